Context: an optimization exercise on an open-source flow, tuned for small area. The choices shown serve that exercise and are no tape-out recipe.
RTL that was checked went through simulation tests only; none was proved equivalent to the original.
The runs stand in the order in which they began. Some may have run side by side, so a run need not build on the results above it, and the first need not be the original design.
Not every run is shown, and edits may drop behaviour that the tests do not exercise.
For runs 3, 4, 17, 20 to 22 and 28, only the layout was checked, not whether the RTL still works.
Power figures rest on the tool's default switching activity, not on a simulated workload.

[run.sh]
#!/bin/bash
# synth_recipe.tcl (not shown) runs the flow's synth.tcl, then flattens the netlist and writes it again
# the make line also repeats each setting of config.mk as NAME=value (left out here)
make -C /OpenROAD-flow-scripts/flow DESIGN_CONFIG=/design/flow/config.mk WORK_HOME=/design/flow/orfs CLKGATE_MAP_FILE= SYNTH_SCRIPT=/design/flow/synth_recipe.tcl finish
[config.mk]
export PLATFORM = sky130hd
export DESIGN_NAME = sepr_top
export DESIGN_NICKNAME = sepr_top
export VERILOG_FILES = /design/flow/design.v
export SDC_FILE = /design/flow/constraint.sdc
export NUM_CORES = 4
export LEC_CHECK = 0
export CAP_MARGIN = 20
export CORE_MARGIN = 2
export CORE_UTILIZATION = 40
export SLEW_MARGIN = 20
[constraint.sdc]
create_clock -name core_clock -period 10.0 [get_ports {core_clk}]
set_input_delay 2.0000 -clock core_clock [delete_from_list [all_inputs] [get_ports {core_clk}]]
set_output_delay 2.0000 -clock core_clock [all_outputs]
set_load 0.01 [all_outputs]
[design.v]
package sepr_pkg;
   localparam int unsigned addr_w = 32;
   localparam int unsigned len_w = 20;
   localparam int unsigned word_bytes = 4;
   localparam logic last_op_read = 1'b0;
   typedef enum logic [2:0] {
      st_idle    = 3'b000,     
      st_rd_ptr  = 3'b001,     
      st_rd_hdr  = 3'b010,     
      st_rd_data = 3'b011,     
      st_updt    = 3'b100      
   } sepr_state_t;
endpackage
import sepr_pkg::*;
module sepr_ctrl_fsm (
   input  logic core_clk,
   input  logic uctl_rst_n,
   input  logic get_rd_ptrs,       
   input  logic wr_addr_en,        
   input  logic hdr_rd,            
   input  logic rd,                
   input  logic updt_rd_buf,       
   input  logic mem_ack,
   input  logic dma_dn,
   input  logic ept_updt_dn,
   input  logic buf_empty_in,      
   output logic rd_ptrs_rcvd,
   output logic buf_empty,
   output logic hdr_rd_dn,
   output logic transfer_dn,
   output logic buf_updt_dn,
   output logic mem_rd,
   output logic dma_start,
   output logic ept_req_data,
   output logic ept_updt_req,
   output logic ld_ptr,            
   output logic ld_hdr,            
   output logic wr_addr_load,      
   output logic xfer_done          
);
   sepr_pkg::sepr_state_t state;
   sepr_pkg::sepr_state_t state_nxt;
   logic        mem_rd_nxt;
   logic        dma_start_nxt;
   logic        ept_updt_req_nxt;
   logic        buf_updt_dn_nxt;
   logic        dma_dn_q;          
   always_comb begin
      state_nxt        = state;
      mem_rd_nxt       = mem_rd;           
      dma_start_nxt    = 1'b0;             
      ept_updt_req_nxt = ept_updt_req;     
      buf_updt_dn_nxt  = 1'b0;
      rd_ptrs_rcvd     = 1'b0;
      buf_empty        = 1'b0;
      hdr_rd_dn        = 1'b0;
      transfer_dn      = 1'b0;
      ept_req_data     = 1'b0;
      ld_ptr           = 1'b0;
      ld_hdr           = 1'b0;
      wr_addr_load     = 1'b0;
      xfer_done        = 1'b0;
      case (state)
         st_idle: begin
            if (get_rd_ptrs) begin
               ept_req_data = 1'b1;         
               ld_ptr       = 1'b1;
               wr_addr_load = wr_addr_en;
               state_nxt    = st_rd_ptr;
            end else if (hdr_rd) begin
               mem_rd_nxt = 1'b1;
               state_nxt  = st_rd_hdr;
            end else if (rd) begin
               dma_start_nxt = 1'b1;
               state_nxt     = st_rd_data;
            end else if (updt_rd_buf) begin
               ept_updt_req_nxt = 1'b1;
               state_nxt        = st_updt;
            end
         end
         st_rd_ptr: begin
            rd_ptrs_rcvd = 1'b1;
            buf_empty    = buf_empty_in;     
            state_nxt    = st_idle;
         end
         st_rd_hdr: begin
            if (mem_ack) begin
               mem_rd_nxt = 1'b0;
               ld_hdr     = 1'b1;            
               hdr_rd_dn  = 1'b1;
               state_nxt  = st_idle;
            end
         end
         st_rd_data: begin
            if (dma_dn_q) begin
               transfer_dn = 1'b1;
               xfer_done   = 1'b1;
               state_nxt   = st_idle;
            end
         end
         st_updt: begin
            if (ept_updt_dn) begin
               ept_updt_req_nxt = 1'b0;
               buf_updt_dn_nxt  = 1'b1;
            end
            if (!updt_rd_buf) state_nxt = st_idle;    
         end
         default: state_nxt = st_idle;
      endcase
   end
   always_ff @(posedge core_clk or negedge uctl_rst_n) begin
      if (!uctl_rst_n) begin
         state        <= st_idle;
         mem_rd       <= 1'b0;
         dma_start    <= 1'b0;
         ept_updt_req <= 1'b0;
         buf_updt_dn  <= 1'b0;     
         dma_dn_q     <= 1'b0;     
      end else begin
         state        <= state_nxt;
         mem_rd       <= mem_rd_nxt;
         dma_start    <= dma_start_nxt;
         ept_updt_req <= ept_updt_req_nxt;
         buf_updt_dn  <= buf_updt_dn_nxt;
         dma_dn_q     <= dma_dn;
      end
   end
endmodule
import sepr_pkg::*;
module sepr_ptr_regs (
   input  logic              core_clk,
   input  logic              uctl_rst_n,
   input  logic              ld_ptr,           
   input  logic              ld_hdr,           
   input  logic [addr_w-1:0] ept_start_addr,
   input  logic [addr_w-1:0] ept_end_addr,
   input  logic [addr_w-1:0] ept_rd_ptr,
   input  logic [addr_w-1:0] ept_wr_ptr,
   input  logic              ept_last_op,
   input  logic [addr_w-1:0] mem_rd_data,      
   input  logic              mem_dval,
   output logic [addr_w-1:0] start_addr,
   output logic [addr_w-1:0] end_addr,
   output logic [addr_w-1:0] rd_ptr,
   output logic [addr_w-1:0] next_rd_ptr,      
   output logic              buf_empty
);
   logic [addr_w-1:0] wr_ptr;
   logic              last_op;
   always_ff @(posedge core_clk or negedge uctl_rst_n) begin
      if (!uctl_rst_n) begin
         start_addr <= '0;
         end_addr   <= '0;
         wr_ptr     <= '0;
         last_op    <= 1'b0;
      end else if (ld_ptr) begin
         start_addr <= ept_start_addr;
         end_addr   <= ept_end_addr;
         wr_ptr     <= ept_wr_ptr;
         last_op    <= ept_last_op;
      end
   end
   always_ff @(posedge core_clk or negedge uctl_rst_n) begin
      if (!uctl_rst_n) begin
         rd_ptr <= '0;
      end else if (ld_ptr) begin
         rd_ptr <= ept_rd_ptr;
      end else if (ld_hdr) begin
         if (rd_ptr > end_addr)
            rd_ptr <= start_addr;                    
         else
            rd_ptr <= rd_ptr + addr_w'(word_bytes);  
      end
   end
   always_ff @(posedge core_clk) begin
      if (mem_dval) next_rd_ptr <= mem_rd_data;     
   end
   assign buf_empty = (wr_ptr == rd_ptr) && (last_op == last_op_read);
endmodule
import sepr_pkg::*;
module sepr_xfer_calc (
   input  logic              core_clk,
   input  logic              uctl_rst_n,
   input  logic              wr_addr_load,      
   input  logic              xfer_done,         
   input  logic [addr_w-1:0] start_addr,
   input  logic [addr_w-1:0] end_addr,
   input  logic [addr_w-1:0] rd_ptr,
   input  logic [addr_w-1:0] next_rd_ptr,       
   input  logic [addr_w-1:0] cfg_sys_wr_addr,
   output logic [len_w-1:0]  dma_len,
   output logic [addr_w-1:0] sys_wr_addr
);
   logic [addr_w-1:0] hdr_word;       
   logic [1:0]        hdr_lsb;        
   logic [addr_w-1:0] pad;            
   logic [addr_w-1:0] xfer_len;
   logic [addr_w-1:0] xfer_len_rnd;   
   assign hdr_word = {next_rd_ptr[addr_w-1:2], 2'b00};
   assign hdr_lsb  = next_rd_ptr[1:0];
   assign pad      = (hdr_lsb == 2'b00) ? '0
                   : addr_w'(word_bytes) - addr_w'(hdr_lsb);
   always_comb begin
      if (rd_ptr <= next_rd_ptr) begin
         xfer_len = hdr_word - rd_ptr - pad;
      end else begin
         xfer_len = (end_addr + addr_w'(word_bytes) - rd_ptr)
                  + (hdr_word - start_addr) - pad;
      end
   end
   assign dma_len = xfer_len[len_w-1:0];
   assign xfer_len_rnd = {xfer_len[addr_w-1:2], 2'b00}
                       + ((xfer_len[1:0] != 2'b00) ? addr_w'(word_bytes) : '0);
   always_ff @(posedge core_clk or negedge uctl_rst_n) begin
      if (!uctl_rst_n) begin
         sys_wr_addr <= '0;
      end else if (wr_addr_load) begin
         sys_wr_addr <= cfg_sys_wr_addr;               
      end else if (xfer_done) begin
         sys_wr_addr <= sys_wr_addr + xfer_len_rnd;    
      end
   end
endmodule
import sepr_pkg::*;
module sepr_top (
   input  logic              core_clk,
   input  logic              uctl_rst_n,
   input  logic              get_rd_ptrs,
   input  logic              wr_addr_en,
   input  logic              hdr_rd,
   input  logic              rd,
   input  logic              updt_rd_buf,
   output logic              rd_ptrs_rcvd,
   output logic              buf_empty,
   output logic              hdr_rd_dn,
   output logic              transfer_dn,
   output logic              buf_updt_dn,
   input  logic [addr_w-1:0] mem_rd_data,
   input  logic              mem_ack,
   input  logic              mem_dval,
   output logic [addr_w-1:0] mem_addr,
   output logic              mem_rd,
   input  logic              dma_dn,
   input  logic [addr_w-1:0] cfg_sys_wr_addr,
   output logic              dma_start,
   output logic [addr_w-1:0] dma_laddr,
   output logic [len_w-1:0]  dma_len,
   output logic [addr_w-1:0] dma_ep_start_addr,
   output logic [addr_w-1:0] dma_ep_end_addr,
   output logic [addr_w-1:0] sys_wr_addr,
   input  logic [addr_w-1:0] ept_start_addr,
   input  logic [addr_w-1:0] ept_end_addr,
   input  logic [addr_w-1:0] ept_rd_ptr,
   input  logic [addr_w-1:0] ept_wr_ptr,
   input  logic              ept_last_op,
   input  logic              ept_updt_dn,
   output logic              ept_req_data,
   output logic              ept_updt_req,
   output logic [addr_w-1:0] ept_wr_rd_ptr
);
   logic              ld_ptr;
   logic              ld_hdr;
   logic              wr_addr_load;
   logic              xfer_done;
   logic              ptr_buf_empty;    
   logic [addr_w-1:0] start_addr;
   logic [addr_w-1:0] end_addr;
   logic [addr_w-1:0] rd_ptr;
   logic [addr_w-1:0] next_rd_ptr;
   sepr_ctrl_fsm i_ctrl_fsm (
      .core_clk, .uctl_rst_n, .get_rd_ptrs, .wr_addr_en, .hdr_rd, .rd, .updt_rd_buf,
      .mem_ack, .dma_dn, .ept_updt_dn, .buf_empty_in(ptr_buf_empty),
      .rd_ptrs_rcvd, .buf_empty, .hdr_rd_dn, .transfer_dn, .buf_updt_dn,
      .mem_rd, .dma_start, .ept_req_data, .ept_updt_req,
      .ld_ptr, .ld_hdr, .wr_addr_load, .xfer_done
   );
   sepr_ptr_regs i_ptr_regs (
      .core_clk, .uctl_rst_n, .ld_ptr, .ld_hdr,
      .ept_start_addr, .ept_end_addr, .ept_rd_ptr, .ept_wr_ptr, .ept_last_op,
      .mem_rd_data, .mem_dval,
      .start_addr, .end_addr, .rd_ptr, .next_rd_ptr, .buf_empty(ptr_buf_empty)
   );
   sepr_xfer_calc i_xfer_calc (
      .core_clk, .uctl_rst_n, .wr_addr_load, .xfer_done,
      .start_addr, .end_addr, .rd_ptr, .next_rd_ptr, .cfg_sys_wr_addr,
      .dma_len, .sys_wr_addr
   );
   assign mem_addr          = rd_ptr;     
   assign dma_laddr         = rd_ptr;     
   assign dma_ep_start_addr = start_addr;
   assign dma_ep_end_addr   = end_addr;
   assign ept_wr_rd_ptr     = {next_rd_ptr[addr_w-1:2], 2'b00};    
endmodule
==> results.toml, run 1 <==
[final_layout]
drive_gt1_share_pct = 3.01
final_cell_area_um2 = 24400
layout_commonest_cell = "clkdlybuf4s50_1"
final_nets = 3157
areaGrowthSynthToFinish_pct = 27.3
mostFrequentLayoutCells = "420 x clkdlybuf4s50_1, 360 x nand2_1, 301 x inv_1"

[placement]
placed_area_um2 = 23600
hpwl_um = 53200
port-buffer-count = 422
dp_slack_ns = 2.82
routabilityCongestion = 0.883

[cts]
clk_pin_slew_ns = 0.07
post-cts-setup-buffer-count = 0
cts_tree = "done"
clkLatencyLatePin_ns = 0.56
cts_inserted_buffers = 25
cts_resized = 0
clkSinkCount = 201
cts.hold.buffers_added = 0
htreeDepth = 1
clock_path_buffers = 3
cts_root_buf = "clkbuf_16"

[worst_setup_path]
start_kind = "flip-flop"
cp.arrival_ns = 5.64
slowest_stage = "clkdlybuf4s50_1"
crit_family = "compound AO/OA/AOI/OAI gates"
required_ns = 8.00
slowest_delay_ns = 0.62
end_kind = "output port"
cp_common_cell = "inv_1"
crit_fanout = 12
crit_type = "flip-flop to output port"
cp_cell_sequence = "ha_1, inv_1, fa_1, inv_1, fa_1, inv_1, ha_1, a21o_1, a2111o_1, a211oi_1, nor2_1, a21oi_1, o21bai_1, a21oi_1, xor2_1, o21ai_0, clkdlybuf4s50_1"
crit_buf_inv = 4

[sta]
fin_ws_ns = 2.36
holdWs_ns = 0.482
setup_violations = 0
hold_viol_final = 0
slew_violations = 0
max_freq_ghz = 0.131
worst_pin_slew_ns = 1.17
tns_ns = 0
relSlewSlack_pct = 22.0
period_needed_ns = 7.64
clock_skew_ns = 0.0164
rsz0062_at_grt = "no"
finalCritPeriodShare_pct = 76.4

[worst_hold_path]
hp-class = "flip-flop to flip-flop"

[synthesis]
synth.distinct_cells = 82
yosys_warnings = 3
synth_area_um2 = 19200
syn_inst = 2315
synthFlopType = "dfrtp_1"
seq_area_frac_synth_pct = 27.0
synth_edf_count = 32
ys_async_sr_fraction_pct = 84.1
avgSynthCellArea_um2 = 8.29
ys_ff_latch = 201

[grt]
grt.total_usage_pct = 26.2
gr-total-overflow = 0
antenna_found_initial = 6
grt_max_degree = 108
grt_first_pass_wirelength_um = 101000
grt_pass1_vias = 17100

[routing]
vias_per_cell = 5.30
vias = 17400
post_drt_wl_per_cell_um = 20.2
drtIter0Drc = 1372
ant_nets = 0
drtPass1Iterations = 7
wl_um = 66100
route.detailed.drc = 0

[floorplanning]
die_y_um = 223
fp.dieW_um = 223
fp-row-count = 80
core_um2 = 47500
io_pins = 425
die_area_um2 = 49700
initial_core_util_pct = 40.4

[status]
status = "complete, no violations"

[job]
drv_cap = 0
==> routing by layer <==
| metal | global-route usage [%] | share of wire [%] |
|---|---|---|
| met1 | 36.5 | 46 |
| met2 | 42.8 | 46 |
| met3 | 4.64 | 6.7 |
| met4 | 4.94 | 1.7 |
| met5 | 0 | 0.073 |
==> sequential cells by signal (all words and copies together) (netlist names), 3 cells and up <==
signal,cells
i_ctrl_fsm.state,3
i_ptr_regs.end_addr,32
i_ptr_regs.next_rd_ptr,32
i_ptr_regs.rd_ptr,32
i_ptr_regs.start_addr,32
i_ptr_regs.wr_ptr,32
i_xfer_calc.sys_wr_addr,32
==> layout make-up <==
| class | count | area [µm²] |
|---|---|---|
| tap | 615 | 769 |
| antenna | 2 | 5.00 |
| clock buffer | 34 | 701 |
| fill | 4470 | 23100 |
| clock inverter | 11 | 160 |
| multi-input combinational | 1674 | 12100 |
| inverter | 302 | 1140 |
| timing repair buffer | 437 | 4340 |
| sequential | 201 | 5190 |
==> cells in the mapped netlist (21+ instances only) <==
| library cell | n | share of area, % |
|---|---|---|
| edfxtp_1 | 32 | 5.0 |
| xor2_1 | 54 | 2.5 |
| o21ai_0 | 151 | 3.9 |
| buf_4 | 64 | 2.5 |
| and3_1 | 23 | 0.75 |
| nand2b_1 | 23 | 0.75 |
| fa_1 | 69 | 7.2 |
| nand2_1 | 361 | 7.1 |
| a21o_1 | 47 | 1.8 |
| clkbuf_1 | 66 | 1.3 |
| o21a_1 | 21 | 0.82 |
| nand3_1 | 44 | 1.1 |
| a21oi_1 | 148 | 3.9 |
| nor2_1 | 115 | 2.2 |
| ha_1 | 243 | 16 |
| dfrtp_1 | 169 | 22 |
| nor3_1 | 25 | 0.65 |
| nand4_1 | 27 | 0.88 |
| inv_1 | 302 | 5.9 |
| xnor2_1 | 55 | 2.5 |
| a31oi_1 | 27 | 0.88 |
==> path summary, 6_finish.rpt <==
| check | endpoint | slack, ns | start | cells past startpoint |
|---|---|---|---|---|
| max in group asynchronous | i_xfer_calc.sys_wr_addr[21] | 7.05 | uctl_rst_n | 2 |
| min in group asynchronous | i_ptr_regs.wr_ptr[0] | 1.52 | uctl_rst_n | 1 |
| min reg2reg | i_xfer_calc.sys_wr_addr[1] | 0.48 | i_xfer_calc.sys_wr_addr[1] | 2 |
| max reg2reg | i_xfer_calc.sys_wr_addr[28] | 2.78 | i_ptr_regs.rd_ptr[8] | 25 |
| max | dma_len[17] | 2.36 | i_ptr_regs.rd_ptr[8] | 17 |
| min | i_xfer_calc.sys_wr_addr[1] | 0.48 | i_xfer_calc.sys_wr_addr[1] | 2 |
==> worst reg2reg max path, stage by stage, from the launching register on <==
cell and delay [ns]:
dfrtp_1 0.56, ha_1 0.40, inv_1 0.07, fa_1 0.50, inv_1 0.05, fa_1 0.49
inv_1 0.04, ha_1 0.36, a21o_1 0.20, a2111o_1 0.41, a211oi_1 0.28, nor2_1 0.13
a21oi_1 0.29, o21bai_1 0.10, a21oi_1 0.19, xor2_1 0.08, o21ai_0 0.31, ha_1 0.31
ha_1 0.34, nand4_1 0.14, o31ai_1 0.48, o221ai_1 0.28, a31oi_1 0.43, a21oi_1 0.16
o2111a_1 0.26, o31a_1 0.24
==> kinds of logic (layout without fill, tap and decap cells) <==
kind of cell / Yosys count / in the layout / share of synthesized area, %
flops: 201 / 201 / 27.0
other cells: 1 / 4 / 0.0195
buf+inv: 441 / 784 / 9.90
mux: 15 / 15 / 0.789
simple gates: 697 / 697 / 16.4
compound gates: 539 / 539 / 17.8
xor+xnor: 109 / 109 / 4.97
fa+ha+maj: 312 / 312 / 23.0
==> stage by stage <==
step	instances	utilization, %
finish	3276	51.4
global route	3275	51.4
CTS	3274	51.3
detailed placement	3229	49.5
global placement	3229	49.5
floorplan	2316	-
Power of run 1 is not shown: default switching activity piles up to over one toggle a cycle in this logic, so the estimate is an artifact.
==> inputs of run 2 (changes only) <==
--- a/design.v
+++ b/design.v
@@ -40,87 +40,28 @@
 );
-   sepr_pkg::sepr_state_t state;
-   sepr_pkg::sepr_state_t state_nxt;
-   logic        mem_rd_nxt;
-   logic        dma_start_nxt;
-   logic        ept_updt_req_nxt;
-   logic        buf_updt_dn_nxt;
-   logic        dma_dn_q;          
-   always_comb begin
-      state_nxt        = state;
-      mem_rd_nxt       = mem_rd;           
-      dma_start_nxt    = 1'b0;             
-      ept_updt_req_nxt = ept_updt_req;     
-      buf_updt_dn_nxt  = 1'b0;
-      rd_ptrs_rcvd     = 1'b0;
-      buf_empty        = 1'b0;
-      hdr_rd_dn        = 1'b0;
-      transfer_dn      = 1'b0;
-      ept_req_data     = 1'b0;
-      ld_ptr           = 1'b0;
-      ld_hdr           = 1'b0;
-      wr_addr_load     = 1'b0;
-      xfer_done        = 1'b0;
-      case (state)
-         st_idle: begin
-            if (get_rd_ptrs) begin
-               ept_req_data = 1'b1;         
-               ld_ptr       = 1'b1;
-               wr_addr_load = wr_addr_en;
-               state_nxt    = st_rd_ptr;
-            end else if (hdr_rd) begin
-               mem_rd_nxt = 1'b1;
-               state_nxt  = st_rd_hdr;
-            end else if (rd) begin
-               dma_start_nxt = 1'b1;
-               state_nxt     = st_rd_data;
-            end else if (updt_rd_buf) begin
-               ept_updt_req_nxt = 1'b1;
-               state_nxt        = st_updt;
-            end
-         end
-         st_rd_ptr: begin
-            rd_ptrs_rcvd = 1'b1;
-            buf_empty    = buf_empty_in;     
-            state_nxt    = st_idle;
-         end
-         st_rd_hdr: begin
-            if (mem_ack) begin
-               mem_rd_nxt = 1'b0;
-               ld_hdr     = 1'b1;            
-               hdr_rd_dn  = 1'b1;
-               state_nxt  = st_idle;
-            end
-         end
-         st_rd_data: begin
-            if (dma_dn_q) begin
-               transfer_dn = 1'b1;
-               xfer_done   = 1'b1;
-               state_nxt   = st_idle;
-            end
-         end
-         st_updt: begin
-            if (ept_updt_dn) begin
-               ept_updt_req_nxt = 1'b0;
-               buf_updt_dn_nxt  = 1'b1;
-            end
-            if (!updt_rd_buf) state_nxt = st_idle;    
-         end
-         default: state_nxt = st_idle;
-      endcase
-   end
-   always_ff @(posedge core_clk or negedge uctl_rst_n) begin
-      if (!uctl_rst_n) begin
-         state        <= st_idle;
+   logic updt_q;                   
+   assign ept_req_data = get_rd_ptrs;
+   assign ld_ptr       = get_rd_ptrs;
+   assign wr_addr_load = get_rd_ptrs & wr_addr_en;
+   assign hdr_rd_dn    = mem_ack & mem_rd;
+   assign ld_hdr       = hdr_rd_dn;
+   assign xfer_done    = transfer_dn;
+   always_ff @(posedge core_clk or negedge uctl_rst_n) begin
+      if (!uctl_rst_n) begin
+         rd_ptrs_rcvd <= 1'b0;
+         buf_empty    <= 1'b0;
          mem_rd       <= 1'b0;
          dma_start    <= 1'b0;
+         transfer_dn  <= 1'b0;
          ept_updt_req <= 1'b0;
-         buf_updt_dn  <= 1'b0;     
-         dma_dn_q     <= 1'b0;     
+         buf_updt_dn  <= 1'b0;
+         updt_q       <= 1'b0;
       end else begin
-         state        <= state_nxt;
-         mem_rd       <= mem_rd_nxt;
-         dma_start    <= dma_start_nxt;
-         ept_updt_req <= ept_updt_req_nxt;
-         buf_updt_dn  <= buf_updt_dn_nxt;
-         dma_dn_q     <= dma_dn;
+         rd_ptrs_rcvd <= get_rd_ptrs;
+         buf_empty    <= get_rd_ptrs & buf_empty_in;
+         mem_rd       <= hdr_rd | (mem_rd & ~mem_ack);
+         dma_start    <= rd;
+         transfer_dn  <= dma_dn;
+         ept_updt_req <= (updt_rd_buf & ~updt_q) | (ept_updt_req & ~ept_updt_dn);
+         buf_updt_dn  <= ept_updt_dn;
+         updt_q       <= updt_rd_buf;
       end
@@ -145,6 +86,4 @@
    output logic [addr_w-1:0] next_rd_ptr,      
-   output logic              buf_empty
-);
-   logic [addr_w-1:0] wr_ptr;
-   logic              last_op;
+   output logic              buf_empty         
+);
    always_ff @(posedge core_clk or negedge uctl_rst_n) begin
@@ -153,4 +92,2 @@
          end_addr   <= '0;
-         wr_ptr     <= '0;
-         last_op    <= 1'b0;
       end else if (ld_ptr) begin
@@ -158,4 +95,2 @@
          end_addr   <= ept_end_addr;
-         wr_ptr     <= ept_wr_ptr;
-         last_op    <= ept_last_op;
       end
@@ -175,5 +110,5 @@
    always_ff @(posedge core_clk) begin
-      if (mem_dval) next_rd_ptr <= mem_rd_data;     
-   end
-   assign buf_empty = (wr_ptr == rd_ptr) && (last_op == last_op_read);
+      if (mem_dval) next_rd_ptr <= mem_rd_data;
+   end
+   assign buf_empty = (ept_wr_ptr == ept_rd_ptr) && (ept_last_op == last_op_read);
 endmodule
@@ -193,22 +128,12 @@
 );
-   logic [addr_w-1:0] hdr_word;       
-   logic [1:0]        hdr_lsb;        
-   logic [addr_w-1:0] pad;            
+   logic              hdr_nz;         
+   logic [addr_w-1:0] hdr_end;        
+   logic              wrap;           
    logic [addr_w-1:0] xfer_len;
-   logic [addr_w-1:0] xfer_len_rnd;   
-   assign hdr_word = {next_rd_ptr[addr_w-1:2], 2'b00};
-   assign hdr_lsb  = next_rd_ptr[1:0];
-   assign pad      = (hdr_lsb == 2'b00) ? '0
-                   : addr_w'(word_bytes) - addr_w'(hdr_lsb);
-   always_comb begin
-      if (rd_ptr <= next_rd_ptr) begin
-         xfer_len = hdr_word - rd_ptr - pad;
-      end else begin
-         xfer_len = (end_addr + addr_w'(word_bytes) - rd_ptr)
-                  + (hdr_word - start_addr) - pad;
-      end
-   end
+   assign hdr_nz  = |next_rd_ptr[1:0];
+   assign hdr_end = next_rd_ptr - (hdr_nz ? addr_w'(word_bytes) : '0);
+   assign wrap    = rd_ptr > next_rd_ptr;
+   assign xfer_len = hdr_end - rd_ptr
+                   + (wrap ? end_addr + addr_w'(word_bytes) - start_addr : '0);
    assign dma_len = xfer_len[len_w-1:0];
-   assign xfer_len_rnd = {xfer_len[addr_w-1:2], 2'b00}
-                       + ((xfer_len[1:0] != 2'b00) ? addr_w'(word_bytes) : '0);
    always_ff @(posedge core_clk or negedge uctl_rst_n) begin
@@ -217,5 +142,6 @@
       end else if (wr_addr_load) begin
-         sys_wr_addr <= cfg_sys_wr_addr;               
+         sys_wr_addr <= cfg_sys_wr_addr;
       end else if (xfer_done) begin
-         sys_wr_addr <= sys_wr_addr + xfer_len_rnd;    
+         sys_wr_addr[addr_w-1:2] <= sys_wr_addr[addr_w-1:2] + xfer_len[addr_w-1:2]
+                                  + (addr_w-2)'(|xfer_len[1:0]);
       end
==> run 2 against run 1 <==
  * Sequential share of layout area shrank 0.30 points
  * Final area down 15%
  * Non-clock buffer count shrank 4
  * Maximum frequency is 13% lower
  * Still clean
  * Critical path type unchanged
  * Synthesized cell count down 19%
  * Utilization rose by 1.2 points
  * Die area decreased by 16%
  * Wire length is 15% lower
  * Count of clock-buffer cells in the layout decreased by 13
  * Worst hold slack got worse by 0.034 ns
  * Cell count decreased by 16%
  * Register-to-register slack worse by 0.90 ns
==> results.toml, run 2 <==
[worst_hold_path]
worstHoldStart = "i_ctrl_fsm.updt_q"
hp-class = "flip-flop to flip-flop"
hold_path_depth = 1
hold_path_end = "i_ctrl_fsm.ept_updt_req"

[power]
powerDensity_nw_per_um2 = 343
total_power_mw = 7.14
ir_drop_mv = 0.209
p_leak_nw = 9.34

[cts]
cts_inserted_buffers = 17
cts_tree = "done"
cts.hold.buffers_added = 0
clk_pin_slew_ns = 0.07
htreeDepth = 4
clock_path_buffers = 2
clkLatencyLatePin_ns = 0.48
clkSinkCount = 168
post-cts-setup-buffer-count = 0
cts_resized = 0
cts_root_buf = "clkbuf_16"

[synthesis]
synth_area_um2 = 16000
yosysMostFrequentCell = "ha_1"
avgSynthCellArea_um2 = 8.56
syn_inst = 1871
ys_top_cells_by_count = "210 x ha_1, 209 x nand2_1, 205 x inv_1, 149 x o21ai_0, 136 x dfrtp_1"
synth_edf_count = 32
ys_async_sr_fraction_pct = 81.0
synth.distinct_cells = 75
synthTopCellsByArea = "dfrtp_1 21%, ha_1 16%, edfxtp_1 6.0%"
synth_area_leader_cell = "dfrtp_1"
seq_area_frac_synth_pct = 27.3
synthFlopType = "dfrtp_1"
ys_ff_latch = 168
synth_top_area_share_pct = 21.3
yosys_warnings = 3

[sta]
hold_viol_final = 0
max_freq_ghz = 0.114
slew_violations = 0
clock_skew_ns = 0.0114
rsz0062_at_grt = "no"
period_needed_ns = 8.81
tns_ns = 0
worst_pin_slew_ns = 0.886
relSlewSlack_pct = 40.9
holdWs_ns = 0.448
setup_violations = 0
finalCritPeriodShare_pct = 88.1

[final_layout]
layout_commonest_cell = "clkdlybuf4s50_1"
areaGrowthSynthToFinish_pct = 30.1
final_core_util_pct = 52.5
drive_gt1_share_pct = 3.84
final_nets = 2658
mostFrequentLayoutCells = "419 x clkdlybuf4s50_1, 210 x ha_1, 209 x nand2_1"
fillers = 3789

[worst_setup_path]
end_kind = "output port"
crit_buf_inv = 4
reg2regPathDepth = 35
slowest_delay_ns = 0.60
r2r-end = "i_xfer_calc.sys_wr_addr[31]"
r2r_setup_slack_ns = 1.88
crit_fanout = 20
startpoint = "i_ptr_regs.rd_ptr[8]"
crit_family = "compound AO/OA/AOI/OAI gates"
cp_common_cell = "a21o_1"
required_ns = 8.00
slowest_stage = "clkdlybuf4s50_1"
start_kind = "flip-flop"
cp.arrival_ns = 6.81
reg2reg_from = "i_ptr_regs.rd_ptr[8]"
crit_type = "flip-flop to output port"

[routing]
post_drt_wl_per_cell_um = 20.6
vias_per_cell = 5.28
route.detailed.drc = 0
drtIter0Drc = 1178
wl_um = 56400
vias = 14500
drtPass1Iterations = 5
ant_nets = 0

[grt]
grt_pass1_vias = 14800
grt_first_pass_wirelength_um = 85500
grt.total_usage_pct = 27.2
antenna_found_initial = 1
gr-total-overflow = 0
grt_max_degree = 93

[floorplanning]
fp.dieW_um = 204
core_um2 = 39600
die_area_um2 = 41600
initial_core_util_pct = 40.4
io_pins = 425
fp-row-count = 73
die_y_um = 204

[status]
status = "complete, no violations"

[job]
drv_cap = 0

[placement]
port-buffer-count = 422
routabilityCongestion = 0.899
hpwl_um = 46000
## run 2: changes by cell type after synthesis, moves of 18 or more
cell	previous run	this run
nor2_1	115	94
nand2_1	361	209
mux2_2	1	23
dfrtp_1	169	136
clkbuf_1	66	48
inv_1	302	205
fa_1	69	43
ha_1	243	210
## run 2: area by class of cell
type,count,area (µm²),area share [%]
Antenna cell,1,2.50,0.0120
Clock buffer,21,492,2.36
Clock inverter,10,82.6,0.396
Inverter,205,769,3.69
Multi-Input combinational cell,1376,10200,48.8
Sequential cell,168,4360,21.0
Tap cell,525,657,3.15
Timing Repair Buffer,433,4300,20.6
## run 2: cells by family (layout without fill, tap and decap cells)
family | count (synthesis) | after routing | share of synthesized area [%]
and+or+nand+nor | 488 | 488 | 14.3
AOI/OAI and AO/OA | 485 | 485 | 18.7
buffers and inverters | 328 | 669 | 9.33
adders and majority gates | 253 | 253 | 21.8
DFF | 168 | 168 | 27.3
xor gates and xnor gates | 108 | 108 | 5.91
muxes | 40 | 40 | 2.68
other | 1 | 3 | 0.0234
## run 2: per-stage QoR
step	instance area (µm²)	instances	worst slack [ns]
after CTS	20800	2738	1.15
after global placement	20300	2707	1.75
after floorplan	16000	1872	2.56
after detailed placement	20300	2707	1.70
after global routing	20800	2738	0.754
final	20800	2739	1.19
## run 2: worst max path at each step
stage,to,cells after the start,slack (ns)
2_1_floorplan,i_xfer_calc.sys_wr_addr[31],35,2.56
3_5_place_dp,dma_len[16],25,1.70
4_1_cts,dma_len[16],25,1.15
5_1_grt,dma_len[16],25,0.75
6_report,dma_len[16],25,1.19
3_3_place_gp,dma_len[16],25,1.75
## run 2: where the power goes
group / total, mW / switching [mW] / internal, mW
Clock: 0.678 / 0.322 / 0.355
Combinational: 5.46 / 2.95 / 2.51
Sequential: 1.00 / 0.171 / 0.831
## run 2: worst reg2reg max path, delay by kind of cell (launching register included)
kind                       cells  cell delay (ns)
adders and majority gates      6             2.02
and+or+nand+nor                7             1.36
AOI/OAI and AO/OA             18             3.54
buffers and inverters          3             0.33
xor gates and xnor gates       1             0.19
DFF                            1             0.56
## run 2: layer usage
metal,vias to the layer above,GRT usage [%],routed length (µm)
li1,7081,-,-
met1,6810,35.5,25200
met2,498,43.8,25600
met3,76,6.17,3860
met4,0,10.7,1780
met5,-,0,0
==> inputs of run 3 (changes only) <==
--- a/design.v
+++ b/design.v
@@ -128,11 +128,38 @@
 );
+   function automatic logic [addr_w:0] rca(input logic [addr_w-1:0] a, input logic [addr_w-1:0] b,
+                                           input logic ci);
+      logic [addr_w-1:0] s;
+      logic              c;
+      c = ci;
+      for (int i = 0; i < addr_w; i++) begin
+         s[i] = a[i] ^ b[i] ^ c;
+         c    = (a[i] & b[i]) | (c & (a[i] ^ b[i]));
+      end
+      rca = {c, s};
+   endfunction
+   function automatic logic [addr_w-3:0] rinc(input logic [addr_w-3:0] a, input logic ci);
+      logic [addr_w-3:0] s;
+      logic              c;
+      c = ci;
+      for (int i = 0; i < addr_w-2; i++) begin
+         s[i] = a[i] ^ c;
+         c    = a[i] & c;
+      end
+      rinc = s;
+   endfunction
    logic              hdr_nz;         
-   logic [addr_w-1:0] hdr_end;        
+   logic [addr_w:0]   d_sum;          
    logic              wrap;           
+   logic [addr_w:0]   t_sum;          
+   logic [addr_w-1:0] y;
+   logic [addr_w:0]   c_sum;
    logic [addr_w-1:0] xfer_len;
-   assign hdr_nz  = |next_rd_ptr[1:0];
-   assign hdr_end = next_rd_ptr - (hdr_nz ? addr_w'(word_bytes) : '0);
-   assign wrap    = rd_ptr > next_rd_ptr;
-   assign xfer_len = hdr_end - rd_ptr
-                   + (wrap ? end_addr + addr_w'(word_bytes) - start_addr : '0);
+   assign hdr_nz = |next_rd_ptr[1:0];
+   assign d_sum  = rca(next_rd_ptr, ~rd_ptr, 1'b1);
+   assign wrap   = ~d_sum[addr_w];
+   assign t_sum  = rca(end_addr, ~start_addr, 1'b1);
+   assign y      = wrap ? t_sum[addr_w-1:0] : {{(addr_w-2){hdr_nz}}, 2'b00};
+   assign c_sum  = rca(d_sum[addr_w-1:0], y, 1'b0);
+   assign xfer_len = {rinc(c_sum[addr_w-1:2], wrap & ~hdr_nz)
+, c_sum[1:0]};
    assign dma_len = xfer_len[len_w-1:0];
@@ -144,4 +171,4 @@
       end else if (xfer_done) begin
-         sys_wr_addr[addr_w-1:2] <= sys_wr_addr[addr_w-1:2] + xfer_len[addr_w-1:2]
-                                  + (addr_w-2)'(|xfer_len[1:0]);
+         sys_wr_addr[addr_w-1:2] <= rca({2'b00, sys_wr_addr[addr_w-1:2]}, {2'b00, xfer_len[addr_w-1:2]},
+                                        |xfer_len[1:0]);
       end
==> run 3 against run 2 <==
  * Critical path type is now flip-flop to flip-flop
  * Count of clock-buffer cells in the layout shrank 1
  * Now fails the layout checks on negative setup slack
  * Maximum frequency fell by 64%
  * Combinational power fell by about 40%
  * Register-to-register slack worse by 16 ns
  * Synthesized cell count decreased by 31%
==> results.toml, run 3 <==
[status]
status = "complete, but fails checks"
failed_checks = "negative setup slack"

[worst_setup_path]
end_kind = "flip-flop"
start_kind = "flip-flop"
crit_fanout = 3
slowest_delay_ns = 0.50
r2r-end = "i_xfer_calc.sys_wr_addr[31]"
crit_end = "i_xfer_calc.sys_wr_addr[31]"
crit_type = "flip-flop to flip-flop"
slowest_stage = "fa_2"
worstSetupPathDepth = 79
cp.arrival_ns = 24.60
crit_buf_inv = 7
reg2regPathDepth = 79
required_ns = 10.30
r2r_setup_slack_ns = -14.30
crit_family = "adder cells"
cp_common_cell = "fa_2"
reg2reg_from = "i_ptr_regs.next_rd_ptr[0]"
startpoint = "i_ptr_regs.next_rd_ptr[0]"

[placement]
port-buffer-count = 422
dp_slack_ns = -14.90
hpwl_um = 35500
routabilityCongestion = 0.836
dpl.cell_count = 2116
placed_area_um2 = 18100

[floorplanning]
die_area_um2 = 33200
die_y_um = 182
core_um2 = 31400
io_pins = 425
initial_core_util_pct = 40.5
fp.dieW_um = 182
fp-row-count = 65

[routing]
drtIter0Drc = 539
vias = 10900
post_drt_wl_per_cell_um = 20.7
route.detailed.drc = 0
vias_per_cell = 5.03
wl_um = 44700
ant_nets = 0
drtPass1Iterations = 6

[sta]
setup_violations = 50
worst_pin_slew_ns = 1.00
relSlewSlack_pct = 33.0
holdWs_ns = 0.438
period_needed_ns = 24.30
hold_viol_final = 0
max_freq_ghz = 0.0412
rsz0062_at_grt = "yes"
fin_ws_ns = -14.30
clock_skew_ns = 0.0110
slew_violations = 0
finalCritPeriodShare_pct = 243
tns_ns = -438.55

[cts]
clock_path_buffers = 2
clk_pin_slew_ns = 0.06
cts_inserted_buffers = 17
cts_tree = "done"
clkLatencyLatePin_ns = 0.45
htreeDepth = 4
clkSinkCount = 168
cts_root_buf = "clkbuf_16"

[grt]
gr-total-overflow = 0
antenna_found_initial = 5
grt_first_pass_wirelength_um = 67100
grt_max_degree = 97
grt_pass1_vias = 11200
grt.total_usage_pct = 27.1

[synthesis]
synth.distinct_cells = 52
synthTopCellsByArea = "dfrtp_1 27%, fa_1 19%, edfxtp_1 7.6%"
syn_inst = 1293
synth_edf_count = 32
ys_top_cells_by_count = "197 x inv_1, 155 x nand2_1, 136 x dfrtp_1, 120 x fa_1, 119 x o21ai_0"
synth_top_area_share_pct = 26.8
yosys_warnings = 3
synthFlopType = "dfrtp_1"
seq_area_frac_synth_pct = 34.3
yosysMostFrequentCell = "inv_1"
ys_async_sr_fraction_pct = 81.0
avgSynthCellArea_um2 = 9.83
synth_area_um2 = 12700
ys_ff_latch = 168
synth_area_leader_cell = "dfrtp_1"

[power]
ir_drop_mv = 0.127
total_power_mw = 4.90
p_leak_nw = 8.02
powerDensity_nw_per_um2 = 260

[worst_hold_path]
hold_path_depth = 1
hp-class = "flip-flop to flip-flop"

[final_layout]
stdcell_count = 2156
areaGrowthSynthToFinish_pct = 48.6
mostFrequentLayoutCells = "399 x clkdlybuf4s50_1, 167 x inv_1, 155 x nand2_1"
final_core_util_pct = 60.2
layout_commonest_cell = "clkdlybuf4s50_1"
drive_gt1_share_pct = 20.9
final_cell_area_um2 = 18900
final_nets = 2126

[job]
drv_cap = 0
==> run 3: cell count changes in the layout (fill, tap and decap cells not counted), sizes merged, moves of 27 or more <==
cell	delta
ha	-145
buf	+130
a21oi	-114
fa	+77
nand2	-53
a21o	-36
xnor2	-34
nor2	-32
o21ai	-27
==> run 3: cell type report <==
cell class / instances / area, µm²
Tap cell: 402 / 503
Sequential cell: 168 / 4370
Clock inverter: 12 / 174
Fill cell: 2737 / 12500
Antenna cell: 4 / 10.0
Multi-Input combinational cell: 809 / 7500
Timing Repair Buffer: 543 / 5140
Inverter: 198 / 746
Clock buffer: 20 / 447
==> run 3: cells by family after synthesis <==
| kind of cell | share of synthesized area [%] |
|---|---|
| muxes | 3.00 |
| and+or+nand+nor | 11.5 |
| other | 0.0295 |
| buffers and inverters | 11.5 |
| AOI/OAI and AO/OA | 9.76 |
| xor gates and xnor gates | 4.65 |
| DFF | 34.3 |
| adders and majority gates | 25.3 |
==> run 3: routing by layer <==
layer	routed length (µm)	track usage, %
met3	2320	4.69
met1	19300	35.0
met2	22100	46.7
met5	13	0
met4	975	8.03
==> run 3: repair_timing <==
item,in CTS,in global routing
endpoints found under the setup margin,50,50
setup buffers,3,1
pin swaps,15,6
resized for setup,112,17
hold buffers,0,0
==> run 3: worst min-delay path by stage <==
| stage | from | to | slack (ns) |
|---|---|---|---|
| after floorplan | i_ctrl_fsm.updt_q | i_ctrl_fsm.ept_updt_req | 0.41 |
| after global placement | i_ctrl_fsm.updt_q | i_ctrl_fsm.ept_updt_req | 0.42 |
| after detailed placement | i_ctrl_fsm.updt_q | i_ctrl_fsm.ept_updt_req | 0.44 |
| after CTS | i_ctrl_fsm.updt_q | i_ctrl_fsm.ept_updt_req | 0.44 |
| after global routing | i_ctrl_fsm.updt_q | i_ctrl_fsm.ept_updt_req | 0.47 |
| final | i_ctrl_fsm.updt_q | i_ctrl_fsm.ept_updt_req | 0.44 |
==> run 3: worst reg2reg max path, delay by kind of cell (launching register included) <==
family / cells / cell delay, ns
AO/OA/AOI/OAI: 1 / 0.07
XOR/XNOR: 4 / 0.66
adder cells (fa/ha/maj): 65 / 22.55
buffers and inverters: 7 / 0.36
flip-flops: 1 / 0.37
AND/OR/NAND/NOR: 2 / 0.14
==> run 3: power breakdown <==
group          leakage, nW  internal, mW  switching [mW]
Sequential            1.95         0.830          0.0894
Combinational         5.77          1.74            1.52
Clock                0.294         0.424           0.298
==> inputs of run 4 (changes only) <==
--- a/design.v
+++ b/design.v
@@ -128,8 +128,11 @@
 );
-   function automatic logic [addr_w:0] rca(input logic [addr_w-1:0] a, input logic [addr_w-1:0] b,
-                                           input logic ci);
-      logic [addr_w-1:0] s;
-      logic              c;
+   localparam int hw = addr_w - 2;    
+   localparam int ka = 8;             
+   localparam int ks = 16;            
+   function automatic logic [hw:0] rca(input logic [hw-1:0] a, input logic [hw-1:0] b,
+                                       input logic ci);
+      logic [hw-1:0] s;
+      logic          c;
       c = ci;
-      for (int i = 0; i < addr_w; i++) begin
+      for (int i = 0; i < hw; i++) begin
          s[i] = a[i] ^ b[i] ^ c;
@@ -139,28 +142,54 @@
    endfunction
-   function automatic logic [addr_w-3:0] rinc(input logic [addr_w-3:0] a, input logic ci);
-      logic [addr_w-3:0] s;
-      logic              c;
-      c = ci;
-      for (int i = 0; i < addr_w-2; i++) begin
-         s[i] = a[i] ^ c;
-         c    = a[i] & c;
-      end
-      rinc = s;
-   endfunction
-   logic              hdr_nz;         
-   logic [addr_w:0]   d_sum;          
-   logic              wrap;           
-   logic [addr_w:0]   t_sum;          
-   logic [addr_w-1:0] y;
-   logic [addr_w:0]   c_sum;
-   logic [addr_w-1:0] xfer_len;
-   assign hdr_nz = |next_rd_ptr[1:0];
-   assign d_sum  = rca(next_rd_ptr, ~rd_ptr, 1'b1);
-   assign wrap   = ~d_sum[addr_w];
-   assign t_sum  = rca(end_addr, ~start_addr, 1'b1);
-   assign y      = wrap ? t_sum[addr_w-1:0] : {{(addr_w-2){hdr_nz}}, 2'b00};
-   assign c_sum  = rca(d_sum[addr_w-1:0], y, 1'b0);
-   assign xfer_len = {rinc(c_sum[addr_w-1:2], wrap & ~hdr_nz)
-, c_sum[1:0]};
-   assign dma_len = xfer_len[len_w-1:0];
+   logic [hw-1:0] h_w, r_w, s_w, e_w, a_w;
+   logic [1:0]    h_b, r_b, s_b, e_b;
+   logic          nz;                 
+   logic          wrap;               
+   logic          wrap_q;
+   logic signed [3:0] x0, xl;         
+   logic [1:0]    s1;
+   logic          ca, cb, cc;
+   logic [hw:0]   a_lo, b_lo, c_lo, a_hi, b_hi, c_hi, y_lo, y_hi;
+   logic          ca_q, cb_q, cc_q;
+   logic [hw-1:0] len_w_f;            
+   logic [1:0]    len_b;              
+   logic [hw:0]   sa_lo, sa_hi;
+   logic          cs_q;
+   assign h_w = next_rd_ptr[addr_w-1:2];
+   assign r_w = rd_ptr[addr_w-1:2];
+   assign s_w = start_addr[addr_w-1:2];
+   assign e_w = end_addr[addr_w-1:2];
+   assign h_b = next_rd_ptr[1:0];
+   assign r_b = rd_ptr[1:0];
+   assign s_b = start_addr[1:0];
+   assign e_b = end_addr[1:0];
+   assign nz   = |h_b;
+   assign wrap = rd_ptr > next_rd_ptr;
+   assign x0 = $signed({2'b00, h_b}) - $signed({2'b00, r_b});
+   assign xl = x0 + $signed({2'b00, e_b}) - $signed({2'b00, s_b});
+   assign s1 = 2'(4'sd3 + (xl >>> 2) - $signed({3'b000, nz}));
+   assign ca = wrap ? (s1 != 2'd0) : (x0 >= 4'sd0);
+   assign cb = wrap & s1[1];
+   assign cc = wrap & (s1 == 2'd3);
+   assign len_b = wrap_q ? xl[1:0] : x0[1:0];
+   assign a_lo = rca(hw'(h_w[ka-1:0]), hw'(~r_w[ka-1:0]), ca);
+   assign b_lo = rca(hw'(e_w[ka-1:0]), hw'(~s_w[ka-1:0]), cb);
+   assign y_lo = wrap ? b_lo : {(hw+1){nz}};
+   assign c_lo = rca(hw'(a_lo[ka-1:0]), hw'(y_lo[ka-1:0]), cc);
+   always_ff @(posedge core_clk) begin
+      wrap_q <= wrap;
+      ca_q   <= a_lo[ka];
+      cb_q   <= b_lo[ka];
+      cc_q   <= c_lo[ka];
+   end
+   assign a_hi = rca(hw'(h_w[hw-1:ka]), hw'(~r_w[hw-1:ka]), ca_q);
+   assign b_hi = rca(hw'(e_w[hw-1:ka]), hw'(~s_w[hw-1:ka]), cb_q);
+   assign y_hi = wrap_q ? b_hi : {(hw+1){nz}};
+   assign c_hi = rca(hw'(a_hi[hw-ka-1:0]), hw'(y_hi[hw-ka-1:0]), cc_q);
+   assign len_w_f = {c_hi[hw-ka-1:0], c_lo[ka-1:0]};
+   assign dma_len = {len_w_f[len_w-3:0], len_b};
+   assign sa_lo = rca(hw'(sys_wr_addr[ks+1:2]), hw'(len_w_f[ks-1:0]), |len_b);
+   assign sa_hi = rca(hw'(sys_wr_addr[addr_w-1:ks+2]), hw'(len_w_f[hw-1:ks]), cs_q);
+   always_ff @(posedge core_clk) begin
+      cs_q <= sa_lo[ks];
+   end
    always_ff @(posedge core_clk or negedge uctl_rst_n) begin
@@ -171,4 +200,3 @@
       end else if (xfer_done) begin
-         sys_wr_addr[addr_w-1:2] <= rca({2'b00, sys_wr_addr[addr_w-1:2]}, {2'b00, xfer_len[addr_w-1:2]},
-                                        |xfer_len[1:0]);
+         sys_wr_addr[addr_w-1:2] <= {sa_hi[hw-ks-1:0], sa_lo[ks-1:0]};
       end
==> run 4 against run 3 <==
  * The layout still fails its checks (negative setup slack)
  * Combinational power fell by 5%
  * Utilization fell by 3.4 points
  * Synthesized cell count rose by 8.9%
  * Die area rose by 6.7%
  * Count of clock-buffer cells in the layout rose by 4
  * Worst setup slack improved by 14 ns
  * Via count rose by 4.6%
  * Wire length rose by 5.5%
  * Cell count rose by 4.9%
  * Maximum frequency rose by 140%
  * Sequential share of layout area rose by 0.43 points
  * Synthesized area rose by 6.8%
  * Critical endpoint is now i_xfer_calc.sys_wr_addr[17]
==> results.toml, run 4 <==
[status]
status = "complete, but fails checks"
failed_checks = "negative setup slack"

[sta]
hold_viol_final = 0
worst_pin_slew_ns = 1.03
relSlewSlack_pct = 31.5
finalCritPeriodShare_pct = 101
max_freq_ghz = 0.0986
fin_ws_ns = -0.146
slew_violations = 0
holdWs_ns = 0.435
rsz0062_at_grt = "yes"
setup_violations = 2
clock_skew_ns = 0.0136
period_needed_ns = 10.15
tns_ns = -0.246

[worst_setup_path]
crit_fanout = 2
start_kind = "flip-flop"
slowest_stage = "fa_2"
crit_buf_inv = 8
crit_family = "adder cells"
r2r_setup_slack_ns = -0.15
crit_type = "flip-flop to flip-flop"
slowest_delay_ns = 0.55
cp.arrival_ns = 10.45
cp_common_cell = "fa_2"
end_kind = "flip-flop"
required_ns = 10.30

[cts]
cts_root_buf = "clkbuf_16"
clk_pin_slew_ns = 0.06
clkSinkCount = 173
cts_tree = "done"
cts.hold.buffers_added = 0
cts_inserted_buffers = 17
htreeDepth = 4
clkLatencyLatePin_ns = 0.45
clock_path_buffers = 2

[final_layout]
stdcell_count = 2262
final_nets = 2223
layout_commonest_cell = "clkdlybuf4s50_1"
final_core_util_pct = 56.7
final_cell_area_um2 = 19000
mostFrequentLayoutCells = "419 x clkdlybuf4s50_1, 243 x inv_1, 138 x nand2_1"
fillers = 2961
areaGrowthSynthToFinish_pct = 39.7
drive_gt1_share_pct = 12.6

[synthesis]
ys_async_sr_fraction_pct = 78.6
synthFlopType = "dfrtp_1"
ys_top_cells_by_count = "249 x inv_1, 138 x nand2_1, 136 x dfrtp_1, 131 x o21ai_0, 119 x fa_1"
synth.distinct_cells = 64
ys_ff_latch = 173
synthTopCellsByArea = "dfrtp_1 25%, fa_1 18%, ha_1 9.3%"
synth_edf_count = 32
avgSynthCellArea_um2 = 9.65
synth_top_area_share_pct = 25.1
syn_inst = 1408
yosysMostFrequentCell = "inv_1"
seq_area_frac_synth_pct = 32.9
yosys_warnings = 3
synth_area_um2 = 13600
synth_area_leader_cell = "dfrtp_1"

[power]
p_int_mw = 2.84
power.share.combinational_pct = 65.4
pwr-share-seq_pct = 20.5
clkPwrFrac_pct = 14.1
ir_drop_mv = 0.251
switching_share_pct = 40.4
powerDensity_nw_per_um2 = 251
switchingPower_mw = 1.92
p_leak_nw = 8.33
total_power_mw = 4.76

[routing]
wl_um = 47100
drtPass1Iterations = 5
drtIter0Drc = 710
ant_nets = 0
vias = 11400
post_drt_wl_per_cell_um = 20.8
vias_per_cell = 5.02
route.detailed.drc = 0

[grt]
grt_first_pass_wirelength_um = 71200
grt.total_usage_pct = 26.9
gr-total-overflow = 0
antenna_found_initial = 3
grt_pass1_vias = 11900
grt_max_degree = 89

[floorplanning]
io_pins = 425
die_area_um2 = 35500
core_um2 = 33400
initial_core_util_pct = 40.6
fp-row-count = 67
die_y_um = 188
fp.dieW_um = 188

[placement]
dpl.cell_count = 2223
routabilityCongestion = 0.928
placed_area_um2 = 18300
hpwl_um = 37800
dp_slack_ns = -0.461
port-buffer-count = 422

[job]
drv_cap = 0

[worst_hold_path]
hp-class = "flip-flop to flip-flop"
## run 4: cell types whose count changed in the layout (fill, tap and decap cells not counted), sizes merged, moves of 20 or more
cell	change
buf	-67
inv	+50
a21oi	+42
ha	+36
nor2	-32
clkdlybuf4s50	+20
## run 4: power groups by stage
stage	logic, mW	registers (mW)	clock network (mW)
3_3_place_gp	2.98	0.990	0
5_1_grt	3.53	0.997	0.708
2_1_floorplan	1.84	1.04	0
3_5_place_dp	3.04	0.991	0
4_1_cts	3.10	0.980	0.684
6_report	3.11	0.979	0.670
## run 4: what timing repair did
| item | in CTS | in global routing |
|---|---|---|
| setup buffers | 2 | 2 |
| cloned | 0 | 0 |
| resized for setup | 21 | 23 |
| pin swaps | 6 | 8 |
| endpoints found under the hold margin | 0 | 0 |
| endpoints found under the setup margin | 4 | 5 |
## run 4: final cells by class
type                            count  area [µm²]  area share [%]
Multi-Input combinational cell    861        7660            40.3
Timing Repair Buffer              496        4790            25.3
Sequential cell                   173        4470            23.5
Inverter                          250         938            4.95
Tap cell                          448         561            2.95
Clock buffer                       24         462            2.43
Clock inverter                      8        95.1           0.501
Antenna cell                        2        5.00          0.0264
## run 4: layer usage
layer  routed length [µm]  GRT usage, %
met5                    9             0
met4                  728          5.97
met3                 3330          6.26
met2                22800          45.2
met1                20300          35.5
## run 4: path summary, 6_finish.rpt
kind	from	to	cells past startpoint
worst max-delay path	i_ptr_regs.next_rd_ptr[0]	i_xfer_calc.sys_wr_addr[17]	38
worst min-delay path	i_ctrl_fsm.updt_q	i_ctrl_fsm.ept_updt_req	1
worst max register to register	i_ptr_regs.next_rd_ptr[0]	i_xfer_calc.sys_wr_addr[17]	38
worst min register to register	i_ctrl_fsm.updt_q	i_ctrl_fsm.ept_updt_req	1
max in group asynchronous	uctl_rst_n	i_xfer_calc.sys_wr_addr[0]	2
min in group asynchronous	uctl_rst_n	i_ptr_regs.rd_ptr[3]	1
## run 4: kinds of logic (layout without fill, tap and decap cells)
logic type | count (synthesis) | after routing | share of synthesized area [%]
other | 1 | 4 | 0.0276
adder cells (fa/ha/maj) | 220 | 220 | 26.8
buffers and inverters | 375 | 778 | 12.6
AND/OR/NAND/NOR | 271 | 271 | 9.17
flip-flops | 173 | 173 | 32.9
XOR/XNOR | 44 | 44 | 2.84
AO/OA/AOI/OAI | 287 | 287 | 12.7
multiplexers | 37 | 37 | 2.99
## run 4: worst register-to-register path, delay by kind of cell (launching register included)
family | cells | cell delay [ns]
mux | 1 | 0.15
fa+ha+maj | 22 | 8.09
xor+xnor | 1 | 0.14
buf+inv | 8 | 0.58
flops | 1 | 0.39
simple gates | 2 | 0.15
compound gates | 4 | 0.49
==> inputs of run 5 (changes only) <==
--- a/design.v
+++ b/design.v
@@ -38,3 +38,4 @@
    output logic wr_addr_load,      
-   output logic xfer_done          
+   output logic xfer_done,         
+   output logic xfer_busy          
 );
@@ -57,2 +58,3 @@
          updt_q       <= 1'b0;
+         xfer_busy    <= 1'b0;
       end else begin
@@ -66,2 +68,3 @@
          updt_q       <= updt_rd_buf;
+         xfer_busy    <= rd | (xfer_busy & ~transfer_dn);
       end
@@ -85,2 +88,3 @@
    output logic [addr_w-1:0] rd_ptr,
+   output logic [addr_w-1:0] rd_ptr_n,         
    output logic [addr_w-1:0] next_rd_ptr,      
@@ -88,2 +92,6 @@
 );
+   logic [addr_w-3:0] rd_inc;                  
+   logic [addr_w-2:0] rd_inc_c;
+   logic              past_end;                
+   logic              past_end_q;
    always_ff @(posedge core_clk or negedge uctl_rst_n) begin
@@ -97,2 +105,11 @@
    end
+   assign rd_ptr_n = ~rd_ptr;
+   sepr_gt u_past_end (.a_n(rd_ptr_n), .b(end_addr), .gt(past_end));
+   always_ff @(posedge core_clk) begin
+      past_end_q <= past_end;
+   end
+   assign rd_inc_c[0] = 1'b1;
+   for (genvar i = 0; i < addr_w-2; i++) begin : g_inc
+      sepr_ha u_ha (.a(rd_ptr[i+2]), .b(rd_inc_c[i]), .s(rd_inc[i]), .co(rd_inc_c[i+1]));
+   end
    always_ff @(posedge core_clk or negedge uctl_rst_n) begin
@@ -103,6 +120,6 @@
       end else if (ld_hdr) begin
-         if (rd_ptr > end_addr)
+         if (past_end_q)
             rd_ptr <= start_addr;                    
          else
-            rd_ptr <= rd_ptr + addr_w'(word_bytes);  
+            rd_ptr <= {rd_inc, rd_ptr[1:0]};         
       end
@@ -120,2 +137,3 @@
    input  logic              xfer_done,         
+   input  logic              xfer_busy,         
    input  logic [addr_w-1:0] start_addr,
@@ -123,2 +141,3 @@
    input  logic [addr_w-1:0] rd_ptr,
+   input  logic [addr_w-1:0] rd_ptr_n,          
    input  logic [addr_w-1:0] next_rd_ptr,       
@@ -129,66 +148,76 @@
    localparam int hw = addr_w - 2;    
-   localparam int ka = 8;             
-   localparam int ks = 16;            
-   function automatic logic [hw:0] rca(input logic [hw-1:0] a, input logic [hw-1:0] b,
-                                       input logic ci);
-      logic [hw-1:0] s;
-      logic          c;
-      c = ci;
-      for (int i = 0; i < hw; i++) begin
-         s[i] = a[i] ^ b[i] ^ c;
-         c    = (a[i] & b[i]) | (c & (a[i] ^ b[i]));
-      end
-      rca = {c, s};
-   endfunction
-   logic [hw-1:0] h_w, r_w, s_w, e_w, a_w;
+   localparam int k1 = 8;             
+   localparam int k2 = 18;            
+   localparam int ks = 18;            
+   localparam logic [255:0] tab_ca = 256'hffffffffffffffff0000ffffffffffff00000000ffffffff100031007310ffff;
+   localparam logic [255:0] tab_cb = 256'hf731ff73fff7fffffffff731ff73fff7fff7fffff731ff73ffffffffffffffff;
+   localparam logic [255:0] tab_cc1 = 256'h000010003100731073100000100031003100731000001000ff73fff7fffff731;
+   localparam logic [255:0] tab_cn = 256'hffffffffffffffffffffffffffffffffffffffffffffffff1000310073100000;
+   logic [hw-1:0] h_w, r_nw, s_nw, e_w;
    logic [1:0]    h_b, r_b, s_b, e_b;
-   logic          nz;                 
+   logic [7:0]    lo;
    logic          wrap;               
-   logic          wrap_q;
-   logic signed [3:0] x0, xl;         
-   logic [1:0]    s1;
-   logic          ca, cb, cc;
-   logic [hw:0]   a_lo, b_lo, c_lo, a_hi, b_hi, c_hi, y_lo, y_hi;
-   logic          ca_q, cb_q, cc_q;
-   logic [hw-1:0] len_w_f;            
+   logic          wrap_q;             
+   logic          ysel;               
+   logic          ca, cb, cc1, cn;
+   logic          cn_q;               
    logic [1:0]    len_b;              
-   logic [hw:0]   sa_lo, sa_hi;
-   logic          cs_q;
-   assign h_w = next_rd_ptr[addr_w-1:2];
-   assign r_w = rd_ptr[addr_w-1:2];
-   assign s_w = start_addr[addr_w-1:2];
-   assign e_w = end_addr[addr_w-1:2];
-   assign h_b = next_rd_ptr[1:0];
-   assign r_b = rd_ptr[1:0];
-   assign s_b = start_addr[1:0];
-   assign e_b = end_addr[1:0];
-   assign nz   = |h_b;
-   assign wrap = rd_ptr > next_rd_ptr;
-   assign x0 = $signed({2'b00, h_b}) - $signed({2'b00, r_b});
-   assign xl = x0 + $signed({2'b00, e_b}) - $signed({2'b00, s_b});
-   assign s1 = 2'(4'sd3 + (xl >>> 2) - $signed({3'b000, nz}));
-   assign ca = wrap ? (s1 != 2'd0) : (x0 >= 4'sd0);
-   assign cb = wrap & s1[1];
-   assign cc = wrap & (s1 == 2'd3);
-   assign len_b = wrap_q ? xl[1:0] : x0[1:0];
-   assign a_lo = rca(hw'(h_w[ka-1:0]), hw'(~r_w[ka-1:0]), ca);
-   assign b_lo = rca(hw'(e_w[ka-1:0]), hw'(~s_w[ka-1:0]), cb);
-   assign y_lo = wrap ? b_lo : {(hw+1){nz}};
-   assign c_lo = rca(hw'(a_lo[ka-1:0]), hw'(y_lo[ka-1:0]), cc);
+   logic [hw-1:0] sel_b, len_f;       
+   logic [hw-1:0] a_s, b_s;           
+   logic          a_c1, b_c1, c_c1, a_c2, b_c2, c_c2, s_c1;
+   logic          ca1_q, cb1_q, cw0_q, cw1_q, ca2_q, cb2_q, cc2_q, cs_q;
+   logic [hw-1:0] sa;                 
+   assign h_w  = next_rd_ptr[addr_w-1:2];
+   assign r_nw = rd_ptr_n[addr_w-1:2];
+   assign s_nw = ~start_addr[addr_w-1:2];
+   assign e_w  = end_addr[addr_w-1:2];
+   assign h_b  = next_rd_ptr[1:0];
+   assign r_b  = rd_ptr[1:0];
+   assign s_b  = start_addr[1:0];
+   assign e_b  = end_addr[1:0];
+   assign lo   = {h_b, r_b, e_b, s_b};
+   assign ca  = tab_ca[lo];           
+   assign cb  = tab_cb[lo];           
+   assign cc1 = tab_cc1[lo];          
+   assign cn  = tab_cn[lo];           
+   sepr_gt u_wrap (.a_n(rd_ptr_n), .b(next_rd_ptr), .gt(wrap));
    always_ff @(posedge core_clk) begin
       wrap_q <= wrap;
-      ca_q   <= a_lo[ka];
-      cb_q   <= b_lo[ka];
-      cc_q   <= c_lo[ka];
-   end
-   assign a_hi = rca(hw'(h_w[hw-1:ka]), hw'(~r_w[hw-1:ka]), ca_q);
-   assign b_hi = rca(hw'(e_w[hw-1:ka]), hw'(~s_w[hw-1:ka]), cb_q);
-   assign y_hi = wrap_q ? b_hi : {(hw+1){nz}};
-   assign c_hi = rca(hw'(a_hi[hw-ka-1:0]), hw'(y_hi[hw-ka-1:0]), cc_q);
-   assign len_w_f = {c_hi[hw-ka-1:0], c_lo[ka-1:0]};
-   assign dma_len = {len_w_f[len_w-3:0], len_b};
-   assign sa_lo = rca(hw'(sys_wr_addr[ks+1:2]), hw'(len_w_f[ks-1:0]), |len_b);
-   assign sa_hi = rca(hw'(sys_wr_addr[addr_w-1:ks+2]), hw'(len_w_f[hw-1:ks]), cs_q);
+      cn_q   <= cn;
+   end
+   assign ysel  = ~xfer_busy | wrap_q;
+   assign len_b = wrap_q ? 2'(h_b - r_b + e_b - s_b) : 2'(h_b - r_b);
+   assign sel_b[k1-1:0] = ysel ? b_s[k1-1:0] : {k1{cn_q}};
+   sepr_rca #(k1) u_a1 (.a(h_w[k1-1:0]), .b(r_nw[k1-1:0]), .ci(ca), .s(a_s[k1-1:0]), .co(a_c1));
+   sepr_rca #(k1) u_b1 (.a(e_w[k1-1:0]), .b(s_nw[k1-1:0]), .ci(cb), .s(b_s[k1-1:0]), .co(b_c1));
+   sepr_rca #(k1) u_c1 (.a(a_s[k1-1:0]), .b(sel_b[k1-1:0]), .ci(ysel & cc1),
+                        .s(len_f[k1-1:0]), .co(c_c1));
+   assign sel_b[k2-1:k1] = wrap_q ? b_s[k2-1:k1] : {(k2-k1){cn_q}};
+   sepr_rca #(k2-k1) u_a2 (.a(h_w[k2-1:k1]), .b(r_nw[k2-1:k1]), .ci(ca1_q),
+                           .s(a_s[k2-1:k1]), .co(a_c2));
+   sepr_rca #(k2-k1) u_b2 (.a(e_w[k2-1:k1]), .b(s_nw[k2-1:k1]), .ci(cb1_q),
+                           .s(b_s[k2-1:k1]), .co(b_c2));
+   sepr_rca #(k2-k1) u_c2 (.a(a_s[k2-1:k1]), .b(sel_b[k2-1:k1]), .ci(wrap_q ? cw1_q : cw0_q),
+                           .s(len_f[k2-1:k1]), .co(c_c2));
+   assign sel_b[hw-1:k2] = wrap_q ? b_s[hw-1:k2] : {(hw-k2){cn_q}};
+   sepr_rca #(hw-k2) u_a3 (.a(h_w[hw-1:k2]), .b(r_nw[hw-1:k2]), .ci(ca2_q),
+                           .s(a_s[hw-1:k2]), .co());
+   sepr_rca #(hw-k2) u_b3 (.a(e_w[hw-1:k2]), .b(s_nw[hw-1:k2]), .ci(cb2_q),
+                           .s(b_s[hw-1:k2]), .co());
+   sepr_rca #(hw-k2) u_c3 (.a(a_s[hw-1:k2]), .b(sel_b[hw-1:k2]), .ci(cc2_q),
+                           .s(len_f[hw-1:k2]), .co());
+   assign dma_len = {len_f[len_w-3:0], len_b};
+   sepr_rca #(ks) u_s1 (.a(sys_wr_addr[ks+1:2]), .b(len_f[ks-1:0]), .ci(|len_b),
+                        .s(sa[ks-1:0]), .co(s_c1));
+   sepr_rca #(hw-ks) u_s2 (.a(sys_wr_addr[addr_w-1:ks+2]), .b(len_f[hw-1:ks]), .ci(cs_q),
+                           .s(sa[hw-1:ks]), .co());
    always_ff @(posedge core_clk) begin
-      cs_q <= sa_lo[ks];
+      ca1_q <= a_c1;
+      cb1_q <= b_c1;
+      cw1_q <= c_c1;
+      cw0_q <= cn & (|a_s[k1-1:0]);
+      ca2_q <= a_c2;
+      cb2_q <= b_c2;
+      cc2_q <= c_c2;
+      cs_q  <= s_c1;
    end
@@ -200,3 +229,3 @@
       end else if (xfer_done) begin
-         sys_wr_addr[addr_w-1:2] <= {sa_hi[hw-ks-1:0], sa_lo[ks-1:0]};
+         sys_wr_addr[addr_w-1:2] <= sa;
       end
@@ -204,2 +233,65 @@
 endmodule
+module sepr_rca #(parameter int w = 8) (
+   input  logic [w-1:0] a,
+   input  logic [w-1:0] b,
+   input  logic         ci,
+   output logic [w-1:0] s,
+   output logic         co
+);
+   logic [w:0] c;
+   assign c[0] = ci;
+   for (genvar i = 0; i < w; i++) begin : g_fa
+      sepr_fa u_fa (.a(a[i]), .b(b[i]), .ci(c[i]), .s(s[i]), .co(c[i+1]));
+   end
+   assign co = c[w];
+endmodule
+module sepr_gt (
+   input  logic [31:0] a_n,
+   input  logic [31:0] b,
+   output logic        gt
+);
+   logic [24:0] c;
+   logic [7:0]  g, p;
+   logic        gg, pp;
+   assign c[0] = 1'b1;
+   for (genvar i = 0; i < 24; i++) begin : g_maj
+      sepr_maj u_maj (.a(b[i]), .b(a_n[i]), .c(c[i]), .y(c[i+1]));
+   end
+   assign g = b[31:24] & a_n[31:24];
+   assign p = b[31:24] | a_n[31:24];
+   always_comb begin
+      gg = 1'b0;
+      pp = 1'b1;
+      for (int i = 0; i < 8; i++) begin
+         gg = g[i] | (p[i] & gg);
+         pp = pp & p[i];
+      end
+   end
+   assign gt = ~(gg | (pp & c[24]));
+endmodule
+module sepr_fa (
+   input  logic a,
+   input  logic b,
+   input  logic ci,
+   output logic s,
+   output logic co
+);
+   assign {co, s} = a + b + ci;
+endmodule
+module sepr_ha (
+   input  logic a,
+   input  logic b,
+   output logic s,
+   output logic co
+);
+   assign {co, s} = a + b;
+endmodule
+module sepr_maj (
+   input  logic a,
+   input  logic b,
+   input  logic c,
+   output logic y
+);
+   assign y = (a & b) | (a & c) | (b & c);
+endmodule
 import sepr_pkg::*;
@@ -245,2 +337,3 @@
    logic              xfer_done;
+   logic              xfer_busy;
    logic              ptr_buf_empty;    
@@ -249,2 +342,3 @@
    logic [addr_w-1:0] rd_ptr;
+   logic [addr_w-1:0] rd_ptr_n;
    logic [addr_w-1:0] next_rd_ptr;
@@ -255,3 +349,3 @@
       .mem_rd, .dma_start, .ept_req_data, .ept_updt_req,
-      .ld_ptr, .ld_hdr, .wr_addr_load, .xfer_done
+      .ld_ptr, .ld_hdr, .wr_addr_load, .xfer_done, .xfer_busy
    );
@@ -261,7 +355,7 @@
       .mem_rd_data, .mem_dval,
-      .start_addr, .end_addr, .rd_ptr, .next_rd_ptr, .buf_empty(ptr_buf_empty)
+      .start_addr, .end_addr, .rd_ptr, .rd_ptr_n, .next_rd_ptr, .buf_empty(ptr_buf_empty)
    );
    sepr_xfer_calc i_xfer_calc (
-      .core_clk, .uctl_rst_n, .wr_addr_load, .xfer_done,
-      .start_addr, .end_addr, .rd_ptr, .next_rd_ptr, .cfg_sys_wr_addr,
+      .core_clk, .uctl_rst_n, .wr_addr_load, .xfer_done, .xfer_busy,
+      .start_addr, .end_addr, .rd_ptr, .rd_ptr_n, .next_rd_ptr, .cfg_sys_wr_addr,
       .dma_len, .sys_wr_addr
--- a/config.mk
+++ b/config.mk
@@ -11 +11,2 @@
 export SLEW_MARGIN = 20
+export SYNTH_HIERARCHICAL = 1
==> run 5 against run 4 <==
  * The run now finishes clean
  * Sequential power up 11%
  * Via count down 19%
  * Cell count down 19%
  * Utilization up 1.1 points
  * Final area down 9.2%
  * Synthesized cell count down 25%
  * First-iteration DRC count down 45%
  * Critical endpoint is now i_xfer_calc.sys_wr_addr[19]
==> results.toml, run 5 <==
[routing]
drtIter0Drc = 393
drtPass1Iterations = 5
vias_per_cell = 4.97
wl_um = 40800
vias = 9157
post_drt_wl_per_cell_um = 22.2
route.detailed.drc = 0
ant_nets = 0

[placement]
routabilityCongestion = 0.838
dpl.cell_count = 1804
placed_area_um2 = 16500
port-buffer-count = 422
hpwl_um = 32100

[power]
powerDensity_nw_per_um2 = 241
pwr-share-seq_pct = 26.2
power.share.combinational_pct = 56.4
switchingPower_mw = 1.62
switching_share_pct = 38.9
clkPwrFrac_pct = 17.4
ir_drop_mv = 0.128
p_int_mw = 2.54
p_leak_nw = 7.12

[synthesis]
synth.distinct_cells = 52
avgSynthCellArea_um2 = 11.5
synth_top_area_share_pct = 28.2
synth_xor_area_share_pct = 2.90
ys_async_sr_fraction_pct = 76.1
ys_ff_latch = 180
synth_edf_count = 32
yosys_warnings = 10
ys_top_cells_by_count = "162 x nand2_1, 137 x dfrtp_1, 120 x fa_1, 97 x o21ai_0, 73 x inv_1"
synth_area_um2 = 12100
synth_compound_gate_area_share_pct = 6.61
synthTopCellsByArea = "dfrtp_1 28%, fa_1 20%, edfxtp_1 7.9%"
synthFlopType = "dfrtp_1"
syn_inst = 1051
synth_mux_area_share_pct = 11.4
synth_area_leader_cell = "dfrtp_1"
seq_area_frac_synth_pct = 38.0
yosysMostFrequentCell = "nand2_1"
synth_fa_ha_area_share_pct = 27.6
synthSimpleGateAreaFrac_pct = 6.89
synth_comb_area_leader = "adder cells"

[worst_setup_path]
start_kind = "flip-flop"
reg2regPathDepth = 29
cp_common_cell = "fa_1"
slowest_delay_ns = 0.53
required_ns = 10.31
slowest_stage = "fa_1"
end_kind = "flip-flop"
crit_type = "flip-flop to flip-flop"
cp.arrival_ns = 9.95
crit_fanout = 8
r2r_setup_slack_ns = 0.36

[floorplanning]
core_um2 = 29800
die_y_um = 178
die_area_um2 = 31800
fp.dieW_um = 178
io_pins = 425
initial_core_util_pct = 40.7
fp-row-count = 63

[final_layout]
layout_commonest_cell = "clkdlybuf4s50_1"
mostFrequentLayoutCells = "419 x clkdlybuf4s50_1, 161 x nand2_1, 133 x dfrtp_1"
areaGrowthSynthToFinish_pct = 42.0
final_nets = 1790
final_cell_area_um2 = 17200
drive_gt1_share_pct = 14.5
stdcell_count = 1841

[cts]
clock_path_buffers = 2
htreeDepth = 4
cts.hold.buffers_added = 0
cts_root_buf = "clkbuf_16"
cts_tree = "done"
clk_pin_slew_ns = 0.07
clkLatencyLatePin_ns = 0.45
clkSinkCount = 180
cts_inserted_buffers = 17

[sta]
max_freq_ghz = 0.104
worst_pin_slew_ns = 1.08
setup_violations = 0
slew_violations = 0
finalCritPeriodShare_pct = 96.4
clock_skew_ns = 0.0114
rsz0062_at_grt = "no"
tns_ns = 0
period_needed_ns = 9.64
hold_viol_final = 0
relSlewSlack_pct = 27.8

[grt]
grt.total_usage_pct = 26.2
grt_pass1_vias = 9817
antenna_found_initial = 8
grt_max_degree = 79
grt_first_pass_wirelength_um = 60300
gr-total-overflow = 0

[status]
status = "complete, no violations"

[worst_hold_path]
hp-class = "flip-flop to flip-flop"
hold_path_depth = 1

[job]
drv_cap = 0
run 5: cell count changes after synthesis, sizes merged, moves of 38 or more:
cell,before,now
a21oi,62,4
ha,101,33
mux2i,8,63
mux2,29,67
maj3,0,48
inv,249,73
run 5: stage by stage:
step	hold WS [ns]	setup WS [ns]	power, mW	utilization (%)
after detailed placement	0.434	-0.0583	3.45	55.5
after global placement	0.418	0.0841	3.40	55.5
after CTS	0.440	0.00463	4.19	57.6
after global routing	0.456	0.0176	4.50	57.8
final	0.438	0.363	4.16	57.8
after floorplan	0.409	0.284	2.38	-
run 5: power groups by stage:
| stage | Clock (mW) | Combinational [mW] | Sequential [mW] |
|---|---|---|---|
| floorplan | 0 | 1.30 | 1.08 |
| global placement | 0 | 2.30 | 1.10 |
| detailed placement | 0 | 2.34 | 1.11 |
| CTS | 0.740 | 2.35 | 1.10 |
| global route | 0.766 | 2.62 | 1.12 |
| finish | 0.723 | 2.35 | 1.09 |
run 5: worst paths after layout:
| kind | startpoint | endpoint |
|---|---|---|
| setup / recovery | i_ptr_regs.end_addr[0] | i_xfer_calc.sys_wr_addr[19] |
| hold / removal | i_ctrl_fsm.updt_q | i_ctrl_fsm.ept_updt_req |
| setup reg to reg | i_ptr_regs.end_addr[0] | i_xfer_calc.sys_wr_addr[19] |
| hold reg to reg | i_ctrl_fsm.updt_q | i_ctrl_fsm.ept_updt_req |
| max in group asynchronous | uctl_rst_n | i_ptr_regs.start_addr[0] |
| min in group asynchronous | uctl_rst_n | i_ptr_regs.start_addr[16] |
run 5: logic make-up (layout without fill, tap and decap cells):
kind of cell    count (synthesis)  count (layout)
fa+ha+maj                     201             201
other cells                     4              10
simple gates                  201             201
xor+xnor                       38              38
flops                         180             180
mux                           130             130
buf+inv                       157             551
compound gates                140             140
run 5: area by class of cell:
class	count	area [µm²]
inverters	73	274
repair buffers	446	4400
flip-flops and latches	180	4620
clock buffers	20	467
fillers	2590	12600
multi-input cells	715	6830
clock inverters	12	153
diodes	5	12.5
well taps	390	488
run 5: timing repair:
action,4_1_cts,5_1_grt
setup endpoints to repair,1,2
setup buffers,0,0
gates resized for setup,2,27
pin swaps,0,10
run 5: layer usage:
| layer | vias up | global-route usage, % | share of wire [%] |
|---|---|---|---|
| met1 | 4504 | 31.6 | 40 |
| met4 | 6 | 8.27 | 2.5 |
| li1 | 4270 | - | - |
| met2 | 326 | 45.3 | 50 |
| met5 | - | 0 | 0.11 |
| met3 | 51 | 7.54 | 7.3 |
run 5: worst max-delay path, delay by kind of cell (launching register included):
| kind | cells | cell delay [ns] |
|---|---|---|
| AO/OA/AOI/OAI | 3 | 0.45 |
| adder cells (fa/ha/maj) | 20 | 7.90 |
| buffers and inverters | 1 | 0.19 |
| flip-flops | 1 | 0.42 |
| multiplexers | 1 | 0.14 |
| AND/OR/NAND/NOR | 4 | 0.40 |
run 5: Yosys stat by module (local to each module, per instance), a selection:
module          flops+latches  cell area, µm²
sepr_fa                     0            20.0
sepr_gt                     0            91.3
sepr_ptr_regs             129            5580
sepr_xfer_calc             42            2480
sepr_ctrl_fsm               9             312
sepr_top                    0             259
sepr_ha                     0            12.5
sepr_maj                    0            11.3
==> inputs of run 6 (changes only) <==
==> flow/run.sh (new file) <==
#!/bin/bash
# Standard ORFS layout (standard.sh), with each port buffered by the
# smallest buffer instead of the one buffer_ports picks by default.
set -euo pipefail
export BUFFER_PORTS_ARGS="-buffer_cell sky130_fd_sc_hd__buf_1"
bash standard.sh finish > standard_flow.log 2>&1
==> standard.sh (new file) <==
#!/bin/bash
# synth_recipe.tcl (not shown) runs the flow's synth.tcl, then flattens the netlist and writes it again
# the make line also repeats each setting of config.mk as NAME=value (left out here)
make -C /OpenROAD-flow-scripts/flow DESIGN_CONFIG=/design/flow/config.mk WORK_HOME=/design/flow/orfs CLKGATE_MAP_FILE= SYNTH_SCRIPT=/design/flow/synth_recipe.tcl "${@:-finish}"
removed: run.sh
==> run 6 against run 5 <==
  * Maximum frequency is 0.82% lower
  * Wire length shrank 7.8%
  * Count of clock-buffer cells in the layout increased by 3
  * Synthesized area stayed put
  * Global-route usage is 2.2 points lower
  * Register-to-register slack worse by 0.08 ns
  * Synthesized cell count stayed put
  * Sequential share of layout area is 4.7 points higher
  * Critical path type unchanged
  * Critical endpoint unchanged
==> results.toml, run 6 <==
[grt]
grt_max_degree = 74
gr-total-overflow = 0
grt.total_usage_pct = 24.0
grt_first_pass_wirelength_um = 56000
grt_pass1_vias = 9348
antenna_found_initial = 2

[sta]
hold_viol_final = 0
fin_ws_ns = 0.283
relSlewSlack_pct = 23.4
max_freq_ghz = 0.103
clock_skew_ns = 0.0113
period_needed_ns = 9.72
tns_ns = 0
finalCritPeriodShare_pct = 97.2
setup_violations = 0
worst_pin_slew_ns = 1.15
holdWs_ns = 0.429
slew_violations = 0

[routing]
post_drt_wl_per_cell_um = 20.3
ant_nets = 0
vias = 9170
drtPass1Iterations = 5
route.detailed.drc = 0
drtIter0Drc = 501
wl_um = 37600
vias_per_cell = 4.95

[floorplanning]
fp.dieW_um = 178
initial_core_util_pct = 40.7
fp-row-count = 63
die_area_um2 = 31800
io_pins = 425
die_y_um = 178
core_um2 = 29800

[worst_hold_path]
hp-class = "flip-flop to flip-flop"

[power]
ir_drop_mv = 0.123
powerDensity_nw_per_um2 = 259
p_leak_nw = 6.03

[cts]
cts_inserted_buffers = 17
clock_path_buffers = 2
htreeDepth = 4
clkLatencyLatePin_ns = 0.45
clk_pin_slew_ns = 0.07
clkSinkCount = 180
cts_root_buf = "clkbuf_16"
cts_tree = "done"

[final_layout]
drive_gt1_share_pct = 15.3
final_nets = 1803
layout_commonest_cell = "buf_1"
mostFrequentLayoutCells = "419 x buf_1, 161 x nand2_1, 132 x dfrtp_1"
stdcell_count = 1851
areaGrowthSynthToFinish_pct = 20.9

[synthesis]
synth_area_leader_cell = "dfrtp_1"
ys_top_cells_by_count = "162 x nand2_1, 137 x dfrtp_1, 120 x fa_1, 97 x o21ai_0, 73 x inv_1"
synth_edf_count = 32
yosys_warnings = 10
synthTopCellsByArea = "dfrtp_1 28%, fa_1 20%, edfxtp_1 7.9%"
synth_top_area_share_pct = 28.2
syn_inst = 1051
synth_area_um2 = 12100
ys_ff_latch = 180
synth.distinct_cells = 52
ys_async_sr_fraction_pct = 76.1
yosysMostFrequentCell = "nand2_1"
seq_area_frac_synth_pct = 38.0
synthFlopType = "dfrtp_1"
avgSynthCellArea_um2 = 11.5

[worst_setup_path]
crit_type = "flip-flop to flip-flop"
crit_fanout = 4
cp.arrival_ns = 10.02
slowest_stage = "fa_1"
crit_buf_inv = 2
crit_family = "adder cells"
slowest_delay_ns = 0.52
cp_common_cell = "fa_2"
required_ns = 10.30
end_kind = "flip-flop"
start_kind = "flip-flop"

[placement]
dpl.cell_count = 1811
dp_slack_ns = -0.101
port-buffer-count = 422
hpwl_um = 29600
routabilityCongestion = 0.850

[status]
status = "complete, no violations"

[job]
drv_cap = 0
==> run 6: cell counts after synthesis <==
Identical to the previous run, type by type.
==> run 6: metal layers <==
metal  wire length, µm  vias to the layer above  GRT usage [%]
met5                 0                        -              0
met4               637                        0           6.00
li1                  -                     4284              -
met1             15900                     4541           31.2
met3              2090                       31           4.88
met2             19000                      314           41.1
==> run 6: worst paths after layout <==
check                                startpoint                          end  slack, ns  cells after the start
max                        i_ptr_regs.rd_ptr[0]  i_xfer_calc.sys_wr_addr[19]       0.28                     30
min                           i_ctrl_fsm.updt_q      i_ctrl_fsm.ept_updt_req       0.43                      1
max reg2reg                i_ptr_regs.rd_ptr[0]  i_xfer_calc.sys_wr_addr[19]       0.28                     30
min reg2reg                   i_ctrl_fsm.updt_q      i_ctrl_fsm.ept_updt_req       0.43                      1
max in group asynchronous            uctl_rst_n     i_ptr_regs.start_addr[0]       7.43                      2
min in group asynchronous            uctl_rst_n    i_ptr_regs.start_addr[16]       1.38                      1
==> run 6: through the flow <==
stage	utilization (%)	power (mW)	cell area [µm²]
after floorplan	-	2.38	12100
after global placement	46.8	3.03	13900
after CTS	48.8	3.79	14600
after detailed placement	46.8	3.08	13900
final	49.3	3.80	14700
after global routing	49.3	4.16	14700
==> run 6: modules after synthesis (local to each module, per instance), a selection <==
module	times used	flops+latches	area, µm²
sepr_fa	120	0	20.0
sepr_gt	2	0	91.3
sepr_maj	48	0	11.3
sepr_top	1	0	259
sepr_ha	30	0	12.5
sepr_xfer_calc	1	42	2480
sepr_ctrl_fsm	1	9	312
==> run 6: cells by family after synthesis <==
family                     synth area share, %
and+or+nand+nor                           6.89
buffers and inverters                     6.44
adders and majority gates                 27.6
other                                    0.124
muxes                                     11.4
xor gates and xnor gates                  2.90
DFF                                       38.0
AOI/OAI and AO/OA                         6.61
==> run 6: layout make-up <==
class | instances | area (µm²)
fill | 2880 | 15100
multi-input combinational | 715 | 6850
sequential | 180 | 4620
timing repair buffer | 459 | 1870
tap | 390 | 488
clock buffer | 23 | 468
inverter | 73 | 274
clock inverter | 9 | 106
antenna | 2 | 5.00
==> run 6: repair_timing <==
item / in CTS / in global routing
hold buffers: 0 / 0
setup buffers: 2 / 4
pin swaps: 1 / 12
gates resized for setup: 5 / 29
setup endpoints to repair: 1 / 2
==> run 6: power breakdown <==
part / switching (mW) / internal (mW)
clock network: 0.302 / 0.381
logic: 1.11 / 0.920
registers: 0.192 / 0.891
==> inputs of run 7 (changes only) <==
--- a/config.mk
+++ b/config.mk
@@ -10,2 +10,3 @@
 export CORE_UTILIZATION = 40
+export CTS_BUF_LIST = sky130_fd_sc_hd__clkbuf_8
 export SLEW_MARGIN = 20
==> run 7 against run 6 <==
  * Still clean on timing, DRC and antenna
  * Sequential power about the same
  * Clock skew up 0.0085 ns
  * Global-route usage down 0.18 points
  * Sequential share of layout area up 0.47 points
  * Die area unchanged
  * Maximum frequency down 0.17%
  * Wire length down 0.62%
  * Critical path type unchanged
  * Largest power group unchanged
==> results.toml, run 7 <==
[synthesis]
synth_area_um2 = 12100
synth.distinct_cells = 52
synthFlopType = "dfrtp_1"
ys_ff_latch = 180
avgSynthCellArea_um2 = 11.5
ys_async_sr_fraction_pct = 76.1
ys_top_cells_by_count = "162 x nand2_1, 137 x dfrtp_1, 120 x fa_1, 97 x o21ai_0, 73 x inv_1"
synth_edf_count = 32
synth_area_leader_cell = "dfrtp_1"
seq_area_frac_synth_pct = 38.0
synthTopCellsByArea = "dfrtp_1 28%, fa_1 20%, edfxtp_1 7.9%"
synth_top_area_share_pct = 28.2
yosysMostFrequentCell = "nand2_1"
syn_inst = 1051
yosys_warnings = 10

[grt]
antenna_found_initial = 2
grt_max_degree = 74
grt_first_pass_wirelength_um = 55700
grt_pass1_vias = 9311
gr-total-overflow = 0
grt.total_usage_pct = 23.9

[floorplanning]
io_pins = 425
die_area_um2 = 31800
fp-row-count = 63
die_y_um = 178
fp.dieW_um = 178
initial_core_util_pct = 40.7
core_um2 = 29800

[cts]
clkSinkCount = 180
cts_root_buf = "clkbuf_8"
clkLatencyLatePin_ns = 0.50
cts_tree = "done"
clock_path_buffers = 2
clk_pin_slew_ns = 0.10
htreeDepth = 4
cts_inserted_buffers = 17

[job]
drv_cap = 0

[sta]
fin_ws_ns = 0.267
relSlewSlack_pct = 23.3
finalCritPeriodShare_pct = 97.3
worst_pin_slew_ns = 1.15
hold_viol_final = 0
setup_violations = 0
period_needed_ns = 9.73
clock_skew_ns = 0.0197
slew_violations = 0
max_freq_ghz = 0.103

[placement]
routabilityCongestion = 0.850
port-buffer-count = 422
placed_area_um2 = 13900
dp_slack_ns = -0.101
hpwl_um = 29600
dpl.cell_count = 1811

[worst_setup_path]
start_kind = "flip-flop"
end_kind = "flip-flop"
required_ns = 10.41
cp.arrival_ns = 10.14
slowest_delay_ns = 0.52
slowest_stage = "fa_1"
crit_fanout = 4
crit_type = "flip-flop to flip-flop"

[power]
p_leak_nw = 5.95
powerDensity_nw_per_um2 = 249
ir_drop_mv = 0.125

[routing]
vias = 9171
wl_um = 37400
drtIter0Drc = 484
ant_nets = 0
route.detailed.drc = 0
vias_per_cell = 4.96
drtPass1Iterations = 5
post_drt_wl_per_cell_um = 20.2

[status]
status = "complete, no violations"

[final_layout]
final_nets = 1802
layout_commonest_cell = "buf_1"
final_cell_area_um2 = 14500
areaGrowthSynthToFinish_pct = 19.2
fillers = 2906
drive_gt1_share_pct = 15.0
stdcell_count = 1850
mostFrequentLayoutCells = "419 x buf_1, 161 x nand2_1, 132 x dfrtp_1"

[worst_hold_path]
hp-class = "flip-flop to flip-flop"
==> run 7: worst paths after layout <==
path,to,cells after the start,slack (ns),from
max reg2reg,i_xfer_calc.sys_wr_addr[19],30,0.27,i_ptr_regs.rd_ptr[0]
max,i_xfer_calc.sys_wr_addr[19],30,0.27,i_ptr_regs.rd_ptr[0]
min in group asynchronous,i_ptr_regs.start_addr[16],1,1.32,uctl_rst_n
min reg2reg,i_ctrl_fsm.ept_updt_req,1,0.43,i_ctrl_fsm.updt_q
max in group asynchronous,i_ptr_regs.start_addr[0],2,7.48,uctl_rst_n
min,i_ctrl_fsm.ept_updt_req,1,0.43,i_ctrl_fsm.updt_q
==> run 7: critical path, delay by kind of cell (launching register included) <==
kind | cells | cell delay [ns]
mux | 1 | 0.06
flops | 1 | 0.44
buf+inv | 1 | 0.15
compound gates | 5 | 0.79
fa+ha+maj | 20 | 7.94
simple gates | 3 | 0.25
==> run 7: layer usage <==
| layer | vias up | global-route usage [%] | part of all wire (%) |
|---|---|---|---|
| li1 | 4276 | - | - |
| met1 | 4561 | 31.1 | 43 |
| met2 | 306 | 40.8 | 50 |
| met3 | 28 | 4.86 | 5.4 |
| met4 | 0 | 5.83 | 1.6 |
| met5 | - | 0 | 0 |
==> run 7: per-module statistics from Yosys, one instance, submodules excluded, a selection <==
module / cells / area (µm²)
sepr_top: 35 / 259
sepr_gt: 14 / 91.3
sepr_fa: 1 / 20.0
sepr_ha: 1 / 12.5
sepr_ptr_regs: 452 / 5580
sepr_xfer_calc: 315 / 2480
sepr_maj: 1 / 11.3
sepr_ctrl_fsm: 23 / 312
==> run 7: power breakdown <==
| part | switching [mW] | internal, mW | total [mW] |
|---|---|---|---|
| combinational | 1.10 | 0.913 | 2.02 |
| sequential | 0.191 | 0.890 | 1.08 |
| clock | 0.280 | 0.230 | 0.510 |
| total | 1.57 | 2.03 | 3.61 |
==> run 7: stage by stage <==
| step | setup TNS (ns) | hold WS [ns] | total power, mW | utilization, % |
|---|---|---|---|---|
| finish | 0 | 0.432 | 3.61 | 48.5 |
| global route | -0.0365 | 0.448 | 3.97 | 48.5 |
| floorplan | 0 | 0.409 | 2.38 | - |
| detailed placement | -0.101 | 0.426 | 3.08 | 46.8 |
| CTS | 0 | 0.437 | 3.61 | 48.1 |
| global placement | 0 | 0.416 | 3.03 | 46.8 |
==> run 7: final cells by class <==
type	count	area [µm²]	share of cell area, %
Multi-Input combinational cell	715	6830	47.2
Inverter	73	274	1.89
Tap cell	390	488	3.37
Antenna cell	2	5.00	0.0346
Sequential cell	180	4620	31.9
Timing Repair Buffer	458	1860	12.9
Clock inverter	13	121	0.839
Clock buffer	19	262	1.81
==> run 7: cells by family after synthesis <==
logic type / count (synthesis) / share of synthesized area, %
buffers and inverters: 157 / 6.44
and+or+nand+nor: 201 / 6.89
other: 4 / 0.124
adders and majority gates: 201 / 27.6
xor gates and xnor gates: 38 / 2.90
DFF: 180 / 38.0
muxes: 130 / 11.4
AOI/OAI and AO/OA: 140 / 6.61
==> run 7: repair_timing <==
item | in CTS | in global routing
hold endpoints to repair | 0 | 0
pin swaps | 0 | 12
hold buffers | 0 | 0
setup buffers | 0 | 5
resized for setup | 5 | 24
endpoints found under the setup margin | 1 | 2
==> inputs of run 8 (changes only) <==
--- a/design.v
+++ b/design.v
@@ -110,3 +110,3 @@
    end
-   assign rd_inc_c[0] = 1'b1;
+   assign rd_inc_c[0] = ld_hdr & ~past_end_q;
    for (genvar i = 0; i < addr_w-2; i++) begin : g_inc
@@ -119,7 +119,6 @@
          rd_ptr <= ept_rd_ptr;
-      end else if (ld_hdr) begin
-         if (past_end_q)
-            rd_ptr <= start_addr;                    
-         else
-            rd_ptr <= {rd_inc, rd_ptr[1:0]};         
+      end else if (ld_hdr & past_end_q) begin
+         rd_ptr <= start_addr;                       
+      end else begin
+         rd_ptr <= {rd_inc, rd_ptr[1:0]};            
       end
==> run 8 against run 7 <==
  * Count of clock-buffer cells in the layout down 2
  * Still clean on timing, DRC and antenna
  * Utilization up 0.22 points
  * Sequential power hardly changed
  * Highest routed layer unchanged
  * Combinational power is 6% lower
  * Critical path type unchanged
  * Cell count fell by 4.1%
  * Synthesized cell count shrank 6.5%
  * Synthesized area decreased by 2.5%
==> results.toml, run 8 <==
[routing]
drtPass1Iterations = 4
vias_per_cell = 4.91
drtIter0Drc = 442
ant_nets = 0
vias = 8713
wl_um = 35800
post_drt_wl_per_cell_um = 20.2
route.detailed.drc = 0

[cts]
clock_path_buffers = 2
clk_pin_slew_ns = 0.10
clkLatencyLatePin_ns = 0.50
cts_inserted_buffers = 17
cts_root_buf = "clkbuf_8"
htreeDepth = 4
clkSinkCount = 180
cts_tree = "done"

[synthesis]
synth.distinct_cells = 51
avgSynthCellArea_um2 = 12.0
seq_area_frac_synth_pct = 38.9
ys_top_cells_by_count = "137 x dfrtp_1, 132 x nand2_1, 120 x fa_1, 73 x inv_1"
yosys_warnings = 10
synthFlopType = "dfrtp_1"
ys_async_sr_fraction_pct = 76.1
synthTopCellsByArea = "dfrtp_1 29%, fa_1 20%, edfxtp_1 8.1%"
ys_ff_latch = 180
synth_area_leader_cell = "dfrtp_1"
synth_edf_count = 32
syn_inst = 983
synth_top_area_share_pct = 29.0
yosysMostFrequentCell = "dfrtp_1"
synth_area_um2 = 11800

[floorplanning]
fp.dieW_um = 176
io_pins = 425
fp-row-count = 62
die_y_um = 176
die_area_um2 = 31000
core_um2 = 28900
initial_core_util_pct = 40.9

[power]
p_leak_nw = 5.91
ir_drop_mv = 0.106
powerDensity_nw_per_um2 = 244

[grt]
grt_max_degree = 72
grt_busiest_layer = "met2"
antenna_found_initial = 2
grt_first_pass_wirelength_um = 54000
use_met2_pct = 39.4
grtUsageMet3_pct = 5.47
grt_pass1_vias = 9260
grt_util_met1_pct = 30.8
grt.total_usage_pct = 23.5
gr-total-overflow = 0

[worst_setup_path]
crit_fanout = 10
end_kind = "flip-flop"
r2r-end = "i_xfer_calc.sys_wr_addr[19]"
reg2reg_from = "i_ptr_regs.end_addr[0]"
reg2regPathDepth = 27
required_ns = 10.42
slowest_delay_ns = 0.55
r2r_setup_slack_ns = 0.32
start_kind = "flip-flop"
slowest_stage = "fa_1"
crit_type = "flip-flop to flip-flop"
cp_common_cell = "fa_1"
cp.arrival_ns = 10.10

[worst_hold_path]
hp-class = "flip-flop to flip-flop"
hold_path_end = "i_ctrl_fsm.ept_updt_req"
hold_path_depth = 1
worstHoldStart = "i_ctrl_fsm.updt_q"

[placement]
hpwl_um = 29100
port-buffer-count = 422
dp_slack_ns = -0.195
routabilityCongestion = 0.933

[sta]
fin_ws_ns = 0.317
finalCritPeriodShare_pct = 96.8
max_freq_ghz = 0.103
worst_pin_slew_ns = 1.05
period_needed_ns = 9.68
relSlewSlack_pct = 30.0
holdWs_ns = 0.437
slew_violations = 0
clock_skew_ns = 0.0197
setup_violations = 0
hold_viol_final = 0

[final_layout]
mostFrequentLayoutCells = "419 x buf_1, 133 x dfrtp_1, 130 x nand2_1"
layout_commonest_cell = "buf_1"
drive_gt1_share_pct = 15.2
areaGrowthSynthToFinish_pct = 19.2
final_nets = 1733

[job]
drv_cap = 0

[status]
status = "complete, no violations"
[run 8: cell types whose count changed in the layout (fill, tap and decap cells not counted), moves of 2 or more]
cell,change
o21ai_0,-31
buf_4,-9
inv_1,-4
clkinvlp_4,+2
nand2_1,-31
fa_1,+2
clkbuf_8,-2
fa_2,-2
inv_6,+3
[run 8: area by class of cell]
cell class                      count  area, µm²
Clock inverter                     15        131
Multi-Input combinational cell    655       6580
Fill cell                        2733      14800
Inverter                           73        274
Clock buffer                       17        234
Timing Repair Buffer              449       1800
Sequential cell                   180       4610
Antenna cell                        1       2.50
Tap cell                          384        480
[run 8: report_power, final]
group	switching, mW	internal, mW
registers	0.173	0.890
logic	1.03	0.854
clock network	0.289	0.197
[run 8: worst max-delay path by stage]
| stage | cells past startpoint | from | endpoint |
|---|---|---|---|
| floorplan | 28 | i_ptr_regs.end_addr[0] | i_xfer_calc.sys_wr_addr[19] |
| global placement | 29 | i_ptr_regs.rd_ptr[0] | i_xfer_calc.sys_wr_addr[19] |
| detailed placement | 29 | i_ptr_regs.rd_ptr[0] | i_xfer_calc.sys_wr_addr[19] |
| CTS | 27 | i_ptr_regs.end_addr[0] | i_xfer_calc.sys_wr_addr[19] |
| global route | 29 | i_ptr_regs.next_rd_ptr[1] | i_xfer_calc.sys_wr_addr[19] |
| finish | 27 | i_ptr_regs.end_addr[0] | i_xfer_calc.sys_wr_addr[19] |
[run 8: timing repair]
item / CTS / global route
setup buffers: 2 / 3
pin swaps: 2 / 6
cloned: 0 / 0
hold buffers: 0 / 0
gates resized for setup: 10 / 20
endpoints found under the setup margin: 1 / 3
[run 8: critical path, delay by kind of cell (launching register included)]
family	cells	cell delay, ns
compound gates	3	0.53
fa+ha+maj	20	8.03
buf+inv	1	0.19
flops	1	0.41
mux	1	0.06
simple gates	2	0.38
[run 8: kinds of logic (layout without fill, tap and decap cells)]
kind of cell | Yosys count | after routing | share of synthesized area [%]
adder cells (fa/ha/maj) | 201 | 201 | 28.4
flip-flops | 180 | 180 | 38.9
AND/OR/NAND/NOR | 172 | 172 | 6.16
buffers and inverters | 149 | 554 | 6.26
multiplexers | 130 | 130 | 11.7
AO/OA/AOI/OAI | 110 | 110 | 5.51
XOR/XNOR | 38 | 38 | 2.97
other | 3 | 5 | 0.0951
[run 8: per-module statistics from Yosys (local to each module, per instance), excerpt]
module / cells inside / area, µm²
sepr_xfer_calc: 315 / 2480
sepr_maj: 1 / 11.3
sepr_ptr_regs: 384 / 5280
sepr_ctrl_fsm: 23 / 312
sepr_top: 35 / 259
sepr_gt: 14 / 91.3
[run 8: metrics by stage]
step                cells  TNS (ns)  util [%]  total power, mW  instance area (µm²)
global placement     1736         0      47.1             2.90                13600
detailed placement   1736    -0.195      47.1             2.96                13600
finish               1774         0      48.8             3.44                14100
global route         1773   -0.0448      48.7             3.80                14100
CTS                  1770         0      48.5             3.46                14000
floorplan             984         0         -             2.33                11800
[run 8: routing by layer]
metal / share of wire [%] / wire [µm]
met5: 0 / 0
met1: 43 / 15400
met2: 49 / 17700
met4: 1.8 / 627
met3: 6.0 / 2150
==> inputs of run 9 (changes only) <==
==> flow/run.sh (replaced) <==
#!/bin/bash
# Standard ORFS layout (standard.sh), with each port buffered by the
# smallest buffer, and a clock tree of clkbuf_8 and clkbuf_4 without dummy loads.
set -euo pipefail
export BUFFER_PORTS_ARGS="-buffer_cell sky130_fd_sc_hd__buf_1"
export CTS_ARGS="-sink_clustering_enable -repair_clock_nets -dont_use_dummy_load -root_buf sky130_fd_sc_hd__clkbuf_8 -sink_clustering_buffer sky130_fd_sc_hd__clkbuf_4 -sink_clustering_size 8 -buf_list {sky130_fd_sc_hd__clkbuf_4 sky130_fd_sc_hd__clkbuf_8}"
bash standard.sh finish > standard_flow.log 2>&1
--- a/config.mk
+++ b/config.mk
@@ -10,3 +10,2 @@
 export CORE_UTILIZATION = 40
-export CTS_BUF_LIST = sky130_fd_sc_hd__clkbuf_8
 export SLEW_MARGIN = 20
==> run 9 against run 8 <==
  * Wire length fell by 0.24%
  * Maximum frequency fell by 0.27%
  * Synthesized cell count did not move
  * Synthesized area did not move
  * Clock power fell by about 20%
  * Final area fell by 0.95%
  * Critical endpoint unchanged
  * Largest cell class unchanged
==> results.toml, run 9 <==
[final_layout]
final_cell_area_um2 = 14000
areaGrowthSynthToFinish_pct = 18.1
stdcell_count = 1759
final_core_util_pct = 48.3
layout_commonest_cell = "buf_1"
mostFrequentLayoutCells = "419 x buf_1, 133 x dfrtp_1, 130 x nand2_1"
final_nets = 1733
drive_gt1_share_pct = 14.3

[placement]
dp_slack_ns = -0.195
placed_area_um2 = 13600
hpwl_um = 29100
routabilityCongestion = 0.933
dpl.cell_count = 1736
port-buffer-count = 422

[synthesis]
seq_area_frac_synth_pct = 38.9
avgSynthCellArea_um2 = 12.0
synth_edf_count = 32
synthTopCellsByArea = "dfrtp_1 29%, fa_1 20%, edfxtp_1 8.1%"
synth_area_leader_cell = "dfrtp_1"
synth_area_um2 = 11800
synth.distinct_cells = 51
synth_top_area_share_pct = 29.0
yosys_warnings = 10
synthFlopType = "dfrtp_1"
yosysMostFrequentCell = "dfrtp_1"
ys_ff_latch = 180
ys_async_sr_fraction_pct = 76.1
ys_top_cells_by_count = "137 x dfrtp_1, 132 x nand2_1, 120 x fa_1, 73 x inv_1"
syn_inst = 983

[floorplanning]
die_area_um2 = 31000
initial_core_util_pct = 40.9
fp-row-count = 62
die_y_um = 176
io_pins = 425
fp.dieW_um = 176
core_um2 = 28900

[sta]
relSlewSlack_pct = 30.6
slew_violations = 0
finalCritPeriodShare_pct = 97.1
setup_violations = 0
fin_ws_ns = 0.291
max_freq_ghz = 0.103
clock_skew_ns = 0.0357
hold_viol_final = 0
holdWs_ns = 0.434
worst_pin_slew_ns = 1.04
period_needed_ns = 9.71

[routing]
drtPass1Iterations = 5
route.detailed.drc = 0
vias_per_cell = 4.95
wl_um = 35700
vias = 8701
post_drt_wl_per_cell_um = 20.3
ant_nets = 0
drtIter0Drc = 463

[cts]
cts_root_buf = "clkbuf_8"
htreeDepth = 4
clkSinkCount = 180
cts_inserted_buffers = 17
clk_pin_slew_ns = 0.08
clock_path_buffers = 2
clkLatencyLatePin_ns = 0.50
cts_tree = "done"
cts.hold.buffers_added = 0

[power]
powerDensity_nw_per_um2 = 239
p_leak_nw = 5.85
ir_drop_mv = 0.110

[worst_setup_path]
required_ns = 10.40
start_kind = "flip-flop"
crit_fanout = 7
end_kind = "flip-flop"
r2r_setup_slack_ns = 0.29
reg2regPathDepth = 27
cp.arrival_ns = 10.11
startpoint = "i_ptr_regs.start_addr[1]"
reg2reg_from = "i_ptr_regs.start_addr[1]"
crit_end = "i_xfer_calc.sys_wr_addr[19]"
crit_type = "flip-flop to flip-flop"
r2r-end = "i_xfer_calc.sys_wr_addr[19]"

[grt]
gr-total-overflow = 0
grt_max_degree = 72
antenna_found_initial = 2
grt_pass1_vias = 9240
grt.total_usage_pct = 23.5
grt_first_pass_wirelength_um = 53800

[job]
drv_cap = 0

[status]
status = "complete, no violations"

[worst_hold_path]
hp-class = "flip-flop to flip-flop"
run 9: cell counts after synthesis:
Identical to the previous run, type by type.
run 9: report_power, final:
part	switching [mW]	internal [mW]	total [mW]	leakage, nW
clock	0.239	0.150	0.389	0.122
sequential	0.173	0.890	1.06	2.03
combinational	1.03	0.853	1.89	3.70
run 9: logic make-up (layout without fill, tap and decap cells):
logic type               count (synthesis)  in the layout  share of synthesized area (%)
flip-flops                             180            180                           38.9
multiplexers                           130            130                           11.7
AO/OA/AOI/OAI                          110            110                           5.51
other                                    3              5                         0.0951
adder cells (fa/ha/maj)                201            201                           28.4
AND/OR/NAND/NOR                        172            172                           6.16
buffers and inverters                  149            539                           6.26
XOR/XNOR                                38             38                           2.97
run 9: per-stage QoR:
step / power [mW] / setup TNS, ns
2_1_floorplan: 2.33 / 0
3_3_place_gp: 2.90 / 0
3_5_place_dp: 2.96 / -0.195
4_1_cts: 3.36 / 0
5_1_grt: 3.70 / -0.0150
6_report: 3.34 / 0
run 9: worst min path at each step:
stage                 startpoint                      end  slack, ns  depth (start not counted)
2_1_floorplan  i_ctrl_fsm.updt_q  i_ctrl_fsm.ept_updt_req       0.41                          1
3_3_place_gp   i_ctrl_fsm.updt_q  i_ctrl_fsm.ept_updt_req       0.42                          1
3_5_place_dp   i_ctrl_fsm.updt_q  i_ctrl_fsm.ept_updt_req       0.44                          1
4_1_cts        i_ctrl_fsm.updt_q  i_ctrl_fsm.ept_updt_req       0.44                          1
5_1_grt        i_ctrl_fsm.updt_q  i_ctrl_fsm.ept_updt_req       0.45                          1
6_report       i_ctrl_fsm.updt_q  i_ctrl_fsm.ept_updt_req       0.43                          1
run 9: cell type report:
class	count	area (µm²)
clock buffers	17	234
fillers	2734	15000
well taps	384	480
flip-flops and latches	180	4610
diodes	1	2.50
multi-input cells	655	6570
inverters	73	274
repair buffers	449	1800
run 9: per-module statistics from Yosys (local to each module, per instance), a selection:
module,cells,times used,flip-flops and latches,cell area [µm²]
sepr_ctrl_fsm,23,1,9,312
sepr_fa,1,120,0,20.0
sepr_ha,1,30,0,12.5
sepr_maj,1,48,0,11.3
sepr_ptr_regs,384,1,129,5280
sepr_top,35,1,0,259
sepr_xfer_calc,315,1,42,2480
run 9: worst max-delay path, cell delays in order (launching register included):
cell	delay, ns
dfrtp_1	0.49
nand2b_1	0.12
a21oi_2	0.20
nor3b_2	0.20
a21oi_1	0.06
o31a_1	0.26
fa_1	0.39
fa_1	0.40
fa_1	0.42
fa_2	0.36
fa_1	0.42
fa_2	0.36
fa_1	0.53
fa_1	0.55
fa_1	0.43
fa_2	0.38
fa_2	0.35
fa_2	0.34
fa_1	0.38
fa_2	0.37
fa_2	0.35
fa_1	0.39
fa_1	0.40
fa_2	0.36
fa_1	0.39
fa_1	0.49
mux2i_1	0.06
o21ai_1	0.17
run 9: repair_timing:
action | CTS | global route
gates resized for setup | 10 | 19
setup buffers | 2 | 3
pin swaps | 2 | 7
setup endpoints to repair | 1 | 3
run 9: per-layer routing:
metal | vias up | wire [µm] | track usage, %
li1 | 4038 | - | -
met3 | 41 | 2170 | 5.40
met4 | 0 | 627 | 6.44
met2 | 310 | 17700 | 39.4
met5 | - | 0 | 0
met1 | 4312 | 15200 | 30.8
==> inputs of run 10 (changes only) <==
==> flow/run.sh (replaced) <==
#!/bin/bash
# Standard ORFS layout (standard.sh), with each port buffered by the
# smallest buffer, and a clock tree of clkbuf_8 without dummy loads.
set -euo pipefail
export BUFFER_PORTS_ARGS="-buffer_cell sky130_fd_sc_hd__buf_1"
export CTS_ARGS="-sink_clustering_enable -repair_clock_nets -dont_use_dummy_load -buf_list sky130_fd_sc_hd__clkbuf_8"
bash standard.sh finish > standard_flow.log 2>&1
--- a/config.mk
+++ b/config.mk
@@ -7,6 +7,6 @@
 export LEC_CHECK = 0
-export CAP_MARGIN = 20
+export CAP_MARGIN = 0
 export CORE_MARGIN = 2
 export CORE_UTILIZATION = 40
-export SLEW_MARGIN = 20
+export SLEW_MARGIN = 0
 export SYNTH_HIERARCHICAL = 1
==> run 10 against run 9 <==
  * Still clean on timing, DRC and antenna
  * Utilization stayed put
  * Non-clock buffer count stayed put
  * Sequential power hardly changed
  * Worst hold slack stayed put
  * Register-to-register slack hardly changed
  * Cell count stayed put
  * Final area stayed put
  * Flip-flop and latch count stayed put
  * Synthesized area stayed put
  * Die area stayed put
  * Clock power hardly changed
  * Critical endpoint unchanged
==> results.toml, run 10 <==
[cts]
cts_inserted_buffers = 17
clock_path_buffers = 2
clk_pin_slew_ns = 0.08
clkSinkCount = 180
htreeDepth = 4
cts.hold.buffers_added = 0
cts_tree = "done"
clkLatencyLatePin_ns = 0.50
cts_root_buf = "clkbuf_8"

[sta]
tns_ns = 0
worst_pin_slew_ns = 1.04
max_freq_ghz = 0.103
clock_skew_ns = 0.0357
holdWs_ns = 0.434
fin_ws_ns = 0.291
period_needed_ns = 9.71
slew_violations = 0
finalCritPeriodShare_pct = 97.1
setup_violations = 0
relSlewSlack_pct = 30.6
hold_viol_final = 0

[power]
pwr-share-seq_pct = 31.8
power.share.combinational_pct = 56.5
total_power_mw = 3.34
p_leak_nw = 5.85
switching_share_pct = 43.3
switchingPower_mw = 1.45
p_int_mw = 1.89
clkPwrFrac_pct = 11.7
powerDensity_nw_per_um2 = 239
ir_drop_mv = 0.110

[grt]
gr-total-overflow = 0
grt_pass1_vias = 9240
grt_max_degree = 72
grt.total_usage_pct = 23.5
grt_first_pass_wirelength_um = 53800
antenna_found_initial = 2

[floorplanning]
fp-row-count = 62
die_area_um2 = 31000
die_y_um = 176
io_pins = 425
initial_core_util_pct = 40.9
core_um2 = 28900
fp.dieW_um = 176

[synthesis]
synthTopCellsByArea = "dfrtp_1 29%, fa_1 20%, edfxtp_1 8.1%"
yosys_warnings = 10
synth_area_um2 = 11800
synthFlopType = "dfrtp_1"
syn_inst = 983
ys_top_cells_by_count = "137 x dfrtp_1, 132 x nand2_1, 120 x fa_1, 73 x inv_1"
avgSynthCellArea_um2 = 12.0
synth_area_leader_cell = "dfrtp_1"
synth_top_area_share_pct = 29.0
synth.distinct_cells = 51
synth_edf_count = 32
ys_ff_latch = 180
yosysMostFrequentCell = "dfrtp_1"
seq_area_frac_synth_pct = 38.9
ys_async_sr_fraction_pct = 76.1

[placement]
placed_area_um2 = 13600
dp_slack_ns = -0.195
routabilityCongestion = 0.933
port-buffer-count = 422
dpl.cell_count = 1736
hpwl_um = 29100

[routing]
vias = 8701
drtIter0Drc = 463
drtPass1Iterations = 5
post_drt_wl_per_cell_um = 20.3
route.detailed.drc = 0
ant_nets = 0
wl_um = 35700
vias_per_cell = 4.95

[worst_setup_path]
required_ns = 10.40
start_kind = "flip-flop"
reg2regPathDepth = 27
crit_type = "flip-flop to flip-flop"
crit_fanout = 7
end_kind = "flip-flop"
cp.arrival_ns = 10.11

[final_layout]
drive_gt1_share_pct = 14.3
layout_commonest_cell = "buf_1"
areaGrowthSynthToFinish_pct = 18.1
seq_area_um2 = 4610
stdcell_count = 1759
final_cell_area_um2 = 14000
final_core_util_pct = 48.3
mostFrequentLayoutCells = "419 x buf_1, 133 x dfrtp_1, 130 x nand2_1"
multi_input_area_um2 = 6570
fillers = 2734
final_nets = 1733

[status]
status = "complete, no violations"

[worst_hold_path]
hold_path_depth = 1
hp-class = "flip-flop to flip-flop"

[job]
drv_cap = 0
[run 10: cell counts after synthesis]
No cell type changed its count.
[run 10: path summary, 6_finish.rpt]
path | start | end | slack (ns)
max | i_ptr_regs.start_addr[1] | i_xfer_calc.sys_wr_addr[19] | 0.29
min | i_ctrl_fsm.updt_q | i_ctrl_fsm.ept_updt_req | 0.43
max reg2reg | i_ptr_regs.start_addr[1] | i_xfer_calc.sys_wr_addr[19] | 0.29
min reg2reg | i_ctrl_fsm.updt_q | i_ctrl_fsm.ept_updt_req | 0.43
max in group asynchronous | uctl_rst_n | i_ptr_regs.rd_ptr[1] | 7.44
min in group asynchronous | uctl_rst_n | i_ptr_regs.end_addr[22] | 1.34
[run 10: kinds of logic (layout without fill, tap and decap cells)]
logic type,count (synthesis),count (layout),synth area share [%]
adders and majority gates,201,201,28.4
DFF,180,180,38.9
other,3,5,0.0951
buffers and inverters,149,539,6.26
xor gates and xnor gates,38,38,2.97
and+or+nand+nor,172,172,6.16
AOI/OAI and AO/OA,110,110,5.51
muxes,130,130,11.7
[run 10: power by group through the flow]
stage | combinational (mW) | clock, mW | sequential (mW)
floorplan | 1.25 | 0 | 1.08
global placement | 1.83 | 0 | 1.07
detailed placement | 1.88 | 0 | 1.08
CTS | 1.89 | 0.409 | 1.07
global route | 2.18 | 0.435 | 1.09
finish | 1.89 | 0.389 | 1.06
[run 10: timing repair]
action / CTS / global route
setup buffers: 2 / 3
gates cloned: 0 / 0
resized for setup: 10 / 19
endpoints found under the setup margin: 1 / 3
pin swaps: 2 / 7
[run 10: area by class of cell]
cell class                 instances  share of cell area [%]
clock buffer                      17                    1.67
tap                              384                    3.44
timing repair buffer             449                    12.8
multi-input combinational        655                    47.0
sequential                       180                    33.0
inverter                          73                    1.96
antenna                            1                  0.0179
[run 10: per-module statistics from Yosys, one instance, submodules excluded, excerpt]
| module | area [µm²] | copies in the design | cells |
|---|---|---|---|
| sepr_ptr_regs | 5280 | 1 | 384 |
| sepr_xfer_calc | 2480 | 1 | 315 |
| sepr_ctrl_fsm | 312 | 1 | 23 |
| sepr_top | 259 | 1 | 35 |
| sepr_gt | 91.3 | 2 | 14 |
| sepr_fa | 20.0 | 120 | 1 |
| sepr_maj | 11.3 | 48 | 1 |
[run 10: worst max-delay path, stage by stage, from the launching register on]
cell	delay [ns]
dfrtp_1	0.49
nand2b_1	0.12
a21oi_2	0.20
nor3b_2	0.20
a21oi_1	0.06
o31a_1	0.26
fa_1	0.39
fa_1	0.40
fa_1	0.42
fa_2	0.36
fa_1	0.42
fa_2	0.36
fa_1	0.53
fa_1	0.55
fa_1	0.43
fa_2	0.38
fa_2	0.35
fa_2	0.34
fa_1	0.38
fa_2	0.37
fa_2	0.35
fa_1	0.39
fa_1	0.40
fa_2	0.36
fa_1	0.39
fa_1	0.49
mux2i_1	0.06
o21ai_1	0.17
[run 10: routing by layer]
layer / global-route usage, % / part of all wire, % / vias up
li1: - / - / 4038
met1: 30.8 / 43 / 4312
met2: 39.4 / 50 / 310
met3: 5.40 / 6.1 / 41
met4: 6.44 / 1.8 / 0
met5: 0 / 0 / -
==> inputs of run 11 (changes only) <==
==> flow/run.sh (replaced) <==
#!/bin/bash
# Standard ORFS layout (standard.sh), with each port buffered by the
# smallest buffer, a clock tree of clkbuf_8 without dummy loads, and gates
# off the critical paths downsized after global routing.
set -euo pipefail
export BUFFER_PORTS_ARGS="-buffer_cell sky130_fd_sc_hd__buf_1"
export RECOVER_POWER=100
export CTS_ARGS="-sink_clustering_enable -repair_clock_nets -dont_use_dummy_load -buf_list sky130_fd_sc_hd__clkbuf_8"
bash standard.sh finish > standard_flow.log 2>&1
--- a/config.mk
+++ b/config.mk
@@ -7,6 +7,6 @@
 export LEC_CHECK = 0
-export CAP_MARGIN = 0
+export CAP_MARGIN = 20
 export CORE_MARGIN = 2
 export CORE_UTILIZATION = 40
-export SLEW_MARGIN = 0
+export SLEW_MARGIN = 20
 export SYNTH_HIERARCHICAL = 1
==> run 11 against run 10 <==
  * The layout now fails its checks (max-capacitance violations, max-slew violations)
  * Largest power group unchanged
  * Via count down 0.26%
  * Sequential power about the same
  * Largest cell class unchanged
  * Utilization is 0.25 points lower
  * Wire length about the same
  * Sequential share of layout area grew 0.14 points
  * Count of clock-buffer cells in the layout is the same
  * Critical path depth is the same
==> results.toml, run 11 <==
[worst_hold_path]
hp-class = "flip-flop to flip-flop"

[power]
powerDensity_nw_per_um2 = 240
total_power_mw = 3.34
ir_drop_mv = 0.111
p_leak_nw = 5.81

[worst_setup_path]
r2r_setup_slack_ns = 0.28
start_kind = "flip-flop"
end_kind = "flip-flop"
crit_fanout = 7
required_ns = 10.41
crit_type = "flip-flop to flip-flop"
cp.arrival_ns = 10.12

[cts]
cts_root_buf = "clkbuf_8"
clkLatencyLatePin_ns = 0.50
clock_path_buffers = 2
clkSinkCount = 180
cts_tree = "done"
htreeDepth = 4
cts_inserted_buffers = 17
cts.hold.buffers_added = 0
clk_pin_slew_ns = 0.08

[placement]
port-buffer-count = 422
hpwl_um = 29100
dpl.cell_count = 1736
routabilityCongestion = 0.933
placed_area_um2 = 13600

[synthesis]
seq_area_frac_synth_pct = 38.9
synth_top_area_share_pct = 29.0
ys_top_cells_by_count = "137 x dfrtp_1, 132 x nand2_1, 120 x fa_1, 73 x inv_1"
synth_edf_count = 32
synthFlopType = "dfrtp_1"
ys_ff_latch = 180
syn_inst = 983
synthTopCellsByArea = "dfrtp_1 29%, fa_1 20%, edfxtp_1 8.1%"
avgSynthCellArea_um2 = 12.0
synth_area_leader_cell = "dfrtp_1"
yosysMostFrequentCell = "dfrtp_1"
yosys_warnings = 10
synth.distinct_cells = 51
synth_area_um2 = 11800
ys_async_sr_fraction_pct = 76.1

[floorplanning]
core_um2 = 28900
initial_core_util_pct = 40.9
die_y_um = 176
io_pins = 425
die_area_um2 = 31000
fp.dieW_um = 176
fp-row-count = 62

[sta]
finalCritPeriodShare_pct = 97.2
relSlewSlack_pct = -160
clock_skew_ns = 0.0358
setup_violations = 0
max_freq_ghz = 0.103
period_needed_ns = 9.72
hold_viol_final = 0
slew_violations = 332
holdWs_ns = 0.435
worst_pin_slew_ns = 3.90

[grt]
grt_pass1_vias = 9240
gr-total-overflow = 0
grt_first_pass_wirelength_um = 53800
grt_max_degree = 72
grt.total_usage_pct = 23.5
antenna_found_initial = 2

[final_layout]
mostFrequentLayoutCells = "419 x buf_1, 136 x dfrtp_1, 130 x nand2_1"
areaGrowthSynthToFinish_pct = 17.5
final_nets = 1733
stdcell_count = 1759
final_core_util_pct = 48.0
layout_commonest_cell = "buf_1"
drive_gt1_share_pct = 12.8
final_cell_area_um2 = 13900

[routing]
route.detailed.drc = 0
ant_nets = 0
wl_um = 35800
vias_per_cell = 4.93
vias = 8678
drtIter0Drc = 440
drtPass1Iterations = 4
post_drt_wl_per_cell_um = 20.3

[job]
drv_cap = 6

[status]
failed_checks = "max-capacitance violations, max-slew violations"
status = "complete, but fails checks"
-- run 11: power by group --
part | internal [mW] | total (mW) | switching, mW | leakage, nW
combinational | 0.852 | 1.89 | 1.03 | 3.65
clock | 0.150 | 0.390 | 0.240 | 0.122
sequential | 0.891 | 1.06 | 0.172 | 2.03
total | 1.89 | 3.34 | 1.45 | 5.81
-- run 11: critical path, cell delays in order (launching register included) --
cell	delay, ns
dfrtp_1	0.49
nand2b_1	0.12
a21oi_2	0.19
nor3b_2	0.20
a21oi_1	0.06
o31a_1	0.28
fa_1	0.39
fa_1	0.40
fa_1	0.42
fa_2	0.36
fa_1	0.42
fa_2	0.36
fa_1	0.53
fa_1	0.55
fa_1	0.43
fa_2	0.38
fa_2	0.35
fa_2	0.34
fa_1	0.38
fa_2	0.37
fa_2	0.35
fa_1	0.39
fa_1	0.40
fa_2	0.36
fa_1	0.39
fa_1	0.49
mux2i_1	0.06
o21ai_1	0.17
-- run 11: per-module statistics from Yosys (local to each module, per instance), a selection --
module,times used,cells inside,flip-flops and latches,cell area [µm²]
sepr_gt,2,14,0,91.3
sepr_xfer_calc,1,315,42,2480
sepr_ha,30,1,0,12.5
sepr_ctrl_fsm,1,23,9,312
sepr_maj,48,1,0,11.3
sepr_fa,120,1,0,20.0
sepr_top,1,35,0,259
sepr_ptr_regs,1,384,129,5280
-- run 11: final timing paths --
kind / cells past startpoint / end / start
max reg2reg: 27 / i_xfer_calc.sys_wr_addr[19] / i_ptr_regs.start_addr[1]
min: 1 / i_ctrl_fsm.ept_updt_req / i_ctrl_fsm.updt_q
max: 27 / i_xfer_calc.sys_wr_addr[19] / i_ptr_regs.start_addr[1]
min in group asynchronous: 1 / i_ptr_regs.end_addr[21] / uctl_rst_n
max in group asynchronous: 2 / i_xfer_calc.sys_wr_addr[4] / uctl_rst_n
min reg2reg: 1 / i_ctrl_fsm.ept_updt_req / i_ctrl_fsm.updt_q
-- run 11: final cells by class --
cell class	instances	area [µm²]
Sequential cell	180	4610
Tap cell	384	480
Multi-Input combinational cell	655	6550
Antenna cell	1	2.50
Clock buffer	17	234
Timing Repair Buffer	449	1750
Fill cell	2755	15000
Inverter	73	274
-- run 11: logic make-up (layout without fill, tap and decap cells) --
family	after synthesis	in the layout	synth area share [%]
flip-flops	180	180	38.9
AND/OR/NAND/NOR	172	172	6.16
adder cells (fa/ha/maj)	201	201	28.4
other	3	5	0.0951
XOR/XNOR	38	38	2.97
AO/OA/AOI/OAI	110	110	5.51
multiplexers	130	130	11.7
buffers and inverters	149	539	6.26
-- run 11: metal layers --
| layer | wire length [µm] | part of all wire, % | GRT usage [%] |
|---|---|---|---|
| met5 | 0 | 0 | 0 |
| met4 | 659 | 1.8 | 6.44 |
| met3 | 2190 | 6.1 | 5.40 |
| met2 | 17600 | 49 | 39.4 |
| met1 | 15300 | 43 | 30.8 |
-- run 11: repair_timing --
item	4_1_cts	5_1_grt
setup buffers	2	3
resized for setup	10	19
pin swaps	2	7
setup endpoints to repair	1	3
-- run 11: stage by stage --
step                      worst slack [ns]  setup TNS, ns
after floorplan                      0.284              0
after global placement              0.0445              0
after detailed placement            -0.195         -0.195
after CTS                           0.0196              0
after global routing               -0.0345        -0.0345
final                                0.284              0
==> inputs of run 12 (changes only) <==
==> flow/run.sh (replaced) <==
#!/bin/bash
# Standard ORFS layout (standard.sh), with each port buffered by the
# smallest buffer, and a clock tree of clkbuf_8 without dummy loads.
set -euo pipefail
export BUFFER_PORTS_ARGS="-buffer_cell sky130_fd_sc_hd__buf_1"
export CTS_ARGS="-sink_clustering_enable -repair_clock_nets -dont_use_dummy_load -buf_list sky130_fd_sc_hd__clkbuf_8"
bash standard.sh finish > standard_flow.log 2>&1
--- a/config.mk
+++ b/config.mk
@@ -9,3 +9,3 @@
 export CORE_MARGIN = 2
-export CORE_UTILIZATION = 40
+export CORE_UTILIZATION = 65
 export SLEW_MARGIN = 20
==> run 12 against run 11 <==
  * Now clean on timing, DRC and antenna
  * Count of clock-buffer cells in the layout is the same
  * Flip-flop and latch count is the same
  * Synthesized cell count is the same
  * Critical path depth grew 2
  * Total power grew 0.70%
  * Maximum frequency shrank 0.64%
  * Die area shrank 38%
  * Largest cell class unchanged
  * Largest power group unchanged
==> results.toml, run 12 <==
[synthesis]
synth_area_leader_cell = "dfrtp_1"
ys_top_cells_by_count = "137 x dfrtp_1, 132 x nand2_1, 120 x fa_1, 73 x inv_1"
ys_async_sr_fraction_pct = 76.1
synthFlopType = "dfrtp_1"
synth_area_um2 = 11800
avgSynthCellArea_um2 = 12.0
synthTopCellsByArea = "dfrtp_1 29%, fa_1 20%, edfxtp_1 8.1%"
syn_inst = 983
seq_area_frac_synth_pct = 38.9
synth.distinct_cells = 51
ys_ff_latch = 180
yosysMostFrequentCell = "dfrtp_1"
synth_top_area_share_pct = 29.0
synth_edf_count = 32
yosys_warnings = 10

[routing]
drtPass1Iterations = 5
ant_nets = 0
wl_um = 33900
route.detailed.drc = 0
vias_per_cell = 5.62
drtIter0Drc = 474
post_drt_wl_per_cell_um = 21.2
vias = 8967

[grt]
grt_max_degree = 85
antenna_found_initial = 4
grt_first_pass_wirelength_um = 51700
gr-total-overflow = 0
grt_pass1_vias = 9100
grt.total_usage_pct = 35.4

[floorplanning]
initial_core_util_pct = 66.1
core_um2 = 17900
die_y_um = 139
io_pins = 425
die_area_um2 = 19300
fp-row-count = 49
fp.dieW_um = 139

[job]
drv_cap = 0

[power]
p_leak_nw = 5.80
powerDensity_nw_per_um2 = 246
total_power_mw = 3.36
ir_drop_mv = 0.152

[sta]
tns_ns = 0
holdWs_ns = 0.446
setup_violations = 0
worst_pin_slew_ns = 1.13
period_needed_ns = 9.78
relSlewSlack_pct = 24.6
max_freq_ghz = 0.102
slew_violations = 0
finalCritPeriodShare_pct = 97.8
clock_skew_ns = 0.0373
hold_viol_final = 0
fin_ws_ns = 0.222

[worst_setup_path]
crit_fanout = 4
cp.arrival_ns = 10.08
crit_type = "flip-flop to flip-flop"
cp_common_cell = "fa_1"
slowest_stage = "fa_1"
start_kind = "flip-flop"
slowest_delay_ns = 0.52
required_ns = 10.30
end_kind = "flip-flop"

[cts]
cts_tree = "done"
cts_inserted_buffers = 17
clkLatencyLatePin_ns = 0.47
htreeDepth = 4
clk_pin_slew_ns = 0.11
cts_root_buf = "clkbuf_8"
clock_path_buffers = 2
clkSinkCount = 180

[placement]
port-buffer-count = 422
dp_slack_ns = 0.0402
routabilityCongestion = 0.899
hpwl_um = 27300

[final_layout]
areaGrowthSynthToFinish_pct = 15.6
final_nets = 1723
final_core_util_pct = 76.4
drive_gt1_share_pct = 13.1
mostFrequentLayoutCells = "419 x buf_1, 133 x dfrtp_1, 130 x nand2_1"
layout_commonest_cell = "buf_1"

[worst_hold_path]
hp-class = "flip-flop to flip-flop"

[status]
status = "complete, no violations"
[run 12: cell count changes in the layout (fill, tap and decap cells not counted), sizes merged]
cell	change
diode	+1
clkbuf	-10
[run 12: timing repair]
item / 4_1_cts / 5_1_grt
hold buffers: 0 / 0
resized for setup: 0 / 22
setup buffers: 0 / 2
endpoints found under the setup margin: 0 / 2
[run 12: layout make-up]
cell class	instances	area, µm²
Inverter	73	274
Antenna cell	2	5.00
Clock buffer	17	234
Timing Repair Buffer	439	1720
Sequential cell	180	4610
Fill cell	1292	4220
Multi-Input combinational cell	655	6550
Tap cell	229	287
[run 12: logic make-up (layout without fill, tap and decap cells)]
family	after synthesis	count (layout)	synth area share (%)
adders and majority gates	201	201	28.4
DFF	180	180	38.9
and+or+nand+nor	172	172	6.16
buffers and inverters	149	529	6.26
muxes	130	130	11.7
AOI/OAI and AO/OA	110	110	5.51
xor gates and xnor gates	38	38	2.97
other	3	6	0.0951
[run 12: critical path: cells and delay by family (launching register included)]
family | cells | cell delay [ns]
XOR/XNOR | 1 | 0.24
multiplexers | 1 | 0.14
flip-flops | 1 | 0.48
AND/OR/NAND/NOR | 3 | 0.21
AO/OA/AOI/OAI | 4 | 0.55
adder cells (fa/ha/maj) | 20 | 8.00
[run 12: final timing paths]
path                                               endpoint  slack [ns]                       from  cells past startpoint
worst min register to register      i_ctrl_fsm.ept_updt_req        0.45          i_ctrl_fsm.updt_q                      1
min in group asynchronous       i_xfer_calc.sys_wr_addr[21]        1.72                 uctl_rst_n                      1
max in group asynchronous       i_xfer_calc.sys_wr_addr[20]        6.79                 uctl_rst_n                      2
worst max-delay path            i_xfer_calc.sys_wr_addr[19]        0.22  i_ptr_regs.next_rd_ptr[1]                     29
worst max register to register  i_xfer_calc.sys_wr_addr[19]        0.22  i_ptr_regs.next_rd_ptr[1]                     29
worst min-delay path                i_ctrl_fsm.ept_updt_req        0.45          i_ctrl_fsm.updt_q                      1
[run 12: per-module statistics from Yosys, one instance, submodules excluded, excerpt]
module          cells inside  area, µm²  flip-flops and latches
sepr_gt                   14       91.3                       0
sepr_fa                    1       20.0                       0
sepr_xfer_calc           315       2480                      42
sepr_top                  35        259                       0
sepr_maj                   1       11.3                       0
sepr_ptr_regs            384       5280                     129
sepr_ctrl_fsm             23        312                       9
[run 12: power breakdown]
| group | leakage [nW] | internal [mW] | switching, mW |
|---|---|---|---|
| Combinational | 3.65 | 0.851 | 1.07 |
| Sequential | 2.03 | 0.891 | 0.173 |
| Clock | 0.122 | 0.151 | 0.230 |
| Total | 5.80 | 1.89 | 1.47 |
[run 12: stage by stage]
stage          area [µm²]  instances
6_report            13700       1595
5_1_grt             13700       1595
4_1_cts             13600       1591
3_5_place_dp        13400       1574
3_3_place_gp        13400       1574
2_1_floorplan       11800        984
[run 12: metal layers]
metal  wire length [µm]  vias to the layer above  global-route usage (%)
met5                 26                        -                       0
met3               2600                       62                    8.56
met1              13200                     4487                    46.5
li1                   -                     4010                       -
met2              17100                      404                    59.8
met4                991                        4                    9.78
==> inputs of run 13 (changes only) <==
--- a/config.mk
+++ b/config.mk
@@ -9,3 +9,3 @@
 export CORE_MARGIN = 2
-export CORE_UTILIZATION = 65
+export CORE_UTILIZATION = 40
 export SLEW_MARGIN = 20
==> run 13 against run 12 <==
  * Clock skew down 0.0016 ns
  * Flip-flop and latch count unchanged
  * Die area up 60%
  * Wire length up 5.5%
  * Worst hold slack worse by 0.011 ns
  * Critical path depth down 2
  * Critical path type unchanged
==> results.toml, run 13 <==
[status]
status = "complete, no violations"

[synthesis]
yosys_warnings = 10
syn_inst = 983
yosysMostFrequentCell = "dfrtp_1"
synth_edf_count = 32
synth_area_leader_cell = "dfrtp_1"
ys_ff_latch = 180
synth_top_area_share_pct = 29.0
avgSynthCellArea_um2 = 12.0
synth.distinct_cells = 51
seq_area_frac_synth_pct = 38.9
ys_top_cells_by_count = "137 x dfrtp_1, 132 x nand2_1, 120 x fa_1, 73 x inv_1"
synth_area_um2 = 11800
synthFlopType = "dfrtp_1"
synthTopCellsByArea = "dfrtp_1 29%, fa_1 20%, edfxtp_1 8.1%"
ys_async_sr_fraction_pct = 76.1

[worst_setup_path]
slowest_delay_ns = 0.55
crit_fanout = 7
crit_buf_inv = 0
crit_type = "flip-flop to flip-flop"
worstSetupPathDepth = 27
required_ns = 10.40
reg2regPathDepth = 27
start_kind = "flip-flop"
end_kind = "flip-flop"
slowest_stage = "fa_1"
cp_common_cell = "fa_1"
cp.arrival_ns = 10.11
crit_family = "adder cells"

[final_layout]
drive_gt1_share_pct = 14.3
layout_commonest_cell = "buf_1"
areaGrowthSynthToFinish_pct = 18.1
final_nets = 1733
mostFrequentLayoutCells = "419 x buf_1, 133 x dfrtp_1, 130 x nand2_1"
stdcell_count = 1759
final_core_util_pct = 48.3
final_cell_area_um2 = 14000

[cts]
cts_tree = "done"
cts.hold.buffers_added = 0
cts_inserted_buffers = 17
htreeDepth = 4
clkSinkCount = 180
clkLatencyLatePin_ns = 0.50
clock_path_buffers = 2
cts_root_buf = "clkbuf_8"
clk_pin_slew_ns = 0.08

[placement]
hpwl_um = 29100
dpl.cell_count = 1736
placed_area_um2 = 13600
port-buffer-count = 422
routabilityCongestion = 0.933

[power]
total_power_mw = 3.34
p_leak_nw = 5.85
ir_drop_mv = 0.110
powerDensity_nw_per_um2 = 239

[floorplanning]
core_um2 = 28900
initial_core_util_pct = 40.9
io_pins = 425
die_area_um2 = 31000
fp-row-count = 62
die_y_um = 176
fp.dieW_um = 176

[sta]
finalCritPeriodShare_pct = 97.1
worst_pin_slew_ns = 1.04
hold_viol_final = 0
slew_violations = 0
clock_skew_ns = 0.0357
period_needed_ns = 9.71
setup_violations = 0
relSlewSlack_pct = 30.6
max_freq_ghz = 0.103

[worst_hold_path]
hp-class = "flip-flop to flip-flop"
hold_path_depth = 1

[grt]
antenna_found_initial = 2
grt.total_usage_pct = 23.5
grt_max_degree = 72
gr-total-overflow = 0
grt_first_pass_wirelength_um = 53800
grt_pass1_vias = 9240

[routing]
post_drt_wl_per_cell_um = 20.3
route.detailed.drc = 0
ant_nets = 0
vias_per_cell = 4.95
wl_um = 35700
vias = 8701
drtIter0Drc = 463
drtPass1Iterations = 5

[job]
drv_cap = 0
## run 13: timing repair
item,CTS,global route
pin swaps,2,7
setup buffers,2,3
gates resized for setup,10,19
setup endpoints to repair,1,3
## run 13: final timing paths
| path | slack, ns | startpoint | to |
|---|---|---|---|
| setup / recovery | 0.29 | i_ptr_regs.start_addr[1] | i_xfer_calc.sys_wr_addr[19] |
| hold / removal | 0.43 | i_ctrl_fsm.updt_q | i_ctrl_fsm.ept_updt_req |
| setup reg to reg | 0.29 | i_ptr_regs.start_addr[1] | i_xfer_calc.sys_wr_addr[19] |
| hold reg to reg | 0.43 | i_ctrl_fsm.updt_q | i_ctrl_fsm.ept_updt_req |
| max in group asynchronous | 7.44 | uctl_rst_n | i_ptr_regs.rd_ptr[1] |
| min in group asynchronous | 1.34 | uctl_rst_n | i_ptr_regs.end_addr[22] |
## run 13: cell type report
cell class | instances | area, µm²
multi-input cells | 655 | 6570
flip-flops and latches | 180 | 4610
fillers | 2734 | 15000
well taps | 384 | 480
diodes | 1 | 2.50
clock buffers | 17 | 234
repair buffers | 449 | 1800
inverters | 73 | 274
## run 13: stage by stage
step | setup WS [ns] | setup TNS (ns) | hold WS, ns
6_report | 0.291 | 0 | 0.434
3_5_place_dp | -0.195 | -0.195 | 0.439
2_1_floorplan | 0.284 | 0 | 0.409
3_3_place_gp | 0.0445 | 0 | 0.421
5_1_grt | -0.0150 | -0.0150 | 0.453
4_1_cts | 0.0196 | 0 | 0.441
## run 13: per-layer routing
| metal | global-route usage, % | up-vias | share of wire, % |
|---|---|---|---|
| li1 | - | 4038 | - |
| met1 | 30.8 | 4312 | 43 |
| met2 | 39.4 | 310 | 50 |
| met3 | 5.40 | 41 | 6.1 |
| met4 | 6.44 | 0 | 1.8 |
| met5 | 0 | - | 0 |
## run 13: modules after synthesis (local to each module, per instance), excerpt
module	cells inside	copies in the design	flip-flops and latches	cell area [µm²]
sepr_xfer_calc	315	1	42	2480
sepr_maj	1	48	0	11.3
sepr_ptr_regs	384	1	129	5280
sepr_gt	14	2	0	91.3
sepr_fa	1	120	0	20.0
sepr_ha	1	30	0	12.5
sepr_ctrl_fsm	23	1	9	312
sepr_top	35	1	0	259
## run 13: cell families (layout without fill, tap and decap cells)
family          Yosys count  in the layout  share of synthesized area (%)
compound gates          110            110                           5.51
xor+xnor                 38             38                           2.97
fa+ha+maj               201            201                           28.4
buf+inv                 149            539                           6.26
flops                   180            180                           38.9
mux                     130            130                           11.7
other cells               3              5                         0.0951
simple gates            172            172                           6.16
## run 13: report_power, final
part / switching [mW] / leakage (nW) / total, mW / internal [mW]
Sequential: 0.173 / 2.03 / 1.06 / 0.890
Clock: 0.239 / 0.122 / 0.389 / 0.150
Combinational: 1.03 / 3.70 / 1.89 / 0.853
==> inputs of run 14 (changes only) <==
--- a/config.mk
+++ b/config.mk
@@ -9,3 +9,3 @@
 export CORE_MARGIN = 2
-export CORE_UTILIZATION = 40
+export CORE_UTILIZATION = 72
 export SLEW_MARGIN = 20
==> run 14 against run 13 <==
  * Utilization grew 37 points
  * Clock skew shrank 0.0016 ns
  * Sequential power barely moved
  * Wire length rose by 2.7%
  * Maximum frequency is 0.62% lower
  * Flip-flop and latch count stayed put
  * Synthesized cell count stayed put
  * Worst setup slack worse by 0.060 ns
  * Critical endpoint unchanged
==> results.toml, run 14 <==
[synthesis]
synth.distinct_cells = 51
ys_ff_latch = 180
synth_edf_count = 32
yosysMostFrequentCell = "dfrtp_1"
synth_top_area_share_pct = 29.0
synth_area_um2 = 11800
syn_inst = 983
avgSynthCellArea_um2 = 12.0
synthFlopType = "dfrtp_1"
seq_area_frac_synth_pct = 38.9
synthTopCellsByArea = "dfrtp_1 29%, fa_1 20%, edfxtp_1 8.1%"
synth_area_leader_cell = "dfrtp_1"
ys_async_sr_fraction_pct = 76.1
ys_top_cells_by_count = "137 x dfrtp_1, 132 x nand2_1, 120 x fa_1, 73 x inv_1"
yosys_warnings = 10

[cts]
clock_path_buffers = 2
clk_pin_slew_ns = 0.11
clkLatencyLatePin_ns = 0.48
htreeDepth = 4
cts_inserted_buffers = 17
cts_root_buf = "clkbuf_8"
cts_tree = "done"
clkSinkCount = 180

[floorplanning]
die_y_um = 132
fp.dieW_um = 132
io_pins = 425
core_um2 = 16000
fp-row-count = 46
initial_core_util_pct = 74.0
die_area_um2 = 17500

[routing]
vias = 9521
drtIter0Drc = 797
vias_per_cell = 6.01
wl_um = 36700
route.detailed.drc = 0
ant_nets = 0
post_drt_wl_per_cell_um = 23.2
drtPass1Iterations = 10

[final_layout]
areaGrowthSynthToFinish_pct = 15.8
final_cell_area_um2 = 13700
layout_commonest_cell = "buf_1"
fillers = 869
final_nets = 1724
final_core_util_pct = 85.6
mostFrequentLayoutCells = "419 x buf_1, 132 x dfrtp_1, 130 x nand2_1"
drive_gt1_share_pct = 13.6

[worst_hold_path]
hp-class = "flip-flop to flip-flop"

[worst_setup_path]
required_ns = 10.33
crit_fanout = 6
end_kind = "flip-flop"
crit_type = "flip-flop to flip-flop"
start_kind = "flip-flop"
cp.arrival_ns = 10.10

[sta]
clock_skew_ns = 0.0341
period_needed_ns = 9.77
finalCritPeriodShare_pct = 97.7
worst_pin_slew_ns = 1.14
setup_violations = 0
hold_viol_final = 0
holdWs_ns = 0.439
max_freq_ghz = 0.102
fin_ws_ns = 0.231
slew_violations = 0
relSlewSlack_pct = 23.8

[placement]
placed_area_um2 = 13400
routabilityCongestion = 0.934
hpwl_um = 28700
dp_slack_ns = -0.0243
port-buffer-count = 422

[power]
ir_drop_mv = 0.139
total_power_mw = 3.45
p_leak_nw = 5.81
powerDensity_nw_per_um2 = 252

[grt]
grt_pass1_vias = 9775
grt_first_pass_wirelength_um = 54600
antenna_found_initial = 1
grt.total_usage_pct = 41.6
grt_max_degree = 83
gr-total-overflow = 0

[job]
drv_cap = 0

[status]
status = "complete, no violations"
==> run 14: worst max-delay path, cell delays in order, from the launching register on <==
cell	delay, ns
dfrtp_1	0.40
buf_4	0.16
o211ai_1	0.30
nor2_1	0.07
or3_1	0.32
o31a_1	0.13
fa_1	0.38
fa_1	0.38
fa_1	0.39
fa_1	0.40
fa_1	0.41
fa_1	0.52
fa_2	0.43
fa_1	0.43
fa_1	0.51
fa_2	0.38
fa_2	0.35
fa_1	0.39
fa_2	0.35
fa_2	0.35
fa_1	0.39
fa_1	0.39
fa_1	0.40
fa_2	0.36
fa_1	0.40
fa_1	0.44
mux2i_1	0.14
o21ai_1	0.07
==> run 14: power breakdown <==
part	total, mW	internal (mW)	switching, mW	leakage, nW
Sequential	1.07	0.891	0.181	2.03
Combinational	2.00	0.873	1.12	3.66
Clock	0.385	0.151	0.234	0.122
==> run 14: cells by family (layout without fill, tap and decap cells) <==
family                     Yosys count  in the layout  share of synthesized area [%]
other                                3              6                         0.0951
muxes                              130            130                           11.7
xor gates and xnor gates            38             38                           2.97
buffers and inverters              149            530                           6.26
and+or+nand+nor                    172            172                           6.16
DFF                                180            180                           38.9
AOI/OAI and AO/OA                  110            110                           5.51
adders and majority gates          201            201                           28.4
==> run 14: layout make-up <==
type,instances,area [µm²],share of cell area (%)
Antenna cell,2,5.00,0.0365
Inverter,73,274,2.00
Timing Repair Buffer,440,1740,12.7
Tap cell,216,270,1.97
Sequential cell,180,4620,33.7
Clock buffer,17,234,1.71
Multi-Input combinational cell,655,6560,47.9
==> run 14: modules after synthesis (local to each module, per instance), excerpt <==
module	times used	area, µm²
sepr_ptr_regs	1	5280
sepr_xfer_calc	1	2480
sepr_ctrl_fsm	1	312
sepr_top	1	259
sepr_gt	2	91.3
sepr_fa	120	20.0
sepr_ha	30	12.5
sepr_maj	48	11.3
==> run 14: per-stage QoR <==
step                std cells  setup TNS, ns
finish                   1583              0
CTS                      1578              0
detailed placement       1561        -0.0243
global route             1581        -0.0700
global placement         1561              0
floorplan                 984              0
==> run 14: timing repair <==
| action | 4_1_cts | 5_1_grt |
|---|---|---|
| hold buffers | 0 | 0 |
| pin swaps | 0 | 8 |
| setup buffers | 0 | 2 |
| endpoints found under the setup margin | 1 | 3 |
| gates resized for setup | 1 | 26 |
==> run 14: metal layers <==
metal	vias up	routed length, µm	track usage [%]
li1	4015	-	-
met1	4718	13400	53.1
met2	650	17700	67.2
met3	138	3450	10.0
met4	0	2130	21.6
met5	-	0	0
==> run 14: path summary, 6_finish.rpt <==
path	startpoint	end	slack (ns)	cells after the start
max in group asynchronous	uctl_rst_n	i_ptr_regs.rd_ptr[1]	6.78	2
worst max register to register	i_ptr_regs.end_addr[0]	i_xfer_calc.sys_wr_addr[19]	0.23	27
worst min register to register	i_ctrl_fsm.updt_q	i_ctrl_fsm.ept_updt_req	0.44	1
worst max-delay path	i_ptr_regs.end_addr[0]	i_xfer_calc.sys_wr_addr[19]	0.23	27
min in group asynchronous	uctl_rst_n	i_ptr_regs.start_addr[25]	1.67	1
worst min-delay path	i_ctrl_fsm.updt_q	i_ctrl_fsm.ept_updt_req	0.44	1
==> inputs of run 15 (changes only) <==
--- a/design.v
+++ b/design.v
@@ -188,8 +188,8 @@
    assign len_b = wrap_q ? 2'(h_b - r_b + e_b - s_b) : 2'(h_b - r_b);
-   assign sel_b[k1-1:0] = ysel ? b_s[k1-1:0] : {k1{cn_q}};
+   assign sel_b[k1-1:0] = b_s[k1-1:0] | {k1{~ysel}};
    sepr_rca #(k1) u_a1 (.a(h_w[k1-1:0]), .b(r_nw[k1-1:0]), .ci(ca), .s(a_s[k1-1:0]), .co(a_c1));
    sepr_rca #(k1) u_b1 (.a(e_w[k1-1:0]), .b(s_nw[k1-1:0]), .ci(cb), .s(b_s[k1-1:0]), .co(b_c1));
-   sepr_rca #(k1) u_c1 (.a(a_s[k1-1:0]), .b(sel_b[k1-1:0]), .ci(ysel & cc1),
+   sepr_rca #(k1) u_c1 (.a(a_s[k1-1:0]), .b(sel_b[k1-1:0]), .ci(ysel ? cc1 : ~cn_q),
                         .s(len_f[k1-1:0]), .co(c_c1));
-   assign sel_b[k2-1:k1] = wrap_q ? b_s[k2-1:k1] : {(k2-k1){cn_q}};
+   assign sel_b[k2-1:k1] = b_s[k2-1:k1] | {(k2-k1){~wrap_q}};
    sepr_rca #(k2-k1) u_a2 (.a(h_w[k2-1:k1]), .b(r_nw[k2-1:k1]), .ci(ca1_q),
@@ -200,3 +200,3 @@
                            .s(len_f[k2-1:k1]), .co(c_c2));
-   assign sel_b[hw-1:k2] = wrap_q ? b_s[hw-1:k2] : {(hw-k2){cn_q}};
+   assign sel_b[hw-1:k2] = b_s[hw-1:k2] | {(hw-k2){~wrap_q}};
    sepr_rca #(hw-k2) u_a3 (.a(h_w[hw-1:k2]), .b(r_nw[hw-1:k2]), .ci(ca2_q),
@@ -216,3 +216,3 @@
       cw1_q <= c_c1;
-      cw0_q <= cn & (|a_s[k1-1:0]);
+      cw0_q <= ~cn | (|a_s[k1-1:0]);
       ca2_q <= a_c2;
--- a/config.mk
+++ b/config.mk
@@ -9,3 +9,3 @@
 export CORE_MARGIN = 2
-export CORE_UTILIZATION = 72
+export CORE_UTILIZATION = 40
 export SLEW_MARGIN = 20
==> run 15 against run 14 <==
  * Die area up 76%
  * Worst setup slack better by 0.061 ns
  * Wire length down 3.9%
  * Non-clock buffer count up 14
  * Flip-flop and latch count unchanged
  * First-iteration DRC count down 55%
  * Global-route usage down 18 points
  * Synthesized area down 0.45%
  * Via count down 11%
  * Critical path depth up 1
  * Count of clock-buffer cells in the layout unchanged
  * Cell count up 9.2%
==> results.toml, run 15 <==
[final_layout]
final_core_util_pct = 48.2
mostFrequentLayoutCells = "419 x buf_1, 136 x dfrtp_1, 108 x fa_1"
stdcell_count = 1729
areaGrowthSynthToFinish_pct = 18.1
layout_commonest_cell = "buf_1"
final_cell_area_um2 = 13900
final_nets = 1702
drive_gt1_share_pct = 14.2
fillers = 2797

[synthesis]
syn_inst = 945
synth.distinct_cells = 48
synth_compound_gate_area_share_pct = 5.36
synthTopCellsByArea = "dfrtp_1 29%, fa_1 20%, edfxtp_1 8.2%"
yosysMostFrequentCell = "dfrtp_1"
ys_ff_latch = 180
synth_edf_count = 32
ys_top_cells_by_count = "137 x dfrtp_1, 120 x fa_1, 72 x inv_1, 69 x o21ai_0"
yosys_warnings = 10
synthFlopType = "dfrtp_1"
synth_area_um2 = 11800
avgSynthCellArea_um2 = 12.5
synth_xor_area_share_pct = 2.98
seq_area_frac_synth_pct = 39.1
ys_async_sr_fraction_pct = 76.1
synth_top_area_share_pct = 29.1
synth_mux_area_share_pct = 11.8
synth_comb_area_leader = "adder cells"
synth_area_leader_cell = "dfrtp_1"
synth_fa_ha_area_share_pct = 28.7
synthSimpleGateAreaFrac_pct = 5.73

[sta]
slew_violations = 0
fin_ws_ns = 0.292
finalCritPeriodShare_pct = 97.1
setup_violations = 0
relSlewSlack_pct = 28.3
clock_skew_ns = 0.0364
hold_viol_final = 0
holdWs_ns = 0.442
tns_ns = 0
max_freq_ghz = 0.103
period_needed_ns = 9.71
worst_pin_slew_ns = 1.08

[worst_setup_path]
crit_buf_inv = 0
start_kind = "flip-flop"
crit_type = "flip-flop to flip-flop"
startpoint = "i_ptr_regs.next_rd_ptr[1]"
slowest_stage = "fa_1"
cp.arrival_ns = 10.05
end_kind = "flip-flop"
required_ns = 10.34
crit_family = "adder cells"
cp_common_cell = "fa_1"
crit_fanout = 2
reg2reg_from = "i_ptr_regs.next_rd_ptr[1]"
slowest_delay_ns = 0.54

[placement]
placed_area_um2 = 13600
dpl.cell_count = 1709
routabilityCongestion = 0.854
port-buffer-count = 422
hpwl_um = 28500
dp_slack_ns = -0.284

[grt]
grt_first_pass_wirelength_um = 53000
antenna_found_initial = 3
gr-total-overflow = 0
grt_max_degree = 72
grt_pass1_vias = 8850
grt.total_usage_pct = 23.3

[worst_hold_path]
hp-class = "flip-flop to flip-flop"
worstHoldStart = "i_ctrl_fsm.updt_q"

[power]
p_leak_nw = 5.76
total_power_mw = 3.22
ir_drop_mv = 0.143
powerDensity_nw_per_um2 = 231

[floorplanning]
die_y_um = 176
io_pins = 425
fp-row-count = 62
core_um2 = 28900
die_area_um2 = 30800
initial_core_util_pct = 40.8
fp.dieW_um = 176

[routing]
ant_nets = 0
route.detailed.drc = 0
drtPass1Iterations = 5
vias_per_cell = 4.88
post_drt_wl_per_cell_um = 20.4
vias = 8429
drtIter0Drc = 358
wl_um = 35300

[cts]
clk_pin_slew_ns = 0.08
htreeDepth = 4
clock_path_buffers = 2
cts_inserted_buffers = 17
cts_tree = "done"
cts.hold.buffers_added = 0
cts_root_buf = "clkbuf_8"
clkLatencyLatePin_ns = 0.49
clkSinkCount = 180

[status]
status = "complete, no violations"

[job]
drv_cap = 0
-- run 15: timing repair --
action / 4_1_cts / 5_1_grt
resized for setup: 6 / 9
setup endpoints to repair: 2 / 1
setup buffers: 0 / 1
pin swaps: 0 / 3
-- run 15: cells by family after synthesis --
| kind of cell | Yosys count |
|---|---|
| AOI/OAI and AO/OA | 109 |
| xor gates and xnor gates | 38 |
| adders and majority gates | 203 |
| buffers and inverters | 146 |
| DFF | 180 |
| muxes | 130 |
| other | 3 |
| and+or+nand+nor | 136 |
-- run 15: layout make-up --
class	count	area, µm²	area share, %
clock buffers	17	234	1.68
well taps	384	480	3.45
repair buffers	454	1830	13.2
multi-input cells	620	6480	46.6
flip-flops and latches	180	4610	33.2
inverters	72	270	1.94
diodes	2	5.00	0.0360
-- run 15: path summary, 6_finish.rpt --
| check | cells after the start | end | slack (ns) |
|---|---|---|---|
| setup / recovery | 28 | i_xfer_calc.sys_wr_addr[19] | 0.29 |
| hold reg to reg | 1 | i_ctrl_fsm.ept_updt_req | 0.44 |
| hold / removal | 1 | i_ctrl_fsm.ept_updt_req | 0.44 |
| min in group asynchronous | 1 | i_ptr_regs.rd_ptr[16] | 1.46 |
| setup reg to reg | 28 | i_xfer_calc.sys_wr_addr[19] | 0.29 |
| max in group asynchronous | 2 | i_ptr_regs.rd_ptr[3] | 7.24 |
-- run 15: layer usage --
metal / wire (µm) / share of wire (%) / track usage, % / vias up
met5: 16 / 0.045 / 0 / -
met4: 708 / 2.0 / 7.06 / 2
met3: 2030 / 5.8 / 5.35 / 35
met2: 17700 / 50 / 39.6 / 288
met1: 14800 / 42 / 29.8 / 4167
li1: - / - / - / 3937
-- run 15: report_power, final --
part / total, mW / internal (mW) / switching [mW] / leakage, nW
Combinational: 1.77 / 0.812 / 0.955 / 3.60
Sequential: 1.05 / 0.887 / 0.168 / 2.03
Clock: 0.396 / 0.150 / 0.245 / 0.122
Total: 3.22 / 1.85 / 1.37 / 5.76
-- run 15: Yosys stat by module, one instance, submodules excluded, a selection --
module	cell area, µm²	cells inside	times used	flops+latches
sepr_ctrl_fsm	312	23	1	9
sepr_fa	20.0	1	120	0
sepr_gt	91.3	14	2	0
sepr_ha	12.5	1	30	0
sepr_maj	11.3	1	48	0
sepr_ptr_regs	5280	384	1	129
sepr_top	259	35	1	0
sepr_xfer_calc	2430	277	1	42
==> inputs of run 16 (changes only) <==
--- a/config.mk
+++ b/config.mk
@@ -9,3 +9,3 @@
 export CORE_MARGIN = 2
-export CORE_UTILIZATION = 40
+export CORE_UTILIZATION = 65
 export SLEW_MARGIN = 20
==> run 16 against run 15 <==
  * Still clean on timing, DRC and antenna
  * Flip-flop and latch count stayed put
  * Maximum frequency rose by 0.30%
  * Worst hold slack got worse by 0.0011 ns
  * Combinational power about the same
  * Sequential share of layout area grew 0.68 points
  * Non-clock buffer count down 14
  * Via count increased by 3.5%
  * Die area down 38%
  * Synthesized cell count unchanged
  * Sequential power barely moved
  * Cell count down 9.9%
  * Largest power group unchanged
==> results.toml, run 16 <==
[status]
status = "complete, no violations"

[job]
drv_cap = 0

[routing]
drtPass1Iterations = 6
drtIter0Drc = 580
post_drt_wl_per_cell_um = 21.3
vias = 8727
vias_per_cell = 5.60
route.detailed.drc = 0
ant_nets = 0
wl_um = 33100

[synthesis]
synth_area_leader_cell = "dfrtp_1"
synth_area_um2 = 11800
syn_inst = 945
ys_async_sr_fraction_pct = 76.1
ys_top_cells_by_count = "137 x dfrtp_1, 120 x fa_1, 72 x inv_1, 69 x o21ai_0"
seq_area_frac_synth_pct = 39.1
synth.distinct_cells = 48
yosysMostFrequentCell = "dfrtp_1"
avgSynthCellArea_um2 = 12.5
yosys_warnings = 10
synthFlopType = "dfrtp_1"
synthTopCellsByArea = "dfrtp_1 29%, fa_1 20%, edfxtp_1 8.2%"
synth_top_area_share_pct = 29.1
ys_ff_latch = 180
synth_edf_count = 32

[worst_setup_path]
crit_type = "flip-flop to flip-flop"
start_kind = "flip-flop"
cp.arrival_ns = 10.02
required_ns = 10.34
cp_common_cell = "fa_1"
slowest_stage = "fa_1"
crit_fanout = 2
slowest_delay_ns = 0.48
end_kind = "flip-flop"

[floorplanning]
io_pins = 425
fp.dieW_um = 139
core_um2 = 17900
die_y_um = 139
initial_core_util_pct = 65.8
die_area_um2 = 19200
fp-row-count = 49

[power]
p_leak_nw = 5.70
ir_drop_mv = 0.130
powerDensity_nw_per_um2 = 235

[cts]
clock_path_buffers = 2
cts_tree = "done"
htreeDepth = 4
clkLatencyLatePin_ns = 0.49
clk_pin_slew_ns = 0.12
clkSinkCount = 180
cts_inserted_buffers = 17
cts_root_buf = "clkbuf_8"

[sta]
hold_viol_final = 0
slew_violations = 0
relSlewSlack_pct = 28.2
max_freq_ghz = 0.103
fin_ws_ns = 0.321
holdWs_ns = 0.441
rsz0062_at_grt = "no"
setup_violations = 0
finalCritPeriodShare_pct = 96.8
period_needed_ns = 9.68
worst_pin_slew_ns = 1.08
clock_skew_ns = 0.0452

[grt]
gr-total-overflow = 0
grt_pass1_vias = 9015
grt.total_usage_pct = 35.2
antenna_found_initial = 1
grt_first_pass_wirelength_um = 51100
grt_max_degree = 71

[final_layout]
drive_gt1_share_pct = 13.3
areaGrowthSynthToFinish_pct = 15.7
antennaDiodeCount = 0
final_cell_area_um2 = 13600
stdcell_count = 1558
final_nets = 1688
layout_commonest_cell = "buf_1"
mostFrequentLayoutCells = "419 x buf_1, 135 x dfrtp_1, 108 x fa_1"

[placement]
hpwl_um = 26900
dp_slack_ns = -0.174
placed_area_um2 = 13300
routabilityCongestion = 0.923
dpl.cell_count = 1539
port-buffer-count = 422

[worst_hold_path]
hp-class = "flip-flop to flip-flop"
-- run 16: cell counts after synthesis --
Identical to the previous run, type by type.
-- run 16: final cells by class --
| cell class | count | area (µm²) |
|---|---|---|
| Clock buffer | 17 | 234 |
| Fill cell | 1322 | 4270 |
| Timing Repair Buffer | 440 | 1750 |
| Sequential cell | 180 | 4610 |
| Inverter | 72 | 270 |
| Multi-Input combinational cell | 620 | 6480 |
| Tap cell | 229 | 287 |
-- run 16: power by group --
part / internal (mW) / total [mW] / switching (mW) / leakage, nW
Combinational: 0.794 / 1.76 / 0.966 / 3.55
Clock: 0.150 / 0.381 / 0.231 / 0.122
Sequential: 0.887 / 1.06 / 0.173 / 2.03
-- run 16: cells by family (layout without fill, tap and decap cells) --
family          after synthesis  count (layout)  synth area share (%)
simple gates                136             136                  5.73
compound gates              109             109                  5.36
mux                         130             130                  11.8
xor+xnor                     38              38                  2.98
other cells                   3               4                0.0956
flops                       180             180                  39.1
fa+ha+maj                   203             203                  28.7
buf+inv                     146             529                  6.28
-- run 16: routing by layer --
metal / routed length (µm) / global-route usage [%]
met2: 16400 / 58.4
met5: 0 / 0
met4: 1150 / 13.1
met3: 2500 / 8.46
met1: 13000 / 45.9
-- run 16: modules after synthesis (local to each module, per instance), a selection --
module	flip-flops and latches	cells	times used	area, µm²
sepr_ctrl_fsm	9	23	1	312
sepr_fa	0	1	120	20.0
sepr_gt	0	14	2	91.3
sepr_ha	0	1	30	12.5
sepr_maj	0	1	48	11.3
sepr_ptr_regs	129	384	1	5280
sepr_top	0	35	1	259
sepr_xfer_calc	42	277	1	2430
-- run 16: final timing paths --
path	startpoint	to	slack, ns	cells past startpoint
setup / recovery	i_ptr_regs.next_rd_ptr[1]	i_xfer_calc.sys_wr_addr[19]	0.32	28
hold / removal	i_ctrl_fsm.updt_q	i_ctrl_fsm.ept_updt_req	0.44	1
setup reg to reg	i_ptr_regs.next_rd_ptr[1]	i_xfer_calc.sys_wr_addr[19]	0.32	28
hold reg to reg	i_ctrl_fsm.updt_q	i_ctrl_fsm.ept_updt_req	0.44	1
max in group asynchronous	uctl_rst_n	i_ptr_regs.rd_ptr[14]	7.33	2
min in group asynchronous	uctl_rst_n	i_xfer_calc.sys_wr_addr[1]	1.52	1
-- run 16: metrics by stage --
step	TNS, ns	utilization [%]	power, mW
after floorplan	0	-	2.20
after detailed placement	-0.174	74.4	2.80
final	0	76.2	3.20
after global routing	0	76.2	3.48
after global placement	-0.0417	74.4	2.71
after CTS	0	75.8	3.20
-- run 16: critical path, delay by kind of cell (launching register included) --
family          cells  cell delay (ns)
flops               1             0.47
compound gates      4             0.53
simple gates        1             0.18
fa+ha+maj          21             8.05
mux                 1             0.15
xor+xnor            1             0.17
-- run 16: timing repair --
action,4_1_cts,5_1_grt
hold buffers,0,0
pin swaps,2,2
endpoints found under the setup margin,1,2
setup buffers,0,1
gates resized for setup,8,9
==> inputs of run 17 (changes only) <==
--- a/design.v
+++ b/design.v
@@ -96,2 +96,18 @@
    logic              past_end_q;
+   logic              ld_n;                    
+   logic              step_wrap;               
+   logic              step_keep;               
+   logic [addr_w-1:0] start_d, end_d, rd_d, rd_step;
+   assign ld_n      = ~ld_ptr;
+   assign step_wrap = ld_n & ld_hdr & past_end_q;
+   assign step_keep = ld_n & ~(ld_hdr & past_end_q);
+   assign rd_step   = {rd_inc, rd_ptr[1:0]};
+   for (genvar i = 0; i < addr_w; i++) begin : g_next
+      sepr_ao22  u_s (.a1(ld_ptr), .a2(ept_start_addr[i]), .b1(ld_n), .b2(start_addr[i]),
+                      .y(start_d[i]));
+      sepr_ao22  u_e (.a1(ld_ptr), .a2(ept_end_addr[i]), .b1(ld_n), .b2(end_addr[i]),
+                      .y(end_d[i]));
+      sepr_ao222 u_r (.a1(ld_ptr), .a2(ept_rd_ptr[i]), .b1(step_wrap), .b2(start_addr[i]),
+                      .c1(step_keep), .c2(rd_step[i]), .y(rd_d[i]));
+   end
    always_ff @(posedge core_clk or negedge uctl_rst_n) begin
@@ -100,5 +116,5 @@
          end_addr   <= '0;
-      end else if (ld_ptr) begin
-         start_addr <= ept_start_addr;
-         end_addr   <= ept_end_addr;
+      end else begin
+         start_addr <= start_d;
+         end_addr   <= end_d;
       end
@@ -117,8 +133,4 @@
          rd_ptr <= '0;
-      end else if (ld_ptr) begin
-         rd_ptr <= ept_rd_ptr;
-      end else if (ld_hdr & past_end_q) begin
-         rd_ptr <= start_addr;                       
       end else begin
-         rd_ptr <= {rd_inc, rd_ptr[1:0]};            
+         rd_ptr <= rd_d;
       end
@@ -222,2 +234,14 @@
    end
+   logic              sys_keep, sys_step;
+   logic [addr_w-1:0] sys_d;
+   assign sys_step = ~wr_addr_load & xfer_done;
+   assign sys_keep = ~wr_addr_load & ~xfer_done;
+   for (genvar i = 0; i < 2; i++) begin : g_sys_b
+      sepr_ao22  u_b (.a1(wr_addr_load), .a2(cfg_sys_wr_addr[i]), .b1(~wr_addr_load),
+                      .b2(sys_wr_addr[i]), .y(sys_d[i]));
+   end
+   for (genvar i = 2; i < addr_w; i++) begin : g_sys_w
+      sepr_ao222 u_w (.a1(wr_addr_load), .a2(cfg_sys_wr_addr[i]), .b1(sys_step), .b2(sa[i-2]),
+                      .c1(sys_keep), .c2(sys_wr_addr[i]), .y(sys_d[i]));
+   end
    always_ff @(posedge core_clk or negedge uctl_rst_n) begin
@@ -225,6 +249,4 @@
          sys_wr_addr <= '0;
-      end else if (wr_addr_load) begin
-         sys_wr_addr <= cfg_sys_wr_addr;
-      end else if (xfer_done) begin
-         sys_wr_addr[addr_w-1:2] <= sa;
+      end else begin
+         sys_wr_addr <= sys_d;
       end
@@ -295,2 +317,22 @@
 endmodule
+module sepr_ao22 (
+   input  logic a1,
+   input  logic a2,
+   input  logic b1,
+   input  logic b2,
+   output logic y
+);
+   assign y = (a1 & a2) | (b1 & b2);
+endmodule
+module sepr_ao222 (
+   input  logic a1,
+   input  logic a2,
+   input  logic b1,
+   input  logic b2,
+   input  logic c1,
+   input  logic c2,
+   output logic y
+);
+   assign y = (a1 & a2) | (b1 & b2) | (c1 & c2);
+endmodule
 import sepr_pkg::*;
==> run 17 against run 16 <==
  * Clock skew shrank 0.015 ns
  * First-iteration DRC count grew 120%
  * Total power is 1.0% lower
  * Synthesized area fell by 5.0%
  * Die area shrank 4.8%
  * Sequential power about the same
  * Global-route usage grew 4.1 points
  * Clock power barely moved
==> results.toml, run 17 <==
[power]
powerDensity_nw_per_um2 = 238
total_power_mw = 3.17
ir_drop_mv = 0.138
p_leak_nw = 5.68

[grt]
grt_max_degree = 83
antenna_found_initial = 1
grt_first_pass_wirelength_um = 52800
gr-total-overflow = 0
grt.total_usage_pct = 39.4
grt_pass1_vias = 9394

[worst_setup_path]
crit_buf_inv = 1
required_ns = 10.36
end_kind = "flip-flop"
crit_fanout = 2
cp_common_cell = "fa_2"
cp.arrival_ns = 10.15
slowest_delay_ns = 0.49
start_kind = "flip-flop"
slowest_stage = "fa_2"
crit_type = "flip-flop to flip-flop"
crit_family = "adder cells"

[cts]
htreeDepth = 4
cts_tree = "done"
clk_pin_slew_ns = 0.09
cts_inserted_buffers = 17
clkLatencyLatePin_ns = 0.47
clock_path_buffers = 2
cts_root_buf = "clkbuf_8"
clkSinkCount = 180

[worst_hold_path]
hp-class = "flip-flop to flip-flop"

[sta]
fin_ws_ns = 0.204
relSlewSlack_pct = 32.6
tns_ns = 0
period_needed_ns = 9.80
rsz0062_at_grt = "no"
slew_violations = 0
finalCritPeriodShare_pct = 98.0
setup_violations = 0
hold_viol_final = 0
worst_pin_slew_ns = 1.01
max_freq_ghz = 0.102
holdWs_ns = 0.435
clock_skew_ns = 0.0300

[synthesis]
avgSynthCellArea_um2 = 13.0
ys_top_cells_by_count = "137 x dfrtp_1, 136 x inv_1, 120 x fa_1, 66 x a22o_1, 62 x a222oi_1"
ys_ff_latch = 180
yosys_warnings = 10
synth_area_um2 = 11200
seq_area_frac_synth_pct = 41.2
syn_inst = 860
synth_edf_count = 32
synth_top_area_share_pct = 30.6
yosysMostFrequentCell = "dfrtp_1"
synth.distinct_cells = 49
synthTopCellsByArea = "dfrtp_1 31%, fa_1 21%, edfxtp_1 8.6%"
synth_area_leader_cell = "dfrtp_1"
ys_async_sr_fraction_pct = 76.1
synthFlopType = "dfrtp_1"

[final_layout]
final_cell_area_um2 = 13300
fillers = 1158
final_nets = 1651
areaGrowthSynthToFinish_pct = 19.2
drive_gt1_share_pct = 11.1
stdcell_count = 1513
final_core_util_pct = 79.9
layout_commonest_cell = "buf_1"
mostFrequentLayoutCells = "419 x buf_1, 137 x dfrtp_1, 135 x inv_1"

[routing]
ant_nets = 0
drtIter0Drc = 1268
post_drt_wl_per_cell_um = 23.5
vias = 9177
drtPass1Iterations = 6
route.detailed.drc = 0
vias_per_cell = 6.07
wl_um = 35500

[floorplanning]
fp-row-count = 47
die_y_um = 135
fp.dieW_um = 135
core_um2 = 16700
io_pins = 425
die_area_um2 = 18300
initial_core_util_pct = 67.0

[placement]
routabilityCongestion = 0.940
placed_area_um2 = 13000
port-buffer-count = 422
dp_slack_ns = -0.288
dpl.cell_count = 1493
hpwl_um = 27700

[job]
drv_cap = 0

[status]
status = "complete, no violations"
==> run 17: cell count changes after synthesis, sizes merged <==
cell    previous run  this run
nor2               4         5
nor2b              4         5
a21oi              2         3
inv               72       136
mux2i             63         1
o21ai             71         9
and3               2         3
mux2              67         1
buf               58        42
a22o               0        66
clkbuf            16         4
nand2             67         4
a222oi             0        62
==> run 17: cell families (layout without fill, tap and decap cells) <==
group           after synthesis  after routing  share of synthesized area (%)
compound gates              176            176                           13.6
flops                       180            180                           41.2
mux                           2              2                          0.190
other cells                   3              5                          0.101
simple gates                 76             76                           4.07
buf+inv                     182            613                           7.54
xor+xnor                     38             38                           3.14
fa+ha+maj                   203            203                           30.2
==> run 17: path summary, 6_finish.rpt <==
check	start	to	slack, ns	cells past startpoint
worst min register to register	i_ctrl_fsm.updt_q	i_ctrl_fsm.ept_updt_req	0.44	1
worst max register to register	i_ptr_regs.next_rd_ptr[1]	i_xfer_calc.sys_wr_addr[19]	0.20	28
worst max-delay path	i_ptr_regs.next_rd_ptr[1]	i_xfer_calc.sys_wr_addr[19]	0.20	28
max in group asynchronous	uctl_rst_n	i_ptr_regs.rd_ptr[23]	7.10	2
worst min-delay path	i_ctrl_fsm.updt_q	i_ctrl_fsm.ept_updt_req	0.44	1
min in group asynchronous	uctl_rst_n	i_ptr_regs.end_addr[27]	1.63	1
==> run 17: timing repair <==
| action | CTS | global route |
|---|---|---|
| setup endpoints to repair | 1 | 1 |
| endpoints found under the hold margin | 0 | 0 |
| setup buffers | 1 | 1 |
| resized for setup | 10 | 17 |
| pin swaps | 3 | 10 |
| hold buffers | 0 | 0 |
==> run 17: worst reg2reg max path: cells and delay by family (launching register included) <==
| kind | cells | cell delay [ns] |
|---|---|---|
| compound gates | 4 | 0.74 |
| xor+xnor | 1 | 0.17 |
| fa+ha+maj | 21 | 8.10 |
| buf+inv | 1 | 0.06 |
| flops | 1 | 0.47 |
| simple gates | 1 | 0.17 |
==> run 17: layout make-up <==
type                    instances  area (µm²)  area share, %
multi-input cells             499        5830           43.7
flip-flops and latches        180        4610           34.5
repair buffers                460        1880           14.1
inverters                     136         510           3.83
well taps                     220         275           2.06
clock buffers                  17         234           1.75
diodes                          1        2.50         0.0188
==> run 17: Yosys stat by module, one instance, submodules excluded, excerpt <==
module / copies in the design / area [µm²] / flip-flops and latches / cells inside
sepr_ao222: 62 / 13.8 / 0 / 2
sepr_fa: 120 / 20.0 / 0 / 1
sepr_ha: 30 / 12.5 / 0 / 1
sepr_top: 1 / 259 / 0 / 35
sepr_ao22: 66 / 8.76 / 0 / 1
sepr_xfer_calc: 1 / 1810 / 42 / 177
sepr_gt: 2 / 91.3 / 0 / 14
==> run 17: routing by layer <==
metal	vias to the layer above	global-route usage (%)	wire length (µm)	share of wire, %
li1	3899	-	-	-
met1	4527	48.1	12000	34
met2	618	64.4	17600	49
met3	131	11.0	3960	11
met4	2	20.9	1970	5.5
met5	-	0	13	0.037
==> run 17: power by group <==
| part | switching (mW) | leakage [nW] | internal, mW | total [mW] |
|---|---|---|---|---|
| Combinational | 0.952 | 3.49 | 0.792 | 1.74 |
| Sequential | 0.165 | 2.07 | 0.880 | 1.05 |
| Clock | 0.230 | 0.122 | 0.150 | 0.381 |
==> inputs of run 18 (changes only) <==
--- a/design.v
+++ b/design.v
@@ -137,4 +137,9 @@
    end
+   logic [addr_w-1:0] hdr_d;
+   for (genvar i = 0; i < addr_w; i++) begin : g_hdr
+      sepr_ao22 u_h (.a1(mem_dval), .a2(mem_rd_data[i]), .b1(~mem_dval), .b2(next_rd_ptr[i]),
+                     .y(hdr_d[i]));
+   end
    always_ff @(posedge core_clk) begin
-      if (mem_dval) next_rd_ptr <= mem_rd_data;
+      next_rd_ptr <= hdr_d;
    end
@@ -166,3 +171,3 @@
    localparam logic [255:0] tab_cn = 256'hffffffffffffffffffffffffffffffffffffffffffffffff1000310073100000;
-   logic [hw-1:0] h_w, r_nw, s_nw, e_w;
+   logic [hw-1:0] h_w, r_nw, s_w, e_nw;
    logic [1:0]    h_b, r_b, s_b, e_b;
@@ -176,3 +181,3 @@
    logic [hw-1:0] sel_b, len_f;       
-   logic [hw-1:0] a_s, b_s;           
+   logic [hw-1:0] a_s, b_ns;          
    logic          a_c1, b_c1, c_c1, a_c2, b_c2, c_c2, s_c1;
@@ -182,4 +187,4 @@
    assign r_nw = rd_ptr_n[addr_w-1:2];
-   assign s_nw = ~start_addr[addr_w-1:2];
-   assign e_w  = end_addr[addr_w-1:2];
+   assign s_w  = start_addr[addr_w-1:2];
+   assign e_nw = ~end_addr[addr_w-1:2];
    assign h_b  = next_rd_ptr[1:0];
@@ -200,19 +205,19 @@
    assign len_b = wrap_q ? 2'(h_b - r_b + e_b - s_b) : 2'(h_b - r_b);
-   assign sel_b[k1-1:0] = b_s[k1-1:0] | {k1{~ysel}};
+   assign sel_b[k1-1:0] = ~(b_ns[k1-1:0] & {k1{ysel}});
    sepr_rca #(k1) u_a1 (.a(h_w[k1-1:0]), .b(r_nw[k1-1:0]), .ci(ca), .s(a_s[k1-1:0]), .co(a_c1));
-   sepr_rca #(k1) u_b1 (.a(e_w[k1-1:0]), .b(s_nw[k1-1:0]), .ci(cb), .s(b_s[k1-1:0]), .co(b_c1));
+   sepr_rca #(k1) u_b1 (.a(s_w[k1-1:0]), .b(e_nw[k1-1:0]), .ci(~cb), .s(b_ns[k1-1:0]), .co(b_c1));
    sepr_rca #(k1) u_c1 (.a(a_s[k1-1:0]), .b(sel_b[k1-1:0]), .ci(ysel ? cc1 : ~cn_q),
                         .s(len_f[k1-1:0]), .co(c_c1));
-   assign sel_b[k2-1:k1] = b_s[k2-1:k1] | {(k2-k1){~wrap_q}};
+   assign sel_b[k2-1:k1] = ~(b_ns[k2-1:k1] & {(k2-k1){wrap_q}});
    sepr_rca #(k2-k1) u_a2 (.a(h_w[k2-1:k1]), .b(r_nw[k2-1:k1]), .ci(ca1_q),
                            .s(a_s[k2-1:k1]), .co(a_c2));
-   sepr_rca #(k2-k1) u_b2 (.a(e_w[k2-1:k1]), .b(s_nw[k2-1:k1]), .ci(cb1_q),
-                           .s(b_s[k2-1:k1]), .co(b_c2));
+   sepr_rca #(k2-k1) u_b2 (.a(s_w[k2-1:k1]), .b(e_nw[k2-1:k1]), .ci(cb1_q),
+                           .s(b_ns[k2-1:k1]), .co(b_c2));
    sepr_rca #(k2-k1) u_c2 (.a(a_s[k2-1:k1]), .b(sel_b[k2-1:k1]), .ci(wrap_q ? cw1_q : cw0_q),
                            .s(len_f[k2-1:k1]), .co(c_c2));
-   assign sel_b[hw-1:k2] = b_s[hw-1:k2] | {(hw-k2){~wrap_q}};
+   assign sel_b[hw-1:k2] = ~(b_ns[hw-1:k2] & {(hw-k2){wrap_q}});
    sepr_rca #(hw-k2) u_a3 (.a(h_w[hw-1:k2]), .b(r_nw[hw-1:k2]), .ci(ca2_q),
                            .s(a_s[hw-1:k2]), .co());
-   sepr_rca #(hw-k2) u_b3 (.a(e_w[hw-1:k2]), .b(s_nw[hw-1:k2]), .ci(cb2_q),
-                           .s(b_s[hw-1:k2]), .co());
+   sepr_rca #(hw-k2) u_b3 (.a(s_w[hw-1:k2]), .b(e_nw[hw-1:k2]), .ci(cb2_q),
+                           .s(b_ns[hw-1:k2]), .co());
    sepr_rca #(hw-k2) u_c3 (.a(a_s[hw-1:k2]), .b(sel_b[hw-1:k2]), .ci(cc2_q),
--- a/config.mk
+++ b/config.mk
@@ -9,3 +9,3 @@
 export CORE_MARGIN = 2
-export CORE_UTILIZATION = 65
+export CORE_UTILIZATION = 40
 export SLEW_MARGIN = 20
==> run 18 against run 17 <==
  * Clock skew rose by 0.016 ns
  * Via count fell by 0.31%
  * Sequential share of layout area fell by 2.8 points
  * Final area rose by 1.2%
  * Wire length rose by 7.4%
  * Utilization fell by 31 points
  * Critical path depth did not move
  * Worst hold slack improved by 0.0016 ns
  * Non-clock buffer count did not move
  * Sequential power barely moved
  * Global-route usage fell by 13 points
  * Worst setup slack improved by 0.20 ns
  * Critical path type unchanged
  * Largest cell class unchanged
==> results.toml, run 18 <==
[cts]
clk_pin_slew_ns = 0.12
clock_path_buffers = 2
clkLatencyLatePin_ns = 0.48
cts.hold.buffers_added = 0
cts_tree = "done"
cts_root_buf = "clkbuf_8"
cts_inserted_buffers = 17
htreeDepth = 4
clkSinkCount = 180

[power]
p_int_mw = 1.86
powerDensity_nw_per_um2 = 243
clkPwrFrac_pct = 12.1
switching_share_pct = 43.3
ir_drop_mv = 0.115
p_leak_nw = 5.81
switchingPower_mw = 1.42
power.share.combinational_pct = 56.5
pwr-share-seq_pct = 31.4

[grt]
grt_max_degree = 66
gr-total-overflow = 0
antenna_found_initial = 1
grt_pass1_vias = 9360
grt.total_usage_pct = 26.4
grt_first_pass_wirelength_um = 56200

[routing]
ant_nets = 0
drtPass1Iterations = 8
route.detailed.drc = 0
vias = 9149
post_drt_wl_per_cell_um = 22.3
drtIter0Drc = 678
wl_um = 38200
vias_per_cell = 5.35

[sta]
holdWs_ns = 0.437
max_freq_ghz = 0.104
relSlewSlack_pct = 39.1
rsz0062_at_grt = "no"
hold_viol_final = 0
clock_skew_ns = 0.0461
finalCritPeriodShare_pct = 96.0
slew_violations = 0
worst_pin_slew_ns = 0.913
period_needed_ns = 9.60
setup_violations = 0

[synthesis]
synth_top_area_share_pct = 30.8
synth_edf_count = 0
seq_area_frac_synth_pct = 38.6
synthFlopType = "dfrtp_1"
synth_area_um2 = 11100
yosys_warnings = 10
synth_area_leader_cell = "dfrtp_1"
ys_top_cells_by_count = "137 x dfrtp_1, 137 x inv_1, 120 x fa_1, 98 x a22o_1, 62 x a222oi_1"
synthTopCellsByArea = "dfrtp_1 31%, fa_1 22%, dfxtp_1 7.7%"
ys_async_sr_fraction_pct = 76.1
avgSynthCellArea_um2 = 12.4
ys_ff_latch = 180
syn_inst = 899
synth.distinct_cells = 61

[floorplanning]
io_pins = 425
fp.dieW_um = 171
initial_core_util_pct = 40.4
fp-row-count = 61
core_um2 = 27600
die_area_um2 = 29200
die_y_um = 171

[final_layout]
drive_gt1_share_pct = 11.6
areaGrowthSynthToFinish_pct = 21.4
final_nets = 1690
mostFrequentLayoutCells = "419 x buf_1, 137 x dfrtp_1, 136 x inv_1"
layout_commonest_cell = "buf_1"
stdcell_count = 1709
final_cell_area_um2 = 13500
antennaDiodeCount = 0

[placement]
port-buffer-count = 422
routabilityCongestion = 0.884
hpwl_um = 30000
placed_area_um2 = 13100
dpl.cell_count = 1689

[worst_setup_path]
start_kind = "flip-flop"
required_ns = 10.37
crit_type = "flip-flop to flip-flop"
cp_common_cell = "fa_2"
startpoint = "i_ptr_regs.start_addr[0]"
reg2reg_from = "i_ptr_regs.start_addr[0]"
crit_buf_inv = 2
end_kind = "flip-flop"
crit_fanout = 4
crit_family = "adder cells"
cp.arrival_ns = 9.96
slowest_delay_ns = 0.51
slowest_stage = "fa_1"

[status]
status = "complete, no violations"

[worst_hold_path]
worstHoldStart = "i_ctrl_fsm.updt_q"
hp-class = "flip-flop to flip-flop"

[job]
drv_cap = 0
## run 18: cell count changes after synthesis, moves of 3 or more
cell,previous run,this run
buf_4,41,38
dfxtp_1,11,43
a22o_1,66,98
o21ai_0,7,4
a21o_1,5,2
nand2_1,4,38
nor3_1,2,5
edfxtp_1,32,0
nand2b_1,33,2
clkbuf_1,4,1
## run 18: timing repair
item	in CTS	in global routing
resized for setup	10	21
endpoints found under the setup margin	1	1
setup buffers	1	1
pin swaps	4	6
## run 18: Yosys stat by module (local to each module, per instance), excerpt
module	cells inside	cell area, µm²
sepr_gt	14	91.3
sepr_ha	1	12.5
sepr_ptr_regs	210	3560
sepr_maj	1	11.3
sepr_xfer_calc	183	1780
sepr_ctrl_fsm	23	312
sepr_fa	1	20.0
sepr_top	35	259
sepr_ao222	2	13.8
sepr_ao22	1	8.76
## run 18: worst register-to-register path, delay by kind of cell (launching register included)
family / cells / cell delay [ns]
AND/OR/NAND/NOR: 2 / 0.29
AO/OA/AOI/OAI: 4 / 0.77
buffers and inverters: 2 / 0.23
flip-flops: 1 / 0.43
adder cells (fa/ha/maj): 20 / 7.79
## run 18: kinds of logic (layout without fill, tap and decap cells)
logic type / after synthesis / after routing / synth area share, %
AO/OA/AOI/OAI: 208 / 208 / 16.5
adder cells (fa/ha/maj): 202 / 202 / 30.3
buffers and inverters: 184 / 615 / 7.68
flip-flops: 180 / 180 / 38.6
AND/OR/NAND/NOR: 84 / 84 / 3.85
XOR/XNOR: 36 / 36 / 2.90
other: 3 / 4 / 0.101
multiplexers: 2 / 2 / 0.191
## run 18: final timing paths
path                       slack, ns  cells after the start                           to
max                             0.40                     28  i_xfer_calc.sys_wr_addr[19]
min                             0.44                      1      i_ctrl_fsm.ept_updt_req
max reg2reg                     0.40                     28  i_xfer_calc.sys_wr_addr[19]
min reg2reg                     0.44                      1      i_ctrl_fsm.ept_updt_req
max in group asynchronous       7.31                      2   i_xfer_calc.sys_wr_addr[4]
min in group asynchronous       1.47                      1       i_ctrl_fsm.buf_updt_dn
## run 18: cell type report
cell class	count	area, µm²
Inverter	138	518
Multi-Input combinational cell	536	6090
Fill cell	2608	14000
Timing Repair Buffer	460	1900
Tap cell	378	473
Sequential cell	180	4290
Clock buffer	17	234
## run 18: per-layer routing
layer,vias to the layer above,global-route usage (%),share of wire [%]
met5,-,0,0.029
met4,2,10.6,3.2
met3,55,6.41,8.0
met2,429,44.2,49
met1,4619,32.9,40
li1,4044,-,-
## run 18: power groups by stage
stage / combinational, mW / clock [mW] / sequential, mW
global route: 2.12 / 0.438 / 1.06
detailed placement: 1.80 / 0 / 1.05
CTS: 1.84 / 0.415 / 1.03
global placement: 1.77 / 0 / 1.04
finish: 1.86 / 0.399 / 1.03
floorplan: 1.18 / 0 / 1.06
## run 18: stage by stage
| step | total power [mW] | TNS (ns) | setup slack (ns) | utilization, % |
|---|---|---|---|---|
| finish | 3.29 | 0 | 0.403 | 49.0 |
| global route | 3.61 | 0 | 0.0283 | 49.0 |
| CTS | 3.28 | 0 | 0.0117 | 48.7 |
| detailed placement | 2.85 | -0.161 | -0.161 | 47.7 |
| global placement | 2.81 | -0.0926 | -0.0926 | 47.7 |
| floorplan | 2.24 | 0 | 0.169 | - |
==> inputs of run 19 (changes only) <==
--- a/config.mk
+++ b/config.mk
@@ -9,3 +9,3 @@
 export CORE_MARGIN = 2
-export CORE_UTILIZATION = 40
+export CORE_UTILIZATION = 65
 export SLEW_MARGIN = 20
==> run 19 against run 18 <==
  * Combinational power grew 3%
  * Critical endpoint unchanged
  * Register-to-register slack lost 0.24 ns
  * Die area shrank 38%
  * Sequential power is essentially flat
  * Synthesized area is the same
  * Sequential share of layout area grew 0.63 points
  * Final area shrank 1.9%
  * Worst hold slack lost 0.0039 ns
  * Still clean
==> results.toml, run 19 <==
[floorplanning]
io_pins = 425
fp-row-count = 47
die_y_um = 135
initial_core_util_pct = 66.8
fp.dieW_um = 135
die_area_um2 = 18200
core_um2 = 16600

[synthesis]
synth_area_leader_cell = "dfrtp_1"
synth_edf_count = 0
ys_async_sr_fraction_pct = 76.1
ys_ff_latch = 180
synth.distinct_cells = 61
synth_area_um2 = 11100
synth_top_area_share_pct = 30.8
syn_inst = 899
avgSynthCellArea_um2 = 12.4
yosys_warnings = 10
seq_area_frac_synth_pct = 38.6
synthFlopType = "dfrtp_1"
synthTopCellsByArea = "dfrtp_1 31%, fa_1 22%, dfxtp_1 7.7%"
ys_top_cells_by_count = "137 x dfrtp_1, 137 x inv_1, 120 x fa_1, 98 x a22o_1, 62 x a222oi_1"

[sta]
hold_viol_final = 0
clock_skew_ns = 0.0406
max_freq_ghz = 0.102
slew_violations = 0
finalCritPeriodShare_pct = 98.4
holdWs_ns = 0.433
relSlewSlack_pct = 28.4
setup_violations = 0
worst_pin_slew_ns = 1.07
period_needed_ns = 9.84

[worst_setup_path]
end_kind = "flip-flop"
cp.arrival_ns = 10.19
required_ns = 10.35
crit_end = "i_xfer_calc.sys_wr_addr[19]"
r2r_setup_slack_ns = 0.16
cp_common_cell = "fa_2"
slowest_delay_ns = 0.54
r2r-end = "i_xfer_calc.sys_wr_addr[19]"
reg2regPathDepth = 28
reg2reg_from = "i_ptr_regs.start_addr[0]"
start_kind = "flip-flop"
crit_fanout = 5
startpoint = "i_ptr_regs.start_addr[0]"
crit_type = "flip-flop to flip-flop"
slowest_stage = "fa_2"

[final_layout]
fillers = 1108
stdcell_count = 1549
mostFrequentLayoutCells = "419 x buf_1, 137 x dfrtp_1, 136 x inv_1"
areaGrowthSynthToFinish_pct = 19.0
final_nets = 1684
drive_gt1_share_pct = 11.0
final_cell_area_um2 = 13200
layout_commonest_cell = "buf_1"

[worst_hold_path]
hp-class = "flip-flop to flip-flop"

[routing]
drtPass1Iterations = 8
wl_um = 36000
ant_nets = 0
vias = 9474
vias_per_cell = 6.12
drtIter0Drc = 1217
route.detailed.drc = 0
post_drt_wl_per_cell_um = 23.2

[placement]
placed_area_um2 = 12900
hpwl_um = 28000
dpl.cell_count = 1524
routabilityCongestion = 0.933
port-buffer-count = 422

[grt]
grt.total_usage_pct = 39.7
gr-total-overflow = 0
antenna_found_initial = 5
grt_first_pass_wirelength_um = 53700
grt_pass1_vias = 9354
grt_max_degree = 76

[cts]
cts_inserted_buffers = 17
cts_root_buf = "clkbuf_8"
clkLatencyLatePin_ns = 0.48
clk_pin_slew_ns = 0.10
clkSinkCount = 180
clock_path_buffers = 2
htreeDepth = 4
cts_tree = "done"

[job]
drv_cap = 0

[power]
powerDensity_nw_per_um2 = 251
ir_drop_mv = 0.182
total_power_mw = 3.32
p_leak_nw = 5.77

[status]
status = "complete, no violations"
run 19: cell counts after synthesis:
No cell type changed its count.
run 19: layout make-up:
class	instances	area, µm²	share of cell area (%)
clock buffers	17	234	1.77
multi-input cells	536	6080	45.9
repair buffers	454	1830	13.8
flip-flops and latches	180	4290	32.4
diodes	4	10.0	0.0756
well taps	220	275	2.08
inverters	138	520	3.93
run 19: kinds of logic (layout without fill, tap and decap cells):
kind of cell,count (synthesis),count (layout),synth area share [%]
flops,180,180,38.6
mux,2,2,0.191
other cells,3,8,0.101
compound gates,208,208,16.5
simple gates,84,84,3.85
fa+ha+maj,202,202,30.3
buf+inv,184,609,7.68
xor+xnor,36,36,2.90
run 19: metal layers:
layer / track usage [%] / share of wire [%] / wire (µm)
met5: 0 / 0.067 / 24
met3: 10.7 / 11 / 4090
met1: 52.0 / 35 / 12700
met2: 63.6 / 48 / 17400
met4: 16.1 / 4.8 / 1730
run 19: per-module statistics from Yosys, one instance, submodules excluded, excerpt:
module,area (µm²),flip-flops and latches
sepr_ptr_regs,3560,129
sepr_xfer_calc,1780,42
sepr_ctrl_fsm,312,9
sepr_top,259,0
sepr_gt,91.3,0
sepr_fa,20.0,0
sepr_ao222,13.8,0
sepr_ha,12.5,0
sepr_maj,11.3,0
sepr_ao22,8.76,0
run 19: worst max-delay path, delay by kind of cell (launching register included):
kind / cells / cell delay [ns]
fa+ha+maj: 20 / 7.99
flops: 1 / 0.43
simple gates: 2 / 0.30
buf+inv: 2 / 0.24
compound gates: 4 / 0.79
run 19: worst min-delay path by stage:
stage	from	end	slack [ns]	cells after the start
finish	i_ctrl_fsm.updt_q	i_ctrl_fsm.ept_updt_req	0.43	1
global route	i_ctrl_fsm.updt_q	i_ctrl_fsm.ept_updt_req	0.45	1
CTS	i_ctrl_fsm.updt_q	i_ctrl_fsm.ept_updt_req	0.43	1
detailed placement	i_ctrl_fsm.updt_q	i_ctrl_fsm.ept_updt_req	0.42	1
global placement	i_ctrl_fsm.updt_q	i_ctrl_fsm.ept_updt_req	0.41	1
floorplan	i_ctrl_fsm.updt_q	i_ctrl_fsm.ept_updt_req	0.41	1
run 19: per-stage QoR:
step	worst slack (ns)	setup TNS, ns	util [%]
floorplan	0.169	0	-
global placement	-0.0349	-0.0349	77.4
detailed placement	-0.248	-0.248	77.4
CTS	0.00699	0	79.2
global route	-0.0224	-0.0224	79.5
finish	0.163	0	79.6
run 19: what timing repair did:
action / in CTS / in global routing
pin swaps: 5 / 9
setup buffers: 3 / 1
setup endpoints to repair: 1 / 1
hold buffers: 0 / 0
gates resized for setup: 12 / 19
run 19: power breakdown:
group,switching (mW),internal (mW)
registers,0.165,0.862
clock network,0.231,0.151
logic,1.06,0.854
==> inputs of run 20 (changes only) <==
--- a/design.v
+++ b/design.v
@@ -90,2 +90,3 @@
    output logic [addr_w-1:0] next_rd_ptr,      
+   output logic [7:0]        lo_d,             
    output logic              buf_empty         
@@ -145,2 +146,3 @@
    end
+   assign lo_d = {hdr_d[1:0], rd_d[1:0], end_d[1:0], start_d[1:0]};
    assign buf_empty = (ept_wr_ptr == ept_rd_ptr) && (ept_last_op == last_op_read);
@@ -159,2 +161,3 @@
    input  logic [addr_w-1:0] next_rd_ptr,       
+   input  logic [7:0]        lo_d,              
    input  logic [addr_w-1:0] cfg_sys_wr_addr,
@@ -177,4 +180,3 @@
    logic          ysel;               
-   logic          ca, cb, cc1, cn;
-   logic          cn_q;               
+   logic          ca, cb, cc1, cn;    
    logic [1:0]    len_b;              
@@ -194,6 +196,8 @@
    assign lo   = {h_b, r_b, e_b, s_b};
-   assign ca  = tab_ca[lo];           
-   assign cb  = tab_cb[lo];           
-   assign cc1 = tab_cc1[lo];          
-   assign cn  = tab_cn[lo];           
+   always_ff @(posedge core_clk) begin
+      ca  <= tab_ca[lo_d];            
+      cb  <= tab_cb[lo_d];            
+      cc1 <= tab_cc1[lo_d];           
+      cn  <= tab_cn[lo_d];            
+   end
    sepr_gt u_wrap (.a_n(rd_ptr_n), .b(next_rd_ptr), .gt(wrap));
@@ -201,3 +205,2 @@
       wrap_q <= wrap;
-      cn_q   <= cn;
    end
@@ -208,3 +211,3 @@
    sepr_rca #(k1) u_b1 (.a(s_w[k1-1:0]), .b(e_nw[k1-1:0]), .ci(~cb), .s(b_ns[k1-1:0]), .co(b_c1));
-   sepr_rca #(k1) u_c1 (.a(a_s[k1-1:0]), .b(sel_b[k1-1:0]), .ci(ysel ? cc1 : ~cn_q),
+   sepr_rca #(k1) u_c1 (.a(a_s[k1-1:0]), .b(sel_b[k1-1:0]), .ci(ysel ? cc1 : ~cn),
                         .s(len_f[k1-1:0]), .co(c_c1));
@@ -390,2 +393,3 @@
    logic [addr_w-1:0] next_rd_ptr;
+   logic [7:0]        lo_d;
    sepr_ctrl_fsm i_ctrl_fsm (
@@ -401,3 +405,3 @@
       .mem_rd_data, .mem_dval,
-      .start_addr, .end_addr, .rd_ptr, .rd_ptr_n, .next_rd_ptr, .buf_empty(ptr_buf_empty)
+      .start_addr, .end_addr, .rd_ptr, .rd_ptr_n, .next_rd_ptr, .lo_d, .buf_empty(ptr_buf_empty)
    );
@@ -405,3 +409,3 @@
       .core_clk, .uctl_rst_n, .wr_addr_load, .xfer_done, .xfer_busy,
-      .start_addr, .end_addr, .rd_ptr, .rd_ptr_n, .next_rd_ptr, .cfg_sys_wr_addr,
+      .start_addr, .end_addr, .rd_ptr, .rd_ptr_n, .next_rd_ptr, .lo_d, .cfg_sys_wr_addr,
       .dma_len, .sys_wr_addr
==> run 20 against run 19 <==
  * Critical path depth increased by 2
  * Sequential power hardly changed
  * Wire length is 0.41% lower
  * Worst hold slack improved by 0.019 ns
  * Still clean
  * Global-route usage fell by 0.31 points
  * Synthesized cell count increased by 1.0%
  * Via count up 0.49%
  * Clock skew fell by 0.012 ns
  * Highest routed layer unchanged
  * Die area rose by 0.69%
  * Total power down 1.6%
  * Combinational power down 4%
  * Critical path type unchanged
  * Register-to-register slack improved by 0.04 ns
==> results.toml, run 20 <==
[status]
status = "complete, no violations"

[floorplanning]
die_y_um = 135
fp.dieW_um = 135
fp-row-count = 48
io_pins = 425
core_um2 = 17100
initial_core_util_pct = 65.7
die_area_um2 = 18300

[power]
total_power_mw = 3.27
ir_drop_mv = 0.156
p_leak_nw = 5.71
powerDensity_nw_per_um2 = 250

[sta]
period_needed_ns = 9.79
worst_pin_slew_ns = 1.10
max_freq_ghz = 0.102
finalCritPeriodShare_pct = 97.9
tns_ns = 0
clock_skew_ns = 0.0287
setup_violations = 0
relSlewSlack_pct = 25.8
hold_viol_final = 0
slew_violations = 0
holdWs_ns = 0.452

[cts]
clk_pin_slew_ns = 0.10
clkSinkCount = 183
cts.hold.buffers_added = 0
htreeDepth = 4
clkLatencyLatePin_ns = 0.47
clock_path_buffers = 2
cts_tree = "done"
cts_root_buf = "clkbuf_8"
cts_inserted_buffers = 17

[grt]
grt_max_degree = 66
grt_pass1_vias = 9448
grt_first_pass_wirelength_um = 53200
gr-total-overflow = 0
grt.total_usage_pct = 39.4
antenna_found_initial = 2

[worst_setup_path]
crit_type = "flip-flop to flip-flop"
cp_common_cell = "fa_1"
slowest_stage = "fa_1"
cp.arrival_ns = 10.15
required_ns = 10.36
crit_buf_inv = 3
slowest_delay_ns = 0.45
start_kind = "flip-flop"
crit_family = "adder cells"
crit_fanout = 3
end_kind = "flip-flop"

[synthesis]
synthTopCellsByArea = "dfrtp_1 31%, fa_1 21%, dfxtp_1 8.2%"
avgSynthCellArea_um2 = 12.3
syn_inst = 908
ys_async_sr_fraction_pct = 74.9
ys_top_cells_by_count = "137 x dfrtp_1, 136 x inv_1, 120 x fa_1, 98 x a22o_1, 62 x a222oi_1"
seq_area_frac_synth_pct = 38.8
synthFlopType = "dfrtp_1"
synth_area_leader_cell = "dfrtp_1"
yosys_warnings = 10
synth_top_area_share_pct = 30.6
synth_edf_count = 0
yosysMostFrequentCell = "dfrtp_1"
ys_ff_latch = 183
synth.distinct_cells = 52
synth_area_um2 = 11200

[routing]
post_drt_wl_per_cell_um = 23.4
wl_met2_um = 17700
vias_per_cell = 6.21
drtIter0Drc = 1070
ant_nets = 0
vias = 9520
route.detailed.drc = 0
wl_um = 35800
dr_wl_met3_um = 3590
wl_met1_um = 12800
drtPass1Iterations = 8
routed.top_layer = "met5"

[job]
drv_cap = 0

[final_layout]
final_cell_area_um2 = 13100
areaGrowthSynthToFinish_pct = 16.6
drive_gt1_share_pct = 7.12
mostFrequentLayoutCells = "419 x buf_1, 137 x dfrtp_1, 135 x inv_1"
fillers = 1234
layout_commonest_cell = "buf_1"
final_nets = 1665

[placement]
port-buffer-count = 422
placed_area_um2 = 12800
hpwl_um = 28000
routabilityCongestion = 0.925

[worst_hold_path]
hp-class = "flip-flop to flip-flop"
[run 20: cell count changes in the layout (fill, tap and decap cells not counted), sizes merged, moves of 2 or more]
cell | before | now
buf | 451 | 431
o21ai | 7 | 11
dfxtp | 43 | 46
diode | 4 | 1
nand3 | 4 | 1
nor3 | 6 | 3
xnor2 | 5 | 8
a2111oi | 0 | 2
a31oi | 2 | 0
nor3b | 0 | 2
o2111ai | 2 | 0
o21bai | 2 | 0
[run 20: path summary, 6_finish.rpt]
path	startpoint	to	slack [ns]	cells past startpoint
setup / recovery	i_ptr_regs.next_rd_ptr[0]	i_xfer_calc.sys_wr_addr[19]	0.21	30
hold reg to reg	i_ctrl_fsm.updt_q	i_ctrl_fsm.ept_updt_req	0.45	1
setup reg to reg	i_ptr_regs.next_rd_ptr[0]	i_xfer_calc.sys_wr_addr[19]	0.21	30
min in group asynchronous	uctl_rst_n	i_ctrl_fsm.ept_updt_req	1.58	1
hold / removal	i_ctrl_fsm.updt_q	i_ctrl_fsm.ept_updt_req	0.45	1
max in group asynchronous	uctl_rst_n	i_ptr_regs.rd_ptr[25]	6.65	3
[run 20: cell families after synthesis]
group	share of synthesized area, %
flip-flops	38.8
buffers and inverters	8.00
AND/OR/NAND/NOR	3.50
XOR/XNOR	3.05
adder cells (fa/ha/maj)	30.1
AO/OA/AOI/OAI	16.3
multiplexers	0.190
other	0.101
[run 20: Yosys stat by module (local to each module, per instance), excerpt]
| module | area, µm² | flops+latches | cells |
|---|---|---|---|
| sepr_ctrl_fsm | 312 | 9 | 23 |
| sepr_gt | 91.3 | 0 | 14 |
| sepr_xfer_calc | 1800 | 45 | 184 |
| sepr_ptr_regs | 3620 | 129 | 218 |
| sepr_ao222 | 13.8 | 0 | 2 |
| sepr_maj | 11.3 | 0 | 1 |
| sepr_top | 259 | 0 | 35 |
| sepr_ao22 | 8.76 | 0 | 1 |
| sepr_ha | 12.5 | 0 | 1 |
| sepr_fa | 20.0 | 0 | 1 |
[run 20: metrics by stage]
step	cells	util (%)	worst slack, ns
6_report	1532	76.6	0.206
5_1_grt	1532	76.6	-0.0176
4_1_cts	1530	76.4	0.175
3_5_place_dp	1513	75.0	0.232
3_3_place_gp	1513	75.0	0.411
2_1_floorplan	909	-	0.743
[run 20: layer usage]
layer	track usage [%]	vias up
met3	10.1	118
met1	49.2	4719
met2	64.8	681
met5	0	-
li1	-	4000
met4	18.8	2
[run 20: report_power, final]
part           switching (mW)  leakage (nW)  total, mW  internal (mW)
Sequential              0.169          2.05       1.05          0.876
Clock                   0.234         0.122      0.385          0.151
Combinational            1.03          3.53       1.84          0.804
[run 20: what timing repair did]
item / in CTS / in global routing
gates resized for setup: 0 / 4
setup buffers: 0 / 1
endpoints found under the setup margin: 0 / 1
[run 20: area by class of cell]
class	count	area (µm²)	area share [%]
Antenna cell	1	2.50	0.0192
Clock buffer	17	234	1.79
Inverter	137	514	3.94
Multi-Input combinational cell	535	5990	45.9
Sequential cell	183	4350	33.3
Tap cell	225	282	2.16
Timing Repair Buffer	434	1680	12.9
==> inputs of run 21 (changes only) <==
--- a/design.v
+++ b/design.v
@@ -174,2 +174,6 @@
    localparam logic [255:0] tab_cn = 256'hffffffffffffffffffffffffffffffffffffffffffffffff1000310073100000;
+   localparam logic [255:0] tab_lb0_0 = 256'h0000ffff0000ffffffff0000ffff00000000ffff0000ffffffff0000ffff0000;
+   localparam logic [255:0] tab_lb0_1 = 256'h00000000ffffffffffff00000000ffffffffffff000000000000ffffffff0000;
+   localparam logic [255:0] tab_lb1_0 = 256'h5a5aa5a55a5aa5a5a5a55a5aa5a55a5a5a5aa5a55a5aa5a5a5a55a5aa5a55a5a;
+   localparam logic [255:0] tab_lb1_1 = 256'h39c6639cc6399c639c6339c6639cc639c6399c6339c6639c639cc6399c6339c6;
    logic [hw-1:0] h_w, r_nw, s_w, e_nw;
@@ -207,3 +211,3 @@
    assign ysel  = ~xfer_busy | wrap_q;
-   assign len_b = wrap_q ? 2'(h_b - r_b + e_b - s_b) : 2'(h_b - r_b);
+   assign len_b = wrap_q ? {tab_lb1_1[lo], tab_lb1_0[lo]} : {tab_lb0_1[lo], tab_lb0_0[lo]};
    assign sel_b[k1-1:0] = ~(b_ns[k1-1:0] & {k1{ysel}});
==> run 21 against run 20 <==
  * Utilization fell by 0.079 points
  * Non-clock buffer count fell by 2
  * Sequential power barely moved
  * Clock skew rose by 0.015 ns
  * Maximum frequency rose by 3.6%
  * Clock power barely moved
==> results.toml, run 21 <==
[synthesis]
synthSimpleGateAreaFrac_pct = 4.13
synthTopCellsByArea = "dfrtp_1 30%, fa_1 21%, dfxtp_1 8.2%"
synth_area_leader_cell = "dfrtp_1"
avgSynthCellArea_um2 = 12.3
synth_top_area_share_pct = 30.4
ys_async_sr_fraction_pct = 74.9
yosysMostFrequentCell = "dfrtp_1"
synth.distinct_cells = 56
synth_comb_area_leader = "adder cells"
yosys_warnings = 10
synth_area_um2 = 11300
seq_area_frac_synth_pct = 38.6
synthFlopType = "dfrtp_1"
synth_edf_count = 0
synth_compound_gate_area_share_pct = 16.2
synth_mux_area_share_pct = 0.366
synth_xor_area_share_pct = 3.02
syn_inst = 917
synth_fa_ha_area_share_pct = 29.7
ys_ff_latch = 183
ys_top_cells_by_count = "137 x dfrtp_1, 134 x inv_1, 120 x fa_1, 98 x a22o_1, 62 x a222oi_1"

[final_layout]
antennaDiodeCount = 0
final_nets = 1669
areaGrowthSynthToFinish_pct = 16.2
stdcell_count = 1538
fillers = 1265
multi_input_area_um2 = 6050
seq_area_um2 = 4350
layout_commonest_cell = "buf_1"
drive_gt1_share_pct = 7.08
final_core_util_pct = 76.5
mostFrequentLayoutCells = "419 x buf_1, 137 x dfrtp_1, 133 x inv_1"

[grt]
grt.total_usage_pct = 39.7
grt_max_degree = 74
gr-total-overflow = 0
antenna_found_initial = 2
grt_first_pass_wirelength_um = 53500
grt_pass1_vias = 9415

[cts]
post-cts-setup-buffer-count = 0
htreeDepth = 4
cts_tree = "done"
cts.hold.buffers_added = 0
clock_path_buffers = 2
clkLatencyLatePin_ns = 0.49
clk_pin_slew_ns = 0.11
cts_root_buf = "clkbuf_8"
cts_inserted_buffers = 17
cts_resized = 0
clkSinkCount = 183

[floorplanning]
core_um2 = 17100
fp-row-count = 48
initial_core_util_pct = 65.8
io_pins = 425
die_area_um2 = 18400
fp.dieW_um = 136
die_y_um = 136

[sta]
setup_violations = 0
max_freq_ghz = 0.106
worst_pin_slew_ns = 0.973
clock_skew_ns = 0.0433
finalCritPeriodShare_pct = 94.5
fin_ws_ns = 0.547
rsz0062_at_grt = "no"
relSlewSlack_pct = 35.0
tns_ns = 0
hold_viol_final = 0
slew_violations = 0
period_needed_ns = 9.45

[power]
ir_drop_mv = 0.154
total_power_mw = 3.26
power.share.combinational_pct = 56.0
switching_share_pct = 44.1
clkPwrFrac_pct = 11.9
powerDensity_nw_per_um2 = 249
switchingPower_mw = 1.44
p_leak_nw = 5.72
pwr-share-seq_pct = 32.1
p_int_mw = 1.82

[placement]
hpwl_um = 28200
port-buffer-count = 422
dp_slack_ns = 0.645
dpl.cell_count = 1521
routabilityCongestion = 0.896

[routing]
drtPass1Iterations = 9
wl_met1_um = 12700
route.detailed.drc = 0
vias = 9450
routed.top_layer = "met5"
dr_wl_met3_um = 4030
wl_met2_um = 17300
post_drt_wl_per_cell_um = 23.3
wl_um = 35800
ant_nets = 0
vias_per_cell = 6.14
drtIter0Drc = 1036

[worst_setup_path]
slowest_stage = "fa_1"
crit_type = "flip-flop to flip-flop"
crit_fanout = 4
end_kind = "flip-flop"
cp_cell_sequence = "inv_1, fa_1, fa_1, nand2_1, fa_1, fa_1, fa_1, fa_1, fa_1, fa_1, fa_1, fa_1, fa_1, fa_1, fa_1, fa_1, fa_1, fa_1, fa_1, fa_1, fa_1, fa_1, a222oi_1, inv_1"
slowest_delay_ns = 0.50
start_kind = "flip-flop"
crit_family = "adder cells"
cp.arrival_ns = 9.84
cp_common_cell = "fa_1"
crit_buf_inv = 2
required_ns = 10.39

[status]
status = "complete, no violations"

[worst_hold_path]
hp-class = "flip-flop to flip-flop"

[job]
drv_cap = 0
## run 21: path summary, 6_finish.rpt
check / end / depth (start not counted) / startpoint / slack (ns)
max: i_xfer_calc.sys_wr_addr[19] / 24 / i_ptr_regs.end_addr[2] / 0.55
min: i_xfer_calc.cw0_q / 1 / i_xfer_calc.cn / 0.42
max reg2reg: i_xfer_calc.sys_wr_addr[19] / 24 / i_ptr_regs.end_addr[2] / 0.55
min reg2reg: i_xfer_calc.cw0_q / 1 / i_xfer_calc.cn / 0.42
max in group asynchronous: i_ptr_regs.rd_ptr[23] / 2 / uctl_rst_n / 6.80
min in group asynchronous: i_ctrl_fsm.buf_updt_dn / 1 / uctl_rst_n / 1.66
## run 21: Yosys stat by module (local to each module, per instance), a selection
| module | cells | flops+latches | times used |
|---|---|---|---|
| sepr_ptr_regs | 218 | 129 | 1 |
| sepr_ctrl_fsm | 23 | 9 | 1 |
| sepr_top | 35 | 0 | 1 |
| sepr_fa | 1 | 0 | 120 |
| sepr_ao222 | 2 | 0 | 62 |
| sepr_ha | 1 | 0 | 30 |
| sepr_maj | 1 | 0 | 48 |
| sepr_ao22 | 1 | 0 | 98 |
## run 21: final cells by class
type	count	share of cell area, %
tap	225	2.15
clock buffer	17	1.79
multi-input combinational	546	46.2
inverter	135	3.87
timing repair buffer	432	12.7
sequential	183	33.2
## run 21: power by group through the flow
| stage | combinational (mW) | sequential [mW] | clock (mW) |
|---|---|---|---|
| floorplan | 1.19 | 1.07 | 0 |
| global placement | 1.74 | 1.05 | 0 |
| detailed placement | 1.79 | 1.06 | 0 |
| CTS | 1.81 | 1.04 | 0.393 |
| global route | 2.05 | 1.07 | 0.420 |
| finish | 1.82 | 1.05 | 0.388 |
## run 21: per-stage QoR
step	area, µm²	hold WS [ns]
2_1_floorplan	11300	0.367
3_3_place_gp	12900	0.419
3_5_place_dp	12900	0.406
4_1_cts	13100	0.423
5_1_grt	13100	0.445
6_report	13100	0.422
## run 21: layer usage
| metal | GRT usage, % | up-vias |
|---|---|---|
| met3 | 12.3 | 117 |
| met1 | 49.8 | 4684 |
| met5 | 0 | - |
| met4 | 19.7 | 4 |
| met2 | 63.0 | 620 |
| li1 | - | 4025 |
## run 21: worst reg2reg max path, delay by kind of cell, from the launching register on
family,cells,cell delay [ns]
simple gates,1,0.07
fa+ha+maj,20,8.51
compound gates,1,0.22
flops,1,0.41
buf+inv,2,0.13
## run 21: kinds of logic (layout without fill, tap and decap cells)
kind of cell	Yosys count	in the layout
simple gates	90	90
compound gates	209	209
fa+ha+maj	201	201
other cells	3	4
xor+xnor	38	38
mux	4	4
flops	183	183
buf+inv	189	584
==> inputs of run 22 (changes only) <==
--- a/design.v
+++ b/design.v
@@ -100,3 +100,3 @@
    logic              step_keep;               
-   logic [addr_w-1:0] start_d, end_d, rd_d, rd_step;
+   logic [addr_w-1:0] start_d, end_d, rd_n_d, rd_step;
    assign ld_n      = ~ld_ptr;
@@ -110,4 +110,4 @@
                       .y(end_d[i]));
-      sepr_ao222 u_r (.a1(ld_ptr), .a2(ept_rd_ptr[i]), .b1(step_wrap), .b2(start_addr[i]),
-                      .c1(step_keep), .c2(rd_step[i]), .y(rd_d[i]));
+      sepr_aoi222 u_r (.a1(ld_ptr), .a2(ept_rd_ptr[i]), .b1(step_wrap), .b2(start_addr[i]),
+                       .c1(step_keep), .c2(rd_step[i]), .y(rd_n_d[i]));
    end
@@ -122,3 +122,3 @@
    end
-   assign rd_ptr_n = ~rd_ptr;
+   assign rd_ptr = ~rd_ptr_n;
    sepr_gt u_past_end (.a_n(rd_ptr_n), .b(end_addr), .gt(past_end));
@@ -133,5 +133,5 @@
       if (!uctl_rst_n) begin
-         rd_ptr <= '0;
+         rd_ptr_n <= '1;
       end else begin
-         rd_ptr <= rd_d;
+         rd_ptr_n <= rd_n_d;
       end
@@ -146,3 +146,3 @@
    end
-   assign lo_d = {hdr_d[1:0], rd_d[1:0], end_d[1:0], start_d[1:0]};
+   assign lo_d = {hdr_d[1:0], ~rd_n_d[1:0], end_d[1:0], start_d[1:0]};
    assign buf_empty = (ept_wr_ptr == ept_rd_ptr) && (ept_last_op == last_op_read);
@@ -349,2 +349,13 @@
 endmodule
+module sepr_aoi222 (
+   input  logic a1,
+   input  logic a2,
+   input  logic b1,
+   input  logic b2,
+   input  logic c1,
+   input  logic c2,
+   output logic y
+);
+   assign y = ~((a1 & a2) | (b1 & b2) | (c1 & c2));
+endmodule
 import sepr_pkg::*;
==> run 22 against run 21 <==
  * Sequential power is essentially flat
  * Worst setup slack lost 0.23 ns
  * First-iteration DRC count grew 8.0%
  * Critical path depth grew 2
  * Count of clock-buffer cells in the layout is the same
  * Combinational power is essentially flat
  * Global-route usage grew 0.41 points
  * Wire length grew 1.2%
  * Largest power group unchanged
  * Highest routed layer is now met4
==> results.toml, run 22 <==
[worst_setup_path]
reg2reg_from = "i_ptr_regs.rd_ptr_n[0]"
reg2regPathDepth = 26
r2r-end = "i_xfer_calc.sys_wr_addr[19]"
start_kind = "flip-flop"
crit_fanout = 8
required_ns = 10.36
crit_type = "flip-flop to flip-flop"
end_kind = "flip-flop"
cp.arrival_ns = 10.04
r2r_setup_slack_ns = 0.32

[cts]
clk_pin_slew_ns = 0.10
cts_resized = 0
cts_tree = "done"
clkLatencyLatePin_ns = 0.48
htreeDepth = 4
cts_root_buf = "clkbuf_8"
clkSinkCount = 183
post-cts-setup-buffer-count = 0
cts_inserted_buffers = 17
cts.hold.buffers_added = 0
clock_path_buffers = 2

[sta]
tns_ns = 0
finalCritPeriodShare_pct = 96.8
rsz0062_at_grt = "no"
clock_skew_ns = 0.0409
relSlewSlack_pct = 23.3
period_needed_ns = 9.68
setup_violations = 0
hold_viol_final = 0
slew_violations = 0
max_freq_ghz = 0.103
worst_pin_slew_ns = 1.14

[routing]
route.detailed.drc = 0
ant_nets = 0
drtIter0Drc = 1119
post_drt_wl_per_cell_um = 24.1
wl_um = 36300
drtPass1Iterations = 7
vias = 9507
vias_per_cell = 6.31

[final_layout]
drive_gt1_share_pct = 9.67
layout_commonest_cell = "buf_1"
final_nets = 1638
mostFrequentLayoutCells = "419 x buf_1, 120 x fa_1, 105 x dfrtp_1"
final_cell_area_um2 = 13000
areaGrowthSynthToFinish_pct = 16.5

[worst_hold_path]
hold_path_end = "i_xfer_calc.cw0_q"
hp-class = "flip-flop to flip-flop"
hold_path_depth = 1
worstHoldStart = "i_xfer_calc.cn"

[synthesis]
synthTopCellsByArea = "dfrtp_1 24%, fa_1 21%, dfxtp_1 8.2%"
ys_ff_latch = 183
synth_edf_count = 0
ys_top_cells_by_count = "120 x fa_1, 105 x dfrtp_1, 104 x inv_1, 98 x a22o_1, 62 x a222oi_1"
synthFlopType = "dfrtp_1"
synth.distinct_cells = 57
avgSynthCellArea_um2 = 12.6
seq_area_frac_synth_pct = 39.3
yosysMostFrequentCell = "fa_1"
synth_area_leader_cell = "dfrtp_1"
synth_top_area_share_pct = 23.5
yosys_warnings = 10
ys_async_sr_fraction_pct = 74.9
synth_area_um2 = 11200
syn_inst = 885

[grt]
grt_first_pass_wirelength_um = 54300
grt.total_usage_pct = 40.1
grt_max_degree = 80
grt_pass1_vias = 9503
gr-total-overflow = 0
antenna_found_initial = 5

[status]
status = "complete, no violations"

[floorplanning]
core_um2 = 16700
fp-row-count = 47
fp.dieW_um = 135
initial_core_util_pct = 66.9
die_area_um2 = 18300
io_pins = 425
die_y_um = 135

[power]
powerDensity_nw_per_um2 = 252
ir_drop_mv = 0.186
p_leak_nw = 5.54

[placement]
port-buffer-count = 422
hpwl_um = 28500
placed_area_um2 = 12800
routabilityCongestion = 0.962

[job]
drv_cap = 0
-- run 22: logic make-up after synthesis --
group	synth area share [%]
buffers and inverters	6.80
xor gates and xnor gates	3.04
adders and majority gates	30.0
other	0.101
AOI/OAI and AO/OA	16.3
and+or+nand+nor	4.16
muxes	0.369
DFF	39.3
-- run 22: worst max-delay path, cell delays in order (launching register included) --
cell	delay, ns
dfstp_2	0.55
inv_1	0.12
nor2b_1	0.19
nand3b_1	0.17
a211oi_1	0.32
mux2i_1	0.32
o21bai_1	0.17
fa_1	0.40
fa_1	0.42
fa_1	0.41
fa_1	0.43
fa_1	0.42
fa_1	0.42
fa_1	0.40
fa_1	0.42
fa_1	0.42
fa_1	0.41
fa_1	0.39
fa_1	0.41
fa_1	0.47
fa_1	0.42
fa_1	0.39
fa_1	0.39
fa_1	0.39
fa_1	0.43
a222oi_1	0.24
inv_1	0.08
-- run 22: area by class of cell --
class                           count  area (µm²)
Antenna cell                        5        12.5
Tap cell                          220         275
Multi-Input combinational cell    546        6050
Fill cell                        1175        3680
Inverter                          105         394
Timing Repair Buffer              431        1660
Sequential cell                   183        4390
Clock buffer                       17         234
-- run 22: routing by layer --
metal,global-route usage [%],vias to the layer above,share of wire [%]
met2,66.8,666,49
met5,0,-,0
li1,-,3969,-
met1,50.9,4756,36
met3,7.97,116,9.4
met4,19.2,0,5.0
-- run 22: modules after synthesis (local to each module, per instance), excerpt --
module | flops+latches | cell area (µm²) | cells
sepr_maj | 0 | 11.3 | 1
sepr_ao22 | 0 | 8.76 | 1
sepr_ao222 | 0 | 13.8 | 2
sepr_gt | 0 | 91.3 | 14
sepr_xfer_calc | 45 | 1860 | 193
sepr_top | 0 | 259 | 35
sepr_fa | 0 | 20.0 | 1
sepr_ha | 0 | 12.5 | 1
sepr_ctrl_fsm | 9 | 312 | 23
sepr_aoi222 | 0 | 10.0 | 1
sepr_ptr_regs | 129 | 3660 | 218
-- run 22: how the worst max path moves through the flow --
stage | from | to | slack [ns]
6_report | i_ptr_regs.rd_ptr_n[0] | i_xfer_calc.sys_wr_addr[19] | 0.32
2_1_floorplan | i_ptr_regs.end_addr[2] | i_xfer_calc.sys_wr_addr[19] | 1.09
4_1_cts | i_ptr_regs.rd_ptr_n[0] | i_xfer_calc.sys_wr_addr[19] | 0.46
5_1_grt | i_ptr_regs.rd_ptr_n[0] | i_xfer_calc.sys_wr_addr[19] | 0.08
3_3_place_gp | i_ptr_regs.rd_ptr_n[0] | i_xfer_calc.sys_wr_addr[19] | 0.76
3_5_place_dp | i_ptr_regs.rd_ptr_n[0] | i_xfer_calc.sys_wr_addr[19] | 0.47
-- run 22: through the flow --
step | power (mW) | hold slack [ns] | cells | util, % | setup slack (ns)
floorplan | 2.27 | 0.367 | 886 | - | 1.09
global placement | 2.80 | 0.398 | 1485 | 76.5 | 0.759
detailed placement | 2.88 | 0.405 | 1485 | 76.5 | 0.470
CTS | 3.27 | 0.399 | 1502 | 77.9 | 0.461
global route | 3.53 | 0.409 | 1507 | 78.0 | 0.0812
finish | 3.28 | 0.399 | 1507 | 78.0 | 0.318
-- run 22: where the power goes --
group / switching [mW] / leakage, nW / internal [mW] / total, mW
Combinational: 1.04 / 3.42 / 0.793 / 1.83
Sequential: 0.174 / 2.00 / 0.891 / 1.06
Clock: 0.236 / 0.122 / 0.151 / 0.387
==> inputs of run 23 (changes only) <==
--- a/design.v
+++ b/design.v
@@ -174,6 +174,2 @@
    localparam logic [255:0] tab_cn = 256'hffffffffffffffffffffffffffffffffffffffffffffffff1000310073100000;
-   localparam logic [255:0] tab_lb0_0 = 256'h0000ffff0000ffffffff0000ffff00000000ffff0000ffffffff0000ffff0000;
-   localparam logic [255:0] tab_lb0_1 = 256'h00000000ffffffffffff00000000ffffffffffff000000000000ffffffff0000;
-   localparam logic [255:0] tab_lb1_0 = 256'h5a5aa5a55a5aa5a5a5a55a5aa5a55a5a5a5aa5a55a5aa5a5a5a55a5aa5a55a5a;
-   localparam logic [255:0] tab_lb1_1 = 256'h39c6639cc6399c639c6339c6639cc639c6399c6339c6639c639cc6399c6339c6;
    logic [hw-1:0] h_w, r_nw, s_w, e_nw;
@@ -211,3 +207,3 @@
    assign ysel  = ~xfer_busy | wrap_q;
-   assign len_b = wrap_q ? {tab_lb1_1[lo], tab_lb1_0[lo]} : {tab_lb0_1[lo], tab_lb0_0[lo]};
+   assign len_b = wrap_q ? 2'(h_b - r_b + e_b - s_b) : 2'(h_b - r_b);
    assign sel_b[k1-1:0] = ~(b_ns[k1-1:0] & {k1{ysel}});
==> run 23 against run 22 <==
  * Still clean on timing, DRC and antenna
  * First-iteration DRC count is 1.8% higher
  * Worst setup slack worse by 0.11 ns
  * Total power hardly changed
  * Register-to-register slack worse by 0.11 ns
  * Synthesized area is 0.58% lower
  * Critical path depth is 4 higher
  * Combinational power hardly changed
  * Count of clock-buffer cells in the layout stayed put
  * Cell count is 0.53% lower
  * Critical endpoint unchanged
==> results.toml, run 23 <==
[synthesis]
yosysMostFrequentCell = "fa_1"
avgSynthCellArea_um2 = 12.7
synthTopCellsByArea = "dfrtp_1 24%, fa_1 22%, dfxtp_1 8.3%"
synth_area_leader_cell = "dfrtp_1"
synthSimpleGateAreaFrac_pct = 3.52
ys_top_cells_by_count = "120 x fa_1, 106 x inv_1, 105 x dfrtp_1, 98 x a22o_1, 62 x a222oi_1"
seq_area_frac_synth_pct = 39.5
synthFlopType = "dfrtp_1"
ys_ff_latch = 183
synth_edf_count = 0
ys_async_sr_fraction_pct = 74.9
synth_area_um2 = 11100
yosys_warnings = 10
synth_mux_area_share_pct = 0.191
synth_xor_area_share_pct = 3.07
synth_fa_ha_area_share_pct = 30.3
synth_comb_area_leader = "adder cells"
synth_top_area_share_pct = 23.6
synth.distinct_cells = 53
synth_compound_gate_area_share_pct = 16.4
syn_inst = 876

[final_layout]
fillers = 1192
mostFrequentLayoutCells = "419 x buf_1, 116 x fa_1, 105 x inv_1, 105 x dfrtp_1, 98 x a22o_1"
multi_input_area_um2 = 6000
areaGrowthSynthToFinish_pct = 16.8
final_nets = 1634
stdcell_count = 1499
seq_area_um2 = 4390
drive_gt1_share_pct = 9.88
final_cell_area_um2 = 13000
layout_commonest_cell = "buf_1"

[cts]
htreeDepth = 4
clkLatencyLatePin_ns = 0.48
post-cts-setup-buffer-count = 0
clkSinkCount = 183
clock_path_buffers = 2
cts_root_buf = "clkbuf_8"
cts_tree = "done"
cts_inserted_buffers = 17
clk_pin_slew_ns = 0.09

[placement]
port-buffer-count = 422
placed_area_um2 = 12700
dpl.cell_count = 1478
hpwl_um = 28000
routabilityCongestion = 0.975

[grt]
grt_first_pass_wirelength_um = 54000
grt_pass1_vias = 9383
antenna_found_initial = 3
gr-total-overflow = 0
grt_max_degree = 66
grt.total_usage_pct = 40.2

[floorplanning]
initial_core_util_pct = 66.8
core_um2 = 16600
io_pins = 425
die_area_um2 = 18200
fp-row-count = 47
die_y_um = 135
fp.dieW_um = 135

[power]
powerDensity_nw_per_um2 = 253
ir_drop_mv = 0.133
p_leak_nw = 5.53

[routing]
post_drt_wl_per_cell_um = 23.8
vias = 9370
ant_nets = 0
vias_per_cell = 6.25
wl_um = 35700
drtIter0Drc = 1139
route.detailed.drc = 0
drtPass1Iterations = 7

[sta]
max_freq_ghz = 0.102
setup_violations = 0
relSlewSlack_pct = 34.4
worst_pin_slew_ns = 0.982
finalCritPeriodShare_pct = 98.0
tns_ns = 0
period_needed_ns = 9.80
clock_skew_ns = 0.0272
rsz0062_at_grt = "no"
slew_violations = 0
hold_viol_final = 0

[worst_setup_path]
cp.arrival_ns = 10.16
end_kind = "flip-flop"
start_kind = "flip-flop"
startpoint = "i_ptr_regs.rd_ptr_n[0]"
slowest_stage = "dfstp_2"
crit_fanout = 4
reg2reg_from = "i_ptr_regs.rd_ptr_n[0]"
crit_type = "flip-flop to flip-flop"
cp_common_cell = "fa_1"
slowest_delay_ns = 0.56
required_ns = 10.36

[worst_hold_path]
hp-class = "flip-flop to flip-flop"
worstHoldStart = "i_xfer_calc.cn"

[status]
status = "complete, no violations"

[job]
drv_cap = 0
run 23: repair_timing:
item	4_1_cts	5_1_grt
endpoints found under the setup margin	0	1
gates resized for setup	0	5
hold buffers	0	0
run 23: logic make-up (layout without fill, tap and decap cells):
family / count (synthesis) / count (layout)
AOI/OAI and AO/OA: 209 / 209
and+or+nand+nor: 79 / 79
DFF: 183 / 183
xor gates and xnor gates: 39 / 39
muxes: 2 / 2
other: 3 / 8
adders and majority gates: 202 / 202
buffers and inverters: 159 / 557
run 23: final timing paths:
kind                                          endpoint  slack [ns]  depth (start not counted)
max in group asynchronous    i_ptr_regs.start_addr[13]        7.38                          2
hold / removal                       i_xfer_calc.cw0_q        0.44                          1
min in group asynchronous      i_ctrl_fsm.ept_updt_req        1.53                          1
hold reg to reg                      i_xfer_calc.cw0_q        0.44                          1
setup / recovery           i_xfer_calc.sys_wr_addr[19]        0.20                         30
setup reg to reg           i_xfer_calc.sys_wr_addr[19]        0.20                         30
run 23: metal layers:
| layer | share of wire, % | GRT usage, % |
|---|---|---|
| met1 | 36 | 51.6 |
| met2 | 49 | 65.0 |
| met3 | 10 | 9.05 |
| met4 | 4.6 | 19.7 |
| met5 | 0.034 | 0 |
run 23: where the power goes:
part	total (mW)	leakage, nW	switching (mW)	internal [mW]
logic	1.84	3.40	1.03	0.803
clock network	0.387	0.122	0.236	0.151
registers	1.06	2.00	0.170	0.891
total	3.28	5.53	1.44	1.84
run 23: critical path, delay by kind of cell (launching register included):
kind            cells  cell delay (ns)
compound gates      1             0.22
xor+xnor            3             0.46
fa+ha+maj          21             7.95
buf+inv             3             0.20
flops               1             0.56
simple gates        2             0.31
run 23: Yosys stat by module, one instance, submodules excluded, a selection:
| module | times used | flops+latches | area (µm²) | cells inside |
|---|---|---|---|---|
| sepr_ptr_regs | 1 | 129 | 3660 | 218 |
| sepr_xfer_calc | 1 | 45 | 1800 | 184 |
| sepr_top | 1 | 0 | 259 | 35 |
| sepr_gt | 2 | 0 | 91.3 | 14 |
| sepr_fa | 120 | 0 | 20.0 | 1 |
| sepr_ao222 | 30 | 0 | 13.8 | 2 |
| sepr_ha | 30 | 0 | 12.5 | 1 |
| sepr_maj | 48 | 0 | 11.3 | 1 |
| sepr_ao22 | 98 | 0 | 8.76 | 1 |
run 23: metrics by stage:
step | setup slack [ns] | utilization, % | power, mW | hold WS [ns]
after floorplan | 0.562 | - | 2.27 | 0.370
after global placement | 0.222 | 76.4 | 2.77 | 0.408
after detailed placement | 0.0652 | 76.4 | 2.86 | 0.398
after CTS | 0.0514 | 77.8 | 3.26 | 0.435
after global routing | 0.00330 | 78.0 | 3.53 | 0.445
final | 0.203 | 78.0 | 3.28 | 0.436
run 23: final cells by class:
class | count | area share, %
Multi-Input combinational cell | 535 | 46.2
Sequential cell | 183 | 33.8
Timing Repair Buffer | 433 | 12.9
Inverter | 107 | 3.09
Tap cell | 220 | 2.12
Clock buffer | 17 | 1.80
Antenna cell | 4 | 0.0771
==> inputs of run 24 (changes only) <==
--- a/design.v
+++ b/design.v
@@ -281,7 +281,7 @@
 );
-   logic [24:0] c;
+   logic [24:1] c;
    logic [7:0]  g, p;
    logic        gg, pp;
-   assign c[0] = 1'b1;
-   for (genvar i = 0; i < 24; i++) begin : g_maj
+   assign c[1] = b[0] | a_n[0];       
+   for (genvar i = 1; i < 24; i++) begin : g_maj
       sepr_maj u_maj (.a(b[i]), .b(a_n[i]), .c(c[i]), .y(c[i+1]));
==> run 24 against run 23 <==
  * Still clean
  * Wire length decreased by 1.4%
  * Final area shrank 0.26%
  * Non-clock buffer count down 1
  * Synthesized area fell by 0.16%
  * Count of clock-buffer cells in the layout is the same
  * Flip-flop and latch count stayed put
  * Maximum frequency increased by 0.74%
  * First-iteration DRC count is 5.9% higher
  * Largest cell class unchanged
  * Highest routed layer is now met4
==> results.toml, run 24 <==
[cts]
cts_inserted_buffers = 17
htreeDepth = 4
cts.hold.buffers_added = 0
clock_path_buffers = 2
cts_root_buf = "clkbuf_8"
clkLatencyLatePin_ns = 0.49
clkSinkCount = 183
cts_tree = "done"
clk_pin_slew_ns = 0.11

[final_layout]
stdcell_count = 1493
drive_gt1_share_pct = 9.91
areaGrowthSynthToFinish_pct = 16.7
final_nets = 1631
mostFrequentLayoutCells = "419 x buf_1, 114 x fa_1, 105 x inv_1, 105 x dfrtp_1, 98 x a22o_1"
final_cell_area_um2 = 13000
layout_commonest_cell = "buf_1"
fillers = 1169

[worst_setup_path]
end_kind = "flip-flop"
slowest_delay_ns = 0.55
reg2regPathDepth = 30
start_kind = "flip-flop"
crit_type = "flip-flop to flip-flop"
crit_end = "i_xfer_calc.sys_wr_addr[19]"
r2r_setup_slack_ns = 0.28
crit_fanout = 4
cp.arrival_ns = 10.11
reg2reg_from = "i_ptr_regs.rd_ptr_n[0]"
cp_common_cell = "fa_1"
required_ns = 10.38
startpoint = "i_ptr_regs.rd_ptr_n[0]"
r2r-end = "i_xfer_calc.sys_wr_addr[19]"
slowest_stage = "dfstp_2"

[sta]
rsz0062_at_grt = "no"
worst_pin_slew_ns = 0.973
slew_violations = 0
max_freq_ghz = 0.103
setup_violations = 0
period_needed_ns = 9.72
finalCritPeriodShare_pct = 97.2
hold_viol_final = 0
tns_ns = 0
clock_skew_ns = 0.0442
fin_ws_ns = 0.276
relSlewSlack_pct = 35.0

[power]
switchingPower_mw = 1.42
power.share.combinational_pct = 55.6
p_int_mw = 1.84
clkPwrFrac_pct = 11.8
switching_share_pct = 43.6
pwr-share-seq_pct = 32.6
powerDensity_nw_per_um2 = 252
ir_drop_mv = 0.144
p_leak_nw = 5.51

[routing]
wl_um = 35200
vias_per_cell = 6.22
ant_nets = 0
vias = 9292
post_drt_wl_per_cell_um = 23.6
route.detailed.drc = 0
drtIter0Drc = 1206
drtPass1Iterations = 7

[synthesis]
seq_area_frac_synth_pct = 39.5
synth_area_um2 = 11100
synth_top_area_share_pct = 23.7
synth_edf_count = 0
synthTopCellsByArea = "dfrtp_1 24%, fa_1 22%, dfxtp_1 8.3%"
ys_ff_latch = 183
synth.distinct_cells = 54
avgSynthCellArea_um2 = 12.7
synth_area_leader_cell = "dfrtp_1"
ys_top_cells_by_count = "120 x fa_1, 106 x inv_1, 105 x dfrtp_1, 98 x a22o_1, 62 x a222oi_1"
ys_async_sr_fraction_pct = 74.9
yosysMostFrequentCell = "fa_1"
yosys_warnings = 10
synthFlopType = "dfrtp_1"
syn_inst = 874

[floorplanning]
io_pins = 425
core_um2 = 16600
die_y_um = 135
die_area_um2 = 18100
fp-row-count = 47
initial_core_util_pct = 66.7
fp.dieW_um = 135

[grt]
antenna_found_initial = 1
grt_first_pass_wirelength_um = 52700
grt.total_usage_pct = 39.3
grt_max_degree = 73
gr-total-overflow = 0
grt_pass1_vias = 9366

[placement]
placed_area_um2 = 12700
port-buffer-count = 422
hpwl_um = 27800
dpl.cell_count = 1475
dp_slack_ns = 0.00129
routabilityCongestion = 0.892

[job]
drv_cap = 0

[worst_hold_path]
hp-class = "flip-flop to flip-flop"

[status]
status = "complete, no violations"
[run 24: changes by cell type in the layout (fill, tap and decap cells not counted)]
cell     before  now
fa_2          4    6
maj3_2       49   47
fa_1        116  114
or2_2         0    2
diode_2       4    1
conb_1        4    2
buf_4        11   10
nor4_2        1    0
nor4_1        7    8
[run 24: logic make-up after synthesis]
kind of cell             share of synthesized area [%]
AO/OA/AOI/OAI                                     16.4
buffers and inverters                             6.92
AND/OR/NAND/NOR                                   3.64
other                                           0.0338
multiplexers                                     0.192
adder cells (fa/ha/maj)                           30.1
XOR/XNOR                                          3.08
flip-flops                                        39.5
[run 24: worst max-delay path, delay by kind of cell (launching register included)]
family | cells | cell delay, ns
buffers and inverters | 3 | 0.20
AOI/OAI and AO/OA | 1 | 0.22
adders and majority gates | 21 | 7.89
xor gates and xnor gates | 3 | 0.46
and+or+nand+nor | 2 | 0.31
DFF | 1 | 0.55
[run 24: Yosys stat by module (local to each module, per instance), excerpt]
| module | flops+latches | copies in the design | cells inside | cell area [µm²] |
|---|---|---|---|---|
| sepr_ptr_regs | 129 | 1 | 218 | 3660 |
| sepr_xfer_calc | 45 | 1 | 184 | 1800 |
| sepr_ctrl_fsm | 9 | 1 | 23 | 312 |
| sepr_top | 0 | 1 | 35 | 259 |
| sepr_gt | 0 | 2 | 14 | 93.8 |
| sepr_fa | 0 | 120 | 1 | 20.0 |
| sepr_ao222 | 0 | 30 | 2 | 13.8 |
| sepr_ha | 0 | 30 | 1 | 12.5 |
| sepr_maj | 0 | 46 | 1 | 11.3 |
| sepr_aoi222 | 0 | 32 | 1 | 10.0 |
| sepr_ao22 | 0 | 98 | 1 | 8.76 |
[run 24: worst min-delay path by stage]
| stage | slack, ns | end | cells after the start | start |
|---|---|---|---|---|
| after global routing | 0.45 | i_xfer_calc.cw0_q | 1 | i_xfer_calc.cn |
| final | 0.42 | i_xfer_calc.cw0_q | 1 | i_xfer_calc.cn |
| after global placement | 0.42 | i_xfer_calc.cw0_q | 1 | i_xfer_calc.cn |
| after CTS | 0.42 | i_xfer_calc.cw0_q | 1 | i_xfer_calc.cn |
| after detailed placement | 0.40 | i_xfer_calc.cw0_q | 1 | i_xfer_calc.cn |
| after floorplan | 0.37 | i_xfer_calc.cw0_q | 1 | i_xfer_calc.cn |
[run 24: final cells by class]
type                    count  area, µm²  area share (%)
well taps                 220        275            2.12
clock buffers              17        234            1.81
inverters                 107        402            3.10
repair buffers            432       1670            12.9
multi-input cells         533       5980            46.2
flip-flops and latches    183       4390            33.9
diodes                      1       2.50          0.0193
[run 24: timing repair]
action,CTS,global route
setup endpoints to repair,1,1
setup buffers,0,0
endpoints found under the hold margin,0,0
gates resized for setup,1,6
cloned,0,0
[run 24: stage by stage]
stage	hold slack, ns	power [mW]	utilization [%]
finish	0.418	3.26	77.8
floorplan	0.370	2.27	-
CTS	0.416	3.23	77.7
global route	0.446	3.50	77.8
detailed placement	0.401	2.85	76.3
global placement	0.417	2.77	76.3
[run 24: per-layer routing]
| layer | vias to the layer above | track usage [%] | wire length, µm | part of all wire, % |
|---|---|---|---|---|
| li1 | 3927 | - | - | - |
| met1 | 4620 | 49.7 | 12600 | 36 |
| met2 | 630 | 64.6 | 17300 | 49 |
| met3 | 115 | 9.50 | 3700 | 11 |
| met4 | 0 | 17.9 | 1640 | 4.7 |
| met5 | - | 0 | 0 | 0 |
[run 24: power by group through the flow]
stage	Clock, mW	Sequential (mW)	Combinational, mW
finish	0.386	1.06	1.81
global route	0.410	1.08	2.01
CTS	0.389	1.06	1.79
detailed placement	0	1.07	1.77
global placement	0	1.07	1.70
floorplan	0	1.08	1.19
==> inputs of run 25 (changes only) <==
--- a/config.mk
+++ b/config.mk
@@ -9,3 +9,3 @@
 export CORE_MARGIN = 2
-export CORE_UTILIZATION = 65
+export CORE_UTILIZATION = 58
 export SLEW_MARGIN = 20
==> run 25 against run 24 <==
  * Cell count grew 0.94%
  * Clock power is essentially flat
  * Highest routed layer is now met5
  * Final area up 0.12%
  * Largest power group unchanged
  * First-iteration DRC count fell by 21%
==> results.toml, run 25 <==
[status]
status = "complete, no violations"

[final_layout]
final_cell_area_um2 = 13000
antennaDiodeCount = 0
areaGrowthSynthToFinish_pct = 16.9
final_nets = 1632
fillers = 1531
mostFrequentLayoutCells = "419 x buf_1, 114 x fa_1, 105 x inv_1, 105 x dfrtp_1, 98 x a22o_1"
drive_gt1_share_pct = 9.90
final_core_util_pct = 69.1
layout_commonest_cell = "buf_1"

[worst_setup_path]
crit_type = "flip-flop to flip-flop"
cp_common_cell = "fa_1"
worstSetupPathDepth = 30
crit_family = "adder cells"
end_kind = "flip-flop"
crit_fanout = 4
startpoint = "i_ptr_regs.rd_ptr_n[0]"
required_ns = 10.36
slowest_delay_ns = 0.54
reg2regPathDepth = 30
reg2reg_from = "i_ptr_regs.rd_ptr_n[0]"
crit_buf_inv = 3
start_kind = "flip-flop"
cp.arrival_ns = 10.02
slowest_stage = "dfstp_2"

[synthesis]
synth_fa_ha_area_share_pct = 30.1
yosysMostFrequentCell = "fa_1"
avgSynthCellArea_um2 = 12.7
synth_edf_count = 0
synth.distinct_cells = 54
ys_ff_latch = 183
yosys_warnings = 10
synth_top_area_share_pct = 23.7
synth_xor_area_share_pct = 3.08
syn_inst = 874
synth_compound_gate_area_share_pct = 16.4
ys_async_sr_fraction_pct = 74.9
seq_area_frac_synth_pct = 39.5
synth_area_um2 = 11100
ys_top_cells_by_count = "120 x fa_1, 106 x inv_1, 105 x dfrtp_1, 98 x a22o_1, 62 x a222oi_1"
synthSimpleGateAreaFrac_pct = 3.64
synthTopCellsByArea = "dfrtp_1 24%, fa_1 22%, dfxtp_1 8.3%"
synth_comb_area_leader = "adder cells"
synth_mux_area_share_pct = 0.192
synthFlopType = "dfrtp_1"
synth_area_leader_cell = "dfrtp_1"

[grt]
antenna_found_initial = 1
grt.total_usage_pct = 35.3
gr-total-overflow = 0
grt_max_degree = 65
grt_first_pass_wirelength_um = 52600
grt_pass1_vias = 9006

[cts]
htreeDepth = 4
clkSinkCount = 183
cts_inserted_buffers = 17
clk_pin_slew_ns = 0.10
clkLatencyLatePin_ns = 0.47
cts_tree = "done"
clock_path_buffers = 2
cts.hold.buffers_added = 0
cts_root_buf = "clkbuf_8"
post-cts-setup-buffer-count = 0
cts_resized = 0

[floorplanning]
fp-row-count = 50
io_pins = 425
die_y_um = 142
initial_core_util_pct = 59.1
fp.dieW_um = 142
core_um2 = 18800
die_area_um2 = 20300

[sta]
clock_skew_ns = 0.0367
relSlewSlack_pct = 35.2
tns_ns = 0
setup_violations = 0
period_needed_ns = 9.67
holdWs_ns = 0.409
rsz0062_at_grt = "no"
slew_violations = 0
worst_pin_slew_ns = 0.970
finalCritPeriodShare_pct = 96.7
max_freq_ghz = 0.103
hold_viol_final = 0

[routing]
vias = 9214
route.detailed.drc = 0
ant_nets = 0
post_drt_wl_per_cell_um = 23.6
drtIter0Drc = 948
wl_um = 35600
drtPass1Iterations = 8
vias_per_cell = 6.11

[power]
powerDensity_nw_per_um2 = 251
ir_drop_mv = 0.112
p_leak_nw = 5.51

[placement]
routabilityCongestion = 0.960
placed_area_um2 = 12700
port-buffer-count = 422
hpwl_um = 28100

[worst_hold_path]
worstHoldStart = "i_xfer_calc.cn"
hp-class = "flip-flop to flip-flop"
hold_path_depth = 1

[job]
drv_cap = 0
## run 25: layout make-up
class | count | area (µm²) | area share, %
inverters | 107 | 402 | 3.10
flip-flops and latches | 183 | 4390 | 33.8
repair buffers | 433 | 1680 | 12.9
well taps | 234 | 293 | 2.26
clock buffers | 17 | 234 | 1.80
multi-input cells | 533 | 5980 | 46.1
## run 25: final timing paths
check	to	slack, ns
min in group asynchronous	i_ctrl_fsm.updt_q	1.58
worst max-delay path	i_xfer_calc.sys_wr_addr[19]	0.33
worst min register to register	i_xfer_calc.cw0_q	0.41
worst max register to register	i_xfer_calc.sys_wr_addr[19]	0.33
worst min-delay path	i_xfer_calc.cw0_q	0.41
max in group asynchronous	i_ptr_regs.rd_ptr_n[15]	6.68
## run 25: cells by family after synthesis
logic type / count (synthesis)
buf+inv: 159
simple gates: 81
fa+ha+maj: 200
xor+xnor: 39
mux: 2
flops: 183
other cells: 1
compound gates: 209
## run 25: power by group
| part | internal (mW) | switching, mW | total [mW] |
|---|---|---|---|
| logic | 0.797 | 1.01 | 1.81 |
| registers | 0.891 | 0.170 | 1.06 |
| clock network | 0.151 | 0.237 | 0.387 |
| total | 1.84 | 1.42 | 3.25 |
## run 25: layer usage
layer / wire length [µm] / global-route usage [%]
met5: 13 / 0
met3: 3170 / 7.37
met2: 17400 / 57.0
met1: 13500 / 46.2
met4: 1600 / 16.8
## run 25: metrics by stage
stage / power, mW / setup WS (ns) / cells
final: 3.25 / 0.335 / 1507
after detailed placement: 2.85 / 0.0717 / 1490
after global routing: 3.55 / 0.0308 / 1507
after global placement: 2.80 / 0.217 / 1490
after floorplan: 2.27 / 0.581 / 875
after CTS: 3.25 / 0.0409 / 1507
## run 25: per-module statistics from Yosys, one instance, submodules excluded, a selection
| module | flops+latches | cells | copies in the design |
|---|---|---|---|
| sepr_ptr_regs | 129 | 218 | 1 |
| sepr_top | 0 | 35 | 1 |
| sepr_fa | 0 | 1 | 120 |
| sepr_ha | 0 | 1 | 30 |
| sepr_maj | 0 | 1 | 46 |
| sepr_ao22 | 0 | 1 | 98 |
==> inputs of run 26 (changes only) <==
--- a/config.mk
+++ b/config.mk
@@ -9,3 +9,3 @@
 export CORE_MARGIN = 2
-export CORE_UTILIZATION = 58
+export CORE_UTILIZATION = 50
 export SLEW_MARGIN = 20
==> run 26 against run 25 <==
  * Global-route usage down 3.5 points
  * Combinational power about the same
  * Worst setup slack better by 0.0022 ns
  * First-iteration DRC count down 7.5%
  * Utilization down 9.4 points
  * Total power down 0.31%
  * Wire length up 3.1%
  * Register-to-register slack about the same
==> results.toml, run 26 <==
[status]
status = "complete, no violations"

[sta]
setup_violations = 0
fin_ws_ns = 0.337
hold_viol_final = 0
finalCritPeriodShare_pct = 96.6
worst_pin_slew_ns = 1.06
period_needed_ns = 9.66
relSlewSlack_pct = 29.4
clock_skew_ns = 0.0387
slew_violations = 0
max_freq_ghz = 0.103

[synthesis]
avgSynthCellArea_um2 = 12.7
synthFlopType = "dfrtp_1"
synth_top_area_share_pct = 23.7
syn_inst = 874
synth.distinct_cells = 54
seq_area_frac_synth_pct = 39.5
synth_edf_count = 0
ys_top_cells_by_count = "120 x fa_1, 106 x inv_1, 105 x dfrtp_1, 98 x a22o_1, 62 x a222oi_1"
ys_async_sr_fraction_pct = 74.9
synth_area_um2 = 11100
synth_area_leader_cell = "dfrtp_1"
yosysMostFrequentCell = "fa_1"
ys_ff_latch = 183
synthTopCellsByArea = "dfrtp_1 24%, fa_1 22%, dfxtp_1 8.3%"
yosys_warnings = 10

[routing]
drtPass1Iterations = 8
route.detailed.drc = 0
vias_per_cell = 5.75
drtIter0Drc = 877
ant_nets = 0
wl_um = 36700
vias = 8938
post_drt_wl_per_cell_um = 23.6

[cts]
cts_root_buf = "clkbuf_8"
htreeDepth = 4
clk_pin_slew_ns = 0.10
cts_tree = "done"
cts_inserted_buffers = 17
post-cts-setup-buffer-count = 0
cts_resized = 0
clkSinkCount = 183
clkLatencyLatePin_ns = 0.47
clock_path_buffers = 2
cts.hold.buffers_added = 0

[worst_setup_path]
crit_fanout = 4
required_ns = 10.35
reg2reg_from = "i_ptr_regs.rd_ptr_n[0]"
slowest_delay_ns = 0.54
crit_end = "i_xfer_calc.sys_wr_addr[19]"
cp.arrival_ns = 10.02
crit_type = "flip-flop to flip-flop"
r2r-end = "i_xfer_calc.sys_wr_addr[19]"
startpoint = "i_ptr_regs.rd_ptr_n[0]"
r2r_setup_slack_ns = 0.34
slowest_stage = "dfstp_2"
cp_common_cell = "fa_1"
reg2regPathDepth = 30
end_kind = "flip-flop"
start_kind = "flip-flop"

[floorplanning]
core_um2 = 21800
initial_core_util_pct = 50.9
fp-row-count = 54
io_pins = 425
fp.dieW_um = 153
die_y_um = 153
die_area_um2 = 23400

[placement]
placed_area_um2 = 12800
dp_slack_ns = 0.0601
hpwl_um = 28800
routabilityCongestion = 0.924
port-buffer-count = 422

[final_layout]
areaGrowthSynthToFinish_pct = 17.4
mostFrequentLayoutCells = "419 x buf_1, 113 x fa_1, 105 x inv_1, 105 x dfrtp_1, 98 x a22o_1"
layout_commonest_cell = "buf_1"
final_cell_area_um2 = 13000
final_nets = 1631
drive_gt1_share_pct = 9.98

[grt]
grt_pass1_vias = 9151
grt.total_usage_pct = 31.8
grt_max_degree = 71
gr-total-overflow = 0
grt_first_pass_wirelength_um = 55900
antenna_found_initial = 2

[power]
switching_share_pct = 43.4
powerDensity_nw_per_um2 = 249
switchingPower_mw = 1.41
p_leak_nw = 5.50
pwr-share-seq_pct = 32.7
ir_drop_mv = 0.115
clkPwrFrac_pct = 12.1
total_power_mw = 3.24
p_int_mw = 1.84
power.share.combinational_pct = 55.2

[job]
drv_cap = 0

[worst_hold_path]
hp-class = "flip-flop to flip-flop"
worstHoldStart = "i_ctrl_fsm.updt_q"
==> run 26: cell count changes in the layout (fill, tap and decap cells not counted) <==
cell | before | now
fa_1 | 114 | 113
diode_2 | 0 | 3
and2_1 | 2 | 1
fa_2 | 6 | 7
and2_2 | 1 | 2
buf_4 | 11 | 10
==> run 26: through the flow <==
step                      hold slack [ns]  utilization (%)  cells  setup TNS (ns)
after floorplan                     0.370                -    875               0
after global placement              0.407             58.5   1535               0
after detailed placement            0.417             58.5   1535               0
after CTS                           0.435             59.6   1552               0
after global routing                0.464             59.7   1554         -0.0124
final                               0.440             59.7   1555               0
==> run 26: final cells by class <==
type                            instances  area [µm²]
Timing Repair Buffer                  432        1670
Multi-Input combinational cell        533        5980
Fill cell                            1951        8790
Tap cell                              280         350
Inverter                              107         402
Antenna cell                            3        7.51
Clock buffer                           17         234
Sequential cell                       183        4390
==> run 26: critical path, delay by kind of cell, from the launching register on <==
kind | cells | cell delay, ns
AND/OR/NAND/NOR | 2 | 0.31
XOR/XNOR | 3 | 0.47
buffers and inverters | 3 | 0.18
flip-flops | 1 | 0.54
adder cells (fa/ha/maj) | 21 | 7.80
AO/OA/AOI/OAI | 1 | 0.26
==> run 26: logic make-up (layout without fill, tap and decap cells) <==
kind of cell,after synthesis,in the layout,share of synthesized area (%)
AOI/OAI and AO/OA,209,209,16.4
xor gates and xnor gates,39,39,3.08
adders and majority gates,200,200,30.1
buffers and inverters,159,556,6.92
DFF,183,183,39.5
muxes,2,2,0.192
other,1,5,0.0338
and+or+nand+nor,81,81,3.64
==> run 26: power groups by stage <==
| stage | clock network [mW] | logic [mW] | registers, mW |
|---|---|---|---|
| 2_1_floorplan | 0 | 1.19 | 1.08 |
| 3_3_place_gp | 0 | 1.73 | 1.07 |
| 3_5_place_dp | 0 | 1.77 | 1.08 |
| 4_1_cts | 0.406 | 1.78 | 1.06 |
| 5_1_grt | 0.435 | 2.03 | 1.09 |
| 6_report | 0.392 | 1.79 | 1.06 |
==> run 26: worst min path at each step <==
stage                                   end  slack, ns  depth (start not counted)
finish              i_ctrl_fsm.ept_updt_req       0.44                          1
global route              i_xfer_calc.cw0_q       0.46                          1
CTS                       i_xfer_calc.cw0_q       0.43                          1
detailed placement        i_xfer_calc.cw0_q       0.42                          1
global placement          i_xfer_calc.cw0_q       0.41                          1
floorplan                 i_xfer_calc.cw0_q       0.37                          1
==> run 26: layer usage <==
metal  global-route usage (%)  wire, µm  vias up  share of wire (%)
met3                     4.88      2310       47                6.3
met4                     11.0       937        0                2.6
met5                        0         0        -                  0
met2                     53.3     18300      436                 50
li1                         -         -     3934                  -
met1                     42.7     15100     4521                 41
==> run 26: per-module statistics from Yosys, one instance, submodules excluded, a selection <==
module          cells  flip-flops and latches  cell area (µm²)  times used
sepr_ao22           1                       0             8.76          98
sepr_ao222          2                       0             13.8          30
sepr_aoi222         1                       0             10.0          32
sepr_ctrl_fsm      23                       9              312           1
sepr_fa             1                       0             20.0         120
sepr_gt            14                       0             93.8           2
sepr_ha             1                       0             12.5          30
sepr_maj            1                       0             11.3          46
sepr_ptr_regs     218                     129             3660           1
sepr_top           35                       0              259           1
sepr_xfer_calc    184                      45             1800           1
==> inputs of run 27 (changes only) <==
--- a/config.mk
+++ b/config.mk
@@ -9,3 +9,3 @@
 export CORE_MARGIN = 2
-export CORE_UTILIZATION = 50
+export CORE_UTILIZATION = 70
 export SLEW_MARGIN = 20
==> run 27 against run 26 <==
  * Still clean on timing, DRC and antenna
  * Count of clock-buffer cells in the layout did not move
  * Synthesized area is the same
  * Synthesized cell count unchanged
  * Critical path depth unchanged
  * Sequential share of layout area rose by 0.20 points
  * Critical path type unchanged
  * Critical endpoint unchanged
  * Highest routed layer unchanged
==> results.toml, run 27 <==
[final_layout]
layout_commonest_cell = "buf_1"
final_core_util_pct = 82.4
mostFrequentLayoutCells = "419 x buf_1, 111 x fa_1, 105 x inv_1, 105 x dfrtp_1, 98 x a22o_1"
fillers = 1004
drive_gt1_share_pct = 10.0
areaGrowthSynthToFinish_pct = 16.7
final_nets = 1629

[routing]
drtIter0Drc = 1262
post_drt_wl_per_cell_um = 24.3
vias_per_cell = 6.41
route.detailed.drc = 0
drtPass1Iterations = 9
wl_um = 36200
vias = 9557
ant_nets = 0

[grt]
gr-total-overflow = 0
grt_max_degree = 73
grt_pass1_vias = 9451
antenna_found_initial = 4
grt.total_usage_pct = 42.6
grt_first_pass_wirelength_um = 52200

[worst_hold_path]
hold_path_depth = 1
worstHoldStart = "i_ctrl_fsm.updt_q"
hold_path_end = "i_ctrl_fsm.ept_updt_req"
hp-class = "flip-flop to flip-flop"

[synthesis]
ys_async_sr_fraction_pct = 74.9
seq_area_frac_synth_pct = 39.5
synth_edf_count = 0
synthTopCellsByArea = "dfrtp_1 24%, fa_1 22%, dfxtp_1 8.3%"
synth_top_area_share_pct = 23.7
ys_top_cells_by_count = "120 x fa_1, 106 x inv_1, 105 x dfrtp_1, 98 x a22o_1, 62 x a222oi_1"
synth.distinct_cells = 54
yosysMostFrequentCell = "fa_1"
synth_area_leader_cell = "dfrtp_1"
avgSynthCellArea_um2 = 12.7
yosys_warnings = 10
ys_ff_latch = 183
synthFlopType = "dfrtp_1"
synth_area_um2 = 11100
syn_inst = 874

[cts]
htreeDepth = 4
clkLatencyLatePin_ns = 0.49
cts_inserted_buffers = 17
clkSinkCount = 183
clk_pin_slew_ns = 0.09
cts_root_buf = "clkbuf_8"
clock_path_buffers = 2
cts.hold.buffers_added = 0
cts_tree = "done"

[worst_setup_path]
r2r-end = "i_xfer_calc.sys_wr_addr[19]"
reg2regPathDepth = 30
start_kind = "flip-flop"
reg2reg_from = "i_ptr_regs.rd_ptr_n[0]"
cp.arrival_ns = 10.04
crit_fanout = 4
crit_type = "flip-flop to flip-flop"
end_kind = "flip-flop"
slowest_delay_ns = 0.54
required_ns = 10.38
r2r_setup_slack_ns = 0.34
slowest_stage = "dfstp_2"

[sta]
max_freq_ghz = 0.103
setup_violations = 0
fin_ws_ns = 0.336
tns_ns = 0
hold_viol_final = 0
period_needed_ns = 9.66
clock_skew_ns = 0.0354
slew_violations = 0
worst_pin_slew_ns = 1.01
finalCritPeriodShare_pct = 96.6
rsz0062_at_grt = "no"
relSlewSlack_pct = 32.2

[placement]
routabilityCongestion = 0.930
port-buffer-count = 422
dp_slack_ns = 0.0644
hpwl_um = 28300

[job]
drv_cap = 0

[floorplanning]
fp-row-count = 46
core_um2 = 15700
io_pins = 425
die_y_um = 130
fp.dieW_um = 130
initial_core_util_pct = 70.6
die_area_um2 = 16900

[status]
status = "complete, no violations"

[power]
powerDensity_nw_per_um2 = 256
ir_drop_mv = 0.144
p_leak_nw = 5.50
## run 27: stage by stage
stage               instances  hold slack [ns]  area [µm²]  power (mW)
floorplan                 875            0.370       11100        2.27
global placement         1469            0.418       12700        2.76
detailed placement       1469            0.439       12700        2.85
CTS                      1486            0.450       12900        3.24
global route             1489            0.460       12900        3.53
finish                   1491            0.447       13000        3.31
## run 27: logic make-up (layout without fill, tap and decap cells)
kind of cell	after synthesis	count (layout)	synth area share, %
compound gates	209	209	16.4
fa+ha+maj	200	200	30.1
flops	183	183	39.5
buf+inv	159	554	6.92
simple gates	81	81	3.64
xor+xnor	39	39	3.08
mux	2	2	0.192
other cells	1	7	0.0338
## run 27: timing repair
action,CTS,global route
setup buffers,0,0
gates resized for setup,1,9
endpoints found under the setup margin,1,1
pin swaps,0,2
## run 27: critical path: cells and delay by family, from the launching register on
kind,cells,cell delay [ns]
fa+ha+maj,21,7.79
flops,1,0.54
xor+xnor,3,0.47
simple gates,2,0.31
compound gates,1,0.26
buf+inv,3,0.19
## run 27: area by class of cell
cell class              count  area, µm²  share of cell area [%]
diodes                      5       12.5                  0.0966
repair buffers            430       1650                    12.8
clock buffers              17        234                    1.81
well taps                 216        270                    2.09
flip-flops and latches    183       4390                    33.9
inverters                 107        404                    3.12
multi-input cells         533       5990                    46.2
## run 27: report_power, final
part           total [mW]  internal (mW)  switching (mW)  leakage [nW]
sequential           1.06          0.891           0.173          2.00
clock               0.384          0.150           0.234         0.122
combinational        1.86          0.816            1.05          3.37
## run 27: how the worst max path moves through the flow
stage | slack [ns] | endpoint | from
6_report | 0.34 | i_xfer_calc.sys_wr_addr[19] | i_ptr_regs.rd_ptr_n[0]
5_1_grt | 0.07 | i_xfer_calc.sys_wr_addr[19] | i_ptr_regs.rd_ptr_n[0]
4_1_cts | 0.07 | i_xfer_calc.sys_wr_addr[19] | i_ptr_regs.rd_ptr_n[0]
3_5_place_dp | 0.06 | i_xfer_calc.sys_wr_addr[19] | i_ptr_regs.rd_ptr_n[0]
3_3_place_gp | 0.26 | i_xfer_calc.sys_wr_addr[19] | i_ptr_regs.rd_ptr_n[0]
2_1_floorplan | 0.58 | i_xfer_calc.sys_wr_addr[19] | i_ptr_regs.rd_ptr_n[0]
## run 27: routing by layer
layer  vias to the layer above  wire, µm  global-route usage, %
li1                       3933         -                      -
met1                      4779     12300                   51.8
met2                       708     18000                   69.4
met3                       137      3970                   11.8
met4                         0      1970                   24.1
met5                         -         0                      0
## run 27: per-module statistics from Yosys, one instance, submodules excluded, a selection
module | flops+latches | cells | copies in the design
sepr_fa | 0 | 1 | 120
sepr_ao22 | 0 | 1 | 98
sepr_maj | 0 | 1 | 46
sepr_top | 0 | 35 | 1
sepr_ha | 0 | 1 | 30
sepr_ao222 | 0 | 2 | 30
sepr_aoi222 | 0 | 1 | 32
sepr_ptr_regs | 129 | 218 | 1
sepr_ctrl_fsm | 9 | 23 | 1
sepr_xfer_calc | 45 | 184 | 1
sepr_gt | 0 | 14 | 2
==> inputs of run 28 (changes only) <==
--- a/design.v
+++ b/design.v
@@ -170,6 +170,6 @@
    localparam int ks = 18;            
-   localparam logic [255:0] tab_ca = 256'hffffffffffffffff0000ffffffffffff00000000ffffffff100031007310ffff;
-   localparam logic [255:0] tab_cb = 256'hf731ff73fff7fffffffff731ff73fff7fff7fffff731ff73ffffffffffffffff;
-   localparam logic [255:0] tab_cc1 = 256'h000010003100731073100000100031003100731000001000ff73fff7fffff731;
-   localparam logic [255:0] tab_cn = 256'hffffffffffffffffffffffffffffffffffffffffffffffff1000310073100000;
+   localparam logic [255:0] tab_ca = 256'hffffffffffffffff0000ffffffffffff00000000ffffffffffffffffffffffff;
+   localparam logic [255:0] tab_cb = 256'h000010003100731073100000100031003100731000001000100031007310f731;
+   localparam logic [255:0] tab_cc1 = 256'hf731ff73fff7fffffffff731ff73fff7fff7fffff731ff73ff73fff7ffffffff;
+   localparam logic [255:0] tab_cn = 256'hffffffffffffffffffffffffffffffffffffffffffffffffffffffffffff0000;
    logic [hw-1:0] h_w, r_nw, s_w, e_nw;
--- a/config.mk
+++ b/config.mk
@@ -9,3 +9,3 @@
 export CORE_MARGIN = 2
-export CORE_UTILIZATION = 70
+export CORE_UTILIZATION = 58
 export SLEW_MARGIN = 20
==> run 28 against run 27 <==
  * Critical path depth stayed put
  * First-iteration DRC count down 28%
  * Register-to-register slack got worse by 0.099 ns
  * Synthesized area decreased by 0.25%
  * Utilization down 13 points
  * Sequential power barely moved
  * Combinational power fell by 4%
  * Worst setup slack got worse by 0.099 ns
  * Cell count up 1.3%
  * Flip-flop and latch count stayed put
  * Worst hold slack lost 0.026 ns
==> results.toml, run 28 <==
[routing]
vias = 9060
wl_um = 35300
drtPass1Iterations = 8
vias_per_cell = 6.00
post_drt_wl_per_cell_um = 23.4
ant_nets = 0
drtIter0Drc = 904
route.detailed.drc = 0

[synthesis]
seq_area_frac_synth_pct = 39.6
ys_top_cells_by_count = "120 x fa_1, 106 x inv_1, 105 x dfrtp_1, 98 x a22o_1, 62 x a222oi_1"
avgSynthCellArea_um2 = 12.7
ys_async_sr_fraction_pct = 74.9
synth_fa_ha_area_share_pct = 30.1
yosys_warnings = 10
synthSimpleGateAreaFrac_pct = 3.77
synth_comb_area_leader = "adder cells"
synthTopCellsByArea = "dfrtp_1 24%, fa_1 22%, dfxtp_1 8.3%"
synthFlopType = "dfrtp_1"
yosysMostFrequentCell = "fa_1"
synth_compound_gate_area_share_pct = 16.5
synth_edf_count = 0
syn_inst = 871
synth.distinct_cells = 48
synth_area_um2 = 11100
synth_mux_area_share_pct = 0.102
synth_xor_area_share_pct = 3.01
ys_ff_latch = 183
synth_top_area_share_pct = 23.7
synth_area_leader_cell = "dfrtp_1"

[power]
p_leak_nw = 5.52
ir_drop_mv = 0.131
powerDensity_nw_per_um2 = 249

[sta]
relSlewSlack_pct = 32.8
worst_pin_slew_ns = 1.01
rsz0062_at_grt = "no"
clock_skew_ns = 0.0377
setup_violations = 0
slew_violations = 0
max_freq_ghz = 0.102
tns_ns = 0
finalCritPeriodShare_pct = 97.6
period_needed_ns = 9.76
hold_viol_final = 0

[worst_setup_path]
start_kind = "flip-flop"
cp_common_cell = "fa_1"
cp.arrival_ns = 10.12
slowest_stage = "dfstp_2"
startpoint = "i_ptr_regs.rd_ptr_n[0]"
reg2reg_from = "i_ptr_regs.rd_ptr_n[0]"
crit_family = "adder cells"
slowest_delay_ns = 0.54
required_ns = 10.36
crit_fanout = 4
crit_type = "flip-flop to flip-flop"
end_kind = "flip-flop"
crit_buf_inv = 3
r2r_setup_slack_ns = 0.24

[cts]
htreeDepth = 4
cts_root_buf = "clkbuf_8"
clk_pin_slew_ns = 0.10
clock_path_buffers = 2
post-cts-setup-buffer-count = 0
cts_inserted_buffers = 17
clkSinkCount = 183
cts_tree = "done"
cts.hold.buffers_added = 0
clkLatencyLatePin_ns = 0.47

[grt]
grt_max_degree = 78
grt.total_usage_pct = 35.1
grt_pass1_vias = 8962
gr-total-overflow = 0
antenna_found_initial = 3
grt_first_pass_wirelength_um = 52200

[placement]
port-buffer-count = 422
hpwl_um = 27600
routabilityCongestion = 0.962
placed_area_um2 = 12700

[floorplanning]
die_y_um = 142
fp.dieW_um = 142
initial_core_util_pct = 59.2
core_um2 = 18700
fp-row-count = 50
die_area_um2 = 20200
io_pins = 425

[final_layout]
drive_gt1_share_pct = 10.3
areaGrowthSynthToFinish_pct = 17.3
layout_commonest_cell = "buf_1"
seq_area_um2 = 4390
multi_input_area_um2 = 5960
final_cell_area_um2 = 13000
fillers = 1499
mostFrequentLayoutCells = "419 x buf_1, 114 x fa_1, 105 x inv_1, 105 x dfrtp_1, 98 x a22o_1"
final_nets = 1632

[worst_hold_path]
worstHoldStart = "i_xfer_calc.cn"
hp-class = "flip-flop to flip-flop"

[status]
status = "complete, no violations"

[job]
drv_cap = 0
## run 28: cell count changes after synthesis, moves of 2 or more
cell	previous run	this run
a21oi_1	4	7
a32oi_1	0	2
clkbuf_1	5	3
nand3_1	1	3
nor3b_1	2	0
o21ai_1	2	0
o32ai_1	0	2
o41ai_1	0	2
## run 28: what timing repair did
item,in CTS,in global routing
hold endpoints to repair,0,0
setup endpoints to repair,1,1
gates resized for setup,1,6
pin swaps,0,0
## run 28: area by class of cell
type,instances,share of cell area [%]
multi-input combinational,532,45.9
sequential,183,33.8
timing repair buffer,434,13.1
inverter,107,3.09
tap,234,2.25
clock buffer,17,1.80
antenna,3,0.0578
## run 28: through the flow
step           utilization, %  setup WS (ns)  power (mW)  hold WS (ns)  instances
6_report                 69.5          0.237        3.24         0.421       1510
3_3_place_gp             67.9          0.145        2.78         0.412       1489
5_1_grt                  69.5         0.0421        3.51         0.457       1510
4_1_cts                  69.2       0.000592        3.22         0.421       1506
3_5_place_dp             67.9         0.0610        2.82         0.409       1489
2_1_floorplan               -          0.527        2.26         0.367        872
## run 28: power breakdown
part	switching [mW]	leakage, nW	internal [mW]
logic	0.998	3.40	0.796
registers	0.167	2.00	0.890
clock network	0.237	0.122	0.151
total	1.40	5.52	1.84
## run 28: per-module statistics from Yosys, one instance, submodules excluded, a selection
| module | cells inside | flip-flops and latches | copies in the design | cell area (µm²) |
|---|---|---|---|---|
| sepr_gt | 14 | 0 | 2 | 93.8 |
| sepr_ptr_regs | 218 | 129 | 1 | 3660 |
| sepr_ao22 | 1 | 0 | 98 | 8.76 |
| sepr_aoi222 | 1 | 0 | 32 | 10.0 |
| sepr_fa | 1 | 0 | 120 | 20.0 |
| sepr_ctrl_fsm | 23 | 9 | 1 | 312 |
| sepr_top | 35 | 0 | 1 | 259 |
| sepr_ha | 1 | 0 | 30 | 12.5 |
| sepr_ao222 | 2 | 0 | 30 | 13.8 |
| sepr_xfer_calc | 181 | 45 | 1 | 1770 |
| sepr_maj | 1 | 0 | 46 | 11.3 |
## run 28: final timing paths
| path | to | cells after the start |
|---|---|---|
| max reg2reg | i_xfer_calc.sys_wr_addr[19] | 30 |
| min in group asynchronous | i_ctrl_fsm.updt_q | 1 |
| max in group asynchronous | i_ptr_regs.rd_ptr_n[25] | 3 |
| max | i_xfer_calc.sys_wr_addr[19] | 30 |
| min reg2reg | i_xfer_calc.cw0_q | 1 |
| min | i_xfer_calc.cw0_q | 1 |
## run 28: logic make-up after synthesis
| logic type | Yosys count |
|---|---|
| mux | 1 |
| xor+xnor | 38 |
| simple gates | 83 |
| buf+inv | 157 |
| other cells | 1 |
| compound gates | 209 |
| flops | 183 |
| fa+ha+maj | 199 |
## run 28: worst reg2reg max path, delay by kind of cell (launching register included)
kind,cells,cell delay (ns)
flip-flops,1,0.54
AND/OR/NAND/NOR,2,0.41
adder cells (fa/ha/maj),21,7.85
XOR/XNOR,3,0.51
AO/OA/AOI/OAI,1,0.21
buffers and inverters,3,0.18
## run 28: routing by layer
| layer | up-vias | routed length (µm) | part of all wire (%) | global-route usage, % |
|---|---|---|---|---|
| met5 | - | 0 | 0 | 0 |
| li1 | 3923 | - | - | - |
| met2 | 508 | 17600 | 50 | 58.1 |
| met1 | 4563 | 13100 | 37 | 44.5 |
| met3 | 66 | 3270 | 9.3 | 8.51 |
| met4 | 0 | 1220 | 3.5 | 14.6 |

==> separate check: timing with driven ports <==
The flow's constraints put no driver on any port. The routed layouts listed below were extracted and timed again, unchanged, in two steps. Step 1: set_driving_cell puts a clkbuf_16 on core_clk and a buf_2 on each other input, an assumption about the parent block. Step 2 adds t to the input delays and takes it off the output delays; t is the mean of the earliest and latest rising clock arrival at the registers after step 1. Input paths then give back, and output paths get back, about the clock's delay inside the block. Slacks: ideal / step 1 / step 2; pairs: ideal / step 1.
run | t, ns | setup WS [ns] | worst setup path after step 2 | clock arrival spread, ns | pins driven straight from the clock port
run 1 | 0.601 | 2.365 / 2.312 / 2.780 | register to register | 0.016 / 0.017 | 1
run 2 | 0.526 | 1.194 / 1.138 / 1.664 | register to output | 0.012 / 0.012 | 1
run 3 | 0.496 | -14.297 / -14.297 / -14.297 | register to register | 0.011 / 0.012 | 1
run 4 | 0.498 | -0.146 / -0.146 / -0.146 | register to register | 0.014 / 0.013 | 1
run 5 | 0.496 | 0.363 / 0.363 / 0.363 | register to register | 0.012 / 0.011 | 1
run 6 | 0.500 | 0.283 / 0.283 / 0.283 | register to register | 0.012 / 0.012 | 1
run 7 | 0.540 | 0.267 / 0.267 / 0.267 | register to register | 0.020 / 0.020 | 1
run 8 | 0.535 | 0.317 / 0.317 / 0.317 | register to register | 0.019 / 0.020 | 1
run 9 | 0.529 | 0.291 / 0.291 / 0.291 | register to register | 0.035 / 0.036 | 1
run 10 | 0.529 | 0.291 / 0.291 / 0.291 | register to register | 0.035 / 0.036 | 1
run 11 | 0.528 | 0.284 / 0.284 / 0.284 | register to register | 0.036 / 0.036 | 1
run 12 | 0.498 | 0.222 / 0.222 / 0.222 | register to register | 0.037 / 0.038 | 1
run 13 | 0.529 | 0.291 / 0.291 / 0.291 | register to register | 0.035 / 0.036 | 1
run 14 | 0.503 | 0.231 / 0.231 / 0.231 | register to register | 0.044 / 0.044 | 1
run 15 | 0.526 | 0.292 / 0.292 / 0.292 | register to register | 0.036 / 0.036 | 1
run 16 | 0.511 | 0.321 / 0.321 / 0.321 | register to register | 0.046 / 0.046 | 1
run 17 | 0.497 | 0.204 / 0.204 / 0.204 | register to register | 0.031 / 0.031 | 1
run 18 | 0.500 | 0.403 / 0.403 / 0.403 | register to register | 0.046 / 0.047 | 1
run 19 | 0.494 | 0.163 / 0.163 / 0.163 | register to register | 0.041 / 0.040 | 1
run 20 | 0.497 | 0.206 / 0.206 / 0.206 | register to register | 0.029 / 0.029 | 1
run 21 | 0.510 | 0.547 / 0.547 / 0.547 | register to register | 0.049 / 0.048 | 1
run 22 | 0.496 | 0.318 / 0.318 / 0.318 | register to register | 0.041 / 0.041 | 1
run 23 | 0.504 | 0.203 / 0.203 / 0.203 | register to register | 0.028 / 0.027 | 1
run 24 | 0.513 | 0.276 / 0.276 / 0.276 | register to register | 0.044 / 0.044 | 1
run 25 | 0.492 | 0.335 / 0.335 / 0.335 | register to register | 0.037 / 0.037 | 1
run 26 | 0.493 | 0.337 / 0.337 / 0.337 | register to register | 0.039 / 0.039 | 1
run 27 | 0.518 | 0.336 / 0.336 / 0.336 | register to register | 0.035 / 0.035 | 1
run 28 | 0.497 | 0.237 / 0.237 / 0.237 | register to register | 0.038 / 0.038 | 1
